What follows belongs to an exercise in optimizing a design on an open flow for small area; a production flow would make more cautious choices.
At most, simulation tests tie the RTL to the original design; equivalence was not proved.
Order is by start time. A run may have started before the one above it ended, and the first run may already hold edits.
Some runs may be left out. An edit can pass the tests and still lose a function that they never use.
Function not checked in runs 3, 4 and 8: the RTL went through the layout flow alone.
Power figures rest on the tool's default switching activity, not on a simulated workload.

File: design/flow/constraint.sdc
create_clock -name core_clock -period 6.0 [get_ports {clk}]
set_input_delay 1.2000 -clock core_clock [delete_from_list [all_inputs] [get_ports {clk}]]
set_output_delay 1.2000 -clock core_clock [all_outputs]
set_load 0.01 [all_outputs]
File: design/flow/config.mk
export PLATFORM = sky130hd
export DESIGN_NAME = pe_unit
export DESIGN_NICKNAME = pe_unit
export VERILOG_FILES = /design/flow/design.v
export SDC_FILE = /design/flow/constraint.sdc
export NUM_CORES = 4
export LEC_CHECK = 0
export CAP_MARGIN = 20
export CORE_MARGIN = 2
export CORE_UTILIZATION = 45
export SLEW_MARGIN = 20
File: design/flow/run.sh
#!/bin/bash
# synth_recipe.tcl (not shown) runs the flow's synth.tcl, then flattens the netlist and writes it again
# the make line also repeats each setting of config.mk as NAME=value (left out here)
make -C /OpenROAD-flow-scripts/flow DESIGN_CONFIG=/design/flow/config.mk WORK_HOME=/design/flow/orfs CLKGATE_MAP_FILE= SYNTH_SCRIPT=/design/flow/synth_recipe.tcl finish
File: design/flow/design.v
package pe_pkg;
    typedef logic signed [8-1:0] pe_word_t;
    typedef logic signed [8-1:0] pe_coord_t;
    typedef logic [4*8-1:0] pe_word_vec_t;
    typedef logic [4*8-1:0] pe_coord_vec_t;
    typedef logic [4*4*8-1:0] pe_word_grid_t;
    typedef logic [4*4*8-1:0] pe_coord_grid_t;
    typedef enum logic [1:0] {
        PE_IDLE,
        PE_LOAD_WEIGHT,
        PE_LOAD_FEATURE
    } pe_state_e;
endpackage
`timescale 1ns/100ps
module pe_input_stage (
    input  logic                  clk,
    input  logic                  rst,
    input  logic                  in_valid,
    input  pe_pkg::pe_word_t      weight_value,
    input  pe_pkg::pe_coord_t     weight_row,
    input  pe_pkg::pe_coord_t     weight_col,
    input  pe_pkg::pe_word_vec_t  feature_value,
    input  pe_pkg::pe_coord_vec_t feature_row,
    input  pe_pkg::pe_coord_vec_t feature_col,
    input  logic [16-1:0] in_channel,
    input  logic [16-1:0]  frame_len,
    output logic                  stage_valid,
    output logic                  frame_start,
    output logic                  weight_load,
    output logic [1:0]            weight_slot,
    output logic                  emit,
    output pe_pkg::pe_word_t      stage_weight_value,
    output pe_pkg::pe_coord_t     stage_weight_row,
    output pe_pkg::pe_coord_t     stage_weight_col,
    output pe_pkg::pe_word_vec_t  stage_feature_value,
    output pe_pkg::pe_coord_vec_t stage_feature_row,
    output pe_pkg::pe_coord_vec_t stage_feature_col,
    output logic [16-1:0] stage_channel
);
    pe_pkg::pe_state_e             state;
    pe_pkg::pe_state_e             next_state;
    logic [16-1:0]  beat_cnt;
    logic [16-1:0]  len_q;
    logic [16-1:0]  beat_idx;
    logic [16-1:0]  cur_len;
    logic                  last_beat;
    logic                  emit_beat;
    always_comb begin
        if (state == pe_pkg::PE_IDLE) begin
            beat_idx = '0;
            cur_len  = frame_len;
        end else begin
            beat_idx = beat_cnt;
            cur_len  = len_q;
        end
        last_beat = (beat_idx == cur_len - 1'b1);
        emit_beat = (beat_idx >= 16'(4 - 1));
        next_state = state;
        if (in_valid) begin
            if (last_beat) begin
                next_state = pe_pkg::PE_IDLE;
            end else if (state == pe_pkg::PE_IDLE) begin
                next_state = pe_pkg::PE_LOAD_WEIGHT;
            end else if (beat_idx == 16'(4 - 1)) begin
                next_state = pe_pkg::PE_LOAD_FEATURE;
            end
        end
    end
    always_ff @(posedge clk or posedge rst) begin
        if (rst) begin
            state    <= pe_pkg::PE_IDLE;
            beat_cnt <= '0;
            len_q    <= '0;
        end else if (in_valid) begin
            state    <= next_state;
            beat_cnt <= last_beat ? '0 : beat_idx + 1'b1;
            if (state == pe_pkg::PE_IDLE) begin
                len_q <= frame_len;
            end
        end
    end
    always_ff @(posedge clk or posedge rst) begin
        if (rst) begin
            stage_valid <= 1'b0;
            frame_start <= 1'b0;
            weight_load <= 1'b0;
            weight_slot <= '0;
            emit        <= 1'b0;
        end else begin
            stage_valid <= in_valid;
            frame_start <= in_valid && (state == pe_pkg::PE_IDLE);
            weight_load <= in_valid && (state != pe_pkg::PE_LOAD_FEATURE);
            emit        <= in_valid && emit_beat;
            if (in_valid) begin
                weight_slot <= beat_idx[1:0];
            end
        end
    end
    always_ff @(posedge clk or posedge rst) begin
        if (rst) begin
            stage_weight_value  <= '0;
            stage_weight_row    <= '0;
            stage_weight_col    <= '0;
            stage_feature_value <= '0;
            stage_feature_row   <= '0;
            stage_feature_col   <= '0;
            stage_channel       <= '0;
        end else if (in_valid) begin
            stage_weight_value  <= weight_value;
            stage_weight_row    <= weight_row;
            stage_weight_col    <= weight_col;
            stage_feature_value <= feature_value;
            stage_feature_row   <= feature_row;
            stage_feature_col   <= feature_col;
            stage_channel       <= in_channel;
        end
    end
endmodule
`timescale 1ns/100ps
module pe_operand_buffer (
    input  logic                   clk,
    input  logic                   rst,
    input  logic                   stage_valid,
    input  logic                   frame_start,
    input  logic                   weight_load,
    input  logic [1:0]             weight_slot,
    input  logic                   emit,
    input  pe_pkg::pe_word_t       stage_weight_value,
    input  pe_pkg::pe_coord_t      stage_weight_row,
    input  pe_pkg::pe_coord_t      stage_weight_col,
    input  pe_pkg::pe_word_vec_t   stage_feature_value,
    input  pe_pkg::pe_coord_vec_t  stage_feature_row,
    input  pe_pkg::pe_coord_vec_t  stage_feature_col,
    input  logic [16-1:0]  stage_channel,
    output logic                   win_valid,
    output pe_pkg::pe_word_vec_t   weights,
    output pe_pkg::pe_coord_vec_t  weight_rows,
    output pe_pkg::pe_coord_vec_t  weight_cols,
    output pe_pkg::pe_word_grid_t  window_value,
    output pe_pkg::pe_coord_grid_t window_row,
    output pe_pkg::pe_coord_grid_t window_col,
    output logic [16-1:0]  win_channel
);
    localparam int WVEC_W = 4 * 8;
    localparam int CVEC_W = 4 * 8;
    localparam int GRP_W  = 4 * 8;
    localparam int CGRP_W = 4 * 8;
    logic [WVEC_W-1:0]            weights_q;
    logic [CVEC_W-1:0]            weight_rows_q;
    logic [CVEC_W-1:0]            weight_cols_q;
    logic [4*GRP_W-1:0]   window_value_q;
    logic [4*CGRP_W-1:0]  window_row_q;
    logic [4*CGRP_W-1:0]  window_col_q;
    assign weights      = weights_q;
    assign weight_rows  = weight_rows_q;
    assign weight_cols  = weight_cols_q;
    assign window_value = window_value_q;
    assign window_row   = window_row_q;
    assign window_col   = window_col_q;
    always_ff @(posedge clk or posedge rst) begin
        if (rst) begin
            weights_q     <= '0;
            weight_rows_q <= '0;
            weight_cols_q <= '0;
        end else if (stage_valid && weight_load) begin
            for (int s = 0; s < 4; s++) begin
                if (weight_slot == 2'(s)) begin
                    weights_q[s*8 +: 8]       <= stage_weight_value;
                    weight_rows_q[s*8 +: 8] <= stage_weight_row;
                    weight_cols_q[s*8 +: 8] <= stage_weight_col;
                end
            end
        end
    end
    always_ff @(posedge clk or posedge rst) begin
        if (rst) begin
            window_value_q <= '0;
            window_row_q   <= '0;
            window_col_q   <= '0;
        end else if (stage_valid) begin
            window_value_q <= {frame_start ? {(4-1)*GRP_W{1'b0}}
                                           : window_value_q[(4-1)*GRP_W-1:0],
                               stage_feature_value};
            window_row_q   <= {frame_start ? {(4-1)*CGRP_W{1'b0}}
                                           : window_row_q[(4-1)*CGRP_W-1:0],
                               stage_feature_row};
            window_col_q   <= {frame_start ? {(4-1)*CGRP_W{1'b0}}
                                           : window_col_q[(4-1)*CGRP_W-1:0],
                               stage_feature_col};
        end
    end
    always_ff @(posedge clk or posedge rst) begin
        if (rst) begin
            win_valid   <= 1'b0;
            win_channel <= '0;
        end else begin
            win_valid <= stage_valid && emit;
            if (stage_valid) begin
                win_channel <= stage_channel;
            end
        end
    end
endmodule
`timescale 1ns/100ps
module pe_product_array (
    input  logic                   clk,
    input  logic                   rst,
    input  logic                   win_valid,
    input  pe_pkg::pe_word_vec_t   weights,
    input  pe_pkg::pe_coord_vec_t  weight_rows,
    input  pe_pkg::pe_coord_vec_t  weight_cols,
    input  pe_pkg::pe_word_grid_t  window_value,
    input  pe_pkg::pe_coord_grid_t window_row,
    input  pe_pkg::pe_coord_grid_t window_col,
    input  logic [16-1:0]  win_channel,
    output logic                   out_valid,
    output pe_pkg::pe_word_grid_t  data_out,
    output pe_pkg::pe_coord_grid_t data_out_row,
    output pe_pkg::pe_coord_grid_t data_out_col,
    output logic [16-1:0]  out_channel
);
    localparam int GRID_W  = 4 * 4 * 8;
    localparam int CGRID_W = 4 * 4 * 8;
    localparam int VEC_W  = 4 * 8;
    localparam int CVEC_W = 4 * 8;
    logic [GRID_W-1:0] prod_grid;
    logic [CGRID_W-1:0] row_grid;
    logic [CGRID_W-1:0] col_grid;
    function automatic logic signed [8-1:0] mul_trunc(input logic signed [8-1:0] a,
                                                              input logic signed [8-1:0] b);
        logic signed [2*8-1:0] full;
        full = a * b;
        mul_trunc = full[4 +: 8];
    endfunction
    for (genvar i = 0; i < 4; i++) begin : g_slot
        logic [VEC_W-1:0] slot_value;
        logic [CVEC_W-1:0] slot_row;
        logic [CVEC_W-1:0] slot_col;
        assign slot_value = window_value[i*VEC_W +: VEC_W];
        assign slot_row   = window_row[i*CVEC_W +: CVEC_W];
        assign slot_col   = window_col[i*CVEC_W +: CVEC_W];
        for (genvar j = 0; j < 4; j++) begin : g_lane
            assign prod_grid[(i*4+j)*8 +: 8] =
                mul_trunc(weights[i*8 +: 8], slot_value[j*8 +: 8]);
            assign row_grid[(i*4+j)*8 +: 8] =
                slot_row[j*8 +: 8] - weight_rows[i*8 +: 8];
            assign col_grid[(i*4+j)*8 +: 8] =
                slot_col[j*8 +: 8] - weight_cols[i*8 +: 8];
        end
    end
    always_ff @(posedge clk or posedge rst) begin
        if (rst) begin
            out_valid    <= 1'b0;
            data_out     <= '0;
            data_out_row <= '0;
            data_out_col <= '0;
            out_channel  <= '0;
        end else begin
            out_valid <= win_valid;
            if (win_valid) begin
                data_out     <= prod_grid;
                data_out_row <= row_grid;
                data_out_col <= col_grid;
                out_channel  <= win_channel;
            end else begin
                data_out     <= '0;
                data_out_row <= '0;
                data_out_col <= '0;
            end
        end
    end
endmodule
`timescale 1ns/100ps
module pe_unit (
    input  logic                   clk,
    input  logic                   rst,
    input  logic                   in_valid,
    input  pe_pkg::pe_word_t       weight_value,
    input  pe_pkg::pe_coord_t      weight_row,
    input  pe_pkg::pe_coord_t      weight_col,
    input  pe_pkg::pe_word_vec_t   feature_value,
    input  pe_pkg::pe_coord_vec_t  feature_row,
    input  pe_pkg::pe_coord_vec_t  feature_col,
    input  logic [16-1:0]  in_channel,
    input  logic [16-1:0]   frame_len,
    output logic                   out_valid,
    output pe_pkg::pe_word_grid_t  data_out,
    output pe_pkg::pe_coord_grid_t data_out_row,
    output pe_pkg::pe_coord_grid_t data_out_col,
    output logic [16-1:0]  out_channel
);
    logic                  stage_valid;
    logic                  frame_start;
    logic                  weight_load;
    logic [1:0]            weight_slot;
    logic                  emit;
    pe_pkg::pe_word_t              stage_weight_value;
    pe_pkg::pe_coord_t             stage_weight_row;
    pe_pkg::pe_coord_t             stage_weight_col;
    pe_pkg::pe_word_vec_t          stage_feature_value;
    pe_pkg::pe_coord_vec_t         stage_feature_row;
    pe_pkg::pe_coord_vec_t         stage_feature_col;
    logic [16-1:0] stage_channel;
    logic                  win_valid;
    pe_pkg::pe_word_vec_t          weights;
    pe_pkg::pe_coord_vec_t         weight_rows;
    pe_pkg::pe_coord_vec_t         weight_cols;
    pe_pkg::pe_word_grid_t         window_value;
    pe_pkg::pe_coord_grid_t        window_row;
    pe_pkg::pe_coord_grid_t        window_col;
    logic [16-1:0] win_channel;
    pe_input_stage u_input_stage (
        .clk                 (clk),
        .rst                 (rst),
        .in_valid            (in_valid),
        .weight_value        (weight_value),
        .weight_row          (weight_row),
        .weight_col          (weight_col),
        .feature_value       (feature_value),
        .feature_row         (feature_row),
        .feature_col         (feature_col),
        .in_channel          (in_channel),
        .frame_len           (frame_len),
        .stage_valid         (stage_valid),
        .frame_start         (frame_start),
        .weight_load         (weight_load),
        .weight_slot         (weight_slot),
        .emit                (emit),
        .stage_weight_value  (stage_weight_value),
        .stage_weight_row    (stage_weight_row),
        .stage_weight_col    (stage_weight_col),
        .stage_feature_value (stage_feature_value),
        .stage_feature_row   (stage_feature_row),
        .stage_feature_col   (stage_feature_col),
        .stage_channel       (stage_channel)
    );
    pe_operand_buffer u_operand_buffer (
        .clk                 (clk),
        .rst                 (rst),
        .stage_valid         (stage_valid),
        .frame_start         (frame_start),
        .weight_load         (weight_load),
        .weight_slot         (weight_slot),
        .emit                (emit),
        .stage_weight_value  (stage_weight_value),
        .stage_weight_row    (stage_weight_row),
        .stage_weight_col    (stage_weight_col),
        .stage_feature_value (stage_feature_value),
        .stage_feature_row   (stage_feature_row),
        .stage_feature_col   (stage_feature_col),
        .stage_channel       (stage_channel),
        .win_valid           (win_valid),
        .weights             (weights),
        .weight_rows         (weight_rows),
        .weight_cols         (weight_cols),
        .window_value        (window_value),
        .window_row          (window_row),
        .window_col          (window_col),
        .win_channel         (win_channel)
    );
    pe_product_array u_product_array (
        .clk          (clk),
        .rst          (rst),
        .win_valid    (win_valid),
        .weights      (weights),
        .weight_rows  (weight_rows),
        .weight_cols  (weight_cols),
        .window_value (window_value),
        .window_row   (window_row),
        .window_col   (window_col),
        .win_channel  (win_channel),
        .out_valid    (out_valid),
        .data_out     (data_out),
        .data_out_row (data_out_row),
        .data_out_col (data_out_col),
        .out_channel  (out_channel)
    );
endmodule
==> metrics.yaml, run 1 <==
sta:
  tightest_slew_ps: 1100
  min_period_ps: 4760
  slew_headroom_pct: 26.2
  fmax_ghz: 0.210
  maxSlewViolCount: 0
  post-route-period-util_pct: 79.3
  rsz0062_at_grt: "no"
  fin_worst_skew_ps: 44.1
  whs_ps: 451
  setup_violations: 0
  finalSetupTns_ps: 0
  hold_viol: 0
critical_path:
  timing_worst_setup_path_type: "reg2reg"
  crit_slowest_cell: "dfrtp_1"
  startpoint_type: "flip-flop"
  cp_max_fo: 28
  cp_cell_sequence: "and2_1 -> ha_1 -> inv_1 -> fa_1 -> inv_1 -> ha_1 -> inv_1 -> fa_1 -> inv_1 -> ha_1 -> fa_1 -> a21o_1 -> a21o_1 -> a21o_1 -> a21oi_1 -> xnor2_1 -> and2_1"
  cp_data_required_time_ps: 6680
  r2r_setup_slack_ps: 1240
  worstReg2RegStart: "u_operand_buffer.weights_q[1]"
  arrival_ps: 5430
  critPathMaxStageDelay_ps: 1070
  crit_top_cell: "inv_1"
  cp-end-kind: "flip-flop"
  ff2ff_path_depth: 17
  r2r_end: "u_product_array.data_out[6]"
grt:
  grt.total_usage_pct: 24.3
  grt_pass1_wl_mm: 327
  grt-ovfl-total: 0
  grt_pass1_vias: 55500
  grt_max_degree: 193
  antenna_found_initial: 8
cells_and_area:
  drive_gt1_share_pct: 8.08
  area_delta_synth_final_pct: 16.0
  final_cell_mix: "inv_1 (1413), dfrtp_1 (1068), and2_1 (792), nand2_1 (692), fa_1 (608)"
  mostFrequentLayoutCell: "inv_1"
  fillerInstances: 15200
  post-route-util_pct: 52.5
  fin_nets: 9373
status:
  status: "finished clean"
clocking:
  numCtsBuffers: 130
  cts_max_level: 4
  cts.reportedPaths.clkPinSlew_ps: 60
  clock_path_buffers: 3
  cts_tree: "built"
  root_buffer: "clkbuf_16"
  clk_latency_ps: 800
  post-cts-setup-buffers: 0
  cts.repair.resized: 0
  cts_hold_buf: 0
  cts_sinks: 1074
route:
  num_vias: 52700
  routed_wl_mm: 206
  drc_errors: 0
  wl_per_cell_um: 19.9
  drtIter0Drc: 3155
  drt-pass1-iter-count: 5
  viasPerCell: 5.10
  ant_nets: 0
synth:
  syn_inst: 7607
  syn-num-nets: 8964
  synth_area_um2: 76800
  synth_flop_cell: "dfrtp_1"
  ys_ff_latch: 1074
  ys_async_sr_fraction_pct: 100
  synth_edf_count: 0
  seq_area_frac_synth_pct: 35.0
  synth_cell_types: 56
  yosys_warnings: 3
  syn_avg_cell_area_um2: 10.1
place:
  gp_congestion: 0.895
  dpl.hpwl_mm: 157
  portBuffers: 555
worst_hold_path:
  hp-start: "u_input_stage.emit"
  hold_class: "reg2reg"
  worstHoldEndpoint: "u_operand_buffer.win_valid"
  hold_path_depth: 1
die:
  rows: 151
  die_area_um2: 174000
  die_w_um: 417
  core_area_um2: 169000
  start_util_pct: 45.3
  ios: 556
  dieHeight_um: 417
flow_run:
  maxCapViolations: 0
-- worst max-delay path: cells and delay by family (launching register included) --
family | cells | cell delay (ps)
simple gates | 2 | 410
compound gates | 4 | 780
flops | 1 | 1070
buf+inv | 4 | 190
fa+ha+maj | 6 | 2110
xor+xnor | 1 | 80
-- synth_stat cells (84+ instances only) --
cell | number | share of area, %
a21o_1 | 132 | 1.3
a21oi_1 | 128 | 0.83
and2_1 | 792 | 6.5
clkbuf_1 | 307 | 1.5
dfrtp_1 | 1074 | 35
fa_1 | 608 | 16
ha_1 | 594 | 9.7
inv_1 | 1414 | 6.9
mux2_2 | 361 | 5.3
nand2_1 | 694 | 3.4
nor3b_1 | 84 | 0.82
o21ai_0 | 156 | 1.0
o22ai_1 | 289 | 2.4
xnor2_1 | 315 | 3.6
xor2_1 | 148 | 1.7
-- worst max path at each step --
| stage | start | end | slack, ps | depth (start not counted) |
|---|---|---|---|---|
| 2_1_floorplan | rst | u_input_stage.beat_cnt[0] | -10010 | 1 |
| 3_3_place_gp | u_operand_buffer.weights_q[19] | u_product_array.data_out[95] | 1280 | 15 |
| 3_5_place_dp | u_operand_buffer.weights_q[19] | u_product_array.data_out[95] | 1200 | 15 |
| 4_1_cts | u_operand_buffer.weights_q[19] | u_product_array.data_out[95] | 1160 | 15 |
| 5_1_grt | u_operand_buffer.weights_q[1] | u_product_array.data_out[7] | 940 | 15 |
| 6_report | u_operand_buffer.weights_q[1] | u_product_array.data_out[6] | 1240 | 17 |
-- per-layer routing --
layer  global-route usage (%)  up-vias  wire length, um
li1                         -    24700                -
met1                     33.1    26700            91700
met2                     38.9      998            96300
met3                     3.56      315             8650
met4                     9.92        4             9210
met5                        0        -               22
-- state kept, by name, summed over array words and instances, names as in the netlist, 128 cells and up --
signal,cells
u_operand_buffer.window_col_q,128
u_operand_buffer.window_row_q,128
u_operand_buffer.window_value_q,128
u_product_array.data_out,128
u_product_array.data_out_col,128
u_product_array.data_out_row,128
-- kinds of logic after synthesis --
logic type / after synthesis / synth area share [%]
and+or+nand+nor: 1958 / 13.8
buffers and inverters: 1746 / 8.56
adders and majority gates: 1202 / 25.5
DFF: 1074 / 35.0
AOI/OAI and AO/OA: 799 / 6.51
xor gates and xnor gates: 463 / 5.28
muxes: 365 / 5.35
-- stage by stage --
step,worst slack (ps),area (um^2),instances
after floorplan,-10010,76800,7607
after global placement,1280,84500,10100
after detailed placement,1200,84500,10100
after CTS,1160,89000,10300
after global routing,942,89000,10300
final,1240,89000,10300
-- layout make-up --
type | instances | area [um^2] | share of cell area [%]
sequential | 1074 | 26900 | 30.2
tap | 2218 | 2780 | 3.12
multi-input combinational | 4787 | 43300 | 48.7
antenna | 1 | 2.50 | 0.00281
clock inverter | 51 | 800 | 0.898
clock buffer | 183 | 3740 | 4.20
timing repair buffer | 608 | 6170 | 6.93
inverter | 1415 | 5320 | 5.97
Power of run 1 is not shown: the default activity estimate is doubtful for this run.
==> run 2: changes to the inputs <==
==> design/flow/design.v (replaced) <==
package pe_pkg;
    typedef logic signed [8-1:0] pe_word_t;
    typedef logic signed [8-1:0] pe_coord_t;
    typedef logic [4*8-1:0] pe_word_vec_t;
    typedef logic [4*8-1:0] pe_coord_vec_t;
    typedef logic [4*4*8-1:0] pe_word_grid_t;
    typedef logic [4*4*8-1:0] pe_coord_grid_t;
    typedef enum logic [1:0] {
        PE_IDLE,
        PE_LOAD_WEIGHT,
        PE_LOAD_FEATURE
    } pe_state_e;
endpackage
`timescale 1ns/100ps
module pe_fa (
    input  logic a,
    input  logic b,
    input  logic c,
    output logic s,
    output logic co
);
    assign s  = a ^ b ^ c;
    assign co = (a & b) | (a & c) | (b & c);
endmodule
module pe_ha (
    input  logic a,
    input  logic b,
    output logic s,
    output logic co
);
    assign s  = a ^ b;
    assign co = a & b;
endmodule
module pe_sub (
    input  logic [7:0] nr,
    input  logic [7:0] w,
    input  logic       nv,
    output logic [7:0] y
);
    logic [7:0] ns;
    logic [7:0] nc;
    assign ns[0] = nr[0] ^ w[0];
    assign nc[1] = nr[0] & w[0];
    for (genvar i = 1; i < 7; i++) begin : g_bit
        pe_fa u_fa (.a(nr[i]), .b(w[i]), .c(nc[i]), .s(ns[i]), .co(nc[i+1]));
    end
    assign ns[7] = nr[7] ^ w[7] ^ nc[7];
    assign nc[0] = 1'b0;
    assign y = ~(ns | {8{nv}});
endmodule
module pe_mul (
    input  logic [7:0] a,
    input  logic [7:0] b,
    output logic [7:0] q
);
    wire p1 = ~(a[0] & b[1]);
    wire p2 = ~(a[0] & b[2]);
    wire p3 = ~(a[0] & b[3]);
    wire p4 = ~(a[0] & b[4]);
    wire p5 = ~(a[0] & b[5]);
    wire p6 = ~(a[0] & b[6]);
    wire p7 = a[0] & b[7];
    wire p8 = ~(a[1] & b[0]);
    wire p9 = ~(a[1] & b[1]);
    wire p10 = ~(a[1] & b[2]);
    wire p11 = ~(a[1] & b[3]);
    wire p12 = ~(a[1] & b[4]);
    wire p13 = ~(a[1] & b[5]);
    wire p14 = ~(a[1] & b[6]);
    wire p15 = a[1] & b[7];
    wire p16 = ~(a[2] & b[0]);
    wire p17 = ~(a[2] & b[1]);
    wire p18 = ~(a[2] & b[2]);
    wire p19 = ~(a[2] & b[3]);
    wire p20 = ~(a[2] & b[4]);
    wire p21 = ~(a[2] & b[5]);
    wire p22 = ~(a[2] & b[6]);
    wire p23 = a[2] & b[7];
    wire p24 = ~(a[3] & b[0]);
    wire p25 = ~(a[3] & b[1]);
    wire p26 = ~(a[3] & b[2]);
    wire p27 = ~(a[3] & b[3]);
    wire p28 = ~(a[3] & b[4]);
    wire p29 = ~(a[3] & b[5]);
    wire p30 = ~(a[3] & b[6]);
    wire p31 = a[3] & b[7];
    wire p32 = ~(a[4] & b[0]);
    wire p33 = ~(a[4] & b[1]);
    wire p34 = ~(a[4] & b[2]);
    wire p35 = ~(a[4] & b[3]);
    wire p36 = ~(a[4] & b[4]);
    wire p37 = ~(a[4] & b[5]);
    wire p38 = ~(a[4] & b[6]);
    wire p39 = a[4] & b[7];
    wire p40 = ~(a[5] & b[0]);
    wire p41 = ~(a[5] & b[1]);
    wire p42 = ~(a[5] & b[2]);
    wire p43 = ~(a[5] & b[3]);
    wire p44 = ~(a[5] & b[4]);
    wire p45 = ~(a[5] & b[5]);
    wire p46 = ~(a[5] & b[6]);
    wire p47 = ~(a[6] & b[0]);
    wire p48 = ~(a[6] & b[1]);
    wire p49 = ~(a[6] & b[2]);
    wire p50 = ~(a[6] & b[3]);
    wire p51 = ~(a[6] & b[4]);
    wire p52 = ~(a[6] & b[5]);
    wire p53 = a[7] & b[0];
    wire p54 = a[7] & b[1];
    wire p55 = a[7] & b[2];
    wire p56 = a[7] & b[3];
    wire p57 = a[7] & b[4];
    wire s58 = p1 ^ p8;
    wire c59 = ~(p1 | p8);
    logic s60, c61;
    pe_fa u_s60 (.a(p2), .b(p9), .c(p16), .s(s60), .co(c61));
    wire s62 = ~(c59 ^ s60);
    wire c63 = c59 & ~s60;
    logic s64, c65;
    pe_fa u_s64 (.a(p3), .b(p10), .c(p17), .s(s64), .co(c65));
    logic s66, c67;
    pe_fa u_s66 (.a(p24), .b(c61), .c(s64), .s(s66), .co(c67));
    wire s68 = ~(c63 ^ s66);
    wire c69 = c63 & ~s66;
    logic s70, c71;
    pe_fa u_s70 (.a(p4), .b(p11), .c(p18), .s(s70), .co(c71));
    logic s72, c73;
    pe_fa u_s72 (.a(p25), .b(p32), .c(c65), .s(s72), .co(c73));
    logic s74, c75;
    pe_fa u_s74 (.a(s70), .b(c67), .c(s72), .s(s74), .co(c75));
    wire s76 = ~(c69 ^ s74);
    wire c77 = c69 & ~s74;
    logic s78, c79;
    pe_fa u_s78 (.a(p5), .b(p12), .c(p19), .s(s78), .co(c79));
    logic s80, c81;
    pe_fa u_s80 (.a(p26), .b(p33), .c(p40), .s(s80), .co(c81));
    logic s82, c83;
    pe_fa u_s82 (.a(c71), .b(s78), .c(s80), .s(s82), .co(c83));
    logic s84, c85;
    pe_fa u_s84 (.a(c73), .b(s82), .c(c75), .s(s84), .co(c85));
    wire s86 = ~(c77 ^ s84);
    wire c87 = c77 & ~s84;
    logic s88, c89;
    pe_fa u_s88 (.a(p6), .b(p13), .c(p20), .s(s88), .co(c89));
    logic s90, c91;
    pe_fa u_s90 (.a(p27), .b(p34), .c(p41), .s(s90), .co(c91));
    logic s92, c93;
    pe_fa u_s92 (.a(p47), .b(c79), .c(c81), .s(s92), .co(c93));
    logic s94, c95;
    pe_fa u_s94 (.a(s88), .b(s90), .c(c83), .s(s94), .co(c95));
    logic s96, c97;
    pe_fa u_s96 (.a(s92), .b(s94), .c(c85), .s(s96), .co(c97));
    wire s98 = ~(c87 ^ s96);
    wire c99 = c87 & ~s96;
    logic s100, c101;
    pe_fa u_s100 (.a(p14), .b(p21), .c(p28), .s(s100), .co(c101));
    logic s102, c103;
    pe_fa u_s102 (.a(p35), .b(p42), .c(p48), .s(s102), .co(c103));
    logic s104, c105;
    pe_fa u_s104 (.a(p7), .b(p53), .c(c89), .s(s104), .co(c105));
    logic s106, c107;
    pe_fa u_s106 (.a(c91), .b(s100), .c(s102), .s(s106), .co(c107));
    logic s108, c109;
    pe_fa u_s108 (.a(c93), .b(s104), .c(s106), .s(s108), .co(c109));
    logic s110, c111;
    pe_fa u_s110 (.a(c95), .b(s108), .c(c97), .s(s110), .co(c111));
    wire s112 = ~(c99 ^ s110);
    wire c113 = c99 & ~s110;
    logic s114, c115;
    pe_fa u_s114 (.a(p22), .b(p29), .c(p36), .s(s114), .co(c115));
    logic s116, c117;
    pe_fa u_s116 (.a(p43), .b(p49), .c(p15), .s(s116), .co(c117));
    logic s118, c119;
    pe_fa u_s118 (.a(p54), .b(c101), .c(c103), .s(s118), .co(c119));
    logic s120, c121;
    pe_fa u_s120 (.a(s114), .b(s116), .c(c105), .s(s120), .co(c121));
    logic s122, c123;
    pe_fa u_s122 (.a(c107), .b(s118), .c(s120), .s(s122), .co(c123));
    logic s124, c125;
    pe_fa u_s124 (.a(c109), .b(s122), .c(c111), .s(s124), .co(c125));
    wire n126 = ~s124;
    logic s127, c128;
    pe_fa u_s127 (.a(1'b1), .b(c113), .c(n126), .s(s127), .co(c128));
    logic s129, c130;
    pe_fa u_s129 (.a(p30), .b(p37), .c(p44), .s(s129), .co(c130));
    logic s131, c132;
    pe_fa u_s131 (.a(p50), .b(p23), .c(p55), .s(s131), .co(c132));
    logic s133, c134;
    pe_fa u_s133 (.a(c115), .b(c117), .c(s129), .s(s133), .co(c134));
    logic s135, c136;
    pe_fa u_s135 (.a(s131), .b(c119), .c(s133), .s(s135), .co(c136));
    logic s137, c138;
    pe_fa u_s137 (.a(c121), .b(s135), .c(c123), .s(s137), .co(c138));
    wire n139 = ~c128;
    logic s140, c141;
    pe_fa u_s140 (.a(s137), .b(c125), .c(n139), .s(s140), .co(c141));
    logic s142, c143;
    pe_fa u_s142 (.a(p38), .b(p45), .c(p51), .s(s142), .co(c143));
    logic s144, c145;
    pe_fa u_s144 (.a(p31), .b(p56), .c(c130), .s(s144), .co(c145));
    logic s146, c147;
    pe_fa u_s146 (.a(c132), .b(s142), .c(c134), .s(s146), .co(c147));
    logic s148, c149;
    pe_fa u_s148 (.a(s144), .b(c136), .c(s146), .s(s148), .co(c149));
    logic s150, c151;
    pe_fa u_s150 (.a(s148), .b(c138), .c(c141), .s(s150), .co(c151));
    wire s152 = p46 ^ p52 ^ p39;
    wire s153 = p57 ^ c143 ^ s152;
    wire s154 = s153 ^ c145 ^ c147;
    wire s155 = s154 ^ c149 ^ c151;
    assign q[0] = s76;
    assign q[1] = s86;
    assign q[2] = s98;
    assign q[3] = s112;
    assign q[4] = s127;
    assign q[5] = s140;
    assign q[6] = s150;
    assign q[7] = s155;
endmodule
`timescale 1ns/100ps
module pe_unit (
    input  logic                   clk,
    input  logic                   rst,
    input  logic                   in_valid,
    input  logic [7:0]             weight_value,
    input  logic [7:0]             weight_row,
    input  logic [7:0]             weight_col,
    input  logic [31:0]            feature_value,
    input  logic [31:0]            feature_row,
    input  logic [31:0]            feature_col,
    input  logic [15:0]            in_channel,
    input  logic [15:0]            frame_len,
    output logic                   out_valid,
    output logic [127:0]           data_out,
    output logic [127:0]           data_out_row,
    output logic [127:0]           data_out_col,
    output logic [15:0]            out_channel
);
    logic [15:0] rem;
    logic [2:0]  cnt;       
    logic        first;
    logic [2:0]  idx;
    assign first = (rem == 16'd0);
    assign idx   = first ? 3'd0 : cnt;
    always_ff @(posedge clk or posedge rst) begin
        if (rst) begin
            rem <= '0;
            cnt <= '0;
        end else if (in_valid) begin
            rem <= (first ? frame_len : rem) - 16'd1;
            cnt <= (idx == 3'd4) ? 3'd4 : idx + 3'd1;
        end
    end
    logic        v1, v2;
    logic        emit1, emit2;
    logic        load1, load2;
    logic [1:0]  slot1, slot2;
    logic [7:0]  wv1, wr1, wc1, wr2, wc2;
    logic [31:0] fv1, fr1, fc1, fv2, fr2, fc2;
    logic [15:0] ch1, ch2;
    always_ff @(posedge clk or posedge rst) begin
        if (rst) begin
            v1 <= 1'b0;
            v2 <= 1'b0;
        end else begin
            v1 <= in_valid;
            v2 <= v1;
        end
    end
    always_ff @(posedge clk) begin
        emit1 <= idx[2] | (idx[1] & idx[0]);
        load1 <= ~idx[2];
        slot1 <= idx[1:0];
        wv1 <= weight_value;
        wr1 <= weight_row;
        wc1 <= weight_col;
        fv1 <= feature_value;
        fr1 <= ~feature_row;     
        fc1 <= ~feature_col;
        ch1 <= in_channel;
        emit2 <= emit1;
        load2 <= load1;
        slot2 <= slot1;
        wr2 <= wr1;
        wc2 <= wc1;
        fv2 <= fv1;
        fr2 <= fr1;
        fc2 <= fc1;
        ch2 <= ch1;
    end
    logic [31:0] w_v;
    for (genvar s = 0; s < 4; s++) begin : g_wvslot
        always_ff @(posedge clk) begin
            if (v1 && load1 && slot1 == 2'(s)) begin
                w_v[8*s +: 8] <= wv1;
            end
        end
    end
    logic [31:0] w_r, w_c;
    for (genvar s = 0; s < 4; s++) begin : g_wslot
        always_ff @(posedge clk) begin
            if (v2 && load2 && slot2 == 2'(s)) begin
                w_r[8*s +: 8] <= wr2;
                w_c[8*s +: 8] <= wc2;
            end
        end
    end
    logic [95:0]  win_v;
    logic [127:0] win_r, win_c;
    always_ff @(posedge clk) begin
        if (v2) begin
            win_v <= {win_v[63:0], fv2};
            win_r <= {win_r[95:0], fr2};
            win_c <= {win_c[95:0], fc2};
        end
    end
    logic [127:0] prod_d, prod_q;
    for (genvar i = 0; i < 4; i++) begin : g_pslot
        for (genvar j = 0; j < 4; j++) begin : g_plane
            logic [7:0] b;
            if (i == 0) begin : g_new
                assign b = fv2[8*j +: 8];
            end else begin : g_old
                assign b = win_v[32*(i-1) + 8*j +: 8];
            end
            pe_mul u_mul (
                .a (w_v[8*i +: 8]),
                .b (b),
                .q (prod_d[8*(4*i+j) +: 8])
            );
        end
    end
    always_ff @(posedge clk) begin
        prod_q <= prod_d;
    end
    always_ff @(posedge clk or posedge rst) begin
        if (rst) begin
            out_valid   <= 1'b0;
            out_channel <= '0;
        end else begin
            out_valid <= v2 & emit2;
            if (v2 & emit2) out_channel <= ch2;
        end
    end
    logic nov;
    assign nov = ~out_valid;
    for (genvar k = 0; k < 128; k++) begin : g_dbit
        if (8'b00011111 >> (k % 8) & 1) begin : g_true
            assign data_out[k] = prod_q[k] & out_valid;
        end else begin : g_inv
            assign data_out[k] = ~(prod_q[k] | nov);
        end
    end
    for (genvar i = 0; i < 4; i++) begin : g_slot
        for (genvar j = 0; j < 4; j++) begin : g_lane
            pe_sub u_row (
                .nr (win_r[32*i + 8*j +: 8]),
                .w  (w_r[8*i +: 8]),
                .nv (nov),
                .y  (data_out_row[8*(4*i+j) +: 8])
            );
            pe_sub u_col (
                .nr (win_c[32*i + 8*j +: 8]),
                .w  (w_c[8*i +: 8]),
                .nv (nov),
                .y  (data_out_col[8*(4*i+j) +: 8])
            );
        end
    end
endmodule
--- a/design/flow/config.mk
+++ b/design/flow/config.mk
@@ -10,2 +10,4 @@
 export CORE_UTILIZATION = 45
 export SLEW_MARGIN = 20
+export SYNTH_HIERARCHICAL = 1
+export SYNTH_MINIMUM_KEEP_SIZE = 0
==> run 2 against run 1 <==
Effect of this change:
- setup slack worse by 1100 ps
- critical path type is now reg2out
- register-to-register slack worse by 660 ps
- first-iteration DRC count down 41%
- clock skew down 8.1 ps
- cell count down 43%
- non-clock buffer count up 27
- synthesized area down 34%
==> metrics.yaml, run 2 <==
synth:
  synth_flop_cell: "edfxtp_1"  # was dfrtp_1
  yosys_warnings: 7  # was 3
  seq_area_frac_synth_pct: 44.3  # was 35.0%
  synth_edf_count: 448  # was 0
  syn-num-nets: 4856  # was 8964
  synth.most_common_cell: "fa_1"  # was inv_1
  synth_top_area_share_pct: 32.3  # was 35.0%
  yosysTopAreaCell: "fa_1"  # was dfrtp_1
  syn_avg_cell_area_um2: 13.4  # was 10.1 um^2
  syn_inst: 3785  # was 7607
  ys_async_sr_fraction_pct: 4.29  # was 100%
  ys_ff_latch: 886  # was 1074
  synth_common_cells: "fa_1 (816), nand2_1 (766), edfxtp_1 (448), dfxtp_1 (400), nor2_1 (326)"  # was inv_1 (1414), dfrtp_1 (1074), and2_1 (792), nand2_1 (694), fa_1 (608)
  synth_area_leaders: "fa_1 (32%), edfxtp_1 (27%), dfxtp_1 (16%)"  # was dfrtp_1 (35%), fa_1 (16%), ha_1 (9.7%)
  synth_cell_types: 57  # was 56
  synth_area_um2: 50600  # was 76800 um^2
die:
  ios: 556  # unchanged
  dieHeight_um: 339  # was 417 um
  rows: 122  # was 151
  die_area_um2: 115000  # was 174000 um^2
  core_area_um2: 111000  # was 169000 um^2
  die_w_um: 339  # was 417 um
  start_util_pct: 45.5  # was 45.3%
clocking:
  cts_sinks: 886  # was 1074
  cts.reportedPaths.clkPinSlew_ps: 70  # was 60 ps
  clk_latency_ps: 710  # was 800 ps
  numCtsBuffers: 98  # was 130
  cts_max_level: 3  # was 4
  cts_hold_buf: 0  # unchanged
  clock_path_buffers: 3  # unchanged
  root_buffer: "clkbuf_16"  # unchanged
  cts_tree: "built"  # unchanged
grt:
  grt_pass1_wl_mm: 191  # was 327 mm
  antenna_found_initial: 11  # was 8
  grt_max_degree: 171  # was 193
  grt.total_usage_pct: 21.9  # was 24.3%
  grt_pass1_vias: 32000  # was 55500
  grt-ovfl-total: 0  # unchanged
sta:
  min_period_ps: 5880  # was 4760 ps
  setup_violations: 0  # unchanged
  hold_viol: 0  # unchanged
  slew_headroom_pct: 29.3  # was 26.2%
  rsz0062_at_grt: "no"  # unchanged
  fmax_ghz: 0.170  # was 0.210 GHz
  finalSetupTns_ps: 0  # unchanged
  fin_worst_skew_ps: 36.0  # was 44.1 ps
  post-route-period-util_pct: 98.0  # was 79.3%
  maxSlewViolCount: 0  # unchanged
  tightest_slew_ps: 1060  # was 1100 ps
power_and_ir_drop:
  p_sw_share_pct: 33.6
  switchingPower_mw: 7.94
  leakage_nw: 24.0
  p_per_area_nw_per_um2: 387
  power_frac_comb_pct: 39.9
  pwr-share-seq_pct: 33.5
  vdd_drop_max_v: 0.000260
  power_frac_clock_pct: 26.6
  intPower_mw: 15.7
route:
  drtIter0Drc: 1856  # was 3155
  num_vias: 29200  # was 52700
  routed_wl_mm: 123  # was 206 mm
  drc_errors: 0  # unchanged
  drt-pass1-iter-count: 7  # was 5
  wl_per_cell_um: 20.9  # was 19.9 um
  ant_nets: 0  # unchanged
  viasPerCell: 4.95  # was 5.10
critical_path:
  critPathMaxStageDelay_ps: 610  # was 1070 ps
  cp_max_fo: 2  # was 28
  arrival_ps: 4680  # was 5430 ps
  timing_worst_setup_path_type: "reg2out"  # was reg2reg
  cp_num_buf_inv: 1  # was 4
  cp_cell_sequence: "ha_1 -> fa_1 -> fa_1 -> fa_1 -> fa_1 -> fa_1 -> fa_1 -> nor2_1 -> clkdlybuf4s50_1"  # was and2_1 -> ha_1 -> inv_1 -> fa_1 -> inv_1 -> ha_1 -> inv_1 -> fa_1 -> inv_1 -> ha_1 -> fa_1 -> a21o_1 -> a21o_1 -> a21o_1 -> a21oi_1 -> xnor2_1 -> and2_1
  cp_data_required_time_ps: 4800  # was 6680 ps
  crit_top_cell: "fa_1"  # was inv_1
  cp-end-kind: "output port"  # was flip-flop
  crit_family: "adder cells"  # unchanged
  startpoint_type: "flip-flop"  # unchanged
  crit_slowest_cell: "clkdlybuf4s50_1"  # was dfrtp_1
cells_and_area:
  reg_top3: "prod_q (128), win_c (128), win_r (128)"
  final_cell_mix: "fa_1 (816), nand2_1 (766), clkdlybuf4s50_1 (522), edfxtp_1 (448), dfxtp_1 (400)"  # was inv_1 (1413), dfrtp_1 (1068), and2_1 (792), nand2_1 (692), fa_1 (608)
  fin_nets: 5378  # was 9373
  area_delta_synth_final_pct: 20.6  # was 16.0%
  drive_gt1_share_pct: 7.22  # was 8.08%
  mostFrequentLayoutCell: "fa_1"  # was inv_1
  finalNonFillerCells: 5886  # was 10300
status:
  status: "finished clean"  # unchanged
worst_hold_path:
  hold_class: "reg2reg"  # unchanged
flow_run:
  maxCapViolations: 0  # unchanged
place:
  gp_congestion: 0.885  # was 0.895
  post-place-cells: 5692  # was 10100
  portBuffers: 555  # unchanged
  dpl.hpwl_mm: 92.3  # was 157 mm
## run 2: changes by cell type after synthesis, moves of 130 or more
cell | before | now
ha_1 | 594 | 100
a21o_1 | 132 | 2
inv_1 | 1414 | 171
and2_1 | 792 | 211
dfxtp_1 | 0 | 400
o21ai_0 | 156 | 11
edfxtp_1 | 0 | 448
xnor2_1 | 315 | 32
clkbuf_1 | 307 | 80
mux2_2 | 361 | 18
nor2_1 | 63 | 326
o22ai_1 | 289 | 0
dfrtp_1 | 1074 | 38
fa_1 | 608 | 816
## run 2: what timing repair did
item,CTS,global route
resized for setup,12,27
setup endpoints to repair,11,29
setup buffers,0,2
## run 2: per-stage QoR
stage	power [mW]	hold WS [ps]	worst slack (ps)	area, um^2	utilization [%]
5_1_grt	25.4	308	2.43	61000	54.9
3_3_place_gp	17.5	310	696	57400	51.6
2_1_floorplan	16.0	310	666	50600	-
6_report	23.6	317	120	61000	54.9
4_1_cts	24.1	307	4.86	60900	54.8
3_5_place_dp	17.7	312	597	57400	51.6
## run 2: area by class of cell
cell class,count,area (um^2)
diodes,5,12.5
clock buffers,131,2880
clock inverters,55,616
fillers,9343,50100
inverters,171,649
multi-input cells,2515,26300
flip-flops and latches,886,22400
well taps,1488,1860
repair buffers,635,6310
## run 2: routing by layer
metal,GRT usage [%],routed length (um),vias up
met2,35.7,60100,941
met1,28.7,49600,15100
li1,-,-,12900
met5,0,0,-
met3,4.19,7410,214
met4,9.86,5630,0
## run 2: cells by family after synthesis
kind of cell	Yosys count	share of synthesized area (%)
adder cells (fa/ha/maj)	916	34.8
flip-flops	886	44.3
multiplexers	18	0.401
other	16	0.119
AND/OR/NAND/NOR	1380	11.8
buffers and inverters	384	3.83
AO/OA/AOI/OAI	57	0.787
XOR/XNOR	128	4.04
## run 2: worst paths after layout
kind / end / cells after the start / slack (ps) / start
min: fv2[24] / 0 / 320 / fv1[24]
max in group asynchronous: v2 / 3 / 4640 / rst
max: data_out_row[86] / 9 / 120 / win_r[80]
min reg2reg: fv2[24] / 0 / 320 / fv1[24]
max reg2reg: prod_q[103] / 16 / 580 / w_v[24]
min in group asynchronous: out_channel[9] / 3 / 950 / rst
## run 2: Yosys stat by module (local to each module, per instance)
module / cells / area [um^2]
pe_mul: 84 / 463
pe_unit: 1273 / 24600
pe_sub: 11 / 70.1
pe_fa: 1 / 20.0
## run 2: power groups by stage
stage	Sequential [mW]	Clock, mW	Combinational (mW)
after CTS	7.93	6.46	9.73
final	7.91	6.28	9.43
after global routing	8.01	6.70	10.7
after global placement	8.05	0	9.50
after detailed placement	8.05	0	9.62
after floorplan	7.92	0	8.10
==> run 3: changes to the inputs <==
==> design/flow/design.v (replaced) <==
package pe_pkg;
    typedef logic signed [8-1:0] pe_word_t;
    typedef logic signed [8-1:0] pe_coord_t;
    typedef logic [4*8-1:0] pe_word_vec_t;
    typedef logic [4*8-1:0] pe_coord_vec_t;
    typedef logic [4*4*8-1:0] pe_word_grid_t;
    typedef logic [4*4*8-1:0] pe_coord_grid_t;
    typedef enum logic [1:0] {
        PE_IDLE,
        PE_LOAD_WEIGHT,
        PE_LOAD_FEATURE
    } pe_state_e;
endpackage
`timescale 1ns/100ps
module pe_fa (
    input  logic a,
    input  logic b,
    input  logic c,
    output logic s,
    output logic co
);
    assign s  = a ^ b ^ c;
    assign co = (a & b) | (a & c) | (b & c);
endmodule
module pe_ha (
    input  logic a,
    input  logic b,
    output logic s,
    output logic co
);
    assign s  = a ^ b;
    assign co = a & b;
endmodule
module pe_sub (
    input  logic [7:0] nr,
    input  logic [7:0] w,
    input  logic       nv,
    output logic [7:0] y
);
    logic [7:0] ns;
    logic [7:0] nc;
    assign ns[0] = nr[0] ^ w[0];
    assign nc[1] = nr[0] & w[0];
    for (genvar i = 1; i < 7; i++) begin : g_bit
        pe_fa u_fa (.a(nr[i]), .b(w[i]), .c(nc[i]), .s(ns[i]), .co(nc[i+1]));
    end
    assign ns[7] = nr[7] ^ w[7] ^ nc[7];
    assign nc[0] = 1'b0;
    assign y = ~(ns | {8{nv}});
endmodule
`timescale 1ns/100ps
module pe_unit (
    input  logic                   clk,
    input  logic                   rst,
    input  logic                   in_valid,
    input  logic [7:0]             weight_value,
    input  logic [7:0]             weight_row,
    input  logic [7:0]             weight_col,
    input  logic [31:0]            feature_value,
    input  logic [31:0]            feature_row,
    input  logic [31:0]            feature_col,
    input  logic [15:0]            in_channel,
    input  logic [15:0]            frame_len,
    output logic                   out_valid,
    output logic [127:0]           data_out,
    output logic [127:0]           data_out_row,
    output logic [127:0]           data_out_col,
    output logic [15:0]            out_channel
);
    logic [15:0] rem;
    logic [2:0]  cnt;       
    logic        first;
    logic [2:0]  idx;
    assign first = (rem == 16'd0);
    assign idx   = first ? 3'd0 : cnt;
    always_ff @(posedge clk or posedge rst) begin
        if (rst) begin
            rem <= '0;
            cnt <= '0;
        end else if (in_valid) begin
            rem <= (first ? frame_len : rem) - 16'd1;
            cnt <= (idx == 3'd4) ? 3'd4 : idx + 3'd1;
        end
    end
    logic        v1, v2;
    logic        emit1, emit2;
    logic        load1, load2;
    logic [1:0]  slot1, slot2;
    logic [7:0]  wv1, wr1, wc1, wr2, wc2;
    logic [31:0] fv1, fr1, fc1, fv2, fr2, fc2;
    logic [15:0] ch1, ch2;
    always_ff @(posedge clk or posedge rst) begin
        if (rst) begin
            v1 <= 1'b0;
            v2 <= 1'b0;
        end else begin
            v1 <= in_valid;
            v2 <= v1;
        end
    end
    always_ff @(posedge clk) begin
        emit1 <= idx[2] | (idx[1] & idx[0]);
        load1 <= ~idx[2];
        slot1 <= idx[1:0];
        wv1 <= weight_value;
        wr1 <= weight_row;
        wc1 <= weight_col;
        fv1 <= feature_value;
        fr1 <= ~feature_row;     
        fc1 <= ~feature_col;
        ch1 <= in_channel;
        emit2 <= emit1;
        load2 <= load1;
        slot2 <= slot1;
        wr2 <= wr1;
        wc2 <= wc1;
        fv2 <= fv1;
        fr2 <= fr1;
        fc2 <= fc1;
        ch2 <= ch1;
    end
    logic [31:0] w_v;
    for (genvar s = 0; s < 4; s++) begin : g_wvslot
        always_ff @(posedge clk) begin
            if (v1 && load1 && slot1 == 2'(s)) begin
                w_v[8*s +: 8] <= wv1;
            end
        end
    end
    logic [31:0] w_r, w_c;
    for (genvar s = 0; s < 4; s++) begin : g_wslot
        always_ff @(posedge clk) begin
            if (v2 && load2 && slot2 == 2'(s)) begin
                w_r[8*s +: 8] <= wr2;
                w_c[8*s +: 8] <= wc2;
            end
        end
    end
    logic [95:0]  win_v;
    logic [127:0] win_r, win_c;
    always_ff @(posedge clk) begin
        if (v2) begin
            win_v <= {win_v[63:0], fv2};
            win_r <= {win_r[95:0], fr2};
            win_c <= {win_c[95:0], fc2};
        end
    end
    logic [127:0] prod_d, prod_q;
    for (genvar i = 0; i < 4; i++) begin : g_pslot
        for (genvar j = 0; j < 4; j++) begin : g_plane
            logic [7:0] b;
            if (i == 0) begin : g_new
                assign b = fv2[8*j +: 8];
            end else begin : g_old
                assign b = win_v[32*(i-1) + 8*j +: 8];
            end
            logic [7:0] a, q;
            assign a = w_v[8*i +: 8];
            assign prod_d[8*(4*i+j) +: 8] = q;
                wire p1 = ~(a[0] & b[1]);
                wire p2 = ~(a[0] & b[2]);
                wire p3 = ~(a[0] & b[3]);
                wire p4 = ~(a[0] & b[4]);
                wire p5 = ~(a[0] & b[5]);
                wire p6 = ~(a[0] & b[6]);
                wire p7 = a[0] & b[7];
                wire p8 = ~(a[1] & b[0]);
                wire p9 = ~(a[1] & b[1]);
                wire p10 = ~(a[1] & b[2]);
                wire p11 = ~(a[1] & b[3]);
                wire p12 = ~(a[1] & b[4]);
                wire p13 = ~(a[1] & b[5]);
                wire p14 = ~(a[1] & b[6]);
                wire p15 = a[1] & b[7];
                wire p16 = ~(a[2] & b[0]);
                wire p17 = ~(a[2] & b[1]);
                wire p18 = ~(a[2] & b[2]);
                wire p19 = ~(a[2] & b[3]);
                wire p20 = ~(a[2] & b[4]);
                wire p21 = ~(a[2] & b[5]);
                wire p22 = ~(a[2] & b[6]);
                wire p23 = a[2] & b[7];
                wire p24 = ~(a[3] & b[0]);
                wire p25 = ~(a[3] & b[1]);
                wire p26 = ~(a[3] & b[2]);
                wire p27 = ~(a[3] & b[3]);
                wire p28 = ~(a[3] & b[4]);
                wire p29 = ~(a[3] & b[5]);
                wire p30 = ~(a[3] & b[6]);
                wire p31 = a[3] & b[7];
                wire p32 = ~(a[4] & b[0]);
                wire p33 = ~(a[4] & b[1]);
                wire p34 = ~(a[4] & b[2]);
                wire p35 = ~(a[4] & b[3]);
                wire p36 = ~(a[4] & b[4]);
                wire p37 = ~(a[4] & b[5]);
                wire p38 = ~(a[4] & b[6]);
                wire p39 = a[4] & b[7];
                wire p40 = ~(a[5] & b[0]);
                wire p41 = ~(a[5] & b[1]);
                wire p42 = ~(a[5] & b[2]);
                wire p43 = ~(a[5] & b[3]);
                wire p44 = ~(a[5] & b[4]);
                wire p45 = ~(a[5] & b[5]);
                wire p46 = ~(a[5] & b[6]);
                wire p47 = ~(a[6] & b[0]);
                wire p48 = ~(a[6] & b[1]);
                wire p49 = ~(a[6] & b[2]);
                wire p50 = ~(a[6] & b[3]);
                wire p51 = ~(a[6] & b[4]);
                wire p52 = ~(a[6] & b[5]);
                wire p53 = a[7] & b[0];
                wire p54 = a[7] & b[1];
                wire p55 = a[7] & b[2];
                wire p56 = a[7] & b[3];
                wire p57 = a[7] & b[4];
                wire c58 = ~(p1 | p8);
                logic s59, c60;
                pe_fa u_s59 (.a(p2), .b(p9), .c(p16), .s(s59), .co(c60));
                wire c61 = c58 & ~s59;
                logic s62, c63;
                pe_fa u_s62 (.a(p3), .b(p10), .c(p17), .s(s62), .co(c63));
                logic s64, c65;
                pe_fa u_s64 (.a(p24), .b(c60), .c(s62), .s(s64), .co(c65));
                wire c66 = c61 & ~s64;
                logic s67, c68;
                pe_fa u_s67 (.a(p4), .b(p11), .c(p18), .s(s67), .co(c68));
                logic s69, c70;
                pe_fa u_s69 (.a(p25), .b(p32), .c(c63), .s(s69), .co(c70));
                logic s71, c72;
                pe_fa u_s71 (.a(s67), .b(c65), .c(s69), .s(s71), .co(c72));
                logic s73, n74;
                pe_ha u_s73 (.a(c66), .b(s71), .s(s73), .co(n74));
                wire c75 = ~(s73 & c66);
                logic s76, c77;
                pe_fa u_s76 (.a(p5), .b(p12), .c(p19), .s(s76), .co(c77));
                logic s78, c79;
                pe_fa u_s78 (.a(p26), .b(p33), .c(p40), .s(s78), .co(c79));
                logic s80, c81;
                pe_fa u_s80 (.a(c68), .b(s76), .c(s78), .s(s80), .co(c81));
                logic s82, c83;
                pe_fa u_s82 (.a(c70), .b(s80), .c(c72), .s(s82), .co(c83));
                logic s84, n85;
                pe_ha u_s84 (.a(c75), .b(s82), .s(s84), .co(n85));
                wire c86 = n85 | s84;
                logic s87, c88;
                pe_fa u_s87 (.a(p6), .b(p13), .c(p20), .s(s87), .co(c88));
                logic s89, c90;
                pe_fa u_s89 (.a(p27), .b(p34), .c(p41), .s(s89), .co(c90));
                logic s91, c92;
                pe_fa u_s91 (.a(p47), .b(c77), .c(c79), .s(s91), .co(c92));
                logic s93, c94;
                pe_fa u_s93 (.a(s87), .b(s89), .c(c81), .s(s93), .co(c94));
                logic s95, c96;
                pe_fa u_s95 (.a(s91), .b(s93), .c(c83), .s(s95), .co(c96));
                logic s97, n98;
                pe_ha u_s97 (.a(c86), .b(s95), .s(s97), .co(n98));
                wire c99 = n98 | s97;
                logic s100, c101;
                pe_fa u_s100 (.a(p14), .b(p21), .c(p28), .s(s100), .co(c101));
                logic s102, c103;
                pe_fa u_s102 (.a(p35), .b(p42), .c(p48), .s(s102), .co(c103));
                logic s104, c105;
                pe_fa u_s104 (.a(p7), .b(p53), .c(c88), .s(s104), .co(c105));
                logic s106, c107;
                pe_fa u_s106 (.a(c90), .b(s100), .c(s102), .s(s106), .co(c107));
                logic s108, c109;
                pe_fa u_s108 (.a(c92), .b(s104), .c(s106), .s(s108), .co(c109));
                logic s110, c111;
                pe_fa u_s110 (.a(c94), .b(s108), .c(c96), .s(s110), .co(c111));
                logic s112, n113;
                pe_ha u_s112 (.a(c99), .b(s110), .s(s112), .co(n113));
                wire c114 = n113 | s112;
                logic s115, c116;
                pe_fa u_s115 (.a(p22), .b(p29), .c(p36), .s(s115), .co(c116));
                logic s117, c118;
                pe_fa u_s117 (.a(p43), .b(p49), .c(p15), .s(s117), .co(c118));
                logic s119, c120;
                pe_fa u_s119 (.a(p54), .b(c101), .c(c103), .s(s119), .co(c120));
                logic s121, c122;
                pe_fa u_s121 (.a(s115), .b(s117), .c(c105), .s(s121), .co(c122));
                logic s123, c124;
                pe_fa u_s123 (.a(c107), .b(s119), .c(s121), .s(s123), .co(c124));
                logic s125, c126;
                pe_fa u_s125 (.a(c109), .b(s123), .c(c111), .s(s125), .co(c126));
                logic s127, n128;
                pe_ha u_s127 (.a(c114), .b(s125), .s(s127), .co(n128));
                wire c129 = ~(s127 & c114);
                logic s130, c131;
                pe_fa u_s130 (.a(p30), .b(p37), .c(p44), .s(s130), .co(c131));
                logic s132, c133;
                pe_fa u_s132 (.a(p50), .b(p23), .c(p55), .s(s132), .co(c133));
                logic s134, c135;
                pe_fa u_s134 (.a(c116), .b(c118), .c(s130), .s(s134), .co(c135));
                logic s136, c137;
                pe_fa u_s136 (.a(s132), .b(c120), .c(s134), .s(s136), .co(c137));
                logic s138, c139;
                pe_fa u_s138 (.a(c122), .b(s136), .c(c124), .s(s138), .co(c139));
                logic s140, c141;
                pe_fa u_s140 (.a(s138), .b(c114), .c(c126), .s(s140), .co(c141));
                logic s142, n143;
                pe_ha u_s142 (.a(c129), .b(s140), .s(s142), .co(n143));
                wire c144 = n143 | s142;
                logic s145, c146;
                pe_fa u_s145 (.a(p38), .b(p45), .c(p51), .s(s145), .co(c146));
                logic s147, c148;
                pe_fa u_s147 (.a(p31), .b(p56), .c(c131), .s(s147), .co(c148));
                logic s149, c150;
                pe_fa u_s149 (.a(c133), .b(s145), .c(c135), .s(s149), .co(c150));
                logic s151, c152;
                pe_fa u_s151 (.a(s147), .b(c137), .c(s149), .s(s151), .co(c152));
                logic s153, c154;
                pe_fa u_s153 (.a(s151), .b(c139), .c(c141), .s(s153), .co(c154));
                logic s155, n156;
                pe_ha u_s155 (.a(c144), .b(s153), .s(s155), .co(n156));
                wire c157 = n156 | s155;
                wire s158 = p46 ^ p52 ^ p39;
                wire s159 = p57 ^ c146 ^ s158;
                wire s160 = s159 ^ c148 ^ c150;
                wire s161 = s160 ^ c152 ^ c154;
                wire s162 = c157 ^ s161;
                assign q[0] = s73;
                assign q[1] = s84;
                assign q[2] = s97;
                assign q[3] = s112;
                assign q[4] = s127;
                assign q[5] = s142;
                assign q[6] = s155;
                assign q[7] = s162;
        end
    end
    always_ff @(posedge clk) begin
        prod_q <= prod_d;
    end
    always_ff @(posedge clk or posedge rst) begin
        if (rst) begin
            out_valid   <= 1'b0;
            out_channel <= '0;
        end else begin
            out_valid <= v2 & emit2;
            if (v2 & emit2) out_channel <= ch2;
        end
    end
    logic nov;
    assign nov = ~out_valid;
    for (genvar k = 0; k < 128; k++) begin : g_dbit
        if (8'b11101110 >> (k % 8) & 1) begin : g_true
            assign data_out[k] = prod_q[k] & out_valid;
        end else begin : g_inv
            assign data_out[k] = ~(prod_q[k] | nov);
        end
    end
    for (genvar i = 0; i < 4; i++) begin : g_slot
        for (genvar j = 0; j < 4; j++) begin : g_lane
            pe_sub u_row (
                .nr (win_r[32*i + 8*j +: 8]),
                .w  (w_r[8*i +: 8]),
                .nv (nov),
                .y  (data_out_row[8*(4*i+j) +: 8])
            );
            pe_sub u_col (
                .nr (win_c[32*i + 8*j +: 8]),
                .w  (w_c[8*i +: 8]),
                .nv (nov),
                .y  (data_out_col[8*(4*i+j) +: 8])
            );
        end
    end
endmodule
==> design/flow/flow/run.sh (new file) <==
#!/bin/bash
# The standard layout (standard.sh), with every port buffer made from the
# smallest buffer cell instead of the one buffer_ports picks by default.
set -o pipefail
export BUFFER_PORTS_ARGS="-buffer_cell sky130_fd_sc_hd__buf_1"
cp standard.sh standard.sh.txt
bash standard.sh > standard.log 2>&1
==> design/flow/standard.sh (new file) <==
#!/bin/bash
# synth_recipe.tcl (not shown) runs the flow's synth.tcl, then flattens the netlist and writes it again
# the make line also repeats each setting of config.mk as NAME=value (left out here)
make -C /OpenROAD-flow-scripts/flow DESIGN_CONFIG=/design/flow/config.mk WORK_HOME=/design/flow/orfs CLKGATE_MAP_FILE= SYNTH_SCRIPT=/design/flow/synth_recipe.tcl "${@:-finish}"
--- a/design/flow/config.mk
+++ b/design/flow/config.mk
@@ -8,5 +8,6 @@
 export CAP_MARGIN = 20
 export CORE_MARGIN = 2
-export CORE_UTILIZATION = 45
+export CORE_UTILIZATION = 55
+export PLACE_DENSITY = 0.65
 export SLEW_MARGIN = 20
 export SYNTH_HIERARCHICAL = 1
removed: design/flow/run.sh
==> run 3 against run 2 <==
Effect of this change:
- still clean
- fmax is essentially flat
- clock skew increased by 16 ps
- hold slack worse by 30 ps
- synthesized area about the same
- via count rose by 7.5%
- largest cell class unchanged
==> metrics.yaml, run 3 <==
clocking:
  cts_tree: "built"  # unchanged
  cts_hold_buf: 0  # unchanged
  root_buffer: "clkbuf_16"  # unchanged
  cts.reportedPaths.clkPinSlew_ps: 60  # was 70 ps
  cts_max_level: 3  # unchanged
  clk_latency_ps: 690  # was 710 ps
  numCtsBuffers: 92  # was 98
  cts_sinks: 886  # unchanged
  clock_path_buffers: 3  # unchanged
sta:
  tightest_slew_ps: 1260  # was 1060 ps
  fin_worst_skew_ps: 52.1  # was 36.0 ps
  slew_headroom_pct: 15.8  # was 29.3%
  fmax_ghz: 0.170  # about the same
  min_period_ps: 5880  # about the same
  maxSlewViolCount: 0  # unchanged
  post-route-period-util_pct: 98.1  # was 98.0%
  setup_violations: 0  # unchanged
  hold_viol: 0  # unchanged
grt:
  grt.total_usage_pct: 26.8  # was 21.9%
  grt_pass1_vias: 33300  # was 32000
  grt_max_degree: 195  # was 171
  antenna_found_initial: 9  # was 11
  grt_pass1_wl_mm: 190  # was 191 mm
  grt-ovfl-total: 0  # unchanged
synth:
  synth_cell_types: 61  # was 57
  synth_common_cells: "nand2_1 (821), fa_1 (800), edfxtp_1 (448), dfxtp_1 (400), nor2_1 (333)"  # was fa_1 (816), nand2_1 (766), edfxtp_1 (448), dfxtp_1 (400), nor2_1 (326)
  seq_area_frac_synth_pct: 44.3  # about the same
  synth_top_area_share_pct: 31.7  # was 32.3%
  ys_ff_latch: 886  # unchanged
  synth_flop_cell: "edfxtp_1"  # unchanged
  synth_area_um2: 50500  # was 50600 um^2
  syn-num-nets: 4967  # was 4856
  syn_avg_cell_area_um2: 13.1  # was 13.4 um^2
  synth_edf_count: 448  # unchanged
  yosys_warnings: 7  # unchanged
  synth.most_common_cell: "nand2_1"  # was fa_1
  syn_inst: 3864  # was 3785
  synth_area_leaders: "fa_1 (32%), edfxtp_1 (27%), dfxtp_1 (16%)"  # unchanged
  yosysTopAreaCell: "fa_1"  # unchanged
  ys_async_sr_fraction_pct: 4.29  # unchanged
die:
  die_area_um2: 94300  # was 115000 um^2
  die_w_um: 307  # was 339 um
  rows: 111  # was 122
  dieHeight_um: 307  # was 339 um
  ios: 556  # unchanged
  start_util_pct: 55.3  # was 45.5%
  core_area_um2: 91400  # was 111000 um^2
cells_and_area:
  fillerInstances: 6644  # was 9343
  reg_top3: "prod_q (128), win_c (128), win_r (128)"  # unchanged
  drive_gt1_share_pct: 17.6  # was 7.22%
  area_delta_synth_final_pct: 21.8  # was 20.6%
  mostFrequentLayoutCell: "nand2_1"  # was fa_1
  fin_nets: 5816  # was 5378
  final_cell_mix: "nand2_1 (806), fa_1 (741), buf_1 (555), edfxtp_1 (448), dfxtp_1 (399)"  # was fa_1 (816), nand2_1 (766), clkdlybuf4s50_1 (522), edfxtp_1 (448), dfxtp_1 (400)
  stdcell_area_um2: 61500  # was 61000 um^2
critical_path:
  cp-end-kind: "flip-flop"  # was output port
  timing_worst_setup_path_type: "reg2reg"  # was reg2out
  critPathMaxStageDelay_ps: 530  # was 610 ps
  crit_family: "adder cells"  # unchanged
  crit_slowest_cell: "fa_1"  # was clkdlybuf4s50_1
  cp_data_required_time_ps: 6560  # was 4800 ps
  arrival_ps: 6440  # was 4680 ps
  cp_num_buf_inv: 2  # was 1
  crit_top_cell: "ha_4"  # was fa_1
  cp_cell_sequence: "buf_4 -> buf_6 -> nand2_1 -> fa_1 -> fa_2 -> fa_2 -> fa_1 -> ha_4 -> or2_4 -> ha_4 -> or2_4 -> ha_4 -> or2_4 -> fa_1 -> ha_1 -> or2_2 -> ha_4 -> nor2_4 -> xnor2_2 -> xnor2_1 -> xnor2_1"  # was ha_1 -> fa_1 -> fa_1 -> fa_1 -> fa_1 -> fa_1 -> fa_1 -> nor2_1 -> clkdlybuf4s50_1
  cp_max_fo: 8  # was 2
  startpoint_type: "flip-flop"  # unchanged
route:
  viasPerCell: 5.24  # was 4.95
  drt-met1-wl_mm: 50.1  # was 49.6 mm
  dr_wl_met2_mm: 61.0  # was 60.1 mm
  routed_wl_mm: 124  # was 123 mm
  wl_met3_mm: 7.95  # was 7.41 mm
  wl_per_cell_um: 20.7  # was 20.9 um
  num_vias: 31300  # was 29200
  ant_nets: 0  # unchanged
  drc_errors: 0  # unchanged
  drt-pass1-iter-count: 5  # was 7
  drtIter0Drc: 2131  # was 1856
  dr.max_layer_used: "met5"  # was met4
flow_run:
  maxCapViolations: 0  # unchanged
place:
  placed_cell_area_um2: 56200  # was 57400 um^2
  portBuffers: 555  # unchanged
  gp_congestion: 0.886  # was 0.885
  dpl.hpwl_mm: 94.6  # was 92.3 mm
status:
  status: "finished clean"  # unchanged
worst_hold_path:
  hold_class: "reg2reg"  # unchanged
-- run 3: changes by cell type after synthesis, sizes merged, moves of 32 or more --
cell    previous run  this run
or2                4        66
inv              171        76
buf              132        24
nand2            782       822
xnor3             32         0
ha               100       148
xnor2             32       110
clkbuf            81       177
-- run 3: timing repair --
action                     4_1_cts  5_1_grt
resized for setup              149       97
setup buffers                   45       13
hold endpoints to repair         0        0
gates cloned                     5        1
pin swaps                      121      169
setup endpoints to repair       16       16
-- run 3: cell families (layout without fill, tap and decap cells) --
logic type               count (synthesis)  after routing  synth area share [%]
AO/OA/AOI/OAI                           63             63                 0.978
AND/OR/NAND/NOR                       1494           1494                  12.8
multiplexers                            20             20                 0.441
flip-flops                             886            886                  44.3
adder cells (fa/ha/maj)                948            948                  35.4
other                                    0              7                     0
XOR/XNOR                               176            176                  4.00
buffers and inverters                  277           1205                  2.07
-- run 3: final cells by class --
type | count | area, um^2 | share of cell area (%)
Tap cell | 1186 | 1480 | 2.41
Sequential cell | 886 | 22400 | 36.4
Antenna cell | 7 | 17.5 | 0.0285
Timing Repair Buffer | 956 | 5470 | 8.89
Inverter | 76 | 293 | 0.476
Clock buffer | 126 | 2670 | 4.34
Clock inverter | 47 | 517 | 0.840
Multi-Input combinational cell | 2701 | 28700 | 46.6
-- run 3: metal layers --
layer  up-vias  GRT usage, %
met1     16000          36.0
met2      1105          43.6
met5         -             0
met4         2          10.9
met3       231          4.65
li1      14000             -
-- run 3: worst paths after layout --
kind | from | to | slack [ps] | cells after the start
hold reg to reg | fv1[1] | fv2[1] | 290 | 0
max in group asynchronous | rst | v2 | 4910 | 3
setup / recovery | w_v[0] | prod_q[15] | 120 | 21
hold / removal | fv1[1] | fv2[1] | 290 | 0
min in group asynchronous | rst | out_channel[4] | 600 | 3
setup reg to reg | w_v[0] | prod_q[15] | 120 | 21
-- run 3: worst reg2reg max path, stage by stage, from the launching register on --
cell and delay (ps):
edfxtp_1 370, buf_4 120, buf_6 130, nand2_1 90, fa_1 470, fa_2 380
fa_2 360, fa_1 530, ha_4 210, or2_4 250, ha_4 240, or2_4 250
ha_4 240, or2_4 260, fa_1 450, ha_1 310, or2_2 330, ha_4 290
nor2_4 40, xnor2_2 120, xnor2_1 180, xnor2_1 160
-- run 3: per-module statistics from Yosys, one instance, submodules excluded --
module,area (um^2),flip-flops and latches
pe_ha,12.5,0
pe_unit,30900,886
pe_sub,70.1,0
pe_fa,20.0,0
-- run 3: stage by stage --
step / std cells / hold slack (ps) / TNS, ps / setup WS (ps) / util (%)
floorplan: 3864 / 310 / 0 / 5.15 / -
global placement: 5741 / 310 / -653 / -109 / 61.5
detailed placement: 5741 / 312 / -2420 / -196 / 61.5
CTS: 5964 / 284 / -20.1 / -20.1 / 66.5
global route: 5984 / 297 / -227 / -43.8 / 67.3
finish: 5985 / 288 / 0 / 116 / 67.3
Power of run 3 is not shown: the default activity estimate is doubtful for this run.
==> run 4: changes to the inputs <==
==> design/flow/flow/run.sh (replaced) <==
#!/bin/bash
# The standard layout (standard.sh), with two changes that only save cells:
# every port buffer is made from the smallest buffer cell instead of the one
# buffer_ports picks by default, and clock tree synthesis adds no dummy loads.
set -o pipefail
export BUFFER_PORTS_ARGS="-buffer_cell sky130_fd_sc_hd__buf_1"
export CTS_ARGS="-sink_clustering_enable -repair_clock_nets -dont_use_dummy_load"
cp standard.sh standard.sh.txt
bash standard.sh > standard.log 2>&1
==> run 4 against run 3 <==
Effect of this change:
- register-to-register slack about the same
- critical path depth decreased by 1
- clock-buffer cell count decreased by 34
- global-route usage decreased by 0.13 points
- hold slack got worse by 4.5 ps
- critical path type unchanged
==> metrics.yaml, run 4 <==
status:
  status: "finished clean"  # unchanged
sta:
  maxSlewViolCount: 0  # unchanged
  hold_viol: 0  # unchanged
  tightest_slew_ps: 1230  # was 1260 ps
  finalSetupTns_ps: 0  # unchanged
  setup_violations: 0  # unchanged
  min_period_ps: 5890  # was 5880 ps
  fmax_ghz: 0.170  # about the same
  post-route-period-util_pct: 98.2  # was 98.1%
  slew_headroom_pct: 18.0  # was 15.8%
  fin_worst_skew_ps: 90.8  # was 52.1 ps
critical_path:
  cp-end-kind: "flip-flop"  # unchanged
  worstReg2RegStart: "w_v[2]"  # was w_v[0]
  arrival_ps: 6430  # was 6440 ps
  cp_max_fo: 5  # was 8
  r2r_end: "prod_q[7]"  # was prod_q[15]
  cp_data_required_time_ps: 6540  # was 6560 ps
  cp_cell_sequence: "buf_6 -> nand2_1 -> fa_2 -> fa_2 -> fa_2 -> fa_1 -> ha_1 -> or2_4 -> ha_4 -> or2_4 -> ha_4 -> or2_4 -> fa_1 -> ha_1 -> or2_2 -> ha_4 -> nor2_4 -> xor2_1 -> xnor2_1 -> xnor2_1"  # was buf_4 -> buf_6 -> nand2_1 -> fa_1 -> fa_2 -> fa_2 -> fa_1 -> ha_4 -> or2_4 -> ha_4 -> or2_4 -> ha_4 -> or2_4 -> fa_1 -> ha_1 -> or2_2 -> ha_4 -> nor2_4 -> xnor2_2 -> xnor2_1 -> xnor2_1
  critPathCapture: "prod_q[7]"  # was prod_q[15]
  crit_start: "w_v[2]"  # was w_v[0]
  crit_slowest_cell: "fa_1"  # unchanged
  r2r_setup_slack_ps: 110  # was 120 ps
  ff2ff_path_depth: 20  # was 21
  critPathMaxStageDelay_ps: 480  # was 530 ps
  timing_worst_setup_path_type: "reg2reg"  # unchanged
  startpoint_type: "flip-flop"  # unchanged
route:
  ant_nets: 0  # unchanged
  drt-pass1-iter-count: 6  # was 5
  wl_per_cell_um: 20.9  # was 20.7 um
  num_vias: 31200  # was 31300
  drtIter0Drc: 2009  # was 2131
  viasPerCell: 5.28  # was 5.24
  drc_errors: 0  # unchanged
  routed_wl_mm: 123  # was 124 mm
grt:
  grt_pass1_vias: 33200  # was 33300
  grt.total_usage_pct: 26.6  # was 26.8%
  grt-ovfl-total: 0  # unchanged
  antenna_found_initial: 9  # unchanged
  grt_pass1_wl_mm: 189  # was 190 mm
  grt_max_degree: 195  # unchanged
cells_and_area:
  drive_gt1_share_pct: 16.6  # was 17.6%
  fillerInstances: 6765  # was 6644
  post-route-util_pct: 66.3  # was 67.3%
  final_cell_mix: "nand2_1 (806), fa_1 (739), buf_1 (555), edfxtp_1 (448), dfxtp_1 (400)"  # was nand2_1 (806), fa_1 (741), buf_1 (555), edfxtp_1 (448), dfxtp_1 (399)
  fin_nets: 5817  # was 5816
  mostFrequentLayoutCell: "nand2_1"  # unchanged
  area_delta_synth_final_pct: 20.0  # was 21.8%
  reg_top3: "prod_q (128), win_c (128), win_r (128)"  # unchanged
synth:
  synth_cell_types: 61  # unchanged
  synth_area_leaders: "fa_1 (32%), edfxtp_1 (27%), dfxtp_1 (16%)"  # unchanged
  yosysTopAreaCell: "fa_1"  # unchanged
  ys_ff_latch: 886  # unchanged
  synth_common_cells: "nand2_1 (821), fa_1 (800), edfxtp_1 (448), dfxtp_1 (400), nor2_1 (333)"  # unchanged
  ys_async_sr_fraction_pct: 4.29  # unchanged
  synth_flop_cell: "edfxtp_1"  # unchanged
  synth_area_um2: 50500  # unchanged
  synth_edf_count: 448  # unchanged
  synth.most_common_cell: "nand2_1"  # unchanged
  syn-num-nets: 4967  # unchanged
  seq_area_frac_synth_pct: 44.3  # unchanged
  syn_avg_cell_area_um2: 13.1  # unchanged
  yosys_warnings: 7  # unchanged
  synth_top_area_share_pct: 31.7  # unchanged
  syn_inst: 3864  # unchanged
die:
  core_area_um2: 91400  # unchanged
  ios: 556  # unchanged
  rows: 111  # unchanged
  die_area_um2: 94300  # unchanged
  start_util_pct: 55.3  # unchanged
  die_w_um: 307  # unchanged
  dieHeight_um: 307  # unchanged
place:
  dpl.hpwl_mm: 94.6  # unchanged
  gp_congestion: 0.886  # unchanged
  portBuffers: 555  # unchanged
clocking:
  clk_latency_ps: 690  # about the same
  clock_path_buffers: 3  # unchanged
  numCtsBuffers: 92  # unchanged
  cts_sinks: 886  # unchanged
  cts_hold_buf: 0  # unchanged
  cts_tree: "built"  # unchanged
  cts_max_level: 3  # unchanged
  root_buffer: "clkbuf_16"  # unchanged
  cts.reportedPaths.clkPinSlew_ps: 60  # about the same
flow_run:
  maxCapViolations: 0  # unchanged
worst_hold_path:
  hold_class: "reg2reg"  # unchanged
==> run 4: cell counts after synthesis <==
Identical to the previous run, type by type.
==> run 4: area by class of cell <==
| class | instances | area, um^2 | share of cell area, % |
|---|---|---|---|
| diodes | 5 | 12.5 | 0.0206 |
| clock buffers | 92 | 2300 | 3.80 |
| inverters | 76 | 293 | 0.483 |
| multi-input cells | 2701 | 28600 | 47.2 |
| flip-flops and latches | 886 | 22400 | 37.0 |
| well taps | 1186 | 1480 | 2.45 |
| repair buffers | 957 | 5480 | 9.04 |
==> run 4: cell families after synthesis <==
logic type	Yosys count	synth area share (%)
buf+inv	277	2.07
fa+ha+maj	948	35.4
simple gates	1494	12.8
xor+xnor	176	4.00
mux	20	0.441
flops	886	44.3
compound gates	63	0.978
==> run 4: per-layer routing <==
| layer | track usage [%] | vias to the layer above | part of all wire (%) |
|---|---|---|---|
| met5 | 0 | - | 0.0089 |
| met3 | 4.59 | 243 | 6.5 |
| met4 | 11.5 | 2 | 4.4 |
| met1 | 35.8 | 15900 | 40 |
| met2 | 43.2 | 1127 | 49 |
| li1 | - | 13900 | - |
==> run 4: worst min path at each step <==
| stage | start | to | slack (ps) | cells after the start |
|---|---|---|---|---|
| global route | fv1[1] | fv2[1] | 300 | 0 |
| CTS | fc1[12] | fc2[12] | 280 | 0 |
| global placement | fr1[1] | fr2[1] | 310 | 0 |
| finish | fc1[12] | fc2[12] | 280 | 0 |
| detailed placement | ch1[7] | ch2[7] | 310 | 0 |
| floorplan | ch1[0] | ch2[0] | 310 | 0 |
==> run 4: stage by stage <==
stage	area [um^2]	setup WS, ps	hold slack, ps	std cells
6_report	60600	111	283	5903
5_1_grt	60600	-40.1	304	5902
4_1_cts	59800	0.452	280	5880
3_5_place_dp	56200	-196	312	5741
3_3_place_gp	56200	-109	310	5741
2_1_floorplan	50700	5.15	310	3864
==> run 4: repair_timing <==
action	CTS	global route
setup endpoints to repair	16	16
pin swaps	127	175
gates resized for setup	140	108
gates cloned	4	3
setup buffers	43	17
endpoints found under the hold margin	0	0
==> run 4: per-module statistics from Yosys (local to each module, per instance) <==
module / cells / area, um^2 / copies in the design / flops+latches
pe_sub: 11 / 70.1 / 32 / 0
pe_unit: 2600 / 30900 / 1 / 886
pe_ha: 1 / 12.5 / 112 / 0
pe_fa: 1 / 20.0 / 800 / 0
==> run 4: worst max-delay path: cells and delay by family, from the launching register on <==
family	cells	cell delay, ps
buf+inv	1	170
fa+ha+maj	10	3500
xor+xnor	3	410
simple gates	6	1290
flops	1	470
Power of run 4 is not shown: the default activity estimate is doubtful for this run.
==> run 5: changes to the inputs <==
--- a/design/flow/design.v
+++ b/design/flow/design.v
@@ -215,46 +215,46 @@
                 wire p56 = a[7] & b[3];
                 wire p57 = a[7] & b[4];
-                wire c58 = ~(p1 | p8);
-                logic s59, c60;
-                pe_fa u_s59 (.a(p2), .b(p9), .c(p16), .s(s59), .co(c60));
-                wire c61 = c58 & ~s59;
-                logic s62, c63;
-                pe_fa u_s62 (.a(p3), .b(p10), .c(p17), .s(s62), .co(c63));
+                wire s58 = p1 ^ p8;
+                wire c59 = ~(p1 | p8);
+                logic s60, c61;
+                pe_fa u_s60 (.a(p2), .b(p9), .c(p16), .s(s60), .co(c61));
+                wire s62 = ~(c59 ^ s60);
+                wire c63 = c59 & ~s60;
                 logic s64, c65;
-                pe_fa u_s64 (.a(p24), .b(c60), .c(s62), .s(s64), .co(c65));
-                wire c66 = c61 & ~s64;
-                logic s67, c68;
-                pe_fa u_s67 (.a(p4), .b(p11), .c(p18), .s(s67), .co(c68));
-                logic s69, c70;
-                pe_fa u_s69 (.a(p25), .b(p32), .c(c63), .s(s69), .co(c70));
-                logic s71, c72;
-                pe_fa u_s71 (.a(s67), .b(c65), .c(s69), .s(s71), .co(c72));
-                logic s73, n74;
-                pe_ha u_s73 (.a(c66), .b(s71), .s(s73), .co(n74));
-                wire c75 = ~(s73 & c66);
-                logic s76, c77;
-                pe_fa u_s76 (.a(p5), .b(p12), .c(p19), .s(s76), .co(c77));
+                pe_fa u_s64 (.a(p3), .b(p10), .c(p17), .s(s64), .co(c65));
+                logic s66, c67;
+                pe_fa u_s66 (.a(p24), .b(c61), .c(s64), .s(s66), .co(c67));
+                wire s68 = ~(c63 ^ s66);
+                wire c69 = c63 & ~s66;
+                logic s70, c71;
+                pe_fa u_s70 (.a(p4), .b(p11), .c(p18), .s(s70), .co(c71));
+                logic s72, c73;
+                pe_fa u_s72 (.a(p25), .b(p32), .c(c65), .s(s72), .co(c73));
+                logic s74, c75;
+                pe_fa u_s74 (.a(s70), .b(c67), .c(s72), .s(s74), .co(c75));
+                wire s76 = ~(c69 ^ s74);
+                wire c77 = c69 & ~s74;
                 logic s78, c79;
-                pe_fa u_s78 (.a(p26), .b(p33), .c(p40), .s(s78), .co(c79));
+                pe_fa u_s78 (.a(p5), .b(p12), .c(p19), .s(s78), .co(c79));
                 logic s80, c81;
-                pe_fa u_s80 (.a(c68), .b(s76), .c(s78), .s(s80), .co(c81));
+                pe_fa u_s80 (.a(p26), .b(p33), .c(p40), .s(s80), .co(c81));
                 logic s82, c83;
-                pe_fa u_s82 (.a(c70), .b(s80), .c(c72), .s(s82), .co(c83));
-                logic s84, n85;
-                pe_ha u_s84 (.a(c75), .b(s82), .s(s84), .co(n85));
-                wire c86 = n85 | s84;
-                logic s87, c88;
-                pe_fa u_s87 (.a(p6), .b(p13), .c(p20), .s(s87), .co(c88));
-                logic s89, c90;
-                pe_fa u_s89 (.a(p27), .b(p34), .c(p41), .s(s89), .co(c90));
-                logic s91, c92;
-                pe_fa u_s91 (.a(p47), .b(c77), .c(c79), .s(s91), .co(c92));
-                logic s93, c94;
-                pe_fa u_s93 (.a(s87), .b(s89), .c(c81), .s(s93), .co(c94));
-                logic s95, c96;
-                pe_fa u_s95 (.a(s91), .b(s93), .c(c83), .s(s95), .co(c96));
-                logic s97, n98;
-                pe_ha u_s97 (.a(c86), .b(s95), .s(s97), .co(n98));
-                wire c99 = n98 | s97;
+                pe_fa u_s82 (.a(c71), .b(s78), .c(s80), .s(s82), .co(c83));
+                logic s84, c85;
+                pe_fa u_s84 (.a(c73), .b(s82), .c(c75), .s(s84), .co(c85));
+                wire s86 = ~(c77 ^ s84);
+                wire c87 = c77 & ~s84;
+                logic s88, c89;
+                pe_fa u_s88 (.a(p6), .b(p13), .c(p20), .s(s88), .co(c89));
+                logic s90, c91;
+                pe_fa u_s90 (.a(p27), .b(p34), .c(p41), .s(s90), .co(c91));
+                logic s92, c93;
+                pe_fa u_s92 (.a(p47), .b(c79), .c(c81), .s(s92), .co(c93));
+                logic s94, c95;
+                pe_fa u_s94 (.a(s88), .b(s90), .c(c83), .s(s94), .co(c95));
+                logic s96, c97;
+                pe_fa u_s96 (.a(s92), .b(s94), .c(c85), .s(s96), .co(c97));
+                wire s98 = ~(c87 ^ s96);
+                wire c99 = c87 & ~s96;
                 logic s100, c101;
                 pe_fa u_s100 (.a(p14), .b(p21), .c(p28), .s(s100), .co(c101));
@@ -262,70 +262,67 @@
                 pe_fa u_s102 (.a(p35), .b(p42), .c(p48), .s(s102), .co(c103));
                 logic s104, c105;
-                pe_fa u_s104 (.a(p7), .b(p53), .c(c88), .s(s104), .co(c105));
+                pe_fa u_s104 (.a(p7), .b(p53), .c(c89), .s(s104), .co(c105));
                 logic s106, c107;
-                pe_fa u_s106 (.a(c90), .b(s100), .c(s102), .s(s106), .co(c107));
+                pe_fa u_s106 (.a(c91), .b(s100), .c(s102), .s(s106), .co(c107));
                 logic s108, c109;
-                pe_fa u_s108 (.a(c92), .b(s104), .c(s106), .s(s108), .co(c109));
+                pe_fa u_s108 (.a(c93), .b(s104), .c(s106), .s(s108), .co(c109));
                 logic s110, c111;
-                pe_fa u_s110 (.a(c94), .b(s108), .c(c96), .s(s110), .co(c111));
-                logic s112, n113;
-                pe_ha u_s112 (.a(c99), .b(s110), .s(s112), .co(n113));
-                wire c114 = n113 | s112;
-                logic s115, c116;
-                pe_fa u_s115 (.a(p22), .b(p29), .c(p36), .s(s115), .co(c116));
-                logic s117, c118;
-                pe_fa u_s117 (.a(p43), .b(p49), .c(p15), .s(s117), .co(c118));
-                logic s119, c120;
-                pe_fa u_s119 (.a(p54), .b(c101), .c(c103), .s(s119), .co(c120));
-                logic s121, c122;
-                pe_fa u_s121 (.a(s115), .b(s117), .c(c105), .s(s121), .co(c122));
-                logic s123, c124;
-                pe_fa u_s123 (.a(c107), .b(s119), .c(s121), .s(s123), .co(c124));
-                logic s125, c126;
-                pe_fa u_s125 (.a(c109), .b(s123), .c(c111), .s(s125), .co(c126));
-                logic s127, n128;
-                pe_ha u_s127 (.a(c114), .b(s125), .s(s127), .co(n128));
-                wire c129 = ~(s127 & c114);
+                pe_fa u_s110 (.a(c95), .b(s108), .c(c97), .s(s110), .co(c111));
+                wire s112 = ~(c99 ^ s110);
+                wire c113 = c99 & ~s110;
+                logic s114, c115;
+                pe_fa u_s114 (.a(p22), .b(p29), .c(p36), .s(s114), .co(c115));
+                logic s116, c117;
+                pe_fa u_s116 (.a(p43), .b(p49), .c(p15), .s(s116), .co(c117));
+                logic s118, c119;
+                pe_fa u_s118 (.a(p54), .b(c101), .c(c103), .s(s118), .co(c119));
+                logic s120, c121;
+                pe_fa u_s120 (.a(s114), .b(s116), .c(c105), .s(s120), .co(c121));
+                logic s122, c123;
+                pe_fa u_s122 (.a(c107), .b(s118), .c(s120), .s(s122), .co(c123));
+                logic s124, c125;
+                pe_fa u_s124 (.a(c109), .b(s122), .c(c111), .s(s124), .co(c125));
+                wire s126 = c113 ^ s124;
+                wire c127 = ~(c113 | s124);
+                logic s128, c129;
+                pe_fa u_s128 (.a(p30), .b(p37), .c(p44), .s(s128), .co(c129));
                 logic s130, c131;
-                pe_fa u_s130 (.a(p30), .b(p37), .c(p44), .s(s130), .co(c131));
+                pe_fa u_s130 (.a(p50), .b(p23), .c(p55), .s(s130), .co(c131));
                 logic s132, c133;
-                pe_fa u_s132 (.a(p50), .b(p23), .c(p55), .s(s132), .co(c133));
+                pe_fa u_s132 (.a(c115), .b(c117), .c(s128), .s(s132), .co(c133));
                 logic s134, c135;
-                pe_fa u_s134 (.a(c116), .b(c118), .c(s130), .s(s134), .co(c135));
+                pe_fa u_s134 (.a(s130), .b(c119), .c(s132), .s(s134), .co(c135));
                 logic s136, c137;
-                pe_fa u_s136 (.a(s132), .b(c120), .c(s134), .s(s136), .co(c137));
-                logic s138, c139;
-                pe_fa u_s138 (.a(c122), .b(s136), .c(c124), .s(s138), .co(c139));
-                logic s140, c141;
-                pe_fa u_s140 (.a(s138), .b(c114), .c(c126), .s(s140), .co(c141));
-                logic s142, n143;
-                pe_ha u_s142 (.a(c129), .b(s140), .s(s142), .co(n143));
-                wire c144 = n143 | s142;
+                pe_fa u_s136 (.a(c121), .b(s134), .c(c123), .s(s136), .co(c137));
+                wire n138 = ~c113;
+                logic s139, c140;
+                pe_fa u_s139 (.a(s136), .b(n138), .c(c125), .s(s139), .co(c140));
+                wire s141 = ~(c127 ^ s139);
+                wire c142 = c127 & ~s139;
+                logic s143, c144;
+                pe_fa u_s143 (.a(p38), .b(p45), .c(p51), .s(s143), .co(c144));
                 logic s145, c146;
-                pe_fa u_s145 (.a(p38), .b(p45), .c(p51), .s(s145), .co(c146));
+                pe_fa u_s145 (.a(p31), .b(p56), .c(c129), .s(s145), .co(c146));
                 logic s147, c148;
-                pe_fa u_s147 (.a(p31), .b(p56), .c(c131), .s(s147), .co(c148));
+                pe_fa u_s147 (.a(c131), .b(s143), .c(c133), .s(s147), .co(c148));
                 logic s149, c150;
-                pe_fa u_s149 (.a(c133), .b(s145), .c(c135), .s(s149), .co(c150));
+                pe_fa u_s149 (.a(s145), .b(c135), .c(s147), .s(s149), .co(c150));
                 logic s151, c152;
-                pe_fa u_s151 (.a(s147), .b(c137), .c(s149), .s(s151), .co(c152));
-                logic s153, c154;
-                pe_fa u_s153 (.a(s151), .b(c139), .c(c141), .s(s153), .co(c154));
-                logic s155, n156;
-                pe_ha u_s155 (.a(c144), .b(s153), .s(s155), .co(n156));
-                wire c157 = n156 | s155;
-                wire s158 = p46 ^ p52 ^ p39;
-                wire s159 = p57 ^ c146 ^ s158;
-                wire s160 = s159 ^ c148 ^ c150;
-                wire s161 = s160 ^ c152 ^ c154;
-                wire s162 = c157 ^ s161;
-                assign q[0] = s73;
-                assign q[1] = s84;
-                assign q[2] = s97;
+                pe_fa u_s151 (.a(s149), .b(c137), .c(c140), .s(s151), .co(c152));
+                wire s153 = ~(c142 ^ s151);
+                wire c154 = c142 & ~s151;
+                wire s155 = p46 ^ p52 ^ p39;
+                wire s156 = p57 ^ c144 ^ s155;
+                wire s157 = s156 ^ c146 ^ c148;
+                wire s158 = s157 ^ c150 ^ c152;
+                wire s159 = c154 ^ s158;
+                assign q[0] = s76;
+                assign q[1] = s86;
+                assign q[2] = s98;
                 assign q[3] = s112;
-                assign q[4] = s127;
-                assign q[5] = s142;
-                assign q[6] = s155;
-                assign q[7] = s162;
+                assign q[4] = s126;
+                assign q[5] = s141;
+                assign q[6] = s153;
+                assign q[7] = s159;
         end
     end
@@ -345,5 +342,5 @@
     assign nov = ~out_valid;
     for (genvar k = 0; k < 128; k++) begin : g_dbit
-        if (8'b11101110 >> (k % 8) & 1) begin : g_true
+        if (8'b01111111 >> (k % 8) & 1) begin : g_true
             assign data_out[k] = prod_q[k] & out_valid;
         end else begin : g_inv
==> run 5 against run 4 <==
Effect of this change:
- still clean on timing, DRC and antenna
- fmax grew 1.2%
- critical path depth shrank 10
- die area is essentially flat
- global-route usage shrank 0.099 points
- clock skew shrank 24 ps
- via count shrank 3.8%
- routed wire length shrank 1.8%
- sequential cell count is the same
- cell count shrank 4.3%
- non-clock buffer count shrank 282
- synthesized area is essentially flat
- critical path type is now reg2out
- critical endpoint is now data_out_col[127]
- largest cell class unchanged
==> metrics.yaml, run 5 <==
cells_and_area:
  drive_gt1_share_pct: 5.74  # was 16.6%
  area_delta_synth_final_pct: 12.3  # was 20.0%
  mostFrequentLayoutCell: "fa_1"  # was nand2_1
  fin_nets: 5562  # was 5817
  post-route-util_pct: 62.1  # was 66.3%
  stdcell_area_um2: 56800  # was 60600 um^2
  fillerInstances: 7200  # was 6765
  final_cell_mix: "fa_1 (800), nand2_1 (793), buf_1 (555), edfxtp_1 (448), dfxtp_1 (400)"  # was nand2_1 (806), fa_1 (739), buf_1 (555), edfxtp_1 (448), dfxtp_1 (400)
  reg_top3: "prod_q (128), win_c (128), win_r (128)"  # unchanged
place:
  gp_congestion: 0.912  # was 0.886
  placed_cell_area_um2: 54400  # was 56200 um^2
  dpl.hpwl_mm: 94.0  # was 94.6 mm
  portBuffers: 555  # unchanged
  dp_slack_ps: 264  # was -196 ps
critical_path:
  crit_slowest_cell: "edfxtp_1"  # was fa_1
  worstReg2RegStart: "w_v[24]"  # was w_v[2]
  r2r_setup_slack_ps: 350  # was 110 ps
  r2r_end: "prod_q[103]"  # was prod_q[7]
  critPathMaxStageDelay_ps: 450  # was 480 ps
  arrival_ps: 4620  # was 6430 ps
  startpoint_type: "flip-flop"  # unchanged
  cp_cell_sequence: "ha_1 -> fa_1 -> fa_1 -> fa_1 -> fa_1 -> fa_1 -> fa_1 -> xor3_1 -> nor2_1 -> buf_1"  # was buf_6 -> nand2_1 -> fa_2 -> fa_2 -> fa_2 -> fa_1 -> ha_1 -> or2_4 -> ha_4 -> or2_4 -> ha_4 -> or2_4 -> fa_1 -> ha_1 -> or2_2 -> ha_4 -> nor2_4 -> xor2_1 -> xnor2_1 -> xnor2_1
  crit_top_cell: "fa_1"
  crit_family: "adder cells"  # unchanged
  cp-end-kind: "output port"  # was flip-flop
  timing_worst_setup_path_type: "reg2out"  # was reg2reg
  cp_data_required_time_ps: 4800  # was 6540 ps
  ff2ff_path_depth: 16  # was 20
  cp_max_fo: 4  # was 5
  cp_num_buf_inv: 1  # unchanged
die:
  dieHeight_um: 307  # about the same
  die_w_um: 307  # about the same
  ios: 556  # unchanged
  core_area_um2: 91400  # unchanged
  start_util_pct: 55.3  # about the same
  rows: 111  # unchanged
  die_area_um2: 94400  # was 94300 um^2
synth:
  syn-num-nets: 4992  # was 4967
  ys_async_sr_fraction_pct: 4.29  # unchanged
  synth_area_um2: 50600  # was 50500 um^2
  syn_avg_cell_area_um2: 13.0  # was 13.1 um^2
  seq_area_frac_synth_pct: 44.3  # about the same
  synth_top_area_share_pct: 31.7  # about the same
  synth_common_cells: "fa_1 (800), nand2_1 (793), edfxtp_1 (448), dfxtp_1 (400), nor2_1 (299)"  # was nand2_1 (821), fa_1 (800), edfxtp_1 (448), dfxtp_1 (400), nor2_1 (333)
  syn_inst: 3889  # was 3864
  synth_flop_cell: "edfxtp_1"  # unchanged
  synth_area_leaders: "fa_1 (32%), edfxtp_1 (27%), dfxtp_1 (16%)"  # unchanged
  yosysTopAreaCell: "fa_1"  # unchanged
  synth_edf_count: 448  # unchanged
  ys_ff_latch: 886  # unchanged
  synth.most_common_cell: "fa_1"  # was nand2_1
  yosys_warnings: 7  # unchanged
  synth_cell_types: 60  # was 61
clocking:
  cts_sinks: 886  # unchanged
  cts.reportedPaths.clkPinSlew_ps: 50  # was 60 ps
  clock_path_buffers: 3  # unchanged
  clk_latency_ps: 660  # was 690 ps
  root_buffer: "clkbuf_16"  # unchanged
  cts.repair.resized: 0  # was 140
  cts_tree: "built"  # unchanged
  numCtsBuffers: 93  # was 92
  cts_max_level: 3  # unchanged
route:
  drt-pass1-iter-count: 6  # unchanged
  drc_errors: 0  # unchanged
  routed_wl_mm: 121  # was 123 mm
  drtIter0Drc: 2351  # was 2009
  num_vias: 30000  # was 31200
  ant_nets: 0  # unchanged
  viasPerCell: 5.31  # was 5.28
  wl_per_cell_um: 21.4  # was 20.9 um
sta:
  setup_violations: 0  # unchanged
  whs_ps: 293  # was 283 ps
  hold_viol: 0  # unchanged
  rsz0062_at_grt: "no"
  fin_worst_skew_ps: 66.3  # was 90.8 ps
  fmax_ghz: 0.172  # was 0.170 GHz
  maxSlewViolCount: 0  # unchanged
  post-route-period-util_pct: 97.0  # was 98.2%
  fin_ws_ps: 182  # was 111 ps
  tightest_slew_ps: 1120  # was 1230 ps
  min_period_ps: 5820  # was 5890 ps
  finalSetupTns_ps: 0  # unchanged
  slew_headroom_pct: 25.3  # was 18.0%
grt:
  grt_max_degree: 162  # was 195
  grt_pass1_wl_mm: 187  # was 189 mm
  grt-ovfl-total: 0  # unchanged
  antenna_found_initial: 5  # was 9
  grt.total_usage_pct: 26.5  # was 26.6%
  grt_pass1_vias: 32100  # was 33200
power_and_ir_drop:
  vdd_drop_max_v: 0.000466
  p_per_area_nw_per_um2: 402
  leakage_nw: 21.9
worst_hold_path:
  hp-start: "emit1"  # was fc1[12]
  hold_path_depth: 0  # unchanged
  worstHoldEndpoint: "emit2"  # was fc2[12]
  hold_class: "reg2reg"  # unchanged
flow_run:
  maxCapViolations: 0  # unchanged
status:
  status: "finished clean"  # unchanged
run 5: cell count changes after synthesis, moves of 5 or more:
cell,previous run,this run
and2_1,225,240
nand2_1,821,793
xor2_1,34,17
a21oi_1,17,8
nor2_1,333,299
or2_2,66,1
inv_1,76,201
clkbuf_1,177,156
buf_1,21,41
xnor2_1,110,129
or3_1,2,7
o21ai_0,4,9
run 5: per-layer routing:
metal  vias to the layer above  share of wire, %  GRT usage (%)
met5                         -             0.014              0
met4                         2               5.3           12.5
met3                       290               7.1           5.37
met2                      1201                48           42.3
met1                     15200                40           35.3
li1                      13300                 -              -
run 5: repair_timing:
action / in CTS / in global routing
setup endpoints to repair: 0 / 4
setup buffers: 0 / 4
hold buffers: 0 / 0
run 5: final cells by class:
cell class,instances,area (um^2),area share (%)
Clock buffer,93,2330,4.10
Antenna cell,7,17.5,0.0309
Multi-Input combinational cell,2600,26600,46.9
Inverter,203,769,1.36
Timing Repair Buffer,675,3110,5.48
Sequential cell,886,22400,39.5
Tap cell,1186,1480,2.61
run 5: worst reg2reg max path, cell delays in order, from the launching register on:
cell and delay (ps):
edfxtp_1 770, nand2_1 180, fa_1 540, fa_1 400, fa_1 410, fa_1 390
fa_1 390, fa_1 390, fa_1 390, fa_1 390, fa_1 490, inv_1 40
ha_1 190, xnor2_1 180, xnor2_1 150, xnor2_1 150, xnor2_1 80
run 5: worst max path at each step:
stage                 start                 to  slack [ps]  cells after the start
floorplan           w_v[25]        prod_q[103]         510                     18
global placement    w_v[16]         prod_q[95]         380                     16
detailed placement  w_v[16]         prod_q[87]         260                     16
CTS                 w_c[24]  data_out_col[127]         140                     10
global route        w_v[24]        prod_q[111]          20                     16
finish              w_c[24]  data_out_col[127]         180                     10
run 5: per-module statistics from Yosys, one instance, submodules excluded:
module   cell area, um^2  flops+latches  cells
pe_fa               20.0              0      1
pe_sub              70.1              0     11
pe_unit            32300            886   2737
run 5: where the power goes:
group          internal, mW  total (mW)  switching, mW
Clock                  2.70        4.82           2.13
Combinational          4.55        10.1           5.55
Sequential             7.38        7.92          0.540
Total                  14.6        22.8           8.21
run 5: cells by family after synthesis:
logic type,share of synthesized area (%)
and+or+nand+nor,12.1
adders and majority gates,35.3
DFF,44.3
buffers and inverters,3.00
xor gates and xnor gates,4.03
AOI/OAI and AO/OA,0.718
muxes,0.480
run 5: through the flow:
step	cells	total power [mW]
floorplan	3889	15.0
global route	5646	24.8
CTS	5639	23.2
finish	5650	22.8
detailed placement	5546	18.2
global placement	5546	18.1
==> run 6: changes to the inputs <==
--- a/design/flow/flow/run.sh
+++ b/design/flow/flow/run.sh
@@ -5,5 +5,5 @@
 set -o pipefail
 export BUFFER_PORTS_ARGS="-buffer_cell sky130_fd_sc_hd__buf_1"
-export CTS_ARGS="-sink_clustering_enable -repair_clock_nets -dont_use_dummy_load"
+export CTS_ARGS="-sink_clustering_enable -repair_clock_nets -dont_use_dummy_load -sink_clustering_size 30 -sink_clustering_max_diameter 100"
 cp standard.sh standard.sh.txt
 bash standard.sh > standard.log 2>&1
==> run 6 against run 5 <==
Effect of this change:
- still clean
- cell count shrank 0.88%
- non-clock buffer count grew 5
- first-iteration DRC count shrank 2.8%
- global-route usage shrank 0.52 points
- register-to-register slack gained 60 ps
- critical path type unchanged
==> metrics.yaml, run 6 <==
synth:
  synthAdderAreaFrac_pct: 35.3  # unchanged
  synth_xor_area_share_pct: 4.03  # unchanged
  synth.most_common_cell: "fa_1"  # unchanged
  synth_top_area_share_pct: 31.7  # unchanged
  muxShareOfSynthArea_pct: 0.480  # unchanged
  synth_compound_area_share_pct: 0.718  # unchanged
  seq_area_frac_synth_pct: 44.3  # unchanged
  synth_common_cells: "fa_1 (800), nand2_1 (793), edfxtp_1 (448), dfxtp_1 (400), nor2_1 (299)"  # unchanged
  synth_area_leaders: "fa_1 (32%), edfxtp_1 (27%), dfxtp_1 (16%)"  # unchanged
  syn-num-nets: 4992  # unchanged
  synth_cell_types: 60  # unchanged
  syn_avg_cell_area_um2: 13.0  # unchanged
  synth_edf_count: 448  # unchanged
  synth_comb_area_leader: "adder cells"  # unchanged
  ys_async_sr_fraction_pct: 4.29  # unchanged
  yosysTopAreaCell: "fa_1"  # unchanged
  synth_flop_cell: "edfxtp_1"  # unchanged
  synth_area_um2: 50600  # unchanged
  synthSimpleGateAreaFrac_pct: 12.1  # unchanged
  yosys_warnings: 7  # unchanged
  ys_ff_latch: 886  # unchanged
  syn_inst: 3889  # unchanged
cells_and_area:
  mostFrequentLayoutCell: "fa_1"  # unchanged
  fin_nets: 5514  # was 5562
  reg_top3: "prod_q (128), win_c (128), win_r (128)"  # unchanged
  drive_gt1_share_pct: 4.72  # was 5.74%
  final_cell_mix: "fa_1 (800), nand2_1 (793), buf_1 (555), edfxtp_1 (448), dfxtp_1 (400)"  # unchanged
  finalNonFillerCells: 5600  # was 5650
  area_delta_synth_final_pct: 9.77  # was 12.3%
route:
  drtIter0Drc: 2286  # was 2351
  drt-pass1-iter-count: 6  # unchanged
  viasPerCell: 5.27  # was 5.31
  num_vias: 29500  # was 30000
  routed_wl_mm: 120  # was 121 mm
  wl_per_cell_um: 21.4  # about the same
  ant_nets: 0  # unchanged
  drc_errors: 0  # unchanged
worst_hold_path:
  hp-start: "wr1[7]"  # was emit1
  hold_class: "reg2reg"  # unchanged
die:
  start_util_pct: 55.3  # unchanged
  ios: 556  # unchanged
  die_area_um2: 94400  # unchanged
  core_area_um2: 91400  # unchanged
  rows: 111  # unchanged
  die_w_um: 307  # unchanged
  dieHeight_um: 307  # unchanged
critical_path:
  crit_top_cell: "fa_1"  # unchanged
  cp_num_buf_inv: 1  # unchanged
  arrival_ps: 4610  # was 4620 ps
  worstReg2RegStart: "w_v[25]"  # was w_v[24]
  critPathMaxStageDelay_ps: 480  # was 450 ps
  cp_cell_sequence: "ha_1 -> fa_1 -> fa_1 -> fa_1 -> fa_1 -> fa_1 -> fa_1 -> xor3_1 -> nor2_1 -> buf_1"  # unchanged
  crit_slowest_cell: "edfxtp_1"  # unchanged
  cp_data_required_time_ps: 4800  # about the same
  startpoint_type: "flip-flop"  # unchanged
  crit_start: "w_c[24]"  # unchanged
  cp-end-kind: "output port"  # unchanged
  timing_worst_setup_path_type: "reg2out"  # unchanged
  cp_max_fo: 4  # unchanged
  crit_family: "adder cells"  # unchanged
sta:
  finalSetupTns_ps: 0  # unchanged
  hold_viol: 0  # unchanged
  rsz0062_at_grt: "no"  # unchanged
  tightest_slew_ps: 1060  # was 1120 ps
  fmax_ghz: 0.172  # about the same
  post-route-period-util_pct: 96.9  # was 97.0%
  maxSlewViolCount: 0  # unchanged
  fin_worst_skew_ps: 72.5  # was 66.3 ps
  setup_violations: 0  # unchanged
  whs_ps: 306  # was 293 ps
  min_period_ps: 5810  # was 5820 ps
  slew_headroom_pct: 29.3  # was 25.3%
grt:
  grt.total_usage_pct: 26.0  # was 26.5%
  grt-ovfl-total: 0  # unchanged
  grt_max_degree: 162  # unchanged
  antenna_found_initial: 4  # was 5
  grt_pass1_wl_mm: 184  # was 187 mm
  grt_pass1_vias: 31400  # was 32100
clocking:
  cts_max_level: 2  # was 3
  cts.reportedPaths.clkPinSlew_ps: 110  # was 50 ps
  clk_latency_ps: 640  # was 660 ps
  root_buffer: "clkbuf_16"  # unchanged
  cts_sinks: 886  # unchanged
  numCtsBuffers: 40  # was 93
  cts_hold_buf: 0  # unchanged
  cts_tree: "built"  # unchanged
  clock_path_buffers: 3  # unchanged
power_and_ir_drop:
  pwr-share-seq_pct: 37.7  # was 34.7%
  vdd_drop_max_v: 0.000462  # was 0.000466 V
  intPower_mw: 13.1  # was 14.6 mW
  power_frac_clock_pct: 14.2  # was 21.1%
  switchingPower_mw: 7.87  # was 8.21 mW
  leakage_nw: 21.2  # was 21.9 nW
  p_per_area_nw_per_um2: 378  # was 402 nW/um^2
  power_frac_comb_pct: 48.1  # was 44.2%
  p_sw_share_pct: 37.5  # was 36.0%
flow_run:
  maxCapViolations: 0  # unchanged
place:
  portBuffers: 555  # unchanged
  dpl.hpwl_mm: 94.0  # unchanged
  gp_congestion: 0.912  # unchanged
  post-place-cells: 5546  # unchanged
status:
  status: "finished clean"  # unchanged
==> run 6: cell counts after synthesis <==
Identical to the previous run, type by type.
==> run 6: worst register-to-register path, delay by kind of cell, from the launching register on <==
| kind | cells | cell delay, ps |
|---|---|---|
| buffers and inverters | 2 | 300 |
| and+or+nand+nor | 1 | 90 |
| xor gates and xnor gates | 4 | 620 |
| adders and majority gates | 10 | 3920 |
| DFF | 1 | 590 |
==> run 6: timing repair <==
item                       4_1_cts  5_1_grt
setup endpoints to repair        0        8
hold endpoints to repair         0        0
gates resized for setup          0        0
setup buffers                    0        9
==> run 6: cell families after synthesis <==
kind of cell               Yosys count
AOI/OAI and AO/OA                   49
xor gates and xnor gates           178
adders and majority gates          948
buffers and inverters              403
DFF                                886
muxes                               22
and+or+nand+nor                   1403
==> run 6: power by group through the flow <==
stage,sequential (mW),combinational (mW),clock (mW)
2_1_floorplan,7.84,7.11,0
3_3_place_gp,8.04,10.1,0
3_5_place_dp,8.05,10.2,0
4_1_cts,7.92,10.3,3.08
5_1_grt,8.00,11.6,3.26
6_report,7.90,10.1,2.98
==> run 6: Yosys stat by module (local to each module, per instance) <==
module / cells / flops+latches
pe_sub: 11 / 0
pe_fa: 1 / 0
pe_unit: 2737 / 886
==> run 6: path summary, 6_finish.rpt <==
path | cells after the start | slack (ps) | end
worst max register to register | 17 | 410 | prod_q[111]
worst max-delay path | 10 | 190 | data_out_col[127]
min in group asynchronous | 3 | 640 | out_channel[0]
worst min register to register | 0 | 310 | wr2[7]
worst min-delay path | 0 | 310 | wr2[7]
max in group asynchronous | 3 | 4960 | out_valid
==> run 6: final cells by class <==
class | count | area, um^2
clock buffers | 40 | 1000
multi-input cells | 2600 | 26600
well taps | 1186 | 1480
diodes | 5 | 12.5
fillers | 7356 | 35900
flip-flops and latches | 886 | 22400
inverters | 203 | 769
repair buffers | 680 | 3160
==> run 6: through the flow <==
stage / area, um^2 / utilization [%] / setup slack [ps] / total power, mW
2_1_floorplan: 50600 / - / 513 / 15.0
3_3_place_gp: 54400 / 59.5 / 382 / 18.1
3_5_place_dp: 54400 / 59.5 / 264 / 18.2
4_1_cts: 55400 / 60.6 / 140 / 21.3
5_1_grt: 55500 / 60.7 / 87.4 / 22.9
6_report: 55500 / 60.7 / 189 / 21.0
==> run 6: metal layers <==
layer  GRT usage, %  wire (um)  up-vias
li1               -          -    13200
met1           35.2      48100    15100
met2           41.6      57300     1072
met3           5.00       8160      219
met4           11.0       5940        2
met5              0         13        -
==> run 7: changes to the inputs <==
--- a/design/flow/design.v
+++ b/design/flow/design.v
@@ -215,46 +215,46 @@
                 wire p56 = a[7] & b[3];
                 wire p57 = a[7] & b[4];
-                wire s58 = p1 ^ p8;
-                wire c59 = ~(p1 | p8);
-                logic s60, c61;
-                pe_fa u_s60 (.a(p2), .b(p9), .c(p16), .s(s60), .co(c61));
-                wire s62 = ~(c59 ^ s60);
-                wire c63 = c59 & ~s60;
+                wire c58 = ~(p1 | p8);
+                logic s59, c60;
+                pe_fa u_s59 (.a(p2), .b(p9), .c(p16), .s(s59), .co(c60));
+                wire c61 = c58 & ~s59;
+                logic s62, c63;
+                pe_fa u_s62 (.a(p3), .b(p10), .c(p17), .s(s62), .co(c63));
                 logic s64, c65;
-                pe_fa u_s64 (.a(p3), .b(p10), .c(p17), .s(s64), .co(c65));
-                logic s66, c67;
-                pe_fa u_s66 (.a(p24), .b(c61), .c(s64), .s(s66), .co(c67));
-                wire s68 = ~(c63 ^ s66);
-                wire c69 = c63 & ~s66;
-                logic s70, c71;
-                pe_fa u_s70 (.a(p4), .b(p11), .c(p18), .s(s70), .co(c71));
-                logic s72, c73;
-                pe_fa u_s72 (.a(p25), .b(p32), .c(c65), .s(s72), .co(c73));
-                logic s74, c75;
-                pe_fa u_s74 (.a(s70), .b(c67), .c(s72), .s(s74), .co(c75));
-                wire s76 = ~(c69 ^ s74);
-                wire c77 = c69 & ~s74;
+                pe_fa u_s64 (.a(p24), .b(c60), .c(s62), .s(s64), .co(c65));
+                wire c66 = c61 & ~s64;
+                logic s67, c68;
+                pe_fa u_s67 (.a(p4), .b(p11), .c(p18), .s(s67), .co(c68));
+                logic s69, c70;
+                pe_fa u_s69 (.a(p25), .b(p32), .c(c63), .s(s69), .co(c70));
+                logic s71, c72;
+                pe_fa u_s71 (.a(s67), .b(c65), .c(s69), .s(s71), .co(c72));
+                logic s73, n74;
+                pe_ha u_s73 (.a(c66), .b(s71), .s(s73), .co(n74));
+                wire c75 = ~(s73 & c66);
+                logic s76, c77;
+                pe_fa u_s76 (.a(p5), .b(p12), .c(p19), .s(s76), .co(c77));
                 logic s78, c79;
-                pe_fa u_s78 (.a(p5), .b(p12), .c(p19), .s(s78), .co(c79));
+                pe_fa u_s78 (.a(p26), .b(p33), .c(p40), .s(s78), .co(c79));
                 logic s80, c81;
-                pe_fa u_s80 (.a(p26), .b(p33), .c(p40), .s(s80), .co(c81));
+                pe_fa u_s80 (.a(c68), .b(s76), .c(s78), .s(s80), .co(c81));
                 logic s82, c83;
-                pe_fa u_s82 (.a(c71), .b(s78), .c(s80), .s(s82), .co(c83));
-                logic s84, c85;
-                pe_fa u_s84 (.a(c73), .b(s82), .c(c75), .s(s84), .co(c85));
-                wire s86 = ~(c77 ^ s84);
-                wire c87 = c77 & ~s84;
-                logic s88, c89;
-                pe_fa u_s88 (.a(p6), .b(p13), .c(p20), .s(s88), .co(c89));
-                logic s90, c91;
-                pe_fa u_s90 (.a(p27), .b(p34), .c(p41), .s(s90), .co(c91));
-                logic s92, c93;
-                pe_fa u_s92 (.a(p47), .b(c79), .c(c81), .s(s92), .co(c93));
-                logic s94, c95;
-                pe_fa u_s94 (.a(s88), .b(s90), .c(c83), .s(s94), .co(c95));
-                logic s96, c97;
-                pe_fa u_s96 (.a(s92), .b(s94), .c(c85), .s(s96), .co(c97));
-                wire s98 = ~(c87 ^ s96);
-                wire c99 = c87 & ~s96;
+                pe_fa u_s82 (.a(c70), .b(s80), .c(c72), .s(s82), .co(c83));
+                logic s84, n85;
+                pe_ha u_s84 (.a(c75), .b(s82), .s(s84), .co(n85));
+                wire c86 = ~(n85 | s84);
+                logic s87, c88;
+                pe_fa u_s87 (.a(p6), .b(p13), .c(p20), .s(s87), .co(c88));
+                logic s89, c90;
+                pe_fa u_s89 (.a(p27), .b(p34), .c(p41), .s(s89), .co(c90));
+                logic s91, c92;
+                pe_fa u_s91 (.a(p47), .b(c77), .c(c79), .s(s91), .co(c92));
+                logic s93, c94;
+                pe_fa u_s93 (.a(s87), .b(s89), .c(c81), .s(s93), .co(c94));
+                logic s95, c96;
+                pe_fa u_s95 (.a(s91), .b(s93), .c(c83), .s(s95), .co(c96));
+                logic s97, n98;
+                pe_ha u_s97 (.a(c86), .b(s95), .s(s97), .co(n98));
+                wire c99 = ~(s97 & c86);
                 logic s100, c101;
                 pe_fa u_s100 (.a(p14), .b(p21), .c(p28), .s(s100), .co(c101));
@@ -262,67 +262,71 @@
                 pe_fa u_s102 (.a(p35), .b(p42), .c(p48), .s(s102), .co(c103));
                 logic s104, c105;
-                pe_fa u_s104 (.a(p7), .b(p53), .c(c89), .s(s104), .co(c105));
+                pe_fa u_s104 (.a(p7), .b(p53), .c(c88), .s(s104), .co(c105));
                 logic s106, c107;
-                pe_fa u_s106 (.a(c91), .b(s100), .c(s102), .s(s106), .co(c107));
+                pe_fa u_s106 (.a(c90), .b(s100), .c(s102), .s(s106), .co(c107));
                 logic s108, c109;
-                pe_fa u_s108 (.a(c93), .b(s104), .c(s106), .s(s108), .co(c109));
+                pe_fa u_s108 (.a(c92), .b(s104), .c(s106), .s(s108), .co(c109));
                 logic s110, c111;
-                pe_fa u_s110 (.a(c95), .b(s108), .c(c97), .s(s110), .co(c111));
-                wire s112 = ~(c99 ^ s110);
-                wire c113 = c99 & ~s110;
-                logic s114, c115;
-                pe_fa u_s114 (.a(p22), .b(p29), .c(p36), .s(s114), .co(c115));
-                logic s116, c117;
-                pe_fa u_s116 (.a(p43), .b(p49), .c(p15), .s(s116), .co(c117));
-                logic s118, c119;
-                pe_fa u_s118 (.a(p54), .b(c101), .c(c103), .s(s118), .co(c119));
-                logic s120, c121;
-                pe_fa u_s120 (.a(s114), .b(s116), .c(c105), .s(s120), .co(c121));
-                logic s122, c123;
-                pe_fa u_s122 (.a(c107), .b(s118), .c(s120), .s(s122), .co(c123));
-                logic s124, c125;
-                pe_fa u_s124 (.a(c109), .b(s122), .c(c111), .s(s124), .co(c125));
-                wire s126 = c113 ^ s124;
-                wire c127 = ~(c113 | s124);
-                logic s128, c129;
-                pe_fa u_s128 (.a(p30), .b(p37), .c(p44), .s(s128), .co(c129));
+                pe_fa u_s110 (.a(c94), .b(s108), .c(c96), .s(s110), .co(c111));
+                logic s112, n113;
+                pe_ha u_s112 (.a(c99), .b(s110), .s(s112), .co(n113));
+                wire c114 = ~(n113 | s112);
+                logic s115, c116;
+                pe_fa u_s115 (.a(p22), .b(p29), .c(p36), .s(s115), .co(c116));
+                logic s117, c118;
+                pe_fa u_s117 (.a(p43), .b(p49), .c(p15), .s(s117), .co(c118));
+                logic s119, c120;
+                pe_fa u_s119 (.a(p54), .b(c101), .c(c103), .s(s119), .co(c120));
+                logic s121, c122;
+                pe_fa u_s121 (.a(s115), .b(s117), .c(c105), .s(s121), .co(c122));
+                logic s123, c124;
+                pe_fa u_s123 (.a(c107), .b(s119), .c(s121), .s(s123), .co(c124));
+                logic s125, c126;
+                pe_fa u_s125 (.a(c109), .b(s123), .c(c111), .s(s125), .co(c126));
+                logic s127, n128;
+                pe_ha u_s127 (.a(c114), .b(s125), .s(s127), .co(n128));
+                wire c129 = ~(n128 | s127);
                 logic s130, c131;
-                pe_fa u_s130 (.a(p50), .b(p23), .c(p55), .s(s130), .co(c131));
+                pe_fa u_s130 (.a(p30), .b(p37), .c(p44), .s(s130), .co(c131));
                 logic s132, c133;
-                pe_fa u_s132 (.a(c115), .b(c117), .c(s128), .s(s132), .co(c133));
+                pe_fa u_s132 (.a(p50), .b(p23), .c(p55), .s(s132), .co(c133));
                 logic s134, c135;
-                pe_fa u_s134 (.a(s130), .b(c119), .c(s132), .s(s134), .co(c135));
+                pe_fa u_s134 (.a(c116), .b(c118), .c(s130), .s(s134), .co(c135));
                 logic s136, c137;
-                pe_fa u_s136 (.a(c121), .b(s134), .c(c123), .s(s136), .co(c137));
-                wire n138 = ~c113;
-                logic s139, c140;
-                pe_fa u_s139 (.a(s136), .b(n138), .c(c125), .s(s139), .co(c140));
-                wire s141 = ~(c127 ^ s139);
-                wire c142 = c127 & ~s139;
-                logic s143, c144;
-                pe_fa u_s143 (.a(p38), .b(p45), .c(p51), .s(s143), .co(c144));
-                logic s145, c146;
-                pe_fa u_s145 (.a(p31), .b(p56), .c(c129), .s(s145), .co(c146));
-                logic s147, c148;
-                pe_fa u_s147 (.a(c131), .b(s143), .c(c133), .s(s147), .co(c148));
-                logic s149, c150;
-                pe_fa u_s149 (.a(s145), .b(c135), .c(s147), .s(s149), .co(c150));
-                logic s151, c152;
-                pe_fa u_s151 (.a(s149), .b(c137), .c(c140), .s(s151), .co(c152));
-                wire s153 = ~(c142 ^ s151);
-                wire c154 = c142 & ~s151;
-                wire s155 = p46 ^ p52 ^ p39;
-                wire s156 = p57 ^ c144 ^ s155;
-                wire s157 = s156 ^ c146 ^ c148;
-                wire s158 = s157 ^ c150 ^ c152;
-                wire s159 = c154 ^ s158;
-                assign q[0] = s76;
-                assign q[1] = s86;
-                assign q[2] = s98;
+                pe_fa u_s136 (.a(s132), .b(c120), .c(s134), .s(s136), .co(c137));
+                logic s138, c139;
+                pe_fa u_s138 (.a(c122), .b(s136), .c(c124), .s(s138), .co(c139));
+                wire n140 = ~c114;
+                logic s141, c142;
+                pe_fa u_s141 (.a(s138), .b(n140), .c(c126), .s(s141), .co(c142));
+                logic s143, n144;
+                pe_ha u_s143 (.a(c129), .b(s141), .s(s143), .co(n144));
+                wire c145 = ~(s143 & c129);
+                logic s146, c147;
+                pe_fa u_s146 (.a(p38), .b(p45), .c(p51), .s(s146), .co(c147));
+                logic s148, c149;
+                pe_fa u_s148 (.a(p31), .b(p56), .c(c131), .s(s148), .co(c149));
+                logic s150, c151;
+                pe_fa u_s150 (.a(c133), .b(s146), .c(c135), .s(s150), .co(c151));
+                logic s152, c153;
+                pe_fa u_s152 (.a(s148), .b(c137), .c(s150), .s(s152), .co(c153));
+                logic s154, c155;
+                pe_fa u_s154 (.a(s152), .b(c139), .c(c142), .s(s154), .co(c155));
+                logic s156, n157;
+                pe_ha u_s156 (.a(c145), .b(s154), .s(s156), .co(n157));
+                wire c158 = ~(n157 | s156);
+                wire s159 = p46 ^ p52 ^ p39;
+                wire s160 = p57 ^ c147 ^ s159;
+                wire s161 = s160 ^ c149 ^ c151;
+                wire s162 = s161 ^ c153 ^ c155;
+                wire s163 = c158 ^ s162;
+                assign q[0] = s73;
+                assign q[1] = s84;
+                assign q[2] = s97;
                 assign q[3] = s112;
-                assign q[4] = s126;
-                assign q[5] = s141;
-                assign q[6] = s153;
-                assign q[7] = s159;
+                assign q[4] = s127;
+                assign q[5] = s143;
+                assign q[6] = s156;
+                assign q[7] = s163;
         end
     end
@@ -342,5 +346,5 @@
     assign nov = ~out_valid;
     for (genvar k = 0; k < 128; k++) begin : g_dbit
-        if (8'b01111111 >> (k % 8) & 1) begin : g_true
+        if (8'b01011010 >> (k % 8) & 1) begin : g_true
             assign data_out[k] = prod_q[k] & out_valid;
         end else begin : g_inv
==> design/flow/config.mk (replaced) <==
export PLATFORM = sky130hd
export DESIGN_NAME = pe_unit
export DESIGN_NICKNAME = pe_unit
export VERILOG_FILES = /design/flow/design.v
export SDC_FILE = /design/flow/constraint.sdc
export NUM_CORES = 4
export LEC_CHECK = 0
export CAP_MARGIN = 5
export CORE_MARGIN = 2
export CORE_UTILIZATION = 65
export PLACE_DENSITY = 0.72
export SLEW_MARGIN = 5
export SYNTH_HIERARCHICAL = 1
export SYNTH_MINIMUM_KEEP_SIZE = 0
==> run 7 against run 6 <==
Effect of this change:
- hold slack better by 19 ps
- core utilization up 11 points
- critical path depth is 7 higher
- via count rose by 1.7%
- clock-buffer cell count unchanged
- global-route usage increased by 4.2 points
- first-iteration DRC count is 12% higher
- register-to-register slack worse by 190 ps
- power is 26% higher
==> metrics.yaml, run 7 <==
status:
  status: "finished clean"  # unchanged
clocking:
  cts_hold_buf: 0  # unchanged
  cts_max_level: 2  # unchanged
  clock_path_buffers: 3  # unchanged
  numCtsBuffers: 40  # unchanged
  clk_latency_ps: 630  # was 640 ps
  cts_sinks: 886  # unchanged
  cts.reportedPaths.clkPinSlew_ps: 110  # about the same
  root_buffer: "clkbuf_16"  # unchanged
  cts_tree: "built"  # unchanged
cells_and_area:
  final_cell_mix: "nand2_1 (833), fa_1 (800), buf_1 (555), edfxtp_1 (448), dfxtp_1 (400)"  # was fa_1 (800), nand2_1 (793), buf_1 (555), edfxtp_1 (448), dfxtp_1 (400)
  fin_nets: 5502  # was 5514
  area_delta_synth_final_pct: 9.62  # was 9.77%
  reg_top3: "prod_q (128), win_c (128), win_r (128)"  # unchanged
  drive_gt1_share_pct: 4.98  # was 4.72%
  mostFrequentLayoutCell: "nand2_1"  # was fa_1
synth:
  yosysTopAreaCell: "fa_1"  # unchanged
  syn-num-nets: 4983  # was 4992
  synth.most_common_cell: "nand2_1"  # was fa_1
  ys_ff_latch: 886  # unchanged
  synth_flop_cell: "edfxtp_1"  # unchanged
  synth_area_leaders: "fa_1 (32%), edfxtp_1 (27%), dfxtp_1 (16%)"  # unchanged
  yosys_warnings: 7  # unchanged
  syn_avg_cell_area_um2: 13.0  # about the same
  seq_area_frac_synth_pct: 44.5  # was 44.3%
  synth_edf_count: 448  # unchanged
  synth_common_cells: "nand2_1 (833), fa_1 (800), edfxtp_1 (448), dfxtp_1 (400), nor2_1 (386)"  # was fa_1 (800), nand2_1 (793), edfxtp_1 (448), dfxtp_1 (400), nor2_1 (299)
  synth_top_area_share_pct: 31.8  # was 31.7%
  syn_inst: 3880  # was 3889
  synth_cell_types: 54  # was 60
  ys_async_sr_fraction_pct: 4.29  # unchanged
  synth_area_um2: 50400  # was 50600 um^2
critical_path:
  cp_data_required_time_ps: 6490  # was 4800 ps
  timing_worst_setup_path_type: "reg2reg"  # was reg2out
  cp-end-kind: "flip-flop"  # was output port
  startpoint_type: "flip-flop"  # unchanged
  cp_max_fo: 29  # was 4
  arrival_ps: 6260  # was 4610 ps
power_and_ir_drop:
  power_frac_clock_pct: 11.3  # was 14.2%
  vdd_drop_max_v: 0.00110  # was 0.000462 V
  intPower_mw: 16.0  # was 13.1 mW
  power_frac_comb_pct: 57.6  # was 48.1%
  p_sw_share_pct: 39.7  # was 37.5%
  leakage_nw: 20.8  # was 21.2 nW
  switchingPower_mw: 10.5  # was 7.87 mW
  pwr-share-seq_pct: 31.0  # was 37.7%
  total_power_mw: 26.5  # was 21.0 mW
  p_per_area_nw_per_um2: 479  # was 378 nW/um^2
route:
  drc_errors: 0  # unchanged
  drt-pass1-iter-count: 5  # was 6
  drtIter0Drc: 2570  # was 2286
  wl_per_cell_um: 21.5  # was 21.4 um
  routed_wl_mm: 117  # was 120 mm
  num_vias: 30000  # was 29500
  viasPerCell: 5.51  # was 5.27
  ant_nets: 0  # unchanged
sta:
  maxSlewViolCount: 0  # unchanged
  min_period_ps: 5780  # was 5810 ps
  fin_worst_skew_ps: 88.0  # was 72.5 ps
  slew_headroom_pct: 21.6  # was 29.3%
  hold_viol: 0  # unchanged
  tightest_slew_ps: 1180  # was 1060 ps
  post-route-period-util_pct: 96.3  # was 96.9%
  finalSetupTns_ps: 0  # unchanged
  fmax_ghz: 0.173  # was 0.172 GHz
  rsz0062_at_grt: "no"  # unchanged
  setup_violations: 0  # unchanged
place:
  gp_congestion: 0.914  # was 0.912
  dpl.hpwl_mm: 92.0  # was 94.0 mm
  portBuffers: 555  # unchanged
die:
  start_util_pct: 65.4  # was 55.3%
  ios: 556  # unchanged
  die_w_um: 282  # was 307 um
  rows: 102  # was 111
  die_area_um2: 79800  # was 94400 um^2
  core_area_um2: 77100  # was 91400 um^2
  dieHeight_um: 282  # was 307 um
worst_hold_path:
  hold_class: "reg2reg"  # unchanged
grt:
  antenna_found_initial: 18  # was 4
  grt_max_degree: 161  # was 162
  grt_pass1_wl_mm: 179  # was 184 mm
  grt.total_usage_pct: 30.2  # was 26.0%
  grt-ovfl-total: 0  # unchanged
  grt_pass1_vias: 30900  # was 31400
flow_run:
  maxCapViolations: 0  # unchanged
-- run 7: cell types whose count changed in the layout (fill, tap and decap cells not counted), sizes merged, moves of 8 or more --
cell,previous run,this run
nand3,5,13
or2,1,19
and2,240,193
o21ai,10,2
inv,202,90
nor2,299,387
o31ai,1,10
nand2,794,833
or3,9,0
-- run 7: per-stage QoR --
step / setup slack [ps] / cells / hold WS, ps / area (um^2) / utilization [%]
after floorplan: 234 / 3880 / 310 / 50400 / -
after global placement: 214 / 5391 / 310 / 54200 / 70.3
after detailed placement: 156 / 5391 / 312 / 54200 / 70.3
after CTS: 84.4 / 5431 / 325 / 55200 / 71.6
after global routing: 10.8 / 5444 / 331 / 55200 / 71.7
final: 222 / 5447 / 325 / 55300 / 71.7
-- run 7: final cells by class --
type	count	area, um^2
multi-input combinational	2698	26900
sequential	886	22400
fill	5460	21800
timing repair buffer	682	3270
tap	1040	1300
clock buffer	40	1000
inverter	91	349
antenna	10	25.0
-- run 7: worst max-delay path, stage by stage (launching register included) --
cell and delay, ps:
edfxtp_1 390, buf_12 190, nand2_1 90, fa_1 500, fa_1 440, fa_1 430
fa_1 400, fa_1 390, fa_1 430, ha_1 290, or2_2 330, fa_1 420
fa_1 440, ha_1 300, nor2_1 140, xor2_1 200, xnor2_1 170, xnor2_1 150
-- run 7: what timing repair did --
item,4_1_cts,5_1_grt
setup buffers,0,6
endpoints found under the setup margin,0,4
hold endpoints to repair,0,0
gates resized for setup,0,3
-- run 7: layer usage --
layer,track usage [%],wire (um),up-vias
met5,0,114,-
met3,5.83,8660,197
met4,10.2,4150,16
met2,49.4,58000,1141
li1,-,-,13200
met1,41.3,46400,15400
-- run 7: modules after synthesis, one instance, submodules excluded --
| module | flip-flops and latches | copies in the design | area, um^2 | cells inside |
|---|---|---|---|---|
| pe_sub | 0 | 32 | 70.1 | 11 |
| pe_unit | 886 | 1 | 30700 | 2616 |
| pe_fa | 0 | 800 | 20.0 | 1 |
| pe_ha | 0 | 112 | 12.5 | 1 |
-- run 7: cell families (layout without fill, tap and decap cells) --
kind of cell / after synthesis / count (layout) / share of synthesized area [%]
buffers and inverters: 296 / 813 / 2.23
muxes: 18 / 18 / 0.402
other: 0 / 10 / 0
xor gates and xnor gates: 176 / 176 / 4.01
AOI/OAI and AO/OA: 65 / 65 / 0.973
DFF: 886 / 886 / 44.5
adders and majority gates: 948 / 948 / 35.4
and+or+nand+nor: 1491 / 1491 / 12.5
-- run 7: worst paths after layout --
kind	from	to	slack, ps	cells after the start
worst min register to register	fv1[9]	fv2[9]	320	0
max in group asynchronous	rst	out_valid	4910	3
worst max register to register	w_v[17]	prod_q[71]	220	17
worst max-delay path	w_v[17]	prod_q[71]	220	17
min in group asynchronous	rst	rem[12]	660	3
worst min-delay path	fv1[9]	fv2[9]	320	0
-- run 7: power by group through the flow --
stage | Combinational [mW] | Clock [mW] | Sequential, mW
floorplan | 11.8 | 0 | 8.07
global placement | 14.8 | 0 | 8.36
detailed placement | 15.3 | 0 | 8.35
CTS | 15.4 | 3.06 | 8.22
global route | 17.5 | 3.25 | 8.30
finish | 15.3 | 2.99 | 8.22
==> run 8: changes to the inputs <==
==> design/flow/design.v (replaced) <==
package pe_pkg;
    typedef logic signed [8-1:0] pe_word_t;
    typedef logic signed [8-1:0] pe_coord_t;
    typedef logic [4*8-1:0] pe_word_vec_t;
    typedef logic [4*8-1:0] pe_coord_vec_t;
    typedef logic [4*4*8-1:0] pe_word_grid_t;
    typedef logic [4*4*8-1:0] pe_coord_grid_t;
    typedef enum logic [1:0] {
        PE_IDLE,
        PE_LOAD_WEIGHT,
        PE_LOAD_FEATURE
    } pe_state_e;
endpackage
`timescale 1ns/100ps
module pe_fa (
    input  logic a,
    input  logic b,
    input  logic c,
    output logic s,
    output logic co
);
    assign s  = a ^ b ^ c;
    assign co = (a & b) | (a & c) | (b & c);
endmodule
module pe_ha (
    input  logic a,
    input  logic b,
    output logic s,
    output logic co
);
    assign s  = a ^ b;
    assign co = a & b;
endmodule
module pe_sub (
    input  logic [7:0] nr,
    input  logic [7:0] w,
    input  logic       nv,
    output logic [7:0] y
);
    logic [7:0] ns;
    logic [7:0] nc;
    assign ns[0] = nr[0] ^ w[0];
    assign nc[1] = nr[0] & w[0];
    for (genvar i = 1; i < 7; i++) begin : g_bit
        pe_fa u_fa (.a(nr[i]), .b(w[i]), .c(nc[i]), .s(ns[i]), .co(nc[i+1]));
    end
    assign ns[7] = nr[7] ^ w[7] ^ nc[7];
    assign nc[0] = 1'b0;
    assign y = ~(ns | {8{nv}});
endmodule
`timescale 1ns/100ps
module pe_unit (
    input  logic                   clk,
    input  logic                   rst,
    input  logic                   in_valid,
    input  logic [7:0]             weight_value,
    input  logic [7:0]             weight_row,
    input  logic [7:0]             weight_col,
    input  logic [31:0]            feature_value,
    input  logic [31:0]            feature_row,
    input  logic [31:0]            feature_col,
    input  logic [15:0]            in_channel,
    input  logic [15:0]            frame_len,
    output logic                   out_valid,
    output logic [127:0]           data_out,
    output logic [127:0]           data_out_row,
    output logic [127:0]           data_out_col,
    output logic [15:0]            out_channel
);
    logic [15:0] rem;
    logic [2:0]  cnt;       
    logic        first;
    logic [2:0]  idx;
    assign first = (rem == 16'd0);
    assign idx   = first ? 3'd0 : cnt;
    always_ff @(posedge clk or posedge rst) begin
        if (rst) begin
            rem <= '0;
            cnt <= '0;
        end else if (in_valid) begin
            rem <= (first ? frame_len : rem) - 16'd1;
            cnt <= (idx == 3'd4) ? 3'd4 : idx + 3'd1;
        end
    end
    logic        v1, v2;
    logic        emit1, emit2;
    logic        load1, load2;
    logic [1:0]  slot1, slot2;
    logic [7:0]  wv1, wr1, wc1, wr2, wc2;
    logic [31:0] fv1, fr1, fc1, fv2, fr2, fc2;
    logic [15:0] ch1, ch2;
    always_ff @(posedge clk or posedge rst) begin
        if (rst) begin
            v1 <= 1'b0;
            v2 <= 1'b0;
        end else begin
            v1 <= in_valid;
            v2 <= v1;
        end
    end
    always_ff @(posedge clk) begin
        emit1 <= idx[2] | (idx[1] & idx[0]);
        load1 <= ~idx[2];
        slot1 <= idx[1:0];
        wv1 <= weight_value;
        wr1 <= weight_row;
        wc1 <= weight_col;
        fv1 <= feature_value;
        fr1 <= ~feature_row;     
        fc1 <= ~feature_col;
        ch1 <= in_channel;
        emit2 <= emit1;
        load2 <= load1;
        slot2 <= slot1;
        wr2 <= wr1;
        wc2 <= wc1;
        fv2 <= fv1;
        fr2 <= fr1;
        fc2 <= fc1;
        ch2 <= ch1;
    end
    logic [31:0] w_v;
    for (genvar s = 0; s < 4; s++) begin : g_wvslot
        always_ff @(posedge clk) begin
            if (v1 && load1 && slot1 == 2'(s)) begin
                w_v[8*s +: 8] <= wv1;
            end
        end
    end
    logic [31:0] w_r, w_c;
    for (genvar s = 0; s < 4; s++) begin : g_wslot
        always_ff @(posedge clk) begin
            if (v2 && load2 && slot2 == 2'(s)) begin
                w_r[8*s +: 8] <= wr2;
                w_c[8*s +: 8] <= wc2;
            end
        end
    end
    logic [95:0]  win_v;
    logic [127:0] win_r, win_c;
    always_ff @(posedge clk) begin
        if (v2) begin
            win_v <= {win_v[63:0], fv2};
            win_r <= {win_r[95:0], fr2};
            win_c <= {win_c[95:0], fc2};
        end
    end
    logic [127:0] prod_d, prod_q;
    for (genvar i = 0; i < 4; i++) begin : g_pslot
        logic [8:0] ax;
        logic [3:0] bone, btwo, bneg;
        assign ax = {w_v[8*i +: 8], 1'b0};
        for (genvar k = 0; k < 4; k++) begin : g_dig
            assign bone[k] = ax[2*k+1] ^ ax[2*k];
            assign btwo[k] = (ax[2*k+2] & ~ax[2*k+1] & ~ax[2*k]) |
                             (~ax[2*k+2] & ax[2*k+1] & ax[2*k]);
            assign bneg[k] = ax[2*k+2] & ~(ax[2*k+1] & ax[2*k]);
        end
        for (genvar j = 0; j < 4; j++) begin : g_plane
            logic [7:0] b;
            if (i == 0) begin : g_new
                assign b = fv2[8*j +: 8];
            end else begin : g_old
                assign b = win_v[32*(i-1) + 8*j +: 8];
            end
            logic [7:0] q;
            logic [3:0] one, two, neg;
            assign one = bone;
            assign two = btwo;
            assign neg = bneg;
            assign prod_d[8*(4*i+j) +: 8] = q;
                wire x1 = b[0] ^ neg[0];
                wire x2 = b[1] ^ neg[0];
                wire x3 = b[2] ^ neg[0];
                wire x4 = b[3] ^ neg[0];
                wire x5 = b[4] ^ neg[0];
                wire x6 = b[5] ^ neg[0];
                wire x7 = b[6] ^ neg[0];
                wire x8 = b[7] ^ neg[0];
                wire p9 = ~((one[0] & x1) | (two[0] & neg[0]));
                wire p10 = ~((one[0] & x2) | (two[0] & x1));
                wire p11 = ~((one[0] & x3) | (two[0] & x2));
                wire p12 = ~((one[0] & x4) | (two[0] & x3));
                wire p13 = ~((one[0] & x5) | (two[0] & x4));
                wire p14 = ~((one[0] & x6) | (two[0] & x5));
                wire p15 = ~((one[0] & x7) | (two[0] & x6));
                wire p16 = ~((one[0] & x8) | (two[0] & x7));
                wire p17 = (one[0] | two[0]) & x8;
                wire x18 = b[0] ^ neg[1];
                wire x19 = b[1] ^ neg[1];
                wire x20 = b[2] ^ neg[1];
                wire x21 = b[3] ^ neg[1];
                wire x22 = b[4] ^ neg[1];
                wire x23 = b[5] ^ neg[1];
                wire x24 = b[6] ^ neg[1];
                wire x25 = b[7] ^ neg[1];
                wire p26 = ~((one[1] & x18) | (two[1] & neg[1]));
                wire p27 = ~((one[1] & x19) | (two[1] & x18));
                wire p28 = ~((one[1] & x20) | (two[1] & x19));
                wire p29 = ~((one[1] & x21) | (two[1] & x20));
                wire p30 = ~((one[1] & x22) | (two[1] & x21));
                wire p31 = ~((one[1] & x23) | (two[1] & x22));
                wire p32 = ~((one[1] & x24) | (two[1] & x23));
                wire p33 = ~((one[1] & x25) | (two[1] & x24));
                wire p34 = (one[1] | two[1]) & x25;
                wire x35 = b[0] ^ neg[2];
                wire x36 = b[1] ^ neg[2];
                wire x37 = b[2] ^ neg[2];
                wire x38 = b[3] ^ neg[2];
                wire x39 = b[4] ^ neg[2];
                wire x40 = b[5] ^ neg[2];
                wire x41 = b[6] ^ neg[2];
                wire x42 = b[7] ^ neg[2];
                wire p43 = ~((one[2] & x35) | (two[2] & neg[2]));
                wire p44 = ~((one[2] & x36) | (two[2] & x35));
                wire p45 = ~((one[2] & x37) | (two[2] & x36));
                wire p46 = ~((one[2] & x38) | (two[2] & x37));
                wire p47 = ~((one[2] & x39) | (two[2] & x38));
                wire p48 = ~((one[2] & x40) | (two[2] & x39));
                wire p49 = ~((one[2] & x41) | (two[2] & x40));
                wire p50 = ~((one[2] & x42) | (two[2] & x41));
                wire x51 = b[0] ^ neg[3];
                wire x52 = b[1] ^ neg[3];
                wire x53 = b[2] ^ neg[3];
                wire x54 = b[3] ^ neg[3];
                wire x55 = b[4] ^ neg[3];
                wire x56 = b[5] ^ neg[3];
                wire p57 = ~((one[3] & x51) | (two[3] & neg[3]));
                wire p58 = ~((one[3] & x52) | (two[3] & x51));
                wire p59 = ~((one[3] & x53) | (two[3] & x52));
                wire p60 = ~((one[3] & x54) | (two[3] & x53));
                wire p61 = ~((one[3] & x55) | (two[3] & x54));
                wire p62 = ~((one[3] & x56) | (two[3] & x55));
                wire c63 = ~(~neg[0] | p9);
                wire c64 = c63 & ~p10;
                logic s65, c66;
                pe_fa u_s65 (.a(~neg[1]), .b(p11), .c(p26), .s(s65), .co(c66));
                wire c67 = c64 & ~s65;
                logic s68, c69;
                pe_fa u_s68 (.a(p12), .b(p27), .c(c66), .s(s68), .co(c69));
                wire c70 = c67 & ~s68;
                logic s71, c72;
                pe_fa u_s71 (.a(~neg[2]), .b(p13), .c(p28), .s(s71), .co(c72));
                logic s73, c74;
                pe_fa u_s73 (.a(p43), .b(s71), .c(c69), .s(s73), .co(c74));
                logic s75, n76;
                pe_ha u_s75 (.a(c70), .b(s73), .s(s75), .co(n76));
                wire c77 = ~(s75 & c70);
                logic s78, c79;
                pe_fa u_s78 (.a(p14), .b(p29), .c(p44), .s(s78), .co(c79));
                logic s80, c81;
                pe_fa u_s80 (.a(c72), .b(s78), .c(c74), .s(s80), .co(c81));
                logic s82, n83;
                pe_ha u_s82 (.a(c77), .b(s80), .s(s82), .co(n83));
                wire c84 = ~(n83 | s82);
                logic s85, c86;
                pe_fa u_s85 (.a(~neg[3]), .b(p15), .c(p30), .s(s85), .co(c86));
                logic s87, c88;
                pe_fa u_s87 (.a(p45), .b(p57), .c(c79), .s(s87), .co(c88));
                logic s89, c90;
                pe_fa u_s89 (.a(s85), .b(s87), .c(c81), .s(s89), .co(c90));
                logic s91, n92;
                pe_ha u_s91 (.a(c84), .b(s89), .s(s91), .co(n92));
                wire c93 = ~(s91 & c84);
                logic s94, c95;
                pe_fa u_s94 (.a(p16), .b(p31), .c(p46), .s(s94), .co(c95));
                logic s96, c97;
                pe_fa u_s96 (.a(p58), .b(c86), .c(s94), .s(s96), .co(c97));
                logic s98, c99;
                pe_fa u_s98 (.a(c88), .b(s96), .c(c90), .s(s98), .co(c99));
                logic s100, n101;
                pe_ha u_s100 (.a(c93), .b(s98), .s(s100), .co(n101));
                wire c102 = ~(n101 | s100);
                logic s103, c104;
                pe_fa u_s103 (.a(p17), .b(p32), .c(p47), .s(s103), .co(c104));
                logic s105, c106;
                pe_fa u_s105 (.a(p59), .b(c95), .c(s103), .s(s105), .co(c106));
                logic s107, c108;
                pe_fa u_s107 (.a(c97), .b(s105), .c(c99), .s(s107), .co(c108));
                logic s109, n110;
                pe_ha u_s109 (.a(c102), .b(s107), .s(s109), .co(n110));
                wire c111 = ~(n110 | s109);
                logic s112, c113;
                pe_fa u_s112 (.a(p33), .b(p48), .c(p60), .s(s112), .co(c113));
                logic s114, c115;
                pe_fa u_s114 (.a(c104), .b(s112), .c(c106), .s(s114), .co(c115));
                logic s116, c117;
                pe_fa u_s116 (.a(s114), .b(c108), .c(c111), .s(s116), .co(c117));
                logic s118, n119;
                pe_ha u_s118 (.a(c102), .b(s116), .s(s118), .co(n119));
                wire c120 = ~(s118 & c102);
                logic s121, c122;
                pe_fa u_s121 (.a(p34), .b(p49), .c(p61), .s(s121), .co(c122));
                logic s123, c124;
                pe_fa u_s123 (.a(c113), .b(s121), .c(c115), .s(s123), .co(c124));
                logic s125, c126;
                pe_fa u_s125 (.a(s123), .b(c117), .c(c120), .s(s125), .co(c126));
                logic s127, n128;
                pe_ha u_s127 (.a(c111), .b(s125), .s(s127), .co(n128));
                wire c129 = ~(s127 & c111);
                wire s130 = p50 ^ p62 ^ c122;
                wire s131 = s130 ^ c124 ^ c126;
                wire s132 = c129 ^ s131;
                assign q[0] = s75;
                assign q[1] = s82;
                assign q[2] = s91;
                assign q[3] = s100;
                assign q[4] = s109;
                assign q[5] = s118;
                assign q[6] = s127;
                assign q[7] = s132;
        end
    end
    always_ff @(posedge clk) begin
        prod_q <= prod_d;
    end
    always_ff @(posedge clk or posedge rst) begin
        if (rst) begin
            out_valid   <= 1'b0;
            out_channel <= '0;
        end else begin
            out_valid <= v2 & emit2;
            if (v2 & emit2) out_channel <= ch2;
        end
    end
    logic nov;
    assign nov = ~out_valid;
    for (genvar k = 0; k < 128; k++) begin : g_dbit
        if (8'b00011010 >> (k % 8) & 1) begin : g_true
            assign data_out[k] = prod_q[k] & out_valid;
        end else begin : g_inv
            assign data_out[k] = ~(prod_q[k] | nov);
        end
    end
    for (genvar i = 0; i < 4; i++) begin : g_slot
        for (genvar j = 0; j < 4; j++) begin : g_lane
            pe_sub u_row (
                .nr (win_r[32*i + 8*j +: 8]),
                .w  (w_r[8*i +: 8]),
                .nv (nov),
                .y  (data_out_row[8*(4*i+j) +: 8])
            );
            pe_sub u_col (
                .nr (win_c[32*i + 8*j +: 8]),
                .w  (w_c[8*i +: 8]),
                .nv (nov),
                .y  (data_out_col[8*(4*i+j) +: 8])
            );
        end
    end
endmodule
==> design/flow/config.mk (replaced) <==
export PLATFORM = sky130hd
export DESIGN_NAME = pe_unit
export DESIGN_NICKNAME = pe_unit
export VERILOG_FILES = /design/flow/design.v
export SDC_FILE = /design/flow/constraint.sdc
export NUM_CORES = 4
export LEC_CHECK = 0
export CAP_MARGIN = 20
export CORE_MARGIN = 2
export CORE_UTILIZATION = 55
export PLACE_DENSITY = 0.65
export SLEW_MARGIN = 20
export SYNTH_HIERARCHICAL = 1
export SYNTH_MINIMUM_KEEP_SIZE = 0
==> run 8 against run 7 <==
Effect of this change:
- critical path type unchanged
- hold slack gained 7.3 ps
- critical path depth increased by 5
- synthesized cell count fell by 0.41%
- first-iteration DRC count shrank 9.2%
- core utilization down 2.9 points
- non-clock buffer count increased by 495
- cell count up 9.7%
- global-route usage down 2.6 points
- routed wire length rose by 10%
- the layout now fails its checks (setup timing)
- register-to-register slack got worse by 590 ps
- fmax is 9.3% lower
==> metrics.yaml, run 8 <==
status:
  status: "complete, but fails checks"  # was finished clean
  so.violations: "setup timing"
critical_path:
  crit_slowest_cell: "fa_1"  # unchanged
  critPathMaxStageDelay_ps: 520  # was 500 ps
  crit_family: "adder cells"  # unchanged
  worstReg2RegStart: "w_v[17]"  # unchanged
  cp_cell_sequence: "ha_2 -> nand2b_4 -> buf_12 -> buf_16 -> xnor2_4 -> a22oi_2 -> fa_1 -> fa_2 -> fa_2 -> fa_2 -> fa_2 -> fa_1 -> ha_4 -> nor2_4 -> fa_1 -> ha_1 -> nand2_2 -> fa_1 -> ha_1 -> nand2_2 -> xnor2_2 -> xnor2_1"  # was buf_12 -> nand2_1 -> fa_1 -> fa_1 -> fa_1 -> fa_1 -> fa_1 -> fa_1 -> ha_1 -> or2_2 -> fa_1 -> fa_1 -> ha_1 -> nor2_1 -> xor2_1 -> xnor2_1 -> xnor2_1
  cp-end-kind: "flip-flop"  # unchanged
  cp_max_fo: 6  # was 29
  arrival_ps: 6840  # was 6260 ps
  crit_start: "w_v[17]"  # unchanged
  cp_data_required_time_ps: 6470  # was 6490 ps
  startpoint_type: "flip-flop"  # unchanged
  cp_num_buf_inv: 2  # was 1
  timing_worst_setup_path_type: "reg2reg"  # unchanged
die:
  dieHeight_um: 304  # was 282 um
  die_w_um: 304  # was 282 um
  ios: 556  # unchanged
  start_util_pct: 55.3  # was 65.4%
  die_area_um2: 92500  # was 79800 um^2
  core_area_um2: 89600  # was 77100 um^2
  rows: 110  # was 102
cells_and_area:
  stdcell_area_um2: 61700  # was 55300 um^2
  fillerInstances: 6551  # was 5460
  mostFrequentLayoutCell: "buf_1"  # was nand2_1
  final_cell_mix: "buf_1 (555), buf_4 (550), edfxtp_1 (448), fa_1 (431), dfxtp_1 (400)"  # was nand2_1 (833), fa_1 (800), buf_1 (555), edfxtp_1 (448), dfxtp_1 (400)
  fin_nets: 5635  # was 5502
  area_delta_synth_final_pct: 24.4  # was 9.62%
  reg_top3: "prod_q (128), win_c (128), win_r (128)"  # unchanged
  drive_gt1_share_pct: 24.2  # was 4.98%
route:
  ant_nets: 0  # unchanged
  routed_wl_mm: 130  # was 117 mm
  drc_errors: 0  # unchanged
  num_vias: 32600  # was 30000
  viasPerCell: 5.45  # was 5.51
  wl_per_cell_um: 21.7  # was 21.5 um
  drtIter0Drc: 2333  # was 2570
  drt-pass1-iter-count: 5  # unchanged
clocking:
  cts_tree: "built"  # unchanged
  root_buffer: "clkbuf_16"  # unchanged
  cts.reportedPaths.clkPinSlew_ps: 110  # about the same
  numCtsBuffers: 40  # unchanged
  clk_latency_ps: 640  # was 630 ps
  cts_max_level: 2  # unchanged
  clock_path_buffers: 3  # unchanged
  cts_sinks: 886  # unchanged
grt:
  grt_pass1_wl_mm: 196  # was 179 mm
  grt_max_degree: 164  # was 161
  grt_pass1_vias: 33300  # was 30900
  grt-ovfl-total: 0  # unchanged
  antenna_found_initial: 12  # was 18
  grt.total_usage_pct: 27.6  # was 30.2%
synth:
  synth_edf_count: 448  # unchanged
  synth_area_um2: 49600  # was 50400 um^2
  ys_async_sr_fraction_pct: 4.29  # unchanged
  syn_inst: 3864  # was 3880
  syn-num-nets: 4707  # was 4983
  synth_common_cells: "fa_1 (528), edfxtp_1 (448), nor2_1 (429), dfxtp_1 (400), xnor2_1 (304)"  # was nand2_1 (833), fa_1 (800), edfxtp_1 (448), dfxtp_1 (400), nor2_1 (386)
  yosysTopAreaCell: "edfxtp_1"  # was fa_1
  synth_area_leaders: "edfxtp_1 (27%), fa_1 (21%), dfxtp_1 (16%)"  # was fa_1 (32%), edfxtp_1 (27%), dfxtp_1 (16%)
  synth_flop_cell: "edfxtp_1"  # unchanged
  yosys_warnings: 7  # unchanged
  synth_cell_types: 64  # was 54
  synth.most_common_cell: "fa_1"  # was nand2_1
  synth_top_area_share_pct: 27.1  # was 31.8%
  seq_area_frac_synth_pct: 45.2  # was 44.5%
  syn_avg_cell_area_um2: 12.8  # was 13.0 um^2
  ys_ff_latch: 886  # unchanged
place:
  portBuffers: 555  # unchanged
  dpl.hpwl_mm: 98.1  # was 92.0 mm
  dp_slack_ps: -573  # was 156 ps
  placed_cell_area_um2: 56400  # was 54200 um^2
  gp_congestion: 0.926  # was 0.914
sta:
  min_period_ps: 6370  # was 5780 ps
  hold_viol: 0  # unchanged
  fmax_ghz: 0.157  # was 0.173 GHz
  rsz0062_at_grt: "yes"  # was no
  post-route-period-util_pct: 106  # was 96.3%
  slew_headroom_pct: 36.4  # was 21.6%
  fin_ws_ps: -370  # was 222 ps
  finalSetupTns_ps: -5430  # was 0 ps
  whs_ps: 332  # was 325 ps
  setup_violations: 28  # was 0
  fin_worst_skew_ps: 72.3  # was 88.0 ps
  maxSlewViolCount: 0  # unchanged
  tightest_slew_ps: 948  # was 1180 ps
worst_hold_path:
  hold_class: "reg2reg"  # unchanged
  hp-start: "fc1[25]"  # was fv1[9]
flow_run:
  maxCapViolations: 0  # unchanged
run 8: cell count changes after synthesis, moves of 32 or more:
cell	delta
nor2b_1	+32
clkbuf_1	+110
and2_1	-141
xor2_1	+204
buf_1	-37
a21oi_1	+170
xnor2_1	+180
nand2_1	-750
a22oi_1	+289
nor3b_1	+97
fa_1	-272
nor2_1	+43
run 8: cell families after synthesis:
logic type,count (synthesis),synth area share (%)
adder cells (fa/ha/maj),688,25.4
multiplexers,35,0.793
AND/OR/NAND/NOR,796,7.90
flip-flops,886,45.2
AO/OA/AOI/OAI,528,7.00
XOR/XNOR,560,10.9
buffers and inverters,371,2.86
run 8: through the flow:
stage | utilization (%) | cells
6_report | 68.8 | 5974
5_1_grt | 68.8 | 5974
4_1_cts | 67.5 | 5928
3_5_place_dp | 63.0 | 5758
3_3_place_gp | 63.0 | 5757
2_1_floorplan | - | 3864
run 8: Yosys stat by module (local to each module, per instance):
module | times used | flip-flops and latches
pe_unit | 1 | 886
pe_sub | 32 | 0
pe_fa | 528 | 0
pe_ha | 112 | 0
run 8: cell type report:
cell class / instances / area (um^2) / share of cell area, %
inverters: 79 / 304 / 0.493
multi-input cells: 2608 / 29100 / 47.2
flip-flops and latches: 886 / 22400 / 36.3
diodes: 8 / 20.0 / 0.0325
clock buffers: 40 / 1000 / 1.62
repair buffers: 1177 / 7340 / 11.9
well taps: 1176 / 1470 / 2.39
run 8: repair_timing:
action	CTS	global route
setup endpoints to repair	32	32
hold buffers	0	0
pin swaps	292	185
cloned	2	1
setup buffers	138	42
resized for setup	303	150
run 8: final timing paths:
check	end	cells past startpoint	slack, ps
setup / recovery	prod_q[87]	22	-370
hold reg to reg	fc2[25]	0	330
min in group asynchronous	rem[13]	3	710
hold / removal	fc2[25]	0	330
setup reg to reg	prod_q[87]	22	-370
max in group asynchronous	v2	3	4880
run 8: metal layers:
layer	share of wire [%]	wire (um)	track usage (%)
met3	5.0	6540	2.88
met4	2.7	3550	7.37
met1	43	55100	38.5
met5	0.026	34	0
met2	50	64300	46.6
Power of run 8 is not shown: default switching activity piles up to over one toggle a cycle in this logic, so the estimate is an artifact.
==> run 9: changes to the inputs <==
==> design/flow/design.v: back to that of run 7 <==
--- a/design/flow/config.mk
+++ b/design/flow/config.mk
@@ -8,6 +8,6 @@
 export CAP_MARGIN = 20
 export CORE_MARGIN = 2
-export CORE_UTILIZATION = 55
-export PLACE_DENSITY = 0.65
+export CORE_UTILIZATION = 65
+export PLACE_DENSITY = 0.85
 export SLEW_MARGIN = 20
 export SYNTH_HIERARCHICAL = 1
==> run 9 against run 8 <==
Effect of this change:
- now clean on timing, DRC and antenna
- core utilization up 3.0 points
- die area decreased by 14%
- synthesized cell count is 0.41% higher
- routed wire length shrank 5.2%
- hold slack worse by 26 ps
- cell area decreased by 10%
- synthesized area increased by 1.7%
- critical path type unchanged
- largest cell class unchanged
==> metrics.yaml, run 9 <==
worst_hold_path:
  hold_path_depth: 0  # unchanged
  hold_class: "reg2reg"  # unchanged
clocking:
  root_buffer: "clkbuf_16"  # unchanged
  clk_latency_ps: 620  # was 640 ps
  cts_tree: "built"  # unchanged
  cts_hold_buf: 0  # unchanged
  cts_sinks: 886  # unchanged
  numCtsBuffers: 40  # unchanged
  clock_path_buffers: 3  # unchanged
  cts_max_level: 2  # unchanged
  cts.reportedPaths.clkPinSlew_ps: 110  # about the same
sta:
  post-route-period-util_pct: 97.9  # was 106%
  min_period_ps: 5870  # was 6370 ps
  whs_ps: 306  # was 332 ps
  hold_viol: 0  # unchanged
  fmax_ghz: 0.170  # was 0.157 GHz
  slew_headroom_pct: 27.6  # was 36.4%
  setup_violations: 0  # was 28
  fin_worst_skew_ps: 78.0  # was 72.3 ps
  finalSetupTns_ps: 0  # was -5430 ps
  maxSlewViolCount: 0  # unchanged
  tightest_slew_ps: 1090  # was 948 ps
critical_path:
  cp-end-kind: "flip-flop"  # unchanged
  startpoint_type: "flip-flop"  # unchanged
  ff2ff_path_depth: 16  # was 22
  cp_max_fo: 4  # was 6
  timing_worst_setup_path_type: "reg2reg"  # unchanged
  arrival_ps: 6370  # was 6840 ps
  cp_data_required_time_ps: 6500  # was 6470 ps
place:
  placed_cell_area_um2: 54300  # was 56400 um^2
  dpl.hpwl_mm: 95.2  # was 98.1 mm
  gp_congestion: 0.962  # was 0.926
  portBuffers: 555  # unchanged
synth:
  syn_avg_cell_area_um2: 13.0  # was 12.8 um^2
  ys_async_sr_fraction_pct: 4.29  # unchanged
  synth_cell_types: 54  # was 64
  synth_edf_count: 448  # unchanged
  seq_area_frac_synth_pct: 44.5  # was 45.2%
  yosysTopAreaCell: "fa_1"  # was edfxtp_1
  synth_area_leaders: "fa_1 (32%), edfxtp_1 (27%), dfxtp_1 (16%)"  # was edfxtp_1 (27%), fa_1 (21%), dfxtp_1 (16%)
  synth_common_cells: "nand2_1 (833), fa_1 (800), edfxtp_1 (448), dfxtp_1 (400), nor2_1 (386)"  # was fa_1 (528), edfxtp_1 (448), nor2_1 (429), dfxtp_1 (400), xnor2_1 (304)
  syn-num-nets: 4983  # was 4707
  synth_area_um2: 50400  # was 49600 um^2
  synth.most_common_cell: "nand2_1"  # was fa_1
  synth_flop_cell: "edfxtp_1"  # unchanged
  ys_ff_latch: 886  # unchanged
  yosys_warnings: 7  # unchanged
  synth_top_area_share_pct: 31.8  # was 27.1%
  syn_inst: 3880  # was 3864
grt:
  grt-ovfl-total: 0  # unchanged
  grt.total_usage_pct: 31.6  # was 27.6%
  grt_pass1_vias: 33100  # was 33300
  grt_max_degree: 193  # was 164
  grt_pass1_wl_mm: 189  # was 196 mm
  antenna_found_initial: 7  # was 12
cells_and_area:
  mostFrequentLayoutCell: "nand2_1"  # was buf_1
  final_cell_mix: "nand2_1 (833), fa_1 (797), buf_1 (555), edfxtp_1 (448), dfxtp_1 (400)"  # was buf_1 (555), buf_4 (550), edfxtp_1 (448), fa_1 (431), dfxtp_1 (400)
  reg_top3: "prod_q (128), win_c (128), win_r (128)"  # unchanged
  stdcell_area_um2: 55400  # was 61700 um^2
  drive_gt1_share_pct: 5.49  # was 24.2%
  fin_nets: 5515  # was 5635
  area_delta_synth_final_pct: 9.87  # was 24.4%
route:
  drtIter0Drc: 3084  # was 2333
  routed_wl_mm: 123  # was 130 mm
  drt-pass1-iter-count: 8  # was 5
  viasPerCell: 5.72  # was 5.45
  wl_per_cell_um: 22.5  # was 21.7 um
  ant_nets: 0  # unchanged
  num_vias: 31200  # was 32600
  drc_errors: 0  # unchanged
flow_run:
  maxCapViolations: 0  # unchanged
power_and_ir_drop:
  total_power_mw: 27.1
  leakage_nw: 20.9
  vdd_drop_max_v: 0.000754
  p_per_area_nw_per_um2: 489
die:
  die_area_um2: 79800  # was 92500 um^2
  ios: 556  # unchanged
  dieHeight_um: 282  # was 304 um
  start_util_pct: 65.4  # was 55.3%
  die_w_um: 282  # was 304 um
  rows: 102  # was 110
  core_area_um2: 77100  # was 89600 um^2
status:
  status: "finished clean"  # was complete, but fails checks
## run 9: cell types whose count changed in the layout (fill, tap and decap cells not counted), sizes merged, moves of 32 or more
cell and delta:
and2 +141, nor2b -32, buf -480, a22oi -289, a21oi -170, xnor2 -180, nor3b -97, nand2 +750
fa +272, xor2 -204, nor2 -44
## run 9: where the power goes
group | internal, mW | leakage [nW] | total (mW) | switching, mW
logic | 7.33 | 12.3 | 15.8 | 8.51
registers | 7.60 | 8.15 | 8.22 | 0.623
clock network | 1.20 | 0.493 | 2.99 | 1.79
total | 16.1 | 20.9 | 27.1 | 10.9
## run 9: per-stage QoR
| step | std cells | worst slack [ps] | util [%] |
|---|---|---|---|
| detailed placement | 5405 | -47.7 | 70.4 |
| global route | 5456 | -14.4 | 71.8 |
| global placement | 5405 | 53.0 | 70.4 |
| floorplan | 3880 | 234 | - |
| CTS | 5446 | 112 | 71.7 |
| finish | 5456 | 128 | 71.8 |
## run 9: logic make-up (layout without fill, tap and decap cells)
kind of cell / after synthesis / after routing / share of synthesized area, %
other: 0 / 6 / 0
buffers and inverters: 296 / 826 / 2.23
DFF: 886 / 886 / 44.5
and+or+nand+nor: 1491 / 1491 / 12.5
muxes: 18 / 18 / 0.402
adders and majority gates: 948 / 948 / 35.4
xor gates and xnor gates: 176 / 176 / 4.01
AOI/OAI and AO/OA: 65 / 65 / 0.973
## run 9: Yosys stat by module (local to each module, per instance)
| module | flops+latches | times used | cells | area (um^2) |
|---|---|---|---|---|
| pe_fa | 0 | 800 | 1 | 20.0 |
| pe_ha | 0 | 112 | 1 | 12.5 |
| pe_unit | 886 | 1 | 2616 | 30700 |
| pe_sub | 0 | 32 | 11 | 70.1 |
## run 9: final timing paths
path	start	endpoint	slack [ps]
setup / recovery	win_v[58]	prod_q[95]	130
hold / removal	ch1[0]	ch2[0]	310
setup reg to reg	win_v[58]	prod_q[95]	130
hold reg to reg	ch1[0]	ch2[0]	310
max in group asynchronous	rst	v2	4820
min in group asynchronous	rst	out_channel[8]	660
## run 9: area by class of cell
class / instances / area (um^2)
multi-input cells: 2698 / 26900
flip-flops and latches: 886 / 22400
fillers: 4979 / 21700
repair buffers: 695 / 3360
well taps: 1040 / 1300
clock buffers: 40 / 1000
inverters: 91 / 349
diodes: 6 / 15.0
## run 9: worst max-delay path: stages, from the launching register on
cell,delay (ps)
edfxtp_1,600
nand2_1,140
fa_1,490
fa_1,440
fa_1,430
fa_1,400
fa_1,390
fa_1,440
ha_1,300
or2_2,330
fa_1,410
fa_1,460
ha_1,330
nor2_2,180
xnor2_1,150
xnor2_1,150
xnor2_1,160
## run 9: layer usage
metal  vias up  GRT usage (%)  wire length (um)
met4         2           15.8              7090
met2      1711           50.5             59500
met3       329           5.68             10600
met1     15900           42.5             45500
li1      13300              -                 -
met5         -              0                13
## run 9: repair_timing
action / 4_1_cts / 5_1_grt
resized for setup: 0 / 16
setup endpoints to repair: 1 / 7
setup buffers: 1 / 4
pin swaps: 0 / 1
==> run 10: changes to the inputs <==
--- a/design/flow/config.mk
+++ b/design/flow/config.mk
@@ -8,6 +8,6 @@
 export CAP_MARGIN = 20
 export CORE_MARGIN = 2
-export CORE_UTILIZATION = 65
-export PLACE_DENSITY = 0.85
+export CORE_UTILIZATION = 45
+export PLACE_DENSITY = 0.6
 export SLEW_MARGIN = 20
 export SYNTH_HIERARCHICAL = 1
==> run 10 against run 9 <==
Effect of this change:
- still clean
- global-route usage down 9.5 points
- synthesized cell count unchanged
- non-clock buffer count is 26 higher
- die area is 44% higher
- clock power up 5%
- sequential share of layout area is 0.67 points lower
- setup slack improved by 38 ps
- power is 1.8% higher
- first-iteration DRC count decreased by 32%
- synthesized area is the same
- sequential power about the same
- sequential cell count stayed put
- largest power group unchanged
- highest routed layer unchanged
==> metrics.yaml, run 10 <==
cells_and_area:
  multi_input_area_um2: 27000  # was 26900 um^2
  mostFrequentLayoutCell: "nand2_1"  # unchanged
  final_cell_mix: "nand2_1 (833), fa_1 (798), buf_1 (555), edfxtp_1 (448), dfxtp_1 (398)"  # was nand2_1 (833), fa_1 (797), buf_1 (555), edfxtp_1 (448), dfxtp_1 (400)
  reg_top3: "prod_q (128), win_c (128), win_r (128)"  # unchanged
  drive_gt1_share_pct: 6.22  # was 5.49%
  area_delta_synth_final_pct: 11.7  # was 9.87%
  fin_nets: 5544  # was 5515
  ff_latch_area_um2: 22400  # about the same
  fillerInstances: 9871  # was 4979
clocking:
  clk_latency_ps: 650  # was 620 ps
  cts_tree: "built"  # unchanged
  cts_sinks: 886  # unchanged
  numCtsBuffers: 43  # was 40
  clock_path_buffers: 3  # unchanged
  cts.reportedPaths.clkPinSlew_ps: 100  # was 110 ps
  root_buffer: "clkbuf_16"  # unchanged
  cts_max_level: 2  # unchanged
place:
  portBuffers: 555  # unchanged
  dpl.hpwl_mm: 99.2  # was 95.2 mm
  gp_congestion: 0.909  # was 0.962
synth:
  syn_avg_cell_area_um2: 13.0  # unchanged
  yosys_warnings: 7  # unchanged
  synth_top_area_share_pct: 31.8  # unchanged
  synth_common_cells: "nand2_1 (833), fa_1 (800), edfxtp_1 (448), dfxtp_1 (400), nor2_1 (386)"  # unchanged
  ys_async_sr_fraction_pct: 4.29  # unchanged
  seq_area_frac_synth_pct: 44.5  # unchanged
  syn-num-nets: 4983  # unchanged
  synth_cell_types: 54  # unchanged
  yosysTopAreaCell: "fa_1"  # unchanged
  synth.most_common_cell: "nand2_1"  # unchanged
  ys_ff_latch: 886  # unchanged
  synth_edf_count: 448  # unchanged
  synth_area_leaders: "fa_1 (32%), edfxtp_1 (27%), dfxtp_1 (16%)"  # unchanged
  synth_flop_cell: "edfxtp_1"  # unchanged
  syn_inst: 3880  # unchanged
  synth_area_um2: 50400  # unchanged
critical_path:
  arrival_ps: 6350  # was 6370 ps
  ff2ff_path_depth: 17  # was 16
  cp_max_fo: 13  # was 4
  startpoint_type: "flip-flop"  # unchanged
  r2r_end: "prod_q[103]"  # was prod_q[95]
  cp-end-kind: "flip-flop"  # unchanged
  worstReg2RegStart: "w_v[24]"  # was win_v[58]
  timing_worst_setup_path_type: "reg2reg"  # unchanged
  cp_data_required_time_ps: 6510  # was 6500 ps
  r2r_setup_slack_ps: 170  # was 130 ps
worst_hold_path:
  hp-start: "wc1[0]"  # was ch1[0]
  hold_path_depth: 0  # unchanged
  hold_class: "reg2reg"  # unchanged
  worstHoldEndpoint: "wc2[0]"  # was ch2[0]
die:
  ios: 556  # unchanged
  die_area_um2: 115000  # was 79800 um^2
  dieHeight_um: 339  # was 282 um
  rows: 122  # was 102
  core_area_um2: 111000  # was 77100 um^2
  die_w_um: 339  # was 282 um
  start_util_pct: 45.5  # was 65.4%
grt:
  grt_pass1_wl_mm: 193  # was 189 mm
  grt.total_usage_pct: 22.2  # was 31.6%
  grt-ovfl-total: 0  # unchanged
  grt_pass1_vias: 31900  # was 33100
  antenna_found_initial: 3  # was 7
  grt_max_degree: 187  # was 193
sta:
  fin_worst_skew_ps: 53.0  # was 78.0 ps
  tightest_slew_ps: 1140  # was 1090 ps
  min_period_ps: 5830  # was 5870 ps
  post-route-period-util_pct: 97.2  # was 97.9%
  maxSlewViolCount: 0  # unchanged
  hold_viol: 0  # unchanged
  setup_violations: 0  # unchanged
  whs_ps: 298  # was 306 ps
  slew_headroom_pct: 24.3  # was 27.6%
  finalSetupTns_ps: 0  # unchanged
  fmax_ghz: 0.171  # was 0.170 GHz
route:
  routed_wl_mm: 126  # was 123 mm
  wl_per_cell_um: 21.3  # was 22.5 um
  num_vias: 29900  # was 31200
  ant_nets: 0  # unchanged
  drt-pass1-iter-count: 5  # was 8
  viasPerCell: 5.05  # was 5.72
  drc_errors: 0  # unchanged
  drtIter0Drc: 2088  # was 3084
status:
  status: "finished clean"  # unchanged
flow_run:
  maxCapViolations: 0  # unchanged
power_and_ir_drop:
  leakage_nw: 21.1  # was 20.9 nW
  p_per_area_nw_per_um2: 489  # about the same
  vdd_drop_max_v: 0.000517  # was 0.000754 V
run 10: cell count changes in the layout (fill, tap and decap cells not counted), sizes merged:
cell	change
buf	+23
clkbuf	+6
diode	-4
run 10: layer usage:
| metal | vias up | routed length (um) | GRT usage [%] |
|---|---|---|---|
| li1 | 13300 | - | - |
| met4 | 2 | 3480 | 5.84 |
| met1 | 15500 | 53000 | 30.6 |
| met2 | 974 | 62200 | 36.8 |
| met5 | - | 8 | 0 |
| met3 | 151 | 7390 | 3.49 |
run 10: through the flow:
stage                     cell area (um^2)  instances  power [mW]  utilization (%)  setup slack (ps)
final                                56300       5929        27.6             50.8               166
after global routing                 56300       5927        30.5             50.8             -3.03
after CTS                            56100       5912        27.8             50.6              60.8
after detailed placement             55000       5869        24.6             49.6               107
after global placement               55000       5869        24.3             49.6               136
after floorplan                      50400       3880        19.9                -               234
run 10: worst max-delay path, stage by stage, from the launching register on:
cell and delay (ps):
edfxtp_1 400, buf_12 160, nand2_1 80, fa_1 470, fa_1 460, fa_1 400
fa_1 400, fa_1 390, fa_1 440, ha_1 290, or2_2 330, fa_1 430
fa_1 490, ha_1 340, nor2_4 150, xnor2_1 150, xnor2_1 170, xnor2_1 180
run 10: timing repair:
item | 4_1_cts | 5_1_grt
hold buffers | 0 | 0
endpoints found under the setup margin | 0 | 8
setup buffers | 0 | 12
gates resized for setup | 0 | 17
run 10: worst max-delay path by stage:
stage | startpoint | end | slack, ps
4_1_cts | w_v[24] | prod_q[103] | 60
2_1_floorplan | w_v[17] | prod_q[71] | 230
3_5_place_dp | w_v[24] | prod_q[103] | 110
6_report | w_v[24] | prod_q[103] | 170
5_1_grt | w_v[24] | prod_q[119] | -3
3_3_place_gp | win_v[73] | prod_q[111] | 140
run 10: report_power, final:
part | total, mW | internal [mW] | switching (mW)
registers | 8.19 | 7.60 | 0.595
logic | 16.2 | 7.57 | 8.64
clock network | 3.15 | 1.29 | 1.86
run 10: per-module statistics from Yosys (local to each module, per instance):
module	flops+latches	cell area (um^2)	copies in the design
pe_fa	0	20.0	800
pe_sub	0	70.1	32
pe_ha	0	12.5	112
pe_unit	886	30700	1
run 10: cells by family (layout without fill, tap and decap cells):
logic type | after synthesis | count (layout) | share of synthesized area [%]
AO/OA/AOI/OAI | 65 | 65 | 0.973
buffers and inverters | 296 | 855 | 2.23
AND/OR/NAND/NOR | 1491 | 1491 | 12.5
XOR/XNOR | 176 | 176 | 4.01
other | 0 | 2 | 0
flip-flops | 886 | 886 | 44.5
adder cells (fa/ha/maj) | 948 | 948 | 35.4
multiplexers | 18 | 18 | 0.402
run 10: final cells by class:
| type | count | area share (%) |
|---|---|---|
| Antenna cell | 2 | 0.00889 |
| Clock buffer | 43 | 1.91 |
| Inverter | 91 | 0.620 |
| Multi-Input combinational cell | 2698 | 47.9 |
| Sequential cell | 886 | 39.8 |
| Tap cell | 1488 | 3.31 |
| Timing Repair Buffer | 721 | 6.45 |
==> run 11: changes to the inputs <==
--- a/design/flow/config.mk
+++ b/design/flow/config.mk
@@ -8,6 +8,6 @@
 export CAP_MARGIN = 20
 export CORE_MARGIN = 2
-export CORE_UTILIZATION = 45
-export PLACE_DENSITY = 0.6
+export CORE_UTILIZATION = 65
+export PLACE_DENSITY = 0.72
 export SLEW_MARGIN = 20
 export SYNTH_HIERARCHICAL = 1
==> run 11 against run 10 <==
Effect of this change:
- synthesized area stayed put
- clock skew grew 35 ps
- sequential share of layout area increased by 0.75 points
- core utilization increased by 21 points
- critical endpoint is now prod_q[71]
==> metrics.yaml, run 11 <==
sta:
  maxSlewViolCount: 0  # unchanged
  finalSetupTns_ps: 0  # unchanged
  setup_violations: 0  # unchanged
  fin_ws_ps: 222  # was 166 ps
  rsz0062_at_grt: "no"
  slew_headroom_pct: 33.4  # was 24.3%
  fmax_ghz: 0.173  # was 0.171 GHz
  min_period_ps: 5780  # was 5830 ps
  post-route-period-util_pct: 96.3  # was 97.2%
  tightest_slew_ps: 991  # was 1140 ps
  fin_worst_skew_ps: 87.9  # was 53.0 ps
  hold_viol: 0  # unchanged
place:
  post-place-cells: 5391  # was 5869
  gp_congestion: 0.914  # was 0.909
  dpl.hpwl_mm: 92.0  # was 99.2 mm
  dp_slack_ps: 156  # was 107 ps
  portBuffers: 555  # unchanged
cells_and_area:
  ff_latch_area_um2: 22400  # about the same
  post-route-util_pct: 71.7  # was 50.8%
  fillerInstances: 5460  # was 9871
  area_delta_synth_final_pct: 9.63  # was 11.7%
  drive_gt1_share_pct: 4.98  # was 6.22%
  finalNonFillerCells: 5447  # was 5929
  final_cell_mix: "nand2_1 (833), fa_1 (800), buf_1 (555), edfxtp_1 (448), dfxtp_1 (400)"  # was nand2_1 (833), fa_1 (798), buf_1 (555), edfxtp_1 (448), dfxtp_1 (398)
  multi_input_area_um2: 26900  # was 27000 um^2
  reg_top3: "prod_q (128), win_c (128), win_r (128)"  # unchanged
  fin_nets: 5502  # was 5544
  mostFrequentLayoutCell: "nand2_1"  # unchanged
die:
  dieHeight_um: 282  # was 339 um
  rows: 102  # was 122
  die_area_um2: 79800  # was 115000 um^2
  core_area_um2: 77100  # was 111000 um^2
  start_util_pct: 65.4  # was 45.5%
  ios: 556  # unchanged
  die_w_um: 282  # was 339 um
critical_path:
  timing_worst_setup_path_type: "reg2reg"  # unchanged
  r2r_setup_slack_ps: 220  # was 170 ps
  cp_data_required_time_ps: 6490  # was 6510 ps
  cp_max_fo: 29  # was 13
  cp-end-kind: "flip-flop"  # unchanged
  arrival_ps: 6270  # was 6350 ps
  startpoint_type: "flip-flop"  # unchanged
synth:
  ys_ff_latch: 886  # unchanged
  synth_top_area_share_pct: 31.8  # unchanged
  syn_avg_cell_area_um2: 13.0  # unchanged
  synth_area_um2: 50400  # unchanged
  syn-num-nets: 4983  # unchanged
  yosys_warnings: 7  # unchanged
  synth_cell_types: 54  # unchanged
  synth_flop_cell: "edfxtp_1"  # unchanged
  synth_edf_count: 448  # unchanged
  seq_area_frac_synth_pct: 44.5  # unchanged
  synth_common_cells: "nand2_1 (833), fa_1 (800), edfxtp_1 (448), dfxtp_1 (400), nor2_1 (386)"  # unchanged
  synth_area_leaders: "fa_1 (32%), edfxtp_1 (27%), dfxtp_1 (16%)"  # unchanged
  syn_inst: 3880  # unchanged
  synth.most_common_cell: "nand2_1"  # unchanged
  ys_async_sr_fraction_pct: 4.29  # unchanged
  yosysTopAreaCell: "fa_1"  # unchanged
grt:
  grt.total_usage_pct: 30.2  # was 22.2%
  grt_pass1_wl_mm: 179  # was 193 mm
  grt-ovfl-total: 0  # unchanged
  antenna_found_initial: 18  # was 3
  grt_max_degree: 161  # was 187
  grt_pass1_vias: 30900  # was 31900
route:
  viasPerCell: 5.51  # was 5.05
  routed_wl_mm: 117  # was 126 mm
  drtIter0Drc: 2570  # was 2088
  drt-pass1-iter-count: 5  # unchanged
  drc_errors: 0  # unchanged
  wl_per_cell_um: 21.5  # was 21.3 um
  ant_nets: 0  # unchanged
  num_vias: 30000  # was 29900
clocking:
  cts_max_level: 2  # unchanged
  clock_path_buffers: 3  # unchanged
  clk_latency_ps: 630  # was 650 ps
  numCtsBuffers: 40  # was 43
  cts_tree: "built"  # unchanged
  cts_hold_buf: 0  # unchanged
  cts.reportedPaths.clkPinSlew_ps: 110  # was 100 ps
  root_buffer: "clkbuf_16"  # unchanged
  cts_sinks: 886  # unchanged
worst_hold_path:
  hold_class: "reg2reg"  # unchanged
flow_run:
  maxCapViolations: 0  # unchanged
status:
  status: "finished clean"  # unchanged
power_and_ir_drop:
  p_per_area_nw_per_um2: 479  # was 489 nW/um^2
  leakage_nw: 20.8  # was 21.1 nW
  vdd_drop_max_v: 0.00110  # was 0.000517 V
  total_power_mw: 26.5  # was 27.6 mW
==> run 11: cell type report <==
class | instances | share of cell area (%)
Antenna cell | 10 | 0.0453
Clock buffer | 40 | 1.81
Inverter | 91 | 0.632
Multi-Input combinational cell | 2698 | 48.7
Sequential cell | 886 | 40.6
Tap cell | 1040 | 2.35
Timing Repair Buffer | 682 | 5.91
==> run 11: worst paths after layout <==
kind,to,start,depth (start not counted)
hold reg to reg,fv2[9],fv1[9],0
hold / removal,fv2[9],fv1[9],0
max in group asynchronous,out_valid,rst,3
setup reg to reg,prod_q[71],w_v[17],17
setup / recovery,prod_q[71],w_v[17],17
min in group asynchronous,rem[13],rst,3
==> run 11: metal layers <==
| metal | track usage [%] | share of wire, % | up-vias |
|---|---|---|---|
| met5 | 0 | 0.097 | - |
| met4 | 10.2 | 3.5 | 16 |
| met3 | 5.83 | 7.4 | 199 |
| met2 | 49.4 | 49 | 1129 |
| met1 | 41.3 | 40 | 15400 |
| li1 | - | - | 13300 |
==> run 11: repair_timing <==
action / CTS / global route
hold endpoints to repair: 0 / 0
gates resized for setup: 0 / 3
setup buffers: 0 / 6
endpoints found under the setup margin: 0 / 4
==> run 11: logic make-up (layout without fill, tap and decap cells) <==
| kind of cell | count (synthesis) | after routing | synth area share [%] |
|---|---|---|---|
| AOI/OAI and AO/OA | 65 | 65 | 0.973 |
| xor gates and xnor gates | 176 | 176 | 4.01 |
| adders and majority gates | 948 | 948 | 35.4 |
| buffers and inverters | 296 | 813 | 2.23 |
| DFF | 886 | 886 | 44.5 |
| muxes | 18 | 18 | 0.402 |
| other | 0 | 10 | 0 |
| and+or+nand+nor | 1491 | 1491 | 12.5 |
==> run 11: worst max-delay path, cell delays in order (launching register included) <==
cell and delay, ps:
edfxtp_1 390, buf_12 190, nand2_1 90, fa_1 500, fa_1 440, fa_1 430
fa_1 400, fa_1 390, fa_1 430, ha_1 290, or2_2 330, fa_1 420
fa_1 440, ha_1 300, nor2_1 140, xor2_1 200, xnor2_1 170, xnor2_1 150
==> run 11: per-module statistics from Yosys, one instance, submodules excluded <==
module | copies in the design | cells inside | flops+latches
pe_ha | 112 | 1 | 0
pe_sub | 32 | 11 | 0
pe_unit | 1 | 2616 | 886
pe_fa | 800 | 1 | 0
==> run 11: metrics by stage <==
step,area (um^2),hold slack [ps]
finish,55300,325
global route,55300,331
CTS,55200,325
detailed placement,54200,312
global placement,54200,310
floorplan,50400,310
==> run 11: where the power goes <==
| part | switching (mW) | internal (mW) | leakage [nW] |
|---|---|---|---|
| combinational | 8.09 | 7.16 | 12.2 |
| sequential | 0.624 | 7.59 | 8.15 |
| clock | 1.79 | 1.20 | 0.493 |
| total | 10.5 | 16.0 | 20.8 |

## re-timing with driven ports
How much do the figures lean on ideal ports? The routed layouts below were timed once more, with nothing changed but the port constraints.
Step 1 (the two cells are an assumption about what drives the block):
set clk [get_ports {clk}]
set_driving_cell -lib_cell sky130_fd_sc_hd__clkbuf_16 $clk
set_driving_cell -lib_cell sky130_fd_sc_hd__buf_2 [delete_from_list [all_inputs] $clk]
Step 2, shift: input delay + t, output delay - t, t = (earliest + latest rising clock arrival at the registers) / 2. This alone moves slack from input paths to output paths.
a / b / c = ideal ports / drivers / drivers and shift; a / b = the first two.
| run | t (ns) | setup WS [ns] | clock arrival spread, ns |
|---|---|---|---|
| run 1 | 0.860 | 1.242 / 1.242 / 1.242 | 0.054 / 0.054 |
| run 2 | 0.752 | 0.120 / 0.052 / 0.584 | 0.051 / 0.050 |
| run 3 | 0.736 | 0.116 / 0.116 / 0.116 | 0.053 / 0.053 |
| run 4 | 0.708 | 0.111 / 0.111 / 0.111 | 0.099 / 0.100 |
| run 5 | 0.715 | 0.182 / 0.108 / 0.349 | 0.092 / 0.093 |
| run 6 | 0.656 | 0.189 / 0.119 / 0.410 | 0.121 / 0.121 |
| run 7 | 0.654 | 0.222 / 0.222 / 0.222 | 0.089 / 0.089 |
| run 8 | 0.671 | -0.370 / -0.370 / -0.370 | 0.081 / 0.081 |
| run 9 | 0.647 | 0.128 / 0.128 / 0.128 | 0.102 / 0.103 |
| run 10 | 0.694 | 0.166 / 0.166 / 0.166 | 0.067 / 0.068 |
| run 11 | 0.654 | 0.222 / 0.222 / 0.222 | 0.089 / 0.089 |
